This is an optimization exercise on Yosys and OpenROAD, whose aim is small area, not a production implementation.
Where RTL was checked, it was by simulation tests only, not by an equivalence proof against the original.
Order is by start time. A run may have started before the one above it ended, and the first run may already hold edits.
The series may have gaps, and a smaller design here may also do less where the tests do not look.
Function not checked in runs 3 to 6 and 10 to 13: the RTL went through the layout flow alone.

### config.mk
export PLATFORM = sky130hd
export DESIGN_NAME = c2d_top
export DESIGN_NICKNAME = c2d_top
export VERILOG_FILES = /design/flow/design.v
export SDC_FILE = /design/flow/constraint.sdc
export NUM_CORES = 4
export LEC_CHECK = 0
export CAP_MARGIN = 20
export CORE_MARGIN = 2
export CORE_UTILIZATION = 40
export SLEW_MARGIN = 20
### constraint.sdc
create_clock -name core_clock -period 6.0 [get_ports {core_clk_i}]
set_input_delay 1.2000 -clock core_clock [delete_from_list [all_inputs] [get_ports {core_clk_i}]]
set_output_delay 1.2000 -clock core_clock [all_outputs]
set_load 0.01 [all_outputs]
### design.v
package c2d_pkg;
  localparam int NUM_LANES = 2;
  localparam int BYTE_W    = 8;
  localparam int WORD_W    = NUM_LANES * BYTE_W;
  localparam logic [1:0]  VC      = 2'd0;
  localparam logic [5:0]  DT_RAW8 = 6'h2A;
  localparam logic [5:0]  DT_FS   = 6'h00;
  localparam logic [5:0]  DT_FE   = 6'h01;
  localparam logic [15:0] WC      = 16'd36;   
  localparam int                LINE_WORDS = int'(WC) / NUM_LANES;
  localparam int                BEAT_W     = $clog2(LINE_WORDS);
  localparam logic [BEAT_W-1:0] LAST_BEAT  = BEAT_W'(LINE_WORDS - 1);
  localparam int                 TINIT_CYCLES = 100;
  localparam int                 TINIT_W      = $clog2(TINIT_CYCLES + 1);
  localparam logic [TINIT_W-1:0] TINIT_END    = TINIT_W'(TINIT_CYCLES);
  localparam int                 T_LPX     = 4;
  localparam int                 T_PREPARE = 3;
  localparam int                 T_ZERO    = 6;
  localparam int                 T_TRAIL   = 4;
  localparam int                 DWELL_W   = 4;
  localparam logic [DWELL_W-1:0] LPX_END   = DWELL_W'(T_LPX - 1);
  localparam logic [DWELL_W-1:0] PREP_END  = DWELL_W'(T_PREPARE - 1);
  localparam logic [DWELL_W-1:0] ZERO_END  = DWELL_W'(T_ZERO - 1);
  localparam logic [DWELL_W-1:0] TRAIL_END = DWELL_W'(T_TRAIL - 2);   
  localparam logic [BYTE_W-1:0] SYNC_BYTE = 8'hB8;
  localparam int FIFO_DEPTH = 32;
  localparam int FIFO_AW    = $clog2(FIFO_DEPTH);
  typedef logic [WORD_W-1:0] word_t;   
  typedef enum logic [1:0] {
    EVT_FS   = 2'd0,
    EVT_LINE = 2'd1,
    EVT_FE   = 2'd2
  } evt_kind_t;
endpackage
`timescale 1ns/1ps
module c2d_fifo #(
  parameter int WIDTH = c2d_pkg::WORD_W
) (
  input  logic     core_clk_i,
  input  logic     rst_n_i,
  input  logic     push_i,
  input  logic [WIDTH-1:0] data_i,
  input  logic     pop_i,
  output logic [WIDTH-1:0] data_o,
  output logic     empty_o,
  output logic     full_o
);
  logic [WIDTH-1:0] mem [c2d_pkg::FIFO_DEPTH];
  logic [c2d_pkg::FIFO_AW:0] wr_ptr_q;
  logic [c2d_pkg::FIFO_AW:0] rd_ptr_q;
  assign empty_o = (wr_ptr_q == rd_ptr_q);
  assign full_o  = (wr_ptr_q[c2d_pkg::FIFO_AW] != rd_ptr_q[c2d_pkg::FIFO_AW]) &&
                   (wr_ptr_q[c2d_pkg::FIFO_AW-1:0] == rd_ptr_q[c2d_pkg::FIFO_AW-1:0]);
  assign data_o = mem[rd_ptr_q[c2d_pkg::FIFO_AW-1:0]];   
  always_ff @(posedge core_clk_i or negedge rst_n_i) begin
    if (!rst_n_i) begin
      wr_ptr_q <= '0;
      rd_ptr_q <= '0;
    end else begin
      if (push_i && !full_o) begin
        wr_ptr_q <= wr_ptr_q + 1'b1;
      end
      if (pop_i && !empty_o) begin
        rd_ptr_q <= rd_ptr_q + 1'b1;
      end
    end
  end
  always_ff @(posedge core_clk_i) begin
    if (push_i && !full_o) begin
      mem[wr_ptr_q[c2d_pkg::FIFO_AW-1:0]] <= data_i;
    end
  end
endmodule
`timescale 1ns/1ps
module c2d_startup (
  input  logic core_clk_i,
  input  logic rst_n_i,
  output logic rst_n_o,
  output logic tinit_done_o
);
  logic [1:0]                  sync_q;
  logic [c2d_pkg::TINIT_W-1:0] tinit_cnt_q;
  always_ff @(posedge core_clk_i or negedge rst_n_i) begin
    if (!rst_n_i) begin
      sync_q <= '0;
    end else begin
      sync_q <= {sync_q[0], 1'b1};
    end
  end
  assign rst_n_o = sync_q[1];
  always_ff @(posedge core_clk_i or negedge rst_n_o) begin
    if (!rst_n_o) begin
      tinit_cnt_q <= '0;
    end else if (!tinit_done_o) begin
      tinit_cnt_q <= tinit_cnt_q + 1'b1;
    end
  end
  assign tinit_done_o = (tinit_cnt_q == c2d_pkg::TINIT_END);
endmodule
`timescale 1ns/1ps
module c2d_pixel2byte (
  input  logic                       core_clk_i,
  input  logic                       rst_n_i,
  input  logic                       tinit_done_i,
  input  logic                       fv_i,
  input  logic                       lv_i,
  input  logic                       dvalid_i,
  input  logic [c2d_pkg::BYTE_W-1:0] pixdata_d1_i,
  input  logic [c2d_pkg::BYTE_W-1:0] pixdata_d0_i,
  output logic                       evt_push_o,
  output c2d_pkg::evt_kind_t         evt_o,
  output logic                       word_push_o,
  output c2d_pkg::word_t             word_o
);
  logic fv_q;
  logic lv_q;
  logic armed_q;   
  logic fv_rise;
  logic fv_fall;
  logic lv_fall;
  logic frame_start;
  assign fv_rise     = fv_i && !fv_q;
  assign fv_fall     = !fv_i && fv_q;
  assign lv_fall     = !lv_i && lv_q;
  assign frame_start = fv_rise && tinit_done_i;
  always_ff @(posedge core_clk_i or negedge rst_n_i) begin
    if (!rst_n_i) begin
      fv_q        <= 1'b0;
      lv_q        <= 1'b0;
      armed_q     <= 1'b0;
      evt_push_o  <= 1'b0;
      word_push_o <= 1'b0;
    end else begin
      fv_q <= fv_i;
      lv_q <= lv_i;
      if (frame_start) begin
        armed_q <= 1'b1;
      end else if (fv_fall) begin
        armed_q <= 1'b0;   
      end
      evt_push_o  <= frame_start || (armed_q && (fv_fall || lv_fall));
      word_push_o <= armed_q && lv_i && dvalid_i;
    end
  end
  always_ff @(posedge core_clk_i) begin
    evt_o  <= fv_rise ? c2d_pkg::EVT_FS : (fv_fall ? c2d_pkg::EVT_FE : c2d_pkg::EVT_LINE);
    word_o <= {pixdata_d1_i, pixdata_d0_i};   
  end
endmodule
`timescale 1ns/1ps
module c2d_pkt_formatter (
  input  logic               core_clk_i,
  input  logic               rst_n_i,
  input  c2d_pkg::evt_kind_t evt_i,
  input  logic               evt_empty_i,
  output logic               evt_pop_o,
  input  c2d_pkg::word_t     word_i,
  input  logic               word_empty_i,
  output logic               word_pop_o,
  output logic               hs_req_o,
  input  logic               hs_ack_i,
  output c2d_pkg::word_t     pkt_word_o
);
  typedef enum logic [2:0] {
    F_IDLE,
    F_REQ,
    F_HDR0,
    F_HDR1,
    F_PAY,
    F_CRC,
    F_WAIT
  } fstate_t;
  fstate_t state_q;
  fstate_t state_d;
  logic [15:0]                frame_q;   
  logic [c2d_pkg::BEAT_W-1:0] beat_q;
  logic                       start_ok;
  logic [7:0]  di_q;
  logic [15:0] field_q;   
  logic        long_q;
  logic [15:0] crc_q;
  logic [7:0]  ecc;
  function automatic logic [5:0] ecc6(input logic [23:0] d);
    logic [5:0] p;
    p[0] = ^(d & 24'hF12CB7);
    p[1] = ^(d & 24'hF2555B);
    p[2] = ^(d & 24'h749A6D);
    p[3] = ^(d & 24'hB8E38E);
    p[4] = ^(d & 24'hDF03F0);
    p[5] = ^(d & 24'hEFFC00);
    ecc6 = p;
  endfunction
  function automatic logic [15:0] crc_byte(input logic [15:0] crc_in, input logic [7:0] data);
    logic [15:0] c;
    c = crc_in;
    for (int i = 0; i < 8; i++) begin
      if (c[0] ^ data[i]) begin
        c = (c >> 1) ^ 16'h8408;
      end else begin
        c = c >> 1;
      end
    end
    crc_byte = c;
  endfunction
  assign ecc = {2'b00, ecc6({field_q, di_q})};
  assign start_ok   = !evt_empty_i && ((evt_i != c2d_pkg::EVT_LINE) || !word_empty_i);
  assign evt_pop_o  = (state_q == F_IDLE) && start_ok;
  assign word_pop_o = (state_q == F_PAY) && !word_empty_i;
  assign hs_req_o   = (state_q != F_IDLE) && (state_q != F_WAIT);
  always_comb begin
    state_d = state_q;
    case (state_q)
      F_IDLE: if (start_ok) state_d = F_REQ;
      F_REQ:  if (hs_ack_i) state_d = F_HDR0;
      F_HDR0: state_d = F_HDR1;
      F_HDR1: state_d = long_q ? F_PAY : F_WAIT;
      F_PAY:  if (word_pop_o && beat_q == c2d_pkg::LAST_BEAT) state_d = F_CRC;
      F_CRC:  state_d = F_WAIT;
      F_WAIT: if (!hs_ack_i) state_d = F_IDLE;   
      default: state_d = F_IDLE;
    endcase
  end
  always_comb begin
    case (state_q)
      F_HDR0:  pkt_word_o = {field_q[7:0], di_q};
      F_HDR1:  pkt_word_o = {ecc, field_q[15:8]};
      F_PAY:   pkt_word_o = word_i;
      F_CRC:   pkt_word_o = crc_q;   
      default: pkt_word_o = '0;
    endcase
  end
  always_ff @(posedge core_clk_i or negedge rst_n_i) begin
    if (!rst_n_i) begin
      state_q <= F_IDLE;
      frame_q <= '0;
      beat_q  <= '0;
    end else begin
      state_q <= state_d;
      if (evt_pop_o && evt_i == c2d_pkg::EVT_FS) begin
        frame_q <= frame_q + 1'b1;
      end
      if (state_q != F_PAY) begin
        beat_q <= '0;
      end else if (word_pop_o) begin
        beat_q <= beat_q + 1'b1;
      end
    end
  end
  always_ff @(posedge core_clk_i) begin
    if (evt_pop_o) begin
      long_q <= (evt_i == c2d_pkg::EVT_LINE);
      crc_q  <= 16'hFFFF;
      case (evt_i)
        c2d_pkg::EVT_FS: begin
          di_q    <= {c2d_pkg::VC, c2d_pkg::DT_FS};
          field_q <= frame_q + 1'b1;   
        end
        c2d_pkg::EVT_FE: begin
          di_q    <= {c2d_pkg::VC, c2d_pkg::DT_FE};
          field_q <= frame_q;
        end
        default: begin
          di_q    <= {c2d_pkg::VC, c2d_pkg::DT_RAW8};
          field_q <= c2d_pkg::WC;
        end
      endcase
    end else if (word_pop_o) begin
      crc_q <= crc_byte(crc_byte(crc_q, word_i[c2d_pkg::BYTE_W-1:0]),
                        word_i[c2d_pkg::WORD_W-1:c2d_pkg::BYTE_W]);
    end
  end
endmodule
`timescale 1ns/1ps
module c2d_lane_ctrl (
  input  logic           core_clk_i,
  input  logic           rst_n_i,
  input  logic           hs_req_i,
  output logic           hs_ack_o,
  input  c2d_pkg::word_t pkt_word_i,
  output logic           lp_p_o,
  output logic           lp_n_o,
  output logic           hs_data_en_o,
  output c2d_pkg::word_t hs_data_o
);
  typedef enum logic [2:0] {
    ST_LP11,
    ST_LP01,
    ST_LP00,
    ST_ZERO,
    ST_SYNC,
    ST_DATA,
    ST_TRAIL
  } lstate_t;
  lstate_t                     state_q;
  lstate_t                     state_d;
  logic [c2d_pkg::DWELL_W-1:0] cnt_q;   
  c2d_pkg::word_t              last_q;   
  c2d_pkg::word_t              trail_word;
  always_comb begin
    state_d = state_q;
    case (state_q)
      ST_LP11:  if (hs_req_i && cnt_q != '0) state_d = ST_LP01;   
      ST_LP01:  if (cnt_q == c2d_pkg::LPX_END) state_d = ST_LP00;
      ST_LP00:  if (cnt_q == c2d_pkg::PREP_END) state_d = ST_ZERO;
      ST_ZERO:  if (cnt_q == c2d_pkg::ZERO_END) state_d = ST_SYNC;
      ST_SYNC:  state_d = ST_DATA;
      ST_DATA:  if (!hs_req_i) state_d = ST_TRAIL;
      ST_TRAIL: if (cnt_q == c2d_pkg::TRAIL_END) state_d = ST_LP11;
      default:  state_d = ST_LP11;
    endcase
  end
  always_ff @(posedge core_clk_i or negedge rst_n_i) begin
    if (!rst_n_i) begin
      state_q <= ST_LP11;
      cnt_q   <= '0;
    end else begin
      state_q <= state_d;
      if (state_d != state_q || (state_q == ST_LP11 && !hs_req_i)) begin
        cnt_q <= '0;
      end else begin
        cnt_q <= cnt_q + 1'b1;
      end
    end
  end
  always_ff @(posedge core_clk_i) begin
    if (state_q == ST_DATA && hs_req_i) begin
      last_q <= pkt_word_i;
    end
  end
  always_comb begin
    for (int l = 0; l < c2d_pkg::NUM_LANES; l++) begin
      trail_word[l*c2d_pkg::BYTE_W +: c2d_pkg::BYTE_W] =
        {c2d_pkg::BYTE_W{~last_q[l*c2d_pkg::BYTE_W + c2d_pkg::BYTE_W - 1]}};
    end
  end
  assign lp_p_o       = (state_q == ST_LP11);
  assign lp_n_o       = (state_q == ST_LP11) || (state_q == ST_LP01);
  assign hs_ack_o     = (state_q == ST_SYNC) || (state_q == ST_DATA) || (state_q == ST_TRAIL);
  assign hs_data_en_o = hs_ack_o || (state_q == ST_ZERO);
  always_comb begin
    case (state_q)
      ST_SYNC:  hs_data_o = {c2d_pkg::NUM_LANES{c2d_pkg::SYNC_BYTE}};
      ST_DATA:  hs_data_o = hs_req_i ? pkt_word_i : trail_word;   
      ST_TRAIL: hs_data_o = trail_word;
      default:  hs_data_o = '0;   
    endcase
  end
endmodule
`timescale 1ns/1ps
module c2d_top (
  input  logic                       core_clk_i,
  input  logic                       rst_n_i,
  input  logic                       fv_i,
  input  logic                       lv_i,
  input  logic                       dvalid_i,
  input  logic [c2d_pkg::BYTE_W-1:0] pixdata_d1_i,
  input  logic [c2d_pkg::BYTE_W-1:0] pixdata_d0_i,
  output logic                       tinit_done_o,
  output logic                       lp_p_o,
  output logic                       lp_n_o,
  output logic                       hs_data_en_o,
  output c2d_pkg::word_t             hs_data_o,
  output logic                       d_hs_req_o,
  output logic                       d_hs_ack_o
);
  logic               core_rstn_w;   
  logic               evt_push_w;
  c2d_pkg::evt_kind_t evt_in_w;
  c2d_pkg::evt_kind_t evt_out_w;
  logic [1:0]         evt_out_raw_w;
  logic               evt_empty_w;
  logic               evt_pop_w;
  logic               word_push_w;
  c2d_pkg::word_t     word_in_w;
  c2d_pkg::word_t     word_out_w;
  logic               word_empty_w;
  logic               word_pop_w;
  c2d_pkg::word_t     pkt_word_w;
  c2d_startup i_startup (
    .core_clk_i   (core_clk_i),
    .rst_n_i      (rst_n_i),
    .rst_n_o      (core_rstn_w),
    .tinit_done_o (tinit_done_o)
  );
  c2d_pixel2byte i_pixel2byte (
    .core_clk_i   (core_clk_i),
    .rst_n_i      (core_rstn_w),
    .tinit_done_i (tinit_done_o),
    .fv_i         (fv_i),
    .lv_i         (lv_i),
    .dvalid_i     (dvalid_i),
    .pixdata_d1_i (pixdata_d1_i),
    .pixdata_d0_i (pixdata_d0_i),
    .evt_push_o   (evt_push_w),
    .evt_o        (evt_in_w),
    .word_push_o  (word_push_w),
    .word_o       (word_in_w)
  );
  c2d_fifo #(.WIDTH(2)) i_evt_fifo (
    .core_clk_i (core_clk_i),
    .rst_n_i    (core_rstn_w),
    .push_i     (evt_push_w),
    .data_i     (evt_in_w),
    .pop_i      (evt_pop_w),
    .data_o     (evt_out_raw_w),
    .empty_o    (evt_empty_w),
    .full_o     ()
  );
  assign evt_out_w = c2d_pkg::evt_kind_t'(evt_out_raw_w);
  c2d_fifo #(.WIDTH(c2d_pkg::WORD_W)) i_word_fifo (
    .core_clk_i (core_clk_i),
    .rst_n_i    (core_rstn_w),
    .push_i     (word_push_w),
    .data_i     (word_in_w),
    .pop_i      (word_pop_w),
    .data_o     (word_out_w),
    .empty_o    (word_empty_w),
    .full_o     ()
  );
  c2d_pkt_formatter i_formatter (
    .core_clk_i   (core_clk_i),
    .rst_n_i      (core_rstn_w),
    .evt_i        (evt_out_w),
    .evt_empty_i  (evt_empty_w),
    .evt_pop_o    (evt_pop_w),
    .word_i       (word_out_w),
    .word_empty_i (word_empty_w),
    .word_pop_o   (word_pop_w),
    .hs_req_o     (d_hs_req_o),
    .hs_ack_i     (d_hs_ack_o),
    .pkt_word_o   (pkt_word_w)
  );
  c2d_lane_ctrl i_lane_ctrl (
    .core_clk_i   (core_clk_i),
    .rst_n_i      (core_rstn_w),
    .hs_req_i     (d_hs_req_o),
    .hs_ack_o     (d_hs_ack_o),
    .pkt_word_i   (pkt_word_w),
    .lp_p_o       (lp_p_o),
    .lp_n_o       (lp_n_o),
    .hs_data_en_o (hs_data_en_o),
    .hs_data_o    (hs_data_o)
  );
endmodule
### run.sh
#!/bin/bash
# synth_recipe.tcl (not shown) runs the flow's synth.tcl, then flattens the netlist and writes it again
# the make line also repeats each setting of config.mk as NAME=value (left out here)
make -C /OpenROAD-flow-scripts/flow DESIGN_CONFIG=/design/flow/config.mk WORK_HOME=/design/flow/orfs CLKGATE_MAP_FILE= SYNTH_SCRIPT=/design/flow/synth_recipe.tcl finish
==> summary.txt, run 1 <==
STA
  • Setup TNS after final layout: 0 ns
  • Achievable Freq: 0.1766 GHz
  • Worst-Margin Slew: 1.055 ns
  • Tmin final: 5.662 ns
  • Final clock skew: 0.02199 ns
  • Final Hold Fails: 0
  • Setup Viol. Count Final: 0
  • Worst relative slew slack: 29.56%
  • RSZ-0062 raised after global routing: no
  • Period Utilization, post-route: 94.37%
  • Final Max Tran Viols: 0

Routing
  • DRC: 0
  • Routed vias: 15580
  • Routed wire length: 69900 µm
  • WL/cell: 24.90 µm
  • Vias per inst: 5.551
  • Drt pass-1 iters: 5
  • ANT nets after route: 0
  • Initial DRC Count: 1534

CTS
  • H-Tree Level Count: 3
  • Setup bufs post-CTS: 0
  • Post_cts resized: 0
  • Root Driver: clkbuf_16
  • Hold-fix buffers, CTS: 0
  • Clk buf depth: 3
  • CTS clk-pin slew, worst paths: 0.06 ns
  • TritonCTS buffer count: 75
  • CTS tree: done
  • CTS Sinks: 700
  • Clk Latency, worst-skew pair: 0.62 ns

Synth
  • #FFs+latches synth: 700
  • Yosys warning total: 6
  • Synth async-reset ratio: 9.857%
  • Syn Area/Cell: 17.04 µm²
  • Post-synth top flop: edfxtp_1
  • Post-synth EDFFs: 597
  • Cell variety after synth: 71
  • Seq/Total Area, Yosys: 69.65%
  • Mapped Cells: 1713
  • Synthesized area: 29190 µm²

Final layout
  • N_diodes: 0
  • Fraction of layout cells with a size suffix above 1: 20.29%
  • Syn-to-layout area delta: 13.54%
  • Layout net count: 1828

Floorplan
  • Initial Util: 40.22%
  • Top-Level Pins: 43
  • Core box area: 72590 µm²
  • Row count: 99
  • Die height: 274.2 µm
  • Die W: 274.2 µm
  • Die area: 75160 µm²

Run
  • MaxCap Viol Count: 0

Critical path
  • Largest delay contributor family on the critical path: compound AO/OA/AOI/OAI gates
  • Critical path arrival: 4.46 ns
  • Worst Setup Start Kind: flip-flop
  • CP Buf/Inv Count: 1
  • Crit end category: output port
  • Largest stage delay, worst path: 0.78 ns
  • WS Path Type: flip-flop to output port
  • Crit-path max FO: 33
  • Critical Path Slowest Stage Cell: dfrtp_4
  • Crit path cell chain: nand3b_1 -> o22ai_1 -> a2111oi_0 -> a21oi_1 -> nor2_1 -> or3_1 -> a221oi_1 -> o21a_1 -> clkdlybuf4s50_1
  • Required time of the critical path: 4.80 ns

Global routing
  • Total global-route track usage: 18.75%
  • GRT met3 Usage: 4.116%
  • Global routing's busiest layer: met2
  • Met1 GRT Util: 25.67%
  • Initial antenna violation count: 0
  • Met2 Use GR: 29.96%
  • First-pass GRT wire length: 103400 µm
  • Vias in the first global route: 15670
  • Largest net degree at the start of global routing: 68
  • Total congestion overflow: 0

Outcome
  • Status: finished clean

Placed design
  • Routability Congestion: 0.8550
  • Post-DP HPWL: 41740 µm
  • Port Buffers: 42

Worst hold path
  • Hold crit path type: flip-flop to flip-flop
## cells in the mapped netlist (all sizes together) (4+ instances only)
library cell,count,share of area [%]
a22o,8,0.24
mux2,18,0.69
o221ai,13,0.39
inv,28,0.36
nand2,87,1.1
a221oi,9,0.27
nand4,16,0.34
xnor2,102,3.2
and3,6,0.13
a31o,6,0.18
buf,44,1.1
dfrtp,69,5.9
a211oi,22,0.57
xor2,47,1.4
ha,19,0.81
o21a,9,0.23
a21oi,51,0.87
or3b,4,0.12
clkbuf,46,0.59
xnor3,5,0.39
nand2b,4,0.086
mux2i,39,1.3
edfxtp,597,61
nand3b,7,0.18
nand3,24,0.43
nor2b,10,0.21
a22oi,12,0.31
a31oi,10,0.21
dfxtp,34,2.3
or3,8,0.17
o21ai,37,0.63
mux4,138,11
nor2,132,1.7
nor3,7,0.14
o211ai,9,0.23
## sequential cells by signal, summed over array words and instances (netlist names), 7 cells and up
| name | count |
|---|---|
| i_word_fifo.mem | 512 |
| i_formatter.crc_q | 16 |
| i_formatter.field_q | 16 |
| i_pixel2byte.word_o | 16 |
| i_startup.tinit_cnt_q | 7 |
| i_formatter.frame_q | 16 |
| i_evt_fifo.mem | 64 |
## final cells by class
type                       instances  area, µm²
timing repair buffer              88      815.8
fill                            6255      39440
clock inverter                    34      210.2
inverter                          29      108.9
tap                              959       1200
multi-input combinational        894       8401
clock buffer                     103       2052
sequential                       700      20360
## routing by layer
layer  share of wire, %  vias to the layer above  routed length [µm]
met5                  0                        -                   0
met4                2.3                        0                1608
met3                7.5                      101                5272
met2                 47                      546               33200
met1                 43                     8117               29820
li1                   -                     6819                   -
## kinds of logic after synthesis
kind of cell             after synthesis  share of synthesized area [%]
other                                  1                        0.01284
buffers and inverters                119                          2.070
multiplexers                         195                          12.72
flip-flops                           700                          69.65
adder cells (fa/ha/maj)               19                         0.8143
AO/OA/AOI/OAI                        206                          4.719
AND/OR/NAND/NOR                      318                          4.942
XOR/XNOR                             155                          5.074
## worst paths after layout
path / start / to / slack (ns) / depth (start not counted)
max in group asynchronous: i_startup.sync_q[1] / i_word_fifo.rd_ptr_q[1] / 4.75 / 0
setup / recovery: i_word_fifo.rd_ptr_q[2] / hs_data_o[11] / 0.34 / 9
hold / removal: i_startup.sync_q[0] / i_startup.sync_q[1] / 0.36 / 0
hold reg to reg: i_startup.sync_q[0] / i_startup.sync_q[1] / 0.36 / 0
min in group asynchronous: i_startup.sync_q[1] / i_startup.tinit_cnt_q[4] / 0.48 / 0
setup reg to reg: i_word_fifo.rd_ptr_q[0] / i_formatter.crc_q[0] / 1.36 / 11
## cell usage in the layout, fill, tap and decap left out, types with 10 or more instances in the layout
cell type        count
buf_4               42
edfxtp_1           597
nor2_4              13
mux2i_1             38
a22oi_1             12
clkdlybuf4s50_1     42
xnor2_1             98
o21ai_0             36
a21oi_1             51
o221ai_1            13
nand4_1             16
a31oi_1             10
nor2_2              20
xor2_1              46
a211oi_1            22
ha_1                19
clkbuf_16           77
nor2b_1             10
nor2_1              99
mux4_2             136
nand2_1             87
clkinv_1            10
clkinv_2            13
dfrtp_1             65
dfxtp_1             25
inv_1               27
nand3_1             23
clkbuf_1            22
mux2_2              18
## through the flow
step / util, % / cell area (µm²) / hold WS, ns / std cells / setup WS, ns
floorplan: - / 29190 / 0.3312 / 1713 / 2.129
global placement: 42.48 / 30830 / 0.3394 / 2668 / 0.8598
detailed placement: 42.48 / 30840 / 0.3504 / 2668 / 0.8639
CTS: 45.60 / 33100 / 0.3642 / 2805 / 0.1677
global route: 45.67 / 33150 / 0.3726 / 2807 / 0.2072
finish: 45.67 / 33150 / 0.3569 / 2807 / 0.3379
Power of run 1 is not shown: the default activity estimate is doubtful for this run.
==> run 2: changes to the inputs <==
==> design.v (replaced) <==
package c2d_pkg;
  localparam int BYTE_W     = 8;
  localparam int WORD_W     = 16;
  localparam int LINE_WORDS = 18;   
  localparam logic [6:0] TINIT_END = 7'd100;
  localparam logic [7:0] DI_RAW8 = 8'h2A;
  localparam logic [7:0] WC_LO   = 8'd36;
endpackage
`timescale 1ns/1ps
module c2d_top (
  input  logic                       core_clk_i,
  input  logic                       rst_n_i,
  input  logic                       fv_i,
  input  logic                       lv_i,
  input  logic                       dvalid_i,
  input  logic [c2d_pkg::BYTE_W-1:0] pixdata_d1_i,
  input  logic [c2d_pkg::BYTE_W-1:0] pixdata_d0_i,
  output logic                       tinit_done_o,
  output logic                       lp_p_o,
  output logic                       lp_n_o,
  output logic                       hs_data_en_o,
  output logic [15:0]                hs_data_o,
  output logic                       d_hs_req_o,
  output logic                       d_hs_ack_o
);
  localparam int N = c2d_pkg::LINE_WORDS;
  logic [1:0] sync_q;
  logic       rstn;
  logic [6:0] tinit_q;
  always_ff @(posedge core_clk_i or negedge rst_n_i) begin
    if (!rst_n_i) sync_q <= '0;
    else          sync_q <= {sync_q[0], 1'b1};
  end
  assign rstn = sync_q[1];
  always_ff @(posedge core_clk_i or negedge rstn) begin
    if (!rstn)              tinit_q <= '0;
    else if (!tinit_done_o) tinit_q <= tinit_q + 1'b1;
  end
  assign tinit_done_o = (tinit_q == c2d_pkg::TINIT_END);
  logic fv_q, lv_q, armed_q;
  logic fv_rise, fv_fall, lv_fall;
  logic ev_fs, ev_fe, ev_line;
  logic push;
  assign fv_rise = fv_i && !fv_q;
  assign fv_fall = !fv_i && fv_q;
  assign lv_fall = !lv_i && lv_q;
  assign ev_fs   = fv_rise && tinit_done_o;
  assign ev_fe   = armed_q && fv_fall;
  assign ev_line = armed_q && lv_fall;
  assign push    = armed_q && lv_i && dvalid_i;
  always_ff @(posedge core_clk_i or negedge rstn) begin
    if (!rstn) begin
      fv_q    <= 1'b0;
      lv_q    <= 1'b0;
      armed_q <= 1'b0;
    end else begin
      fv_q <= fv_i;
      lv_q <= lv_i;
      if (ev_fs)        armed_q <= 1'b1;
      else if (fv_fall) armed_q <= 1'b0;
    end
  end
  localparam logic [5:0] Q_POP  = 6'd54;
  localparam logic [5:0] Q_IDLE = 6'd32;
  logic [5:0] q;
  logic [1:0] pend_q;   
  logic       long_q;
  logic       fe_q;
  logic       pop_evt;
  logic       pay;
  assign pop_evt = (q == Q_POP);
  assign pay     = (q >= 6'd9) && (q <= 6'd26);
  always_ff @(posedge core_clk_i or negedge rstn) begin
    if (!rstn) begin
      q      <= Q_IDLE;
      pend_q <= 2'd0;
    end else begin
      if (q == Q_IDLE) begin
        if (pend_q != 2'd0) q <= Q_POP;
      end else if (q == 6'd8 && !long_q) begin
        q <= 6'd28;
      end else begin
        q <= q + 1'b1;
      end
      if (ev_fs)        pend_q <= 2'd1;
      else if (ev_fe)   pend_q <= 2'd2;
      else if (ev_line) pend_q <= 2'd3;
      else if (pop_evt) pend_q <= 2'd0;
    end
  end
  always_ff @(posedge core_clk_i) begin
    if (pop_evt) begin
      long_q <= (pend_q == 2'd3);
      fe_q   <= (pend_q == 2'd2);
    end
  end
  logic [15:0] frame_q;
  always_ff @(posedge core_clk_i or negedge rstn) begin
    if (!rstn)                         frame_q <= '0;
    else if (pop_evt && pend_q == 2'd1) frame_q <= frame_q + 1'b1;
  end
  logic [15:0] buf_q [N];
  logic [N-1:0] v_q;
  logic [N-1:0] ld;
  logic [N-1:0] go;
  logic [15:0]  head;
  assign head = buf_q[N-1];
  always_comb begin
    go[N-1] = pay;
    for (int i = N-1; i >= 1; i--) begin
      ld[i]   = v_q[i-1] && (!v_q[i] || go[i]);
      go[i-1] = ld[i];
    end
    ld[0] = push;
  end
  always_ff @(posedge core_clk_i or negedge rstn) begin
    if (!rstn) begin
      v_q <= '0;
    end else begin
      for (int i = 0; i < N; i++) begin
        v_q[i] <= ld[i] || (v_q[i] && !go[i]);
      end
    end
  end
  always_ff @(posedge core_clk_i) begin
    if (ld[0]) buf_q[0] <= {pixdata_d1_i, pixdata_d0_i};
    for (int i = 1; i < N; i++) begin
      if (ld[i]) buf_q[i] <= buf_q[i-1];
    end
  end
  function automatic logic [15:0] crc_byte(input logic [15:0] crc_in, input logic [7:0] data);
    logic [15:0] c;
    c = crc_in;
    for (int i = 0; i < 8; i++) begin
      if (c[0] ^ data[i]) c = (c >> 1) ^ 16'h8408;
      else                c = c >> 1;
    end
    crc_byte = c;
  endfunction
  function automatic logic [5:0] ecc6(input logic [23:0] d);
    logic [5:0] p;
    p[0] = ^(d & 24'hF12CB7);
    p[1] = ^(d & 24'hF2555B);
    p[2] = ^(d & 24'h749A6D);
    p[3] = ^(d & 24'hB8E38E);
    p[4] = ^(d & 24'hDF03F0);
    p[5] = ^(d & 24'hEFFC00);
    ecc6 = p;
  endfunction
  logic [15:0] crc_q;
  always_ff @(posedge core_clk_i) begin
    if (pop_evt)  crc_q <= 16'hFFFF;
    else if (pay) crc_q <= crc_byte(crc_byte(crc_q, head[7:0]), head[15:8]);
  end
  logic [7:0] di;
  logic [15:0] field;
  logic [7:0] ecc;
  assign di    = long_q ? c2d_pkg::DI_RAW8 : {7'd0, fe_q};
  assign field = long_q ? {8'd0, c2d_pkg::WC_LO} : frame_q;
  assign ecc   = {2'b00, ecc6({field, di})};
  logic tr0, tr1;
  assign tr0 = long_q ? ~crc_q[7]  : ~frame_q[15];
  assign tr1 = long_q ? ~crc_q[15] : 1'b1;
  assign hs_data_en_o = !q[5];
  assign d_hs_ack_o   = (q >= 6'd6) && (q <= 6'd31);
  assign d_hs_req_o   = (q >= 6'd55) || (q <= 6'd27);
  assign lp_p_o       = (q >= 6'd32) && (q <= 6'd56);
  assign lp_n_o       = (q >= 6'd32) && (q <= 6'd60);
  always_comb begin
    if (q <= 6'd5)       hs_data_o = 16'h0000;
    else if (q == 6'd6)  hs_data_o = 16'hB8B8;
    else if (q == 6'd7)  hs_data_o = {field[7:0], di};
    else if (q == 6'd8)  hs_data_o = {ecc, field[15:8]};
    else if (q <= 6'd26) hs_data_o = head;
    else if (q == 6'd27) hs_data_o = crc_q;
    else                 hs_data_o = {{8{tr1}}, {8{tr0}}};
  end
endmodule
==> summary.txt, run 2 <==
Global routing
  • Initial antenna violation count: 0 (unchanged)
  • First-pass GRT wire length: 33020 µm (was 103400 µm)
  • GRT met3 Usage: 2.477% (was 4.116%)
  • Met2 Use GR: 19.90% (was 29.96%)
  • Global routing's busiest layer: met2 (unchanged)
  • Vias in the first global route: 6497 (was 15670)
  • Met1 GRT Util: 14.56% (was 25.67%)
  • Largest net degree at the start of global routing: 53 (was 68)
  • Total global-route track usage: 11.59% (was 18.75%)
  • Total congestion overflow: 0 (unchanged)

Run
  • MaxCap Viol Count: 0 (unchanged)

Synth
  • Post-synth EDFFs: 290 (was 597)
  • Yosys warning total: 2 (was 6)
  • Syn Area/Cell: 16.50 µm² (was 17.04 µm²)
  • Cell variety after synth: 59 (was 71)
  • Synthesized area: 13400 µm² (was 29190 µm²)
  • Count leader, synth: edfxtp_1 (unchanged)
  • #FFs+latches synth: 360 (was 700)
  • Share of the synthesized area in the top cell type: 64.99% (was 61.41%)
  • Synth cell count leaders: 290 x edfxtp_1, 62 x xnor2_1, 60 x nand2_1 (was 597 x edfxtp_1, 136 x mux4_2, 131 x nor2_1)
  • Seq/Total Area, Yosys: 77.48% (was 69.65%)
  • Post-synth top flop: edfxtp_1 (unchanged)
  • Mapped Cells: 812 (was 1713)
  • Cell taking the most area after synthesis: edfxtp_1 (unchanged)
  • Synth async-reset ratio: 15.00% (was 9.857%)
  • Synth area leaders: edfxtp_1 65%, dfrtp_1 9.9%, xnor2_1 4.1% (was edfxtp_1 61%, mux4_2 10%, dfrtp_1 5.9%)

Floorplan
  • Die height: 187.0 µm (was 274.2 µm)
  • Core box area: 33280 µm² (was 72590 µm²)
  • Die W: 187.0 µm (was 274.2 µm)
  • Row count: 67 (was 99)
  • Die area: 34980 µm² (was 75160 µm²)
  • Top-Level Pins: 43 (unchanged)
  • Initial Util: 40.26% (was 40.22%)

Critical path
  • Required time of the critical path: 4.80 ns (about the same)
  • Worst Setup Start Kind: flip-flop (unchanged)
  • Crit end category: output port (unchanged)
  • Crit-path max FO: 14 (was 33)
  • WS Path Type: flip-flop to output port (unchanged)
  • Critical path arrival: 3.69 ns (was 4.46 ns)

STA
  • Final clock skew: 0.01581 ns (was 0.02199 ns)
  • Min Hold Slack: 0.3535 ns (was 0.3569 ns)
  • Final Hold Fails: 0 (unchanged)
  • Period Utilization, post-route: 81.57% (was 94.37%)
  • Tmin final: 4.894 ns (was 5.662 ns)
  • Setup TNS after final layout: 0 ns (unchanged)
  • Worst relative slew slack: 37.50% (was 29.56%)
  • Setup Viol. Count Final: 0 (unchanged)
  • Final Max Tran Viols: 0 (unchanged)
  • RSZ-0062 raised after global routing: no (unchanged)
  • Worst-Margin Slew: 0.9340 ns (was 1.055 ns)
  • Achievable Freq: 0.2043 GHz (was 0.1766 GHz)

Routing
  • Routed vias: 6443 (was 15580)
  • Routed wire length: 19700 µm (was 69900 µm)
  • Initial DRC Count: 388 (was 1534)
  • DRC: 0 (unchanged)
  • Drt pass-1 iters: 5 (unchanged)
  • ANT nets after route: 0 (unchanged)
  • Vias per inst: 4.758 (was 5.551)
  • WL/cell: 14.55 µm (was 24.90 µm)

Final layout
  • Fraction of layout cells with a size suffix above 1: 9.161% (was 20.29%)
  • Syn-to-layout area delta: 16.13% (was 13.54%)
  • Most common cell after layout, fill and taps aside: edfxtp_1 (unchanged)
  • Layout net count: 908 (was 1828)
  • Most frequent cells in the layout: 290 x edfxtp_1, 62 x xnor2_1, 60 x nand2_1 (was 597 x edfxtp_1, 136 x mux4_2, 99 x nor2_1)
  • N_diodes: 0 (unchanged)
  • Max reg flops: 288 (was 512)

CTS
  • Hold-fix buffers, CTS: 0 (unchanged)
  • Clk Latency, worst-skew pair: 0.52 ns (was 0.62 ns)
  • H-Tree Level Count: 2 (was 3)
  • Root Driver: clkbuf_16 (unchanged)
  • Post_cts resized: 0 (unchanged)
  • Setup bufs post-CTS: 0 (unchanged)
  • CTS clk-pin slew, worst paths: 0.06 ns (about the same)
  • CTS tree: done (unchanged)
  • Clk buf depth: 3 (unchanged)
  • TritonCTS buffer count: 37 (was 75)
  • CTS Sinks: 360 (was 700)

Placed design
  • Post-DP HPWL: 13390 µm (was 41740 µm)
  • Routability Congestion: 0.8713 (was 0.8550)
  • Port Buffers: 42 (unchanged)

Outcome
  • Status: finished clean (unchanged)

Worst hold path
  • Hold crit path type: flip-flop to flip-flop (unchanged)
run 2: cells by family (layout without fill, tap and decap cells):
| logic type | Yosys count | after routing | share of synthesized area (%) |
|---|---|---|---|
| compound gates | 113 | 113 | 5.631 |
| buf+inv | 44 | 138 | 1.354 |
| simple gates | 184 | 184 | 6.677 |
| flops | 360 | 360 | 77.48 |
| xor+xnor | 101 | 101 | 8.012 |
| fa+ha+maj | 7 | 7 | 0.6536 |
| mux | 2 | 2 | 0.1681 |
| other cells | 1 | 1 | 0.02799 |
run 2: layer usage:
layer / vias up / share of wire [%]
met2: 128 / 50
met5: - / 0
li1: 3138 / -
met4: 0 / 2.6
met3: 46 / 4.4
met1: 3131 / 43
run 2: path summary, 6_finish.rpt:
kind	startpoint	endpoint	slack, ns	cells after the start
max in group asynchronous	rst_n_i	sync_q[1]	5.03	1
min in group asynchronous	sync_q[1]	tinit_q[0]	0.38	1
min reg2reg	sync_q[0]	sync_q[1]	0.35	0
min	sync_q[0]	sync_q[1]	0.35	0
max reg2reg	q[2]	buf_q[16][5]	2.52	5
max	q[1]	hs_data_o[5]	1.11	7
run 2: layout make-up:
type                            count  area, µm²
Tap cell                          448      560.5
Timing Repair Buffer               56      525.5
Clock buffer                       48      987.2
Multi-Input combinational cell    408       2836
Fill cell                        2870      17720
Inverter                           17      63.81
Clock inverter                     17      203.9
Sequential cell                   360      10380
run 2: critical path, stage by stage, from the launching register on:
cell             delay (ns)
dfrtp_1                0.45
inv_1                  0.12
ha_1                   0.22
nand4_1                0.41
nor2_1                 0.87
a2111oi_0              0.27
a211oi_1               0.26
clkdlybuf4s50_1        0.57
run 2: stage by stage:
step	util (%)	cells	setup slack, ns	area (µm²)
finish	46.75	1354	1.106	15560
global route	46.75	1354	0.7485	15560
CTS	46.75	1354	1.098	15560
detailed placement	43.17	1289	1.665	14370
global placement	43.17	1289	1.804	14370
floorplan	-	812	2.536	13400
Power of run 2 is not shown: the default activity estimate is doubtful for this run.
==> run 3: changes to the inputs <==
--- a/design.v
+++ b/design.v
@@ -26,17 +26,11 @@
   localparam int N = c2d_pkg::LINE_WORDS;
   logic [1:0] sync_q;
   logic       rstn;
-  logic [6:0] tinit_q;
   always_ff @(posedge core_clk_i or negedge rst_n_i) begin
     if (!rst_n_i) sync_q <= '0;
     else          sync_q <= {sync_q[0], 1'b1};
   end
   assign rstn = sync_q[1];
-  always_ff @(posedge core_clk_i or negedge rstn) begin
-    if (!rstn)              tinit_q <= '0;
-    else if (!tinit_done_o) tinit_q <= tinit_q + 1'b1;
-  end
-  assign tinit_done_o = (tinit_q == c2d_pkg::TINIT_END);
   logic fv_q, lv_q, armed_q;
   logic fv_rise, fv_fall, lv_fall;
   logic ev_fs, ev_fe, ev_line;
@@ -95,14 +89,22 @@
     end
   end
   logic [15:0] frame_q;
+  logic        tdone_q;
   always_ff @(posedge core_clk_i or negedge rstn) begin
-    if (!rstn)                         frame_q <= '0;
-    else if (pop_evt && pend_q == 2'd1) frame_q <= frame_q + 1'b1;
+    if (!rstn) begin
+      frame_q <= 16'hFF9C;
+      tdone_q <= 1'b0;
+    end else begin
+      if (!tdone_q || (pop_evt && pend_q == 2'd1)) frame_q <= frame_q + 1'b1;
+      if (&frame_q[6:0]) tdone_q <= 1'b1;   
+    end
   end
+  assign tinit_done_o = tdone_q;
   logic [15:0] buf_q [N];
   logic [N-1:0] v_q;
   logic [N-1:0] ld;
   logic [N-1:0] go;
+  logic [N-1:0] hold;
   logic [15:0]  head;
   assign head = buf_q[N-1];
   always_comb begin
@@ -112,20 +114,21 @@
       go[i-1] = ld[i];
     end
     ld[0] = push;
+    for (int i = 0; i < N; i++) hold[i] = v_q[i] && !go[i];
   end
   always_ff @(posedge core_clk_i or negedge rstn) begin
     if (!rstn) begin
       v_q <= '0;
     end else begin
       for (int i = 0; i < N; i++) begin
-        v_q[i] <= ld[i] || (v_q[i] && !go[i]);
+        v_q[i] <= ld[i] || hold[i];
       end
     end
   end
   always_ff @(posedge core_clk_i) begin
-    if (ld[0]) buf_q[0] <= {pixdata_d1_i, pixdata_d0_i};
+    buf_q[0] <= ({16{hold[0]}} | {pixdata_d1_i, pixdata_d0_i}) & ({16{ld[0]}} | buf_q[0]);
     for (int i = 1; i < N; i++) begin
-      if (ld[i]) buf_q[i] <= buf_q[i-1];
+      buf_q[i] <= ({16{hold[i]}} | buf_q[i-1]) & ({16{ld[i]}} | buf_q[i]);
     end
   end
   function automatic logic [15:0] crc_byte(input logic [15:0] crc_in, input logic [7:0] data);
@@ -149,8 +152,7 @@
   endfunction
   logic [15:0] crc_q;
   always_ff @(posedge core_clk_i) begin
-    if (pop_evt)  crc_q <= 16'hFFFF;
-    else if (pay) crc_q <= crc_byte(crc_byte(crc_q, head[7:0]), head[15:8]);
+    crc_q <= pay ? crc_byte(crc_byte(crc_q, head[7:0]), head[15:8]) : 16'hFFFF;
   end
   logic [7:0] di;
   logic [15:0] field;
@@ -159,8 +161,15 @@
   assign field = long_q ? {8'd0, c2d_pkg::WC_LO} : frame_q;
   assign ecc   = {2'b00, ecc6({field, di})};
   logic tr0, tr1;
-  assign tr0 = long_q ? ~crc_q[7]  : ~frame_q[15];
-  assign tr1 = long_q ? ~crc_q[15] : 1'b1;
+  always_ff @(posedge core_clk_i) begin
+    if (q == 6'd27) begin
+      tr0 <= ~crc_q[7];
+      tr1 <= ~crc_q[15];
+    end else if (q == 6'd8) begin
+      tr0 <= ~frame_q[15];
+      tr1 <= 1'b1;
+    end
+  end
   assign hs_data_en_o = !q[5];
   assign d_hs_ack_o   = (q >= 6'd6) && (q <= 6'd31);
   assign d_hs_req_o   = (q >= 6'd55) || (q <= 6'd27);
--- a/config.mk
+++ b/config.mk
@@ -7,5 +7,7 @@
 export LEC_CHECK = 0
 export CAP_MARGIN = 20
 export CORE_MARGIN = 2
-export CORE_UTILIZATION = 40
+export CORE_UTILIZATION = 65
+export CTS_BUF_LIST = sky130_fd_sc_hd__clkbuf_4
+export PLACE_DENSITY = 0.75
 export SLEW_MARGIN = 20
==> summary.txt, run 3 <==
Critical path
  • WS Path Type: flip-flop to output port (unchanged)
  • Crit end category: output port (unchanged)
  • Required time of the critical path: 4.80 ns (about the same)
  • R2r startpoint: q[0] (was q[2])
  • Critical path arrival: 3.98 ns (was 3.69 ns)
  • Worst Setup Start Kind: flip-flop (unchanged)
  • Crit-path max FO: 25 (was 14)
  • CP startpoint: q[2] (was q[1])

Routing
  • Initial DRC Count: 379 (was 388)
  • Routed wire length: 26540 µm (was 19700 µm)
  • DRC: 0 (unchanged)
  • WL/cell: 17.60 µm (was 14.55 µm)
  • ANT nets after route: 0 (unchanged)
  • Drt pass-1 iters: 5 (unchanged)
  • Routed vias: 8969 (was 6443)
  • Vias per inst: 5.948 (was 4.758)

Floorplan
  • Die W: 146.5 µm (was 187.0 µm)
  • Die area: 21470 µm² (was 34980 µm²)
  • Initial Util: 65.68% (was 40.26%)
  • Top-Level Pins: 43 (unchanged)
  • Die height: 146.5 µm (was 187.0 µm)
  • Core box area: 20100 µm² (was 33280 µm²)
  • Row count: 52 (was 67)

Synth
  • Cell variety after synth: 70 (was 59)
  • Post-synth EDFFs: 4 (was 290)
  • Yosys warning total: 2 (unchanged)
  • Count leader, synth: dfxtp_1 (was edfxtp_1)
  • Synth async-reset ratio: 13.48% (was 15.00%)
  • #FFs+latches synth: 356 (was 360)
  • Syn Area/Cell: 11.80 µm² (was 16.50 µm²)
  • Seq/Total Area, Yosys: 56.22% (was 77.48%)
  • Post-synth top flop: dfxtp_1 (was edfxtp_1)
  • Cell taking the most area after synthesis: dfxtp_1 (was edfxtp_1)
  • Synth area leaders: dfxtp_1 46%, o22a_1 19%, dfrtp_1 6.6% (was edfxtp_1 65%, dfrtp_1 9.9%, xnor2_1 4.1%)
  • Mapped Cells: 1119 (was 812)
  • Synthesized area: 13200 µm² (was 13400 µm²)
  • Synth cell count leaders: 304 x dfxtp_1, 288 x o22a_1, 72 x xnor2_1 (was 290 x edfxtp_1, 62 x xnor2_1, 60 x nand2_1)
  • Share of the synthesized area in the top cell type: 46.09% (was 64.99%)

Run
  • MaxCap Viol Count: 0 (unchanged)

Final layout
  • Most frequent cells in the layout: 304 x dfxtp_1, 288 x o22a_1, 121 x clkbuf_4 (was 290 x edfxtp_1, 62 x xnor2_1, 60 x nand2_1)
  • Layout net count: 1203 (was 908)
  • Fraction of layout cells with a size suffix above 1: 17.38% (was 9.161%)
  • Syn-to-layout area delta: 11.99% (was 16.13%)
  • Max reg flops: 288 (unchanged)
  • Most common cell after layout, fill and taps aside: dfxtp_1 (was edfxtp_1)
  • Multi-input gate area: 5383 µm² (was 2836 µm²)
  • Storage element area: 7427 µm² (was 10380 µm²)
  • Fill count: 1448 (was 2870)

Global routing
  • Total global-route track usage: 24.81% (was 11.59%)
  • Initial antenna violation count: 1 (was 0)
  • Largest net degree at the start of global routing: 47 (was 53)
  • Total congestion overflow: 0 (unchanged)
  • First-pass GRT wire length: 43750 µm (was 33020 µm)
  • Vias in the first global route: 8934 (was 6497)

STA
  • Worst relative slew slack: 30.66% (was 37.50%)
  • Tmin final: 5.180 ns (was 4.894 ns)
  • Worst-Margin Slew: 1.040 ns (was 0.9340 ns)
  • Final clock skew: 0.04995 ns (was 0.01581 ns)
  • Setup Viol. Count Final: 0 (unchanged)
  • Final Max Tran Viols: 0 (unchanged)
  • Achievable Freq: 0.1930 GHz (was 0.2043 GHz)
  • Period Utilization, post-route: 86.33% (was 81.57%)
  • Setup TNS after final layout: 0 ns (unchanged)
  • RSZ-0062 raised after global routing: no (unchanged)
  • Final Hold Fails: 0 (unchanged)
  • Min Hold Slack: 0.3078 ns (was 0.3535 ns)

Outcome
  • Status: finished clean (unchanged)

CTS
  • Post_cts resized: 0 (unchanged)
  • Root Driver: clkbuf_4 (was clkbuf_16)
  • Setup bufs post-CTS: 0 (unchanged)
  • CTS clk-pin slew, worst paths: 0.06 ns (about the same)
  • Clk Latency, worst-skew pair: 0.70 ns (was 0.52 ns)
  • CTS Sinks: 356 (was 360)
  • Hold-fix buffers, CTS: 0 (unchanged)
  • TritonCTS buffer count: 85 (was 37)
  • H-Tree Level Count: 3 (was 2)
  • Clk buf depth: 3 (unchanged)
  • CTS tree: done (unchanged)

Worst hold path
  • Hold crit path type: flip-flop to async pin (was flip-flop to flip-flop)

Placed design
  • Port Buffers: 42 (unchanged)
  • Routability Congestion: 0.8388 (was 0.8713)
  • Post-DP HPWL: 17830 µm (was 13390 µm)
==> run 3: cell count changes in the layout (fill, tap and decap cells not counted), sizes merged, moves of 12 or more <==
cell,change
nand2,-18
o21ai,-19
dfrtp,-18
dfstp,+12
clkbuf,+73
dfxtp,+288
edfxtp,-286
o22a,+288
or2,+14
==> run 3: final timing paths <==
kind                            endpoint  slack (ns)  cells after the start
setup / recovery           hs_data_o[12]        0.82                      6
hold reg to reg                  v_q[15]        0.31                      0
setup reg to reg             buf_q[7][2]        2.85                      7
hold / removal                   v_q[15]        0.31                      0
min in group core_clock        sync_q[1]        0.36                      0
max in group asynchronous      sync_q[1]        5.17                      1
==> run 3: per-stage QoR <==
step | utilization (%) | cell area [µm²] | worst slack, ns | instances
after floorplan | - | 13200 | 2.663 | 1119
after global placement | 67.77 | 13620 | 1.667 | 1353
after detailed placement | 67.83 | 13640 | 1.579 | 1354
after CTS | 73.08 | 14690 | 0.8296 | 1501
after global routing | 73.55 | 14790 | 0.6048 | 1508
final | 73.55 | 14790 | 0.8199 | 1508
==> run 3: cells by family after synthesis <==
family,synth area share [%]
buffers and inverters,3.383
DFF,56.22
adders and majority gates,0.4738
xor gates and xnor gates,7.126
muxes,0.2369
AOI/OAI and AO/OA,25.75
and+or+nand+nor,6.785
other,0.02840
==> run 3: final cells by class <==
class                   count  share of cell area, %
flip-flops and latches    356                  50.23
multi-input cells         665                  36.40
clock buffers             121                  6.143
repair buffers             56                  3.605
well taps                 270                  2.285
clock inverters            26                 0.9900
inverters                  13                 0.3300
diodes                      1                0.01692
==> run 3: critical path: stages (launching register included) <==
cell and delay, ns:
dfrtp_1 0.54, a21o_1 0.27, a21oi_4 0.82, a21oi_1 0.19, a2111oi_0 0.67, a2bb2oi_1 0.25
clkdlybuf4s50_1 0.57
==> run 3: metal layers <==
layer | part of all wire [%] | track usage (%)
met1 | 47 | 32.76
met2 | 48 | 41.01
met3 | 3.7 | 4.875
met4 | 2.0 | 8.786
met5 | 0 | 0
Power of run 3 is not shown: the default activity estimate is doubtful for this run.
==> run 4: changes to the inputs <==
--- a/config.mk
+++ b/config.mk
@@ -7,7 +7,5 @@
 export LEC_CHECK = 0
 export CAP_MARGIN = 20
 export CORE_MARGIN = 2
-export CORE_UTILIZATION = 65
-export CTS_BUF_LIST = sky130_fd_sc_hd__clkbuf_4
-export PLACE_DENSITY = 0.75
+export CORE_UTILIZATION = 40
 export SLEW_MARGIN = 20
==> summary.txt, run 4 <==
Final layout
  • Layout net count: 1149 (was 1203)
  • Most common cell after layout, fill and taps aside: dfxtp_1 (unchanged)
  • Fill count: 3030 (was 1448)
  • Most frequent cells in the layout: 304 x dfxtp_1, 288 x o22a_1, 72 x xnor2_1 (was 304 x dfxtp_1, 288 x o22a_1, 121 x clkbuf_4)
  • Syn-to-layout area delta: 14.67% (was 11.99%)
  • Util after Layout: 46.54% (was 73.55%)
  • Max reg flops: 288 (unchanged)
  • N_diodes: 0 (was 1)
  • Fraction of layout cells with a size suffix above 1: 12.07% (was 17.38%)

Critical path
  • Required time of the critical path: 4.80 ns (about the same)
  • CP Buf/Inv Count: 1 (unchanged)
  • R2r startpoint: q[1] (was q[0])
  • Largest delay contributor family on the critical path: simple AND/OR/NAND/NOR gates (was compound AO/OA/AOI/OAI gates)
  • R2R cell count: 8 (was 7)
  • Critical path arrival: 3.55 ns (was 3.98 ns)
  • Crit end category: output port (unchanged)
  • Critical path depth: 7 (was 6)
  • Worst setup path endpoint: hs_data_o[12] (unchanged)
  • Crit path cell chain: ha_1 -> nor3b_2 -> and2_1 -> nand2_1 -> a2111oi_0 -> a2bb2oi_1 -> clkdlybuf4s50_1 (was a21o_1 -> a21oi_4 -> a21oi_1 -> a2111oi_0 -> a2bb2oi_1 -> clkdlybuf4s50_1)
  • Worst Setup Start Kind: flip-flop (unchanged)
  • Largest stage delay, worst path: 0.56 ns (was 0.82 ns)
  • Crit-path max FO: 12 (was 25)
  • Flop-to-flop setup slack: 2.61 ns (was 2.85 ns)
  • WS Path Type: flip-flop to output port (unchanged)
  • CP startpoint: q[0] (was q[2])
  • Critical Path Slowest Stage Cell: clkdlybuf4s50_1 (was a21oi_4)
  • Reg2Reg Capture Point: buf_q[10][14] (was buf_q[7][2])

Global routing
  • Global routing's busiest layer: met2 (unchanged)
  • Met1 GRT Util: 20.64% (was 32.76%)
  • First-pass GRT wire length: 44120 µm (was 43750 µm)
  • Total congestion overflow: 0 (unchanged)
  • GRT met3 Usage: 2.661% (was 4.875%)
  • Met2 Use GR: 25.98% (was 41.01%)
  • Largest net degree at the start of global routing: 47 (unchanged)
  • Initial antenna violation count: 0 (was 1)
  • Vias in the first global route: 8706 (was 8934)
  • Total global-route track usage: 15.66% (was 24.81%)

Synth
  • Synth area leaders: dfxtp_1 46%, o22a_1 19%, dfrtp_1 6.6% (unchanged)
  • Mapped Cells: 1119 (unchanged)
  • Share of the synthesized area in the top cell type: 46.09% (unchanged)
  • Post-synthesis adder-cell area fraction: 0.4738% (unchanged)
  • Synth cell count leaders: 304 x dfxtp_1, 288 x o22a_1, 72 x xnor2_1 (unchanged)
  • Post-synth top flop: dfxtp_1 (unchanged)
  • Syn Area/Cell: 11.80 µm² (unchanged)
  • Yosys warning total: 2 (unchanged)
  • Multiplexer share of the synthesized area: 0.2369% (unchanged)
  • Cell taking the most area after synthesis: dfxtp_1 (unchanged)
  • Post-synth EDFFs: 4 (unchanged)
  • Largest family of logic cells by synthesized area: compound AO/OA/AOI/OAI gates (unchanged)
  • Count leader, synth: dfxtp_1 (unchanged)
  • Xor/xnor share of the synthesized area: 7.126% (unchanged)
  • Cell variety after synth: 70 (unchanged)
  • Synth async-reset ratio: 13.48% (unchanged)
  • #FFs+latches synth: 356 (unchanged)
  • Simple-gate portion of the synthesized area: 6.785% (unchanged)
  • Compound-gate portion of the synthesized area: 25.75% (unchanged)
  • Seq/Total Area, Yosys: 56.22% (unchanged)
  • Synthesized area: 13200 µm² (unchanged)

Routing
  • Drt pass-1 iters: 4 (was 5)
  • DRC: 0 (unchanged)
  • WL/cell: 16.57 µm (was 17.60 µm)
  • ANT nets after route: 0 (unchanged)
  • Initial DRC Count: 402 (was 379)
  • Vias per inst: 5.374 (was 5.948)
  • Routed wire length: 26410 µm (was 26540 µm)
  • Routed vias: 8566 (was 8969)

Floorplan
  • Core box area: 32540 µm² (was 20100 µm²)
  • Die area: 34480 µm² (was 21470 µm²)
  • Row count: 66 (was 52)
  • Die W: 185.7 µm (was 146.5 µm)
  • Initial Util: 40.58% (was 65.68%)
  • Top-Level Pins: 43 (unchanged)
  • Die height: 185.7 µm (was 146.5 µm)

Placed design
  • Post-DP HPWL: 18580 µm (was 17830 µm)
  • Routability Congestion: 0.8446 (was 0.8388)
  • Port Buffers: 42 (unchanged)

STA
  • Period Utilization, post-route: 79.16% (was 86.33%)
  • Worst-Margin Slew: 1.060 ns (was 1.040 ns)
  • Achievable Freq: 0.2106 GHz (was 0.1930 GHz)
  • Setup TNS after final layout: 0 ns (unchanged)
  • RSZ-0062 raised after global routing: no (unchanged)
  • Tmin final: 4.749 ns (was 5.180 ns)
  • Final Hold Fails: 0 (unchanged)
  • Setup Viol. Count Final: 0 (unchanged)
  • Final Max Tran Viols: 0 (unchanged)
  • Worst relative slew slack: 29.30% (was 30.66%)
  • Final clock skew: 0.01852 ns (was 0.04995 ns)

CTS
  • CTS clk-pin slew, worst paths: 0.06 ns (about the same)
  • Clk buf depth: 3 (unchanged)
  • CTS tree: done (unchanged)
  • H-Tree Level Count: 2 (was 3)
  • Root Driver: clkbuf_16 (was clkbuf_4)
  • CTS Sinks: 356 (unchanged)
  • Setup bufs post-CTS: 0 (unchanged)
  • TritonCTS buffer count: 37 (was 85)
  • Hold-fix buffers, CTS: 0 (unchanged)
  • Post_cts resized: 0 (unchanged)
  • Clk Latency, worst-skew pair: 0.53 ns (was 0.70 ns)

Run
  • MaxCap Viol Count: 0 (unchanged)

Worst hold path
  • Hold crit path type: flip-flop to async pin (unchanged)

Outcome
  • Status: finished clean (unchanged)
==> run 4: kinds of logic (layout without fill, tap and decap cells) <==
group,Yosys count,after routing
flip-flops,356,356
AO/OA/AOI/OAI,389,389
multiplexers,3,3
AND/OR/NAND/NOR,169,169
adder cells (fa/ha/maj),5,5
buffers and inverters,98,131
XOR/XNOR,98,98
other,1,1
==> run 4: worst min path at each step <==
stage | startpoint | end | slack (ns) | cells after the start
final | sync_q[1] | frame_q[5] | 0.35 | 0
after global routing | sync_q[0] | sync_q[1] | 0.37 | 0
after CTS | sync_q[0] | sync_q[1] | 0.36 | 0
after detailed placement | sync_q[0] | sync_q[1] | 0.34 | 0
after global placement | sync_q[0] | sync_q[1] | 0.33 | 0
after floorplan | sync_q[0] | sync_q[1] | 0.33 | 0
==> run 4: worst reg2reg max path: stages (launching register included) <==
cell       delay, ns
dfrtp_1         0.45
inv_1           0.13
ha_1            0.23
nor3b_2         0.29
o21ai_4         0.27
a2111oi_4       1.06
nor2b_1         0.41
buf_6           0.26
o22a_1          0.18
==> run 4: area by class of cell <==
cell class / count / area (µm²) / share of cell area (%)
tap: 442 / 553.0 / 3.653
multi-input combinational: 665 / 5403 / 35.68
clock buffer: 56 / 1107 / 7.313
inverter: 13 / 48.80 / 0.3223
timing repair buffer: 50 / 484.2 / 3.198
sequential: 356 / 7427 / 49.05
clock inverter: 12 / 117.6 / 0.7768
==> run 4: per-stage QoR <==
step	instance area [µm²]	hold slack [ns]	setup slack, ns	std cells
CTS	15070	0.3558	1.202	1593
global route	15140	0.3695	0.9641	1594
floorplan	13200	0.3312	2.663	1119
finish	15140	0.3469	1.251	1594
detailed placement	13850	0.3425	1.770	1525
global placement	13830	0.3319	1.845	1524
==> run 4: layer usage <==
layer  vias to the layer above  part of all wire, %
li1                       4234                    -
met1                      4166                   48
met2                       118                   46
met3                        48                  3.6
met4                         0                  2.3
met5                         -                    0
Power of run 4 is not shown: the default activity estimate is doubtful for this run.
==> run 5: changes to the inputs <==
==> flow/run.sh (new file) <==
#!/bin/bash
# Standard synthesis and layout, with small port buffers and a clock tree
# built without dummy loads. Each tool's output goes to a log file here.
set -euo pipefail
export BUFFER_PORTS_ARGS="-buffer_cell sky130_fd_sc_hd__buf_1"
export CTS_ARGS="-sink_clustering_enable -repair_clock_nets -dont_use_dummy_load -sink_clustering_size 24 -sink_clustering_max_diameter 80 -buf_list sky130_fd_sc_hd__clkbuf_16"
bash standard.sh synth > synth.log 2>&1
bash standard.sh finish > layout.log 2>&1
==> standard.sh (new file) <==
#!/bin/bash
# synth_recipe.tcl (not shown) runs the flow's synth.tcl, then flattens the netlist and writes it again
# the make line also repeats each setting of config.mk as NAME=value (left out here)
make -C /OpenROAD-flow-scripts/flow DESIGN_CONFIG=/design/flow/config.mk WORK_HOME=/design/flow/orfs CLKGATE_MAP_FILE= SYNTH_SCRIPT=/design/flow/synth_recipe.tcl "${@:-finish}"
--- a/config.mk
+++ b/config.mk
@@ -7,5 +7,6 @@
 export LEC_CHECK = 0
 export CAP_MARGIN = 20
 export CORE_MARGIN = 2
-export CORE_UTILIZATION = 40
+export CORE_UTILIZATION = 65
+export PLACE_DENSITY = 0.75
 export SLEW_MARGIN = 20
removed: run.sh
==> summary.txt, run 5 <==
Routing
  • WL/cell: 18.07 µm (was 16.57 µm)
  • Vias per inst: 6.156 (was 5.374)
  • Routed wire length: 24820 µm (was 26410 µm)
  • Routed vias: 8458 (was 8566)
  • ANT nets after route: 0 (unchanged)
  • Initial DRC Count: 412 (was 402)
  • DRC: 0 (unchanged)
  • Drt pass-1 iters: 4 (unchanged)

Synth
  • Xor/xnor share of the synthesized area: 7.126% (unchanged)
  • Cell taking the most area after synthesis: dfxtp_1 (unchanged)
  • Simple-gate portion of the synthesized area: 6.785% (unchanged)
  • Largest family of logic cells by synthesized area: compound AO/OA/AOI/OAI gates (unchanged)
  • #FFs+latches synth: 356 (unchanged)
  • Synth cell count leaders: 304 x dfxtp_1, 288 x o22a_1, 72 x xnor2_1 (unchanged)
  • Synthesized area: 13200 µm² (unchanged)
  • Syn Area/Cell: 11.80 µm² (unchanged)
  • Synth area leaders: dfxtp_1 46%, o22a_1 19%, dfrtp_1 6.6% (unchanged)
  • Count leader, synth: dfxtp_1 (unchanged)
  • Cell variety after synth: 70 (unchanged)
  • Yosys warning total: 2 (unchanged)
  • Multiplexer share of the synthesized area: 0.2369% (unchanged)
  • Post-synth EDFFs: 4 (unchanged)
  • Compound-gate portion of the synthesized area: 25.75% (unchanged)
  • Synth async-reset ratio: 13.48% (unchanged)
  • Post-synth top flop: dfxtp_1 (unchanged)
  • Post-synthesis adder-cell area fraction: 0.4738% (unchanged)
  • Mapped Cells: 1119 (unchanged)
  • Share of the synthesized area in the top cell type: 46.09% (unchanged)
  • Seq/Total Area, Yosys: 56.22% (unchanged)

Floorplan
  • Initial Util: 65.68% (was 40.58%)
  • Core box area: 20100 µm² (was 32540 µm²)
  • Row count: 52 (was 66)
  • Die height: 146.5 µm (was 185.7 µm)
  • Die area: 21470 µm² (was 34480 µm²)
  • Top-Level Pins: 43 (unchanged)
  • Die W: 146.5 µm (was 185.7 µm)

CTS
  • Hold-fix buffers, CTS: 0 (unchanged)
  • H-Tree Level Count: 1 (was 2)
  • TritonCTS buffer count: 19 (was 37)
  • CTS tree: done (unchanged)
  • Setup bufs post-CTS: 0 (unchanged)
  • Root Driver: clkbuf_16 (unchanged)
  • Post_cts resized: 0 (unchanged)
  • Clk buf depth: 3 (unchanged)
  • CTS clk-pin slew, worst paths: 0.09 ns (was 0.06 ns)
  • Clk Latency, worst-skew pair: 0.51 ns (was 0.53 ns)
  • CTS Sinks: 356 (unchanged)

STA
  • Achievable Freq: 0.2242 GHz (was 0.2106 GHz)
  • Min Hold Slack: 0.3378 ns (was 0.3469 ns)
  • Final Hold Fails: 0 (unchanged)
  • Worst-Margin Slew: 1.119 ns (was 1.060 ns)
  • Tmin final: 4.461 ns (was 4.749 ns)
  • Period Utilization, post-route: 74.35% (was 79.16%)
  • RSZ-0062 raised after global routing: no (unchanged)
  • Setup Viol. Count Final: 0 (unchanged)
  • Final Max Tran Viols: 0 (unchanged)
  • Setup TNS after final layout: 0 ns (unchanged)
  • Worst relative slew slack: 25.42% (was 29.30%)
  • Final clock skew: 0.03071 ns (was 0.01852 ns)

Run
  • MaxCap Viol Count: 0 (unchanged)

Final layout
  • Max reg flops: 288 (unchanged)
  • Layout net count: 1132 (was 1149)
  • N_diodes: 0 (unchanged)
  • Fraction of layout cells with a size suffix above 1: 9.058% (was 12.07%)
  • Storage element area: 7427 µm² (unchanged)
  • Fin cells: 1374 (was 1594)
  • Fill count: 1526 (was 3030)
  • Most common cell after layout, fill and taps aside: dfxtp_1 (unchanged)
  • Multi-input gate area: 5390 µm² (was 5403 µm²)
  • Most frequent cells in the layout: 304 x dfxtp_1, 288 x o22a_1, 72 x xnor2_1 (unchanged)
  • Syn-to-layout area delta: 5.335% (was 14.67%)

Global routing
  • Vias in the first global route: 8403 (was 8706)
  • Initial antenna violation count: 0 (unchanged)
  • First-pass GRT wire length: 42010 µm (was 44120 µm)
  • Largest net degree at the start of global routing: 47 (unchanged)
  • Total congestion overflow: 0 (unchanged)
  • Total global-route track usage: 23.53% (was 15.66%)

Placed design
  • Post-DP HPWL: 17230 µm (was 18580 µm)
  • Routability Congestion: 0.8544 (was 0.8446)
  • Placed cells: 1352 (was 1525)
  • Port Buffers: 42 (unchanged)

Critical path
  • R2r startpoint: q[0] (was q[1])
  • R2R cell count: 7 (was 8)
  • Critical path arrival: 3.26 ns (was 3.55 ns)
  • Crit end category: output port (unchanged)
  • Flop-to-flop setup slack: 2.82 ns (was 2.61 ns)
  • Required time of the critical path: 4.80 ns (about the same)
  • WS Path Type: flip-flop to output port (unchanged)
  • Reg2Reg Capture Point: buf_q[5][14] (was buf_q[10][14])
  • Crit-path max FO: 25 (was 12)
  • Worst Setup Start Kind: flip-flop (unchanged)

Worst hold path
  • Hold crit path type: flip-flop to async pin (unchanged)

Outcome
  • Status: finished clean (unchanged)
run 5: cell counts after synthesis:
Identical to the previous run, type by type.
run 5: worst max-delay path, cell delays in order (launching register included):
cell and delay, ns:
dfrtp_1 0.53, a21o_1 0.26, a21oi_4 0.84, a21oi_1 0.18
a2111oi_0 0.53, a2bb2oi_1 0.24, buf_1 0.17
run 5: cells by family after synthesis:
family,count (synthesis)
compound gates,389
xor+xnor,98
fa+ha+maj,5
buf+inv,98
flops,356
mux,3
other cells,1
simple gates,169
run 5: layout make-up:
cell class	instances	share of cell area, %
Timing Repair Buffer	51	1.646
Inverter	13	0.3508
Multi-Input combinational cell	665	38.76
Tap cell	270	2.429
Clock buffer	19	3.419
Sequential cell	356	53.40
run 5: metal layers:
layer | global-route usage (%) | share of wire [%] | vias up
met4 | 5.631 | 1.9 | 0
met5 | 0 | 0 | -
met2 | 39.76 | 48 | 91
met3 | 2.656 | 2.5 | 34
li1 | - | - | 4133
met1 | 32.77 | 48 | 4200
run 5: how the worst max path moves through the flow:
| stage | depth (start not counted) | slack (ns) | start | endpoint |
|---|---|---|---|---|
| 5_1_grt | 7 | 1.26 | q[0] | hs_data_o[11] |
| 3_5_place_dp | 6 | 2.09 | q[2] | hs_data_o[11] |
| 3_3_place_gp | 6 | 2.13 | q[2] | hs_data_o[11] |
| 6_report | 6 | 1.54 | q[2] | hs_data_o[11] |
| 2_1_floorplan | 6 | 2.66 | q[0] | hs_data_o[13] |
| 4_1_cts | 6 | 1.52 | q[2] | hs_data_o[11] |
run 5: metrics by stage:
step | instance area [µm²] | worst slack, ns | util [%]
floorplan | 13200 | 2.663 | -
global placement | 13350 | 2.126 | 66.42
detailed placement | 13360 | 2.087 | 66.46
CTS | 13840 | 1.521 | 68.83
global route | 13910 | 1.264 | 69.18
finish | 13910 | 1.539 | 69.18
Power of run 5 is not shown: the default activity estimate is doubtful for this run.
==> run 6: changes to the inputs <==
==> flow/run.sh (replaced) <==
#!/bin/bash
# Standard synthesis and layout, with small port buffers and a clock tree
# built without dummy loads. Each tool's output goes to a log file here.
set -euo pipefail
export BUFFER_PORTS_ARGS="-buffer_cell sky130_fd_sc_hd__buf_1"
export CTS_ARGS="-sink_clustering_enable -repair_clock_nets -dont_use_dummy_load -sink_clustering_size 30 -sink_clustering_max_diameter 100 -buf_list {sky130_fd_sc_hd__clkbuf_8 sky130_fd_sc_hd__clkbuf_16}"
bash standard.sh synth > synth.log 2>&1
bash standard.sh finish > layout.log 2>&1
==> summary.txt, run 6 <==
STA
  • Setup TNS after final layout: 0 ns (unchanged)
  • Final Max Tran Viols: 0 (unchanged)
  • RSZ-0062 raised after global routing: no (unchanged)
  • Final Hold Fails: 0 (unchanged)
  • Period Utilization, post-route: 75.55% (was 74.35%)
  • Worst relative slew slack: 24.84% (was 25.42%)
  • Worst-Margin Slew: 1.127 ns (was 1.119 ns)
  • Final clock skew: 0.04302 ns (was 0.03071 ns)
  • Setup Viol. Count Final: 0 (unchanged)
  • Achievable Freq: 0.2206 GHz (was 0.2242 GHz)
  • Min Hold Slack: 0.3535 ns (was 0.3378 ns)
  • Tmin final: 4.533 ns (was 4.461 ns)

Floorplan
  • Die W: 146.5 µm (unchanged)
  • Core box area: 20100 µm² (unchanged)
  • Die height: 146.5 µm (unchanged)
  • Row count: 52 (unchanged)
  • Initial Util: 65.68% (unchanged)
  • Top-Level Pins: 43 (unchanged)
  • Die area: 21470 µm² (unchanged)

Routing
  • Initial DRC Count: 345 (was 412)
  • DRC: 0 (unchanged)
  • Vias per inst: 6.128 (was 6.156)
  • ANT nets after route: 0 (unchanged)
  • Routed vias: 8402 (was 8458)
  • Routed wire length: 24820 µm (about the same)
  • WL/cell: 18.11 µm (was 18.07 µm)
  • Drt pass-1 iters: 4 (unchanged)

Critical path
  • R2r startpoint: q[0] (unchanged)
  • Crit end category: output port (unchanged)
  • Crit path cell chain: a21o_1 -> a21oi_4 -> a21oi_1 -> a2111oi_0 -> a2bb2oi_1 -> buf_1 (unchanged)
  • Critical path arrival: 3.33 ns (was 3.26 ns)
  • R2R cell count: 7 (unchanged)
  • Critical Path Slowest Stage Cell: a21oi_4 (unchanged)
  • Largest stage delay, worst path: 0.84 ns (about the same)
  • WS Path Type: flip-flop to output port (unchanged)
  • Worst Setup Start Kind: flip-flop (unchanged)
  • Crit-path max FO: 25 (unchanged)
  • Reg2Reg Capture Point: buf_q[17][4] (was buf_q[5][14])
  • Required time of the critical path: 4.80 ns (about the same)
  • Flop-to-flop setup slack: 2.59 ns (was 2.82 ns)

Synth
  • Post-synth EDFFs: 4 (unchanged)
  • Compound-gate portion of the synthesized area: 25.75% (unchanged)
  • Count leader, synth: dfxtp_1 (unchanged)
  • Seq/Total Area, Yosys: 56.22% (unchanged)
  • Cell variety after synth: 70 (unchanged)
  • Multiplexer share of the synthesized area: 0.2369% (unchanged)
  • Largest family of logic cells by synthesized area: compound AO/OA/AOI/OAI gates (unchanged)
  • Share of the synthesized area in the top cell type: 46.09% (unchanged)
  • Syn Area/Cell: 11.80 µm² (unchanged)
  • #FFs+latches synth: 356 (unchanged)
  • Synth cell count leaders: 304 x dfxtp_1, 288 x o22a_1, 72 x xnor2_1 (unchanged)
  • Post-synthesis adder-cell area fraction: 0.4738% (unchanged)
  • Simple-gate portion of the synthesized area: 6.785% (unchanged)
  • Synth area leaders: dfxtp_1 46%, o22a_1 19%, dfrtp_1 6.6% (unchanged)
  • Post-synth top flop: dfxtp_1 (unchanged)
  • Cell taking the most area after synthesis: dfxtp_1 (unchanged)
  • Mapped Cells: 1119 (unchanged)
  • Yosys warning total: 2 (unchanged)
  • Synth async-reset ratio: 13.48% (unchanged)
  • Xor/xnor share of the synthesized area: 7.126% (unchanged)
  • Synthesized area: 13200 µm² (unchanged)

Run
  • MaxCap Viol Count: 0 (unchanged)

Final layout
  • Fraction of layout cells with a size suffix above 1: 8.719% (was 9.058%)
  • Max reg flops: 288 (unchanged)
  • Layout net count: 1129 (was 1132)
  • Most frequent cells in the layout: 304 x dfxtp_1, 288 x o22a_1, 72 x xnor2_1 (unchanged)
  • N_diodes: 0 (unchanged)
  • Fill count: 1538 (was 1526)
  • Most common cell after layout, fill and taps aside: dfxtp_1 (unchanged)
  • Syn-to-layout area delta: 4.748% (was 5.335%)

CTS
  • CTS Sinks: 356 (unchanged)
  • TritonCTS buffer count: 16 (was 19)
  • Post_cts resized: 0 (unchanged)
  • Clk Latency, worst-skew pair: 0.51 ns (about the same)
  • CTS tree: done (unchanged)
  • H-Tree Level Count: 1 (unchanged)
  • Clk buf depth: 3 (unchanged)
  • Hold-fix buffers, CTS: 0 (unchanged)
  • CTS clk-pin slew, worst paths: 0.11 ns (was 0.09 ns)
  • Setup bufs post-CTS: 0 (unchanged)
  • Root Driver: clkbuf_16 (unchanged)

Placed design
  • Post-DP HPWL: 17230 µm (unchanged)
  • Routability Congestion: 0.8544 (unchanged)
  • Port Buffers: 42 (unchanged)

Worst hold path
  • Hold crit path type: flip-flop to async pin (unchanged)

Outcome
  • Status: finished clean (unchanged)

Global routing
  • Initial antenna violation count: 0 (unchanged)
  • Total congestion overflow: 0 (unchanged)
  • Largest net degree at the start of global routing: 47 (unchanged)
  • Vias in the first global route: 8314 (was 8403)
  • First-pass GRT wire length: 41700 µm (was 42010 µm)
  • Total global-route track usage: 23.36% (was 23.53%)
[run 6: cell count changes in the layout (fill, tap and decap cells not counted)]
| cell | delta |
|---|---|
| nor2_2 | -1 |
| clkbuf_16 | -3 |
| nor2_1 | +1 |
[run 6: final cells by class]
type                            count  area [µm²]  area share (%)
Multi-Input combinational cell    665        5388           38.95
Clock buffer                       16       400.4           2.895
Tap cell                          270       337.8           2.443
Sequential cell                   356        7427           53.70
Inverter                           13       48.80          0.3528
Timing Repair Buffer               51       229.0           1.656
[run 6: layer usage]
layer	up-vias	routed length (µm)	GRT usage (%)
met3	34	558	2.750
met2	79	11850	39.41
met4	0	442	5.777
li1	4129	-	-
met1	4160	11970	32.44
met5	-	0	0
[run 6: worst max path at each step]
stage	startpoint	to	slack [ns]	cells past startpoint
2_1_floorplan	q[0]	hs_data_o[13]	2.66	6
3_3_place_gp	q[2]	hs_data_o[11]	2.13	6
3_5_place_dp	q[2]	hs_data_o[11]	2.09	6
4_1_cts	q[2]	hs_data_o[11]	1.53	6
5_1_grt	q[0]	hs_data_o[11]	1.26	7
6_report	q[2]	hs_data_o[11]	1.47	6
[run 6: logic make-up (layout without fill, tap and decap cells)]
group                      after synthesis  in the layout
and+or+nand+nor                        169            169
AOI/OAI and AO/OA                      389            389
adders and majority gates                5              5
DFF                                    356            356
xor gates and xnor gates                98             98
other                                    1              1
buffers and inverters                   98             80
muxes                                    3              3
[run 6: worst max-delay path, delay by kind of cell, from the launching register on]
kind            cells  cell delay (ns)
flops               1             0.54
buf+inv             1             0.18
compound gates      5             2.11
[run 6: per-stage QoR]
step | worst slack (ns) | utilization [%] | instances | cell area, µm²
finish | 1.467 | 68.80 | 1371 | 13830
global placement | 2.126 | 66.42 | 1352 | 13350
CTS | 1.529 | 68.45 | 1368 | 13760
global route | 1.255 | 68.80 | 1371 | 13830
detailed placement | 2.087 | 66.46 | 1352 | 13360
floorplan | 2.663 | - | 1119 | 13200
Power of run 6 is not shown: the default activity estimate is doubtful for this run.
==> run 7: changes to the inputs <==
--- a/design.v
+++ b/design.v
@@ -100,35 +100,23 @@
     end
   end
   assign tinit_done_o = tdone_q;
-  logic [15:0] buf_q [N];
-  logic [N-1:0] v_q;
-  logic [N-1:0] ld;
-  logic [N-1:0] go;
-  logic [N-1:0] hold;
+  logic [15:0]  buf_q [N];
+  logic [N-1:0] upper;   
+  logic [N-1:0] sh;      
+  logic [N-1:0] sh_n;
   logic [15:0]  head;
   assign head = buf_q[N-1];
   always_comb begin
-    go[N-1] = pay;
-    for (int i = N-1; i >= 1; i--) begin
-      ld[i]   = v_q[i-1] && (!v_q[i] || go[i]);
-      go[i-1] = ld[i];
-    end
-    ld[0] = push;
-    for (int i = 0; i < N; i++) hold[i] = v_q[i] && !go[i];
-  end
-  always_ff @(posedge core_clk_i or negedge rstn) begin
-    if (!rstn) begin
-      v_q <= '0;
-    end else begin
-      for (int i = 0; i < N; i++) begin
-        v_q[i] <= ld[i] || hold[i];
-      end
+    for (int i = 0; i < N; i++) begin
+      upper[i] = (q >= 6'd9) && (q <= 6'(8 + i));
+      sh[i]    = push || upper[i];
+      sh_n[i]  = !sh[i];
     end
   end
   always_ff @(posedge core_clk_i) begin
-    buf_q[0] <= ({16{hold[0]}} | {pixdata_d1_i, pixdata_d0_i}) & ({16{ld[0]}} | buf_q[0]);
+    buf_q[0] <= ({16{sh_n[0]}} | {pixdata_d1_i, pixdata_d0_i}) & ({16{sh[0]}} | buf_q[0]);
     for (int i = 1; i < N; i++) begin
-      buf_q[i] <= ({16{hold[i]}} | buf_q[i-1]) & ({16{ld[i]}} | buf_q[i]);
+      buf_q[i] <= ({16{sh_n[i]}} | buf_q[i-1]) & ({16{sh[i]}} | buf_q[i]);
     end
   end
   function automatic logic [15:0] crc_byte(input logic [15:0] crc_in, input logic [7:0] data);
==> flow/run.sh (replaced) <==
#!/bin/bash
# Standard synthesis and layout, with small port buffers and a clock tree
# built without dummy loads. Each tool's output goes to a log file here.
set -euo pipefail
export BUFFER_PORTS_ARGS="-buffer_cell sky130_fd_sc_hd__buf_1"
export CTS_ARGS="-sink_clustering_enable -repair_clock_nets -dont_use_dummy_load -sink_clustering_size 36 -sink_clustering_max_diameter 60 -buf_list sky130_fd_sc_hd__clkbuf_16"
bash standard.sh synth > synth.log 2>&1
bash standard.sh finish > layout.log 2>&1
==> summary.txt, run 7 <==
Final layout
  • Syn-to-layout area delta: 7.569% (was 4.748%)
  • Fill count: 1182 (was 1538)
  • Most frequent cells in the layout: 292 x edfxtp_1, 54 x xnor2_1, 46 x nand2_1 (was 304 x dfxtp_1, 288 x o22a_1, 72 x xnor2_1)
  • Multi-input gate area: 2556 µm² (was 5388 µm²)
  • Most common cell after layout, fill and taps aside: edfxtp_1 (was dfxtp_1)
  • N_diodes: 0 (unchanged)
  • Storage element area: 9857 µm² (was 7427 µm²)
  • Layout net count: 798 (was 1129)
  • Fraction of layout cells with a size suffix above 1: 8.701% (was 8.719%)
  • Util after Layout: 71.77% (was 68.80%)

CTS
  • CTS Sinks: 338 (was 356)
  • CTS clk-pin slew, worst paths: 0.09 ns (was 0.11 ns)
  • Hold-fix buffers, CTS: 0 (unchanged)
  • Post_cts resized: 0 (unchanged)
  • TritonCTS buffer count: 19 (was 16)
  • Root Driver: clkbuf_16 (unchanged)
  • Clk Latency, worst-skew pair: 0.53 ns (was 0.51 ns)
  • Clk buf depth: 3 (unchanged)
  • H-Tree Level Count: 1 (unchanged)
  • CTS tree: done (unchanged)
  • Setup bufs post-CTS: 0 (unchanged)

Routing
  • ANT nets after route: 0 (unchanged)
  • Initial DRC Count: 585 (was 345)
  • DRC: 0 (unchanged)
  • Routed wire length: 20670 µm (was 24820 µm)
  • Vias per inst: 5.746 (was 6.128)
  • Routed vias: 5918 (was 8402)
  • Drt pass-1 iters: 6 (was 4)
  • WL/cell: 20.07 µm (was 18.11 µm)

Synth
  • Cell variety after synth: 63 (was 70)
  • Mapped Cells: 726 (was 1119)
  • Synth async-reset ratio: 8.876% (was 13.48%)
  • Cell taking the most area after synthesis: edfxtp_1 (was dfxtp_1)
  • Yosys warning total: 2 (unchanged)
  • #FFs+latches synth: 338 (was 356)
  • Post-synth top flop: edfxtp_1 (was dfxtp_1)
  • Post-synth EDFFs: 292 (was 4)
  • Count leader, synth: edfxtp_1 (was dfxtp_1)
  • Seq/Total Area, Yosys: 78.45% (was 56.22%)
  • Synthesized area: 12560 µm² (was 13200 µm²)
  • Syn Area/Cell: 17.30 µm² (was 11.80 µm²)
  • Synth cell count leaders: 292 x edfxtp_1, 54 x xnor2_1, 46 x nand2_1 (was 304 x dfxtp_1, 288 x o22a_1, 72 x xnor2_1)
  • Synth area leaders: edfxtp_1 70%, xnor2_1 3.8%, dfrtp_1 3.4% (was dfxtp_1 46%, o22a_1 19%, dfrtp_1 6.6%)
  • Share of the synthesized area in the top cell type: 69.79% (was 46.09%)

Critical path
  • CP Buf/Inv Count: 2 (was 1)
  • Critical path arrival: 3.11 ns (was 3.33 ns)
  • R2R cell count: 8 (was 7)
  • WS Path Type: flip-flop to output port (unchanged)
  • Critical path depth: 8 (was 6)
  • Flop-to-flop setup slack: 2.63 ns (was 2.59 ns)
  • Crit path cell chain: inv_1 -> ha_1 -> nand3b_1 -> nor3_1 -> nor3_1 -> a2111oi_2 -> a31o_2 -> buf_1 (was a21o_1 -> a21oi_4 -> a21oi_1 -> a2111oi_0 -> a2bb2oi_1 -> buf_1)
  • Required time of the critical path: 4.80 ns (about the same)
  • Critical Path Slowest Stage Cell: nor3_1 (was a21oi_4)
  • Worst Setup Start Kind: flip-flop (unchanged)
  • R2r startpoint: q[0] (unchanged)
  • Largest stage delay, worst path: 0.62 ns (was 0.84 ns)
  • Largest delay contributor family on the critical path: simple AND/OR/NAND/NOR gates (was compound AO/OA/AOI/OAI gates)
  • Crit-path max FO: 8 (was 25)
  • Crit end category: output port (unchanged)
  • CP most frequent cell: nor3_1

Floorplan
  • Top-Level Pins: 43 (unchanged)
  • Initial Util: 66.72% (was 65.68%)
  • Die W: 143.0 µm (was 146.5 µm)
  • Die height: 143.0 µm (was 146.5 µm)
  • Row count: 50 (was 52)
  • Core box area: 18830 µm² (was 20100 µm²)
  • Die area: 20460 µm² (was 21470 µm²)

STA
  • Worst relative slew slack: 50.52% (was 24.84%)
  • Tmin final: 4.305 ns (was 4.533 ns)
  • Setup TNS after final layout: 0 ns (unchanged)
  • Final Hold Fails: 0 (unchanged)
  • Period Utilization, post-route: 71.75% (was 75.55%)
  • RSZ-0062 raised after global routing: no (unchanged)
  • Final Max Tran Viols: 0 (unchanged)
  • Worst-Margin Slew: 0.7404 ns (was 1.127 ns)
  • Final clock skew: 0.07021 ns (was 0.04302 ns)
  • Achievable Freq: 0.2323 GHz (was 0.2206 GHz)
  • Setup Viol. Count Final: 0 (unchanged)

Placed design
  • Post-DP HPWL: 14560 µm (was 17230 µm)
  • Routability Congestion: 0.9293 (was 0.8544)
  • Port Buffers: 42 (unchanged)

Global routing
  • Total congestion overflow: 0 (unchanged)
  • First-pass GRT wire length: 31130 µm (was 41700 µm)
  • Total global-route track usage: 20.77% (was 23.36%)
  • Largest net degree at the start of global routing: 35 (was 47)
  • Vias in the first global route: 5696 (was 8314)
  • Initial antenna violation count: 0 (unchanged)

Outcome
  • Status: finished clean (unchanged)

Run
  • MaxCap Viol Count: 0 (unchanged)

Worst hold path
  • Hold crit path type: flip-flop to async pin (unchanged)
==> run 7: layout make-up <==
cell class                      instances  area share, %
Tap cell                              260          2.407
Timing Repair Buffer                   55          1.889
Inverter                               12         0.3333
Clock buffer                           19          3.518
Sequential cell                       338          72.94
Multi-Input combinational cell        346          18.91
==> run 7: how the worst max path moves through the flow <==
stage | from | endpoint | slack [ns]
floorplan | q[0] | flip-flop | 2.71
global placement | q[0] | hs_data_o[1] | 2.36
detailed placement | q[1] | hs_data_o[5] | 2.17
finish | q[0] | hs_data_o[9] | 1.69
CTS | q[0] | hs_data_o[5] | 1.59
global route | q[0] | hs_data_o[9] | 1.42
==> run 7: through the flow <==
step | instance area [µm²] | setup WS (ns) | hold WS (ns) | cells
after floorplan | 12560 | 2.713 | 0.3312 | 726
after global placement | 13030 | 2.358 | 0.3413 | 1011
after detailed placement | 13030 | 2.174 | 0.3510 | 1011
after CTS | 13500 | 1.594 | 0.3490 | 1030
after global routing | 13510 | 1.417 | 0.3404 | 1030
final | 13510 | 1.695 | 0.2778 | 1030
==> run 7: kinds of logic (layout without fill, tap and decap cells) <==
| family | count (synthesis) | in the layout | share of synthesized area [%] |
|---|---|---|---|
| adders and majority gates | 5 | 5 | 0.4980 |
| AOI/OAI and AO/OA | 102 | 102 | 5.308 |
| buffers and inverters | 42 | 86 | 1.384 |
| DFF | 338 | 338 | 78.45 |
| muxes | 2 | 2 | 0.1693 |
| and+or+nand+nor | 141 | 141 | 5.697 |
| other | 1 | 1 | 0.02985 |
| xor gates and xnor gates | 95 | 95 | 8.465 |
==> run 7: worst register-to-register path, cell delays in order (launching register included) <==
cell,delay [ns]
dfrtp_1,0.50
inv_1,0.14
ha_1,0.30
nand2b_1,0.18
o21ai_0,0.20
or3_1,0.50
and2_1,0.25
inv_1,0.50
a31o_2,0.46
==> run 7: metal layers <==
metal	up-vias	GRT usage (%)	share of wire, %
li1	2768	-	-
met1	2916	28.19	42
met2	196	34.47	49
met3	38	3.856	6.1
met4	0	7.035	3.2
met5	-	0	0
Power of run 7 is not shown: the default activity estimate is doubtful for this run.
==> run 8: changes to the inputs <==
==> flow/run.sh (replaced) <==
#!/bin/bash
# Standard synthesis and layout, with small port buffers and a clock tree
# built without dummy loads. Each tool's output goes to a log file here.
set -euo pipefail
export BUFFER_PORTS_ARGS="-buffer_cell sky130_fd_sc_hd__buf_1"
export CTS_ARGS="-sink_clustering_enable -repair_clock_nets -dont_use_dummy_load -sink_clustering_size 20 -sink_clustering_max_diameter 60 -buf_list sky130_fd_sc_hd__clkbuf_8"
bash standard.sh synth > synth.log 2>&1
bash standard.sh finish > layout.log 2>&1
==> summary.txt, run 8 <==
Outcome
  • Status: finished clean (unchanged)

STA
  • RSZ-0062 raised after global routing: no (unchanged)
  • Period Utilization, post-route: 71.91% (was 71.75%)
  • Worst-Margin Slew: 0.7340 ns (was 0.7404 ns)
  • Final clock skew: 0.05626 ns (was 0.07021 ns)
  • Achievable Freq: 0.2318 GHz (was 0.2323 GHz)
  • Tmin final: 4.314 ns (was 4.305 ns)
  • Worst relative slew slack: 51.07% (was 50.52%)
  • Final Max Tran Viols: 0 (unchanged)
  • Setup TNS after final layout: 0 ns (unchanged)
  • Final Hold Fails: 0 (unchanged)
  • Setup Viol. Count Final: 0 (unchanged)

CTS
  • Clk buf depth: 3 (unchanged)
  • CTS Sinks: 338 (unchanged)
  • Clk Latency, worst-skew pair: 0.54 ns (was 0.53 ns)
  • Post_cts resized: 0 (unchanged)
  • Setup bufs post-CTS: 0 (unchanged)
  • H-Tree Level Count: 1 (unchanged)
  • Root Driver: clkbuf_8 (was clkbuf_16)
  • CTS clk-pin slew, worst paths: 0.10 ns (was 0.09 ns)
  • TritonCTS buffer count: 22 (was 19)
  • CTS tree: done (unchanged)
  • Hold-fix buffers, CTS: 0 (unchanged)

Synth
  • Post-synth top flop: edfxtp_1 (unchanged)
  • #FFs+latches synth: 338 (unchanged)
  • Seq/Total Area, Yosys: 78.45% (unchanged)
  • Cell taking the most area after synthesis: edfxtp_1 (unchanged)
  • Synth cell count leaders: 292 x edfxtp_1, 54 x xnor2_1, 46 x nand2_1 (unchanged)
  • Share of the synthesized area in the top cell type: 69.79% (unchanged)
  • Synthesized area: 12560 µm² (unchanged)
  • Synth area leaders: edfxtp_1 70%, xnor2_1 3.8%, dfrtp_1 3.4% (unchanged)
  • Count leader, synth: edfxtp_1 (unchanged)
  • Synth async-reset ratio: 8.876% (unchanged)
  • Syn Area/Cell: 17.30 µm² (unchanged)
  • Cell variety after synth: 63 (unchanged)
  • Yosys warning total: 2 (unchanged)
  • Post-synth EDFFs: 292 (unchanged)
  • Mapped Cells: 726 (unchanged)

Global routing
  • Met1 GRT Util: 27.52% (was 28.19%)
  • Total global-route track usage: 19.76% (was 20.77%)
  • First-pass GRT wire length: 30220 µm (was 31130 µm)
  • Global routing's busiest layer: met2 (unchanged)
  • Total congestion overflow: 0 (unchanged)
  • GRT met3 Usage: 3.152% (was 3.856%)
  • Vias in the first global route: 5672 (was 5696)
  • Initial antenna violation count: 0 (unchanged)
  • Met2 Use GR: 33.14% (was 34.47%)
  • Largest net degree at the start of global routing: 29 (was 35)

Floorplan
  • Core box area: 18830 µm² (unchanged)
  • Die area: 20460 µm² (unchanged)
  • Row count: 50 (unchanged)
  • Die height: 143.0 µm (unchanged)
  • Top-Level Pins: 43 (unchanged)
  • Initial Util: 66.72% (unchanged)
  • Die W: 143.0 µm (unchanged)

Routing
  • Vias per inst: 5.718 (was 5.746)
  • Routed wire length: 19920 µm (was 20670 µm)
  • Drt pass-1 iters: 5 (was 6)
  • Routed vias: 5907 (was 5918)
  • Initial DRC Count: 603 (was 585)
  • DRC: 0 (unchanged)
  • WL/cell: 19.29 µm (was 20.07 µm)
  • ANT nets after route: 0 (unchanged)

Critical path
  • Flop-to-flop setup slack: 2.66 ns (was 2.63 ns)
  • R2R cell count: 8 (unchanged)
  • WS Path Type: flip-flop to output port (unchanged)
  • Crit end category: output port (unchanged)
  • Crit-path max FO: 8 (unchanged)
  • Required time of the critical path: 4.80 ns (about the same)
  • Critical path arrival: 3.11 ns (about the same)
  • Worst Setup Start Kind: flip-flop (unchanged)
  • R2r startpoint: q[0] (unchanged)

Final layout
  • Fin cells: 1033 (was 1030)
  • Storage element area: 9857 µm² (unchanged)
  • Layout net count: 801 (was 798)
  • Most common cell after layout, fill and taps aside: edfxtp_1 (unchanged)
  • N_diodes: 0 (unchanged)
  • Fraction of layout cells with a size suffix above 1: 9.056% (was 8.701%)
  • Multi-input gate area: 2556 µm² (unchanged)
  • Most frequent cells in the layout: 292 x edfxtp_1, 54 x xnor2_1, 46 x nand2_1 (unchanged)
  • Syn-to-layout area delta: 6.194% (was 7.569%)
  • Fill count: 1185 (was 1182)

Placed design
  • Routability Congestion: 0.9293 (unchanged)
  • Port Buffers: 42 (unchanged)
  • Post-DP HPWL: 14560 µm (unchanged)
  • Placed cells: 1011 (unchanged)

Run
  • MaxCap Viol Count: 0 (unchanged)

Worst hold path
  • Hold crit path type: flip-flop to async pin (unchanged)
-- run 8: layout make-up --
type / count / area share [%]
well taps: 260 / 2.438
flip-flops and latches: 338 / 73.88
repair buffers: 55 / 1.913
multi-input cells: 346 / 19.16
inverters: 12 / 0.3376
clock buffers: 22 / 2.270
-- run 8: layer usage --
layer / vias up / part of all wire (%)
li1: 2771 / -
met1: 2908 / 43
met2: 189 / 49
met3: 39 / 5.5
met4: 0 / 2.6
met5: - / 0
-- run 8: kinds of logic after synthesis --
family / synth area share [%]
other: 0.02985
AND/OR/NAND/NOR: 5.697
XOR/XNOR: 8.465
AO/OA/AOI/OAI: 5.308
multiplexers: 0.1693
buffers and inverters: 1.384
adder cells (fa/ha/maj): 0.4980
flip-flops: 78.45
-- run 8: worst max path at each step --
stage / from / endpoint / cells past startpoint
floorplan: q[0] / flip-flop / 6
global placement: q[0] / hs_data_o[1] / 7
detailed placement: q[1] / hs_data_o[5] / 8
CTS: q[0] / hs_data_o[5] / 8
global route: q[0] / hs_data_o[9] / 8
finish: q[0] / hs_data_o[9] / 8
-- run 8: worst max-delay path: stages (launching register included) --
cell,delay [ns]
dfrtp_1,0.48
inv_1,0.15
ha_1,0.30
nand3b_1,0.22
nor3_1,0.60
nor3_1,0.12
a2111oi_2,0.38
a31o_2,0.16
buf_1,0.15
-- run 8: metrics by stage --
| stage | utilization, % | hold WS [ns] | setup WS (ns) | instance area [µm²] |
|---|---|---|---|---|
| 2_1_floorplan | - | 0.3312 | 2.713 | 12560 |
| 3_3_place_gp | 69.19 | 0.3413 | 2.358 | 13030 |
| 3_5_place_dp | 69.19 | 0.3510 | 2.174 | 13030 |
| 4_1_cts | 70.80 | 0.3786 | 1.568 | 13330 |
| 5_1_grt | 70.85 | 0.3418 | 1.402 | 13340 |
| 6_report | 70.85 | 0.2846 | 1.686 | 13340 |
Power of run 8 is not shown: the default activity estimate is doubtful for this run.
==> run 9: changes to the inputs <==
==> flow/run.sh (replaced) <==
#!/bin/bash
# Standard synthesis and layout, with small port buffers and a clock tree
# built without dummy loads. Each tool's output goes to a log file here.
set -euo pipefail
export BUFFER_PORTS_ARGS="-buffer_cell sky130_fd_sc_hd__buf_1"
export CTS_ARGS="-sink_clustering_enable -repair_clock_nets -dont_use_dummy_load -sink_clustering_size 12 -sink_clustering_max_diameter 40 -buf_list sky130_fd_sc_hd__clkbuf_4"
bash standard.sh synth > synth.log 2>&1
bash standard.sh finish > layout.log 2>&1
==> summary.txt, run 9 <==
Synth
  • Synth async-reset ratio: 8.876% (unchanged)
  • Synth area leaders: edfxtp_1 70%, xnor2_1 3.8%, dfrtp_1 3.4% (unchanged)
  • Seq/Total Area, Yosys: 78.45% (unchanged)
  • Synthesized area: 12560 µm² (unchanged)
  • Post-synth EDFFs: 292 (unchanged)
  • Yosys warning total: 2 (unchanged)
  • Cell variety after synth: 63 (unchanged)
  • Share of the synthesized area in the top cell type: 69.79% (unchanged)
  • Post-synth top flop: edfxtp_1 (unchanged)
  • Mapped Cells: 726 (unchanged)
  • #FFs+latches synth: 338 (unchanged)
  • Syn Area/Cell: 17.30 µm² (unchanged)
  • Synth cell count leaders: 292 x edfxtp_1, 54 x xnor2_1, 46 x nand2_1 (unchanged)
  • Count leader, synth: edfxtp_1 (unchanged)
  • Cell taking the most area after synthesis: edfxtp_1 (unchanged)

Routing
  • Initial DRC Count: 641 (was 603)
  • Vias per inst: 5.690 (was 5.718)
  • Routed vias: 5975 (was 5907)
  • Drt pass-1 iters: 6 (was 5)
  • DRC: 0 (unchanged)
  • ANT nets after route: 0 (unchanged)
  • Routed wire length: 20080 µm (was 19920 µm)
  • WL/cell: 19.13 µm (was 19.29 µm)

Global routing
  • Total congestion overflow: 0 (unchanged)
  • Vias in the first global route: 5795 (was 5672)
  • Initial antenna violation count: 1 (was 0)
  • Total global-route track usage: 20.21% (was 19.76%)
  • Largest net degree at the start of global routing: 29 (unchanged)
  • First-pass GRT wire length: 30620 µm (was 30220 µm)

Final layout
  • Syn-to-layout area delta: 6.075% (was 6.194%)
  • Most common cell after layout, fill and taps aside: edfxtp_1 (unchanged)
  • Layout net count: 817 (was 801)
  • Util after Layout: 70.77% (was 70.85%)
  • Fraction of layout cells with a size suffix above 1: 10.90% (was 9.056%)
  • Most frequent cells in the layout: 292 x edfxtp_1, 54 x xnor2_1, 46 x nand2_1 (unchanged)

STA
  • Worst relative slew slack: 50.60% (was 51.07%)
  • Worst-Margin Slew: 0.7392 ns (was 0.7340 ns)
  • Tmin final: 4.407 ns (was 4.314 ns)
  • Period Utilization, post-route: 73.45% (was 71.91%)
  • Final clock skew: 0.06912 ns (was 0.05626 ns)
  • Final Hold Fails: 0 (unchanged)
  • Setup Viol. Count Final: 0 (unchanged)
  • Achievable Freq: 0.2269 GHz (was 0.2318 GHz)
  • RSZ-0062 raised after global routing: no (unchanged)
  • Final Max Tran Viols: 0 (unchanged)
  • Setup WS post-layout: 1.593 ns (was 1.686 ns)
  • Setup TNS after final layout: 0 ns (unchanged)
  • Min Hold Slack: 0.2822 ns (was 0.2846 ns)

Floorplan
  • Die W: 143.0 µm (unchanged)
  • Die height: 143.0 µm (unchanged)
  • Core box area: 18830 µm² (unchanged)
  • Top-Level Pins: 43 (unchanged)
  • Row count: 50 (unchanged)
  • Initial Util: 66.72% (unchanged)
  • Die area: 20460 µm² (unchanged)

Critical path
  • R2r startpoint: q[0] (unchanged)
  • WS Path Type: flip-flop to output port (unchanged)
  • Critical path arrival: 3.21 ns (was 3.11 ns)
  • Crit-path max FO: 8 (unchanged)
  • Worst Setup Start Kind: flip-flop (unchanged)
  • Crit end category: output port (unchanged)
  • R2R cell count: 8 (unchanged)
  • Required time of the critical path: 4.80 ns (about the same)
  • Flop-to-flop setup slack: 2.66 ns (about the same)

CTS
  • H-Tree Level Count: 2 (was 1)
  • Post_cts resized: 0 (unchanged)
  • Clk buf depth: 3 (unchanged)
  • CTS Sinks: 338 (unchanged)
  • Root Driver: clkbuf_4 (was clkbuf_8)
  • Setup bufs post-CTS: 0 (unchanged)
  • Hold-fix buffers, CTS: 0 (unchanged)
  • CTS tree: done (unchanged)
  • Clk Latency, worst-skew pair: 0.61 ns (was 0.54 ns)
  • TritonCTS buffer count: 38 (was 22)
  • CTS clk-pin slew, worst paths: 0.12 ns (was 0.10 ns)

Worst hold path
  • Hold crit path type: flip-flop to async pin (unchanged)

Placed design
  • Port Buffers: 42 (unchanged)
  • Placement Setup Slack: 2.174 ns (unchanged)
  • Post-DP HPWL: 14560 µm (unchanged)
  • Routability Congestion: 0.9293 (unchanged)

Outcome
  • Status: finished clean (unchanged)

Run
  • MaxCap Viol Count: 0 (unchanged)
run 9: through the flow:
stage / cells / area [µm²]
3_3_place_gp: 1011 / 13030
2_1_floorplan: 726 / 12560
6_report: 1050 / 13330
5_1_grt: 1050 / 13330
3_5_place_dp: 1011 / 13030
4_1_cts: 1049 / 13310
run 9: worst max-delay path, stage by stage, from the launching register on:
cell and delay [ns]:
dfrtp_1 0.49, inv_1 0.15, ha_1 0.29, nand3b_1 0.22, nor3_1 0.62, nor3_1 0.12
a2111oi_2 0.38, a31o_2 0.16, buf_1 0.15
run 9: cells by family (layout without fill, tap and decap cells):
kind of cell	Yosys count	after routing	synth area share (%)
and+or+nand+nor	141	141	5.697
DFF	338	338	78.45
adders and majority gates	5	5	0.4980
xor gates and xnor gates	95	95	8.465
buffers and inverters	42	105	1.384
muxes	2	2	0.1693
AOI/OAI and AO/OA	102	102	5.308
other	1	2	0.02985
run 9: cell type report:
class                           instances  area, µm²
Clock buffer                           38      285.3
Inverter                               12      45.04
Antenna cell                            1      2.502
Sequential cell                       338       9857
Multi-Input combinational cell        346       2556
Tap cell                              260      325.3
Fill cell                            1212       5504
Timing Repair Buffer                   55      255.2
run 9: worst max path at each step:
| stage | startpoint | end | slack (ns) | cells after the start |
|---|---|---|---|---|
| detailed placement | q[1] | hs_data_o[5] | 2.17 | 8 |
| finish | q[0] | hs_data_o[9] | 1.59 | 8 |
| global placement | q[0] | hs_data_o[1] | 2.36 | 7 |
| global route | q[0] | hs_data_o[9] | 1.28 | 8 |
| floorplan | q[0] | flip-flop | 2.71 | 6 |
| CTS | q[0] | hs_data_o[5] | 1.46 | 8 |
run 9: per-layer routing:
layer | up-vias | routed length (µm) | GRT usage (%)
met5 | - | 0 | 0
met4 | 0 | 495 | 6.722
met3 | 46 | 1146 | 4.125
met2 | 199 | 9788 | 32.91
met1 | 2910 | 8654 | 27.84
li1 | 2820 | - | -
Power of run 9 is not shown: the default activity estimate is doubtful for this run.
==> run 10: changes to the inputs <==
--- a/design.v
+++ b/design.v
@@ -42,14 +42,14 @@
   assign ev_fe   = armed_q && fv_fall;
   assign ev_line = armed_q && lv_fall;
   assign push    = armed_q && lv_i && dvalid_i;
+  always_ff @(posedge core_clk_i) begin
+    fv_q <= fv_i;
+    lv_q <= lv_i;
+  end
   always_ff @(posedge core_clk_i or negedge rstn) begin
     if (!rstn) begin
-      fv_q    <= 1'b0;
-      lv_q    <= 1'b0;
       armed_q <= 1'b0;
     end else begin
-      fv_q <= fv_i;
-      lv_q <= lv_i;
       if (ev_fs)        armed_q <= 1'b1;
       else if (fv_fall) armed_q <= 1'b0;
     end
@@ -110,7 +110,7 @@
     for (int i = 0; i < N; i++) begin
       upper[i] = (q >= 6'd9) && (q <= 6'(8 + i));
       sh[i]    = push || upper[i];
-      sh_n[i]  = !sh[i];
+      sh_n[i]  = !push && ((q < 6'd9) || (q > 6'(8 + i)));
     end
   end
   always_ff @(posedge core_clk_i) begin
@@ -139,25 +139,24 @@
     ecc6 = p;
   endfunction
   logic [15:0] crc_q;
+  logic [15:0] crc_next;
+  logic        trail;
+  assign crc_next = crc_byte(crc_byte(crc_q, head[7:0]), head[15:8]);
+  assign trail    = (q >= 6'd27) && (q <= 6'd31);
   always_ff @(posedge core_clk_i) begin
-    crc_q <= pay ? crc_byte(crc_byte(crc_q, head[7:0]), head[15:8]) : 16'hFFFF;
-  end
-  logic [7:0] di;
-  logic [15:0] field;
-  logic [7:0] ecc;
-  assign di    = long_q ? c2d_pkg::DI_RAW8 : {7'd0, fe_q};
-  assign field = long_q ? {8'd0, c2d_pkg::WC_LO} : frame_q;
-  assign ecc   = {2'b00, ecc6({field, di})};
-  logic tr0, tr1;
-  always_ff @(posedge core_clk_i) begin
-    if (q == 6'd27) begin
-      tr0 <= ~crc_q[7];
-      tr1 <= ~crc_q[15];
-    end else if (q == 6'd8) begin
-      tr0 <= ~frame_q[15];
-      tr1 <= 1'b1;
+    for (int i = 0; i < 16; i++) begin
+      if (pay)                             crc_q[i] <= crc_next[i];
+      else if (!(trail && (i % 8 == 7)))   crc_q[i] <= 1'b1;
     end
   end
+  localparam logic [5:0] ECC_LONG = ecc6({8'd0, c2d_pkg::WC_LO, c2d_pkg::DI_RAW8});
+  logic [15:0] hdr0, hdr1;
+  assign hdr0 = long_q ? {c2d_pkg::WC_LO, c2d_pkg::DI_RAW8} : {frame_q[7:0], 7'd0, fe_q};
+  assign hdr1 = long_q ? {2'b00, ECC_LONG, 8'd0}
+                       : {2'b00, ecc6({frame_q, 7'd0, fe_q}), frame_q[15:8]};
+  logic tr0, tr1;
+  assign tr0 = long_q ? ~crc_q[7]  : ~frame_q[15];
+  assign tr1 = long_q ? ~crc_q[15] : 1'b1;
   assign hs_data_en_o = !q[5];
   assign d_hs_ack_o   = (q >= 6'd6) && (q <= 6'd31);
   assign d_hs_req_o   = (q >= 6'd55) || (q <= 6'd27);
@@ -166,8 +165,8 @@
   always_comb begin
     if (q <= 6'd5)       hs_data_o = 16'h0000;
     else if (q == 6'd6)  hs_data_o = 16'hB8B8;
-    else if (q == 6'd7)  hs_data_o = {field[7:0], di};
-    else if (q == 6'd8)  hs_data_o = {ecc, field[15:8]};
+    else if (q == 6'd7)  hs_data_o = hdr0;
+    else if (q == 6'd8)  hs_data_o = hdr1;
     else if (q <= 6'd26) hs_data_o = head;
     else if (q == 6'd27) hs_data_o = crc_q;
     else                 hs_data_o = {{8{tr1}}, {8{tr0}}};
==> flow/run.sh (replaced) <==
#!/bin/bash
# Standard synthesis and layout, with small port buffers and a clock tree
# built without dummy loads. Each tool's output goes to a log file here.
set -euo pipefail
export BUFFER_PORTS_ARGS="-buffer_cell sky130_fd_sc_hd__buf_1"
export CTS_ARGS="-sink_clustering_enable -repair_clock_nets -dont_use_dummy_load -sink_clustering_size 20 -sink_clustering_max_diameter 60 -buf_list sky130_fd_sc_hd__clkbuf_8"
bash standard.sh synth > synth.log 2>&1
bash standard.sh finish > layout.log 2>&1
==> summary.txt, run 10 <==
Synth
  • Synth area leaders: dfxtp_1 48%, o22a_1 20%, xnor2_1 4.1% (was edfxtp_1 70%, xnor2_1 3.8%, dfrtp_1 3.4%)
  • Synth cell count leaders: 304 x dfxtp_1, 288 x o22a_1, 59 x xnor2_1 (was 292 x edfxtp_1, 54 x xnor2_1, 46 x nand2_1)
  • Cell taking the most area after synthesis: dfxtp_1 (was edfxtp_1)
  • Cell variety after synth: 73 (was 63)
  • Post-synth top flop: dfxtp_1 (was edfxtp_1)
  • Count leader, synth: dfxtp_1 (was edfxtp_1)
  • Seq/Total Area, Yosys: 55.13% (was 78.45%)
  • Syn Area/Cell: 11.62 µm² (was 17.30 µm²)
  • Share of the synthesized area in the top cell type: 48.47% (was 69.79%)
  • Synthesized area: 12560 µm² (about the same)
  • Mapped Cells: 1081 (was 726)
  • #FFs+latches synth: 336 (was 338)
  • Synth async-reset ratio: 8.333% (was 8.876%)
  • Post-synth EDFFs: 4 (was 292)
  • Yosys warning total: 2 (unchanged)

STA
  • Worst relative slew slack: 27.42% (was 50.60%)
  • Final clock skew: 0.07210 ns (was 0.06912 ns)
  • Achievable Freq: 0.2177 GHz (was 0.2269 GHz)
  • RSZ-0062 raised after global routing: no (unchanged)
  • Tmin final: 4.594 ns (was 4.407 ns)
  • Setup Viol. Count Final: 0 (unchanged)
  • Final Hold Fails: 0 (unchanged)
  • Worst-Margin Slew: 1.085 ns (was 0.7392 ns)
  • Setup TNS after final layout: 0 ns (unchanged)
  • Period Utilization, post-route: 76.57% (was 73.45%)
  • Final Max Tran Viols: 0 (unchanged)

Floorplan
  • Row count: 50 (unchanged)
  • Die area: 20450 µm² (was 20460 µm²)
  • Top-Level Pins: 43 (unchanged)
  • Initial Util: 66.68% (was 66.72%)
  • Die height: 143.0 µm (about the same)
  • Die W: 143.0 µm (about the same)
  • Core box area: 18830 µm² (unchanged)

Final layout
  • Fraction of layout cells with a size suffix above 1: 8.234% (was 10.90%)
  • Most common cell after layout, fill and taps aside: dfxtp_1 (was edfxtp_1)
  • Syn-to-layout area delta: 4.713% (was 6.075%)
  • Storage element area: 6924 µm² (was 9857 µm²)
  • Most frequent cells in the layout: 304 x dfxtp_1, 288 x o22a_1, 59 x xnor2_1 (was 292 x edfxtp_1, 54 x xnor2_1, 46 x nand2_1)
  • N_diodes: 0 (was 1)
  • Max reg flops: 288
  • Layout net count: 1127 (was 817)
  • Fill count: 1438 (was 1212)
  • Multi-input gate area: 5330 µm² (was 2556 µm²)

CTS
  • Clk Latency, worst-skew pair: 0.56 ns (was 0.61 ns)
  • Root Driver: clkbuf_8 (was clkbuf_4)
  • Hold-fix buffers, CTS: 0 (unchanged)
  • TritonCTS buffer count: 22 (was 38)
  • Setup bufs post-CTS: 0 (unchanged)
  • CTS clk-pin slew, worst paths: 0.12 ns (about the same)
  • Clk buf depth: 3 (unchanged)
  • CTS Sinks: 336 (was 338)
  • Post_cts resized: 0 (unchanged)
  • CTS tree: done (unchanged)
  • H-Tree Level Count: 1 (was 2)

Global routing
  • Total global-route track usage: 24.72% (was 20.21%)
  • Largest net degree at the start of global routing: 27 (was 29)
  • Vias in the first global route: 7781 (was 5795)
  • Initial antenna violation count: 0 (was 1)
  • Total congestion overflow: 0 (unchanged)
  • First-pass GRT wire length: 40940 µm (was 30620 µm)

Routing
  • WL/cell: 18.63 µm (was 19.13 µm)
  • Drt pass-1 iters: 5 (was 6)
  • Vias per inst: 6.109 (was 5.690)
  • Routed vias: 8265 (was 5975)
  • ANT nets after route: 0 (unchanged)
  • DRC: 0 (unchanged)
  • Routed wire length: 25200 µm (was 20080 µm)
  • Initial DRC Count: 568 (was 641)

Critical path
  • R2R cell count: 5 (was 8)
  • Worst Setup Start Kind: flip-flop (unchanged)
  • Crit-path max FO: 24 (was 8)
  • Crit end category: output port (unchanged)
  • WS Path Type: flip-flop to output port (unchanged)
  • Critical path arrival: 3.39 ns (was 3.21 ns)
  • Required time of the critical path: 4.80 ns (about the same)

Placed design
  • Port Buffers: 42 (unchanged)
  • Routability Congestion: 0.9538 (was 0.9293)
  • Post-DP HPWL: 18110 µm (was 14560 µm)

Run
  • MaxCap Viol Count: 0 (unchanged)

Worst hold path
  • Hold crit path type: flip-flop to async pin (unchanged)

Outcome
  • Status: finished clean (unchanged)
run 10: cell types whose count changed after synthesis, moves of 16 or more:
cell	before	now
buf_2	12	40
dfxtp_1	16	304
edfxtp_1	292	4
nor2_1	20	36
o21ai_0	33	7
o22a_1	1	288
run 10: kinds of logic after synthesis:
kind of cell,share of synthesized area (%)
multiplexers,0.08967
flip-flops,55.13
other,0.02986
adder cells (fa/ha/maj),1.096
AO/OA/AOI/OAI,26.52
AND/OR/NAND/NOR,6.477
buffers and inverters,2.670
XOR/XNOR,7.981
run 10: cell type report:
cell class	instances	share of cell area, %
tap	260	2.474
timing repair buffer	52	1.770
clock buffer	22	2.303
multi-input combinational	674	40.54
sequential	336	52.66
inverter	9	0.2569
run 10: worst paths after layout:
kind | slack (ns) | startpoint | endpoint
worst max-delay path | 1.41 | q[3] | hs_data_o[7]
worst min-delay path | 0.28 | sync_q[1] | armed_q
worst max register to register | 3.00 | q[4] | buf_q[8][4]
worst min register to register | 0.28 | sync_q[1] | armed_q
max in group asynchronous | 5.26 | sync_q[1] | q[3]
min in group core_clock | 0.37 | sync_q[0] | sync_q[1]
run 10: critical path, cell delays in order, from the launching register on:
cell and delay [ns]:
dfrtp_1 0.81, nor4b_2 0.42, nand2_1 0.36, nor2_1 0.70
a22oi_1 0.20, a21oi_1 0.23, buf_1 0.17
run 10: metrics by stage:
step | utilization, % | worst slack (ns) | hold WS [ns] | std cells | instance area [µm²]
3_5_place_dp | 68.04 | 2.015 | 0.3464 | 1330 | 12810
6_report | 69.83 | 1.406 | 0.2793 | 1353 | 13150
3_3_place_gp | 68.00 | 2.034 | 0.3362 | 1329 | 12800
4_1_cts | 69.65 | 1.432 | 0.3733 | 1352 | 13120
5_1_grt | 69.83 | 1.182 | 0.3253 | 1353 | 13150
2_1_floorplan | - | 2.883 | 0.3239 | 1081 | 12560
run 10: metal layers:
metal  track usage, %  share of wire (%)  vias up
met5                0                  0        -
met4            5.419                1.8        0
met3            2.951                3.5       39
met2            38.28                 44      162
met1            37.34                 51     3984
li1                 -                  -     4080
Power of run 10 is not shown: the default activity estimate is doubtful for this run.
==> run 11: changes to the inputs <==
--- a/design.v
+++ b/design.v
@@ -110,7 +110,7 @@
     for (int i = 0; i < N; i++) begin
       upper[i] = (q >= 6'd9) && (q <= 6'(8 + i));
       sh[i]    = push || upper[i];
-      sh_n[i]  = !push && ((q < 6'd9) || (q > 6'(8 + i)));
+      sh_n[i]  = !sh[i];
     end
   end
   always_ff @(posedge core_clk_i) begin
==> summary.txt, run 11 <==
Critical path
  • Crit path cell chain: inv_1 -> ha_1 -> nor3b_1 -> or4_1 -> nand3_1 -> a2111oi_0 -> a21o_1 -> buf_1 (was nor4b_2 -> nand2_1 -> nor2_1 -> a22oi_1 -> a21oi_1 -> buf_1)
  • Largest stage delay, worst path: 0.76 ns (was 0.81 ns)
  • Crit end category: output port (unchanged)
  • WS Path Type: flip-flop to output port (unchanged)
  • Required time of the critical path: 4.80 ns (about the same)
  • Crit-path max FO: 10 (was 24)
  • Critical path arrival: 3.48 ns (was 3.39 ns)
  • Critical Path Slowest Stage Cell: a2111oi_0 (was dfrtp_1)
  • Worst Setup Start Kind: flip-flop (unchanged)

Synth
  • Cell taking the most area after synthesis: edfxtp_1 (was dfxtp_1)
  • Compound-gate portion of the synthesized area: 5.012% (was 26.52%)
  • Post-synth top flop: edfxtp_1 (was dfxtp_1)
  • #FFs+latches synth: 336 (unchanged)
  • Xor/xnor share of the synthesized area: 7.609% (was 7.981%)
  • Mapped Cells: 729 (was 1081)
  • Syn Area/Cell: 17.05 µm² (was 11.62 µm²)
  • Largest family of logic cells by synthesized area: XOR/XNOR gates (was compound AO/OA/AOI/OAI gates)
  • Count leader, synth: edfxtp_1 (was dfxtp_1)
  • Synth async-reset ratio: 8.333% (unchanged)
  • Seq/Total Area, Yosys: 78.87% (was 55.13%)
  • Simple-gate portion of the synthesized area: 6.129% (was 6.477%)
  • Multiplexer share of the synthesized area: 0.1711% (was 0.08968%)
  • Cell variety after synth: 61 (was 73)
  • Post-synthesis adder-cell area fraction: 1.107% (was 1.096%)
  • Synthesized area: 12430 µm² (was 12560 µm²)
  • Yosys warning total: 2 (unchanged)
  • Synth cell count leaders: 292 x edfxtp_1, 62 x xnor2_1, 43 x nand2_1 (was 304 x dfxtp_1, 288 x o22a_1, 59 x xnor2_1)
  • Post-synth EDFFs: 292 (was 4)
  • Synth area leaders: edfxtp_1 71%, xnor2_1 4.4%, dfrtp_1 3.0% (was dfxtp_1 48%, o22a_1 20%, xnor2_1 4.1%)
  • Share of the synthesized area in the top cell type: 70.53% (was 48.47%)

CTS
  • Setup bufs post-CTS: 0 (unchanged)
  • Root Driver: clkbuf_8 (unchanged)
  • Hold-fix buffers, CTS: 0 (unchanged)
  • CTS Sinks: 336 (unchanged)
  • CTS tree: done (unchanged)
  • CTS clk-pin slew, worst paths: 0.10 ns (was 0.12 ns)
  • H-Tree Level Count: 1 (unchanged)
  • Clk buf depth: 3 (unchanged)
  • Post_cts resized: 0 (unchanged)
  • TritonCTS buffer count: 23 (was 22)
  • Clk Latency, worst-skew pair: 0.54 ns (was 0.56 ns)

Global routing
  • First-pass GRT wire length: 31290 µm (was 40940 µm)
  • Initial antenna violation count: 0 (unchanged)
  • Total global-route track usage: 20.52% (was 24.72%)
  • Total congestion overflow: 0 (unchanged)
  • Vias in the first global route: 5840 (was 7781)
  • Largest net degree at the start of global routing: 27 (unchanged)

STA
  • RSZ-0062 raised after global routing: no (unchanged)
  • Final Max Tran Viols: 0 (unchanged)
  • Worst relative slew slack: 30.87% (was 27.42%)
  • Achievable Freq: 0.2137 GHz (was 0.2177 GHz)
  • Setup TNS after final layout: 0 ns (unchanged)
  • Setup Viol. Count Final: 0 (unchanged)
  • Tmin final: 4.680 ns (was 4.594 ns)
  • Period Utilization, post-route: 78.00% (was 76.57%)
  • Worst-Margin Slew: 1.034 ns (was 1.085 ns)
  • Final clock skew: 0.08067 ns (was 0.07210 ns)
  • Final Hold Fails: 0 (unchanged)

Routing
  • Drt pass-1 iters: 5 (unchanged)
  • DRC: 0 (unchanged)
  • Routed vias: 5944 (was 8265)
  • Routed wire length: 19980 µm (was 25200 µm)
  • Initial DRC Count: 502 (was 568)
  • ANT nets after route: 0 (unchanged)
  • Vias per inst: 5.850 (was 6.109)
  • WL/cell: 19.67 µm (was 18.63 µm)

Final layout
  • Syn-to-layout area delta: 6.310% (was 4.713%)
  • Layout net count: 816 (was 1127)
  • Fraction of layout cells with a size suffix above 1: 7.801% (was 8.234%)
  • Most frequent cells in the layout: 292 x edfxtp_1, 62 x xnor2_1, 43 x nand2_1 (was 304 x dfxtp_1, 288 x o22a_1, 59 x xnor2_1)
  • Storage element area: 9807 µm² (was 6924 µm²)
  • N_diodes: 0 (unchanged)
  • Fill count: 1184 (was 1438)
  • Most common cell after layout, fill and taps aside: edfxtp_1 (was dfxtp_1)
  • Multi-input gate area: 2507 µm² (was 5330 µm²)

Floorplan
  • Die height: 142.3 µm (was 143.0 µm)
  • Row count: 50 (unchanged)
  • Die area: 20250 µm² (was 20450 µm²)
  • Core box area: 18710 µm² (was 18830 µm²)
  • Top-Level Pins: 43 (unchanged)
  • Die W: 142.3 µm (was 143.0 µm)
  • Initial Util: 66.46% (was 66.68%)

Worst hold path
  • Hold crit path type: flip-flop to async pin (unchanged)

Outcome
  • Status: finished clean (unchanged)

Placed design
  • Routability Congestion: 0.9734 (was 0.9538)
  • Post-DP HPWL: 14560 µm (was 18110 µm)
  • Port Buffers: 42 (unchanged)

Run
  • MaxCap Viol Count: 0 (unchanged)
## run 11: changes by cell type in the layout (fill, tap and decap cells not counted), moves of 8 or more
| cell | delta |
|---|---|
| a21oi_1 | -11 |
| a31oi_1 | -8 |
| dfxtp_1 | -288 |
| edfxtp_1 | +288 |
| nand2_1 | -13 |
| o21ai_1 | +9 |
| o22a_1 | -288 |
## run 11: cells by family after synthesis
kind of cell	count (synthesis)
flip-flops	336
AO/OA/AOI/OAI	95
buffers and inverters	34
adder cells (fa/ha/maj)	11
multiplexers	2
other	1
AND/OR/NAND/NOR	154
XOR/XNOR	96
## run 11: cell type report
type	instances	area share, %
inverter	8	0.2272
clock buffer	23	2.395
sequential	336	74.20
multi-input combinational	359	18.97
timing repair buffer	56	1.988
tap	234	2.215
## run 11: layer usage
metal  vias up  global-route usage (%)  part of all wire (%)
li1       2815                       -                     -
met1      2929                   28.19                    43
met2       173                   33.99                    48
met3        27                   4.475                   6.6
met4         0                   5.576                   2.3
met5         -                       0                     0
## run 11: worst max-delay path: cells and delay by family, from the launching register on
kind | cells | cell delay (ns)
fa+ha+maj | 1 | 0.35
compound gates | 2 | 0.92
flops | 1 | 0.50
buf+inv | 2 | 0.29
simple gates | 3 | 0.92
## run 11: metrics by stage
step / cells / worst slack (ns) / util [%] / hold slack [ns] / instance area [µm²]
after CTS: 1016 / 1.378 / 70.64 / 0.3445 / 13210
after floorplan: 729 / 2.511 / - / 0.3239 / 12430
final: 1016 / 1.320 / 70.66 / 0.2645 / 13220
after detailed placement: 993 / 1.954 / 68.94 / 0.3410 / 12900
after global placement: 993 / 2.017 / 68.94 / 0.3395 / 12900
after global routing: 1016 / 1.013 / 70.66 / 0.3189 / 13220
## run 11: final timing paths
check                                 to  slack [ns]  startpoint  cells past startpoint
max                        hs_data_o[14]        1.32        q[0]                      8
min                           frame_q[1]        0.26   sync_q[1]                      0
max reg2reg                    flip-flop        2.95        q[0]                      6
min reg2reg                   frame_q[1]        0.26   sync_q[1]                      0
max in group asynchronous    frame_q[14]        5.30   sync_q[1]                      0
min in group core_clock        flip-flop        0.34   flip-flop                      0
Power of run 11 is not shown: the default activity estimate is doubtful for this run.
==> run 12: changes to the inputs <==
--- a/design.v
+++ b/design.v
@@ -104,13 +104,20 @@
   logic [N-1:0] upper;   
   logic [N-1:0] sh;      
   logic [N-1:0] sh_n;
+  logic [N-1:0] upper_n;
   logic [15:0]  head;
   assign head = buf_q[N-1];
+  always_comb begin
+    upper_n[0] = 1'b1;
+    for (int i = 1; i < N; i++) begin
+      upper_n[i] = upper_n[i-1] && (q != 6'(8 + i));
+    end
+  end
   always_comb begin
     for (int i = 0; i < N; i++) begin
       upper[i] = (q >= 6'd9) && (q <= 6'(8 + i));
       sh[i]    = push || upper[i];
-      sh_n[i]  = !sh[i];
+      sh_n[i]  = !push && upper_n[i];
     end
   end
   always_ff @(posedge core_clk_i) begin
==> summary.txt, run 12 <==
CTS
  • TritonCTS buffer count: 23 (unchanged)
  • Setup bufs post-CTS: 0 (unchanged)
  • Clk buf depth: 3 (unchanged)
  • CTS Sinks: 336 (unchanged)
  • Hold-fix buffers, CTS: 0 (unchanged)
  • Root Driver: clkbuf_8 (unchanged)
  • CTS clk-pin slew, worst paths: 0.11 ns (was 0.10 ns)
  • CTS tree: done (unchanged)
  • Clk Latency, worst-skew pair: 0.58 ns (was 0.54 ns)
  • H-Tree Level Count: 1 (unchanged)
  • Post_cts resized: 0 (unchanged)

STA
  • Worst-Margin Slew: 0.9136 ns (was 1.034 ns)
  • Final Hold Fails: 0 (unchanged)
  • Min Hold Slack: 0.2711 ns (was 0.2645 ns)
  • Final Max Tran Viols: 0 (unchanged)
  • Setup WS post-layout: 1.241 ns (was 1.320 ns)
  • Tmin final: 4.759 ns (was 4.680 ns)
  • Setup TNS after final layout: 0 ns (unchanged)
  • Achievable Freq: 0.2101 GHz (was 0.2137 GHz)
  • Period Utilization, post-route: 79.32% (was 78.00%)
  • Final clock skew: 0.1117 ns (was 0.08067 ns)
  • Setup Viol. Count Final: 0 (unchanged)
  • Worst relative slew slack: 39.10% (was 30.87%)
  • RSZ-0062 raised after global routing: no (unchanged)

Final layout
  • Post-route cell area: 13360 µm² (was 13220 µm²)
  • N_diodes: 0 (unchanged)
  • Multi-input gate area: 5519 µm² (was 2507 µm²)
  • Syn-to-layout area delta: 4.862% (was 6.310%)
  • Storage element area: 6924 µm² (was 9807 µm²)
  • Most frequent cells in the layout: 304 x dfxtp_1, 272 x o22a_1, 69 x xnor2_1 (was 292 x edfxtp_1, 62 x xnor2_1, 43 x nand2_1)
  • Most common cell after layout, fill and taps aside: dfxtp_1 (was edfxtp_1)
  • Max reg flops: 288
  • Fill count: 1536 (was 1184)
  • Layout net count: 1144 (was 816)
  • Fraction of layout cells with a size suffix above 1: 8.739% (was 7.801%)

Floorplan
  • Top-Level Pins: 43 (unchanged)
  • Die height: 144.0 µm (was 142.3 µm)
  • Die area: 20730 µm² (was 20250 µm²)
  • Die W: 144.0 µm (was 142.3 µm)
  • Row count: 51 (was 50)
  • Core box area: 19330 µm² (was 18710 µm²)
  • Initial Util: 65.88% (was 66.46%)

Routing
  • DRC: 0 (unchanged)
  • Vias per inst: 6.151 (was 5.850)
  • Drt pass-1 iters: 5 (unchanged)
  • WL/cell: 18.46 µm (was 19.67 µm)
  • ANT nets after route: 0 (unchanged)
  • Initial DRC Count: 327 (was 502)
  • Routed wire length: 25380 µm (was 19980 µm)
  • Routed vias: 8457 (was 5944)

Synth
  • Synth async-reset ratio: 8.333% (unchanged)
  • Post-synth EDFFs: 4 (was 292)
  • Cell taking the most area after synthesis: dfxtp_1 (was edfxtp_1)
  • Synth area leaders: dfxtp_1 48%, o22a_1 19%, xnor2_1 4.7% (was edfxtp_1 71%, xnor2_1 4.4%, dfrtp_1 3.0%)
  • Post-synth top flop: dfxtp_1 (was edfxtp_1)
  • Share of the synthesized area in the top cell type: 47.78% (was 70.53%)
  • Count leader, synth: dfxtp_1 (was edfxtp_1)
  • Synth cell count leaders: 304 x dfxtp_1, 272 x o22a_1, 69 x xnor2_1 (was 292 x edfxtp_1, 62 x xnor2_1, 43 x nand2_1)
  • Seq/Total Area, Yosys: 54.35% (was 78.87%)
  • Synthesized area: 12740 µm² (was 12430 µm²)
  • #FFs+latches synth: 336 (unchanged)
  • Cell variety after synth: 76 (was 61)
  • Syn Area/Cell: 11.58 µm² (was 17.05 µm²)
  • Mapped Cells: 1100 (was 729)
  • Yosys warning total: 2 (unchanged)

Outcome
  • Status: finished clean (unchanged)

Global routing
  • First-pass GRT wire length: 41170 µm (was 31290 µm)
  • Initial antenna violation count: 0 (unchanged)
  • Total global-route track usage: 24.67% (was 20.52%)
  • Total congestion overflow: 0 (unchanged)
  • Largest net degree at the start of global routing: 32 (was 27)
  • Vias in the first global route: 8042 (was 5840)

Critical path
  • Worst Setup Start Kind: flip-flop (unchanged)
  • Worst setup path endpoint: hs_data_o[5] (was hs_data_o[14])
  • Flop-to-flop setup slack: 2.38 ns (was 2.95 ns)
  • Critical path arrival: 3.56 ns (was 3.48 ns)
  • Crit end category: output port (unchanged)
  • Crit-path max FO: 29 (was 10)
  • R2R cell count: 7 (was 6)
  • R2r startpoint: q[0] (unchanged)
  • CP startpoint: q[3] (was q[0])
  • Required time of the critical path: 4.80 ns (about the same)
  • WS Path Type: flip-flop to output port (unchanged)
  • Reg2Reg Capture Point: buf_q[17][15]

Run
  • MaxCap Viol Count: 0 (unchanged)

Placed design
  • Placed cell area: 13030 µm² (was 12900 µm²)
  • Placement Setup Slack: 1.889 ns (was 1.954 ns)
  • Routability Congestion: 0.8937 (was 0.9734)
  • Post-DP HPWL: 17920 µm (was 14560 µm)
  • Port Buffers: 42 (unchanged)

Worst hold path
  • Hold crit path type: flip-flop to async pin (unchanged)
-- run 12: cell types whose count changed in the layout (fill, tap and decap cells not counted), moves of 8 or more --
cell,before,now
o22a_1,0,272
mux2_2,1,16
dfxtp_1,16,304
nand4_1,12,4
nor2_1,33,23
edfxtp_1,292,4
xor2_1,26,18
nand2_1,43,65
-- run 12: cell families after synthesis --
family	share of synthesized area, %
xor+xnor	7.347
compound gates	24.67
simple gates	8.378
flops	54.35
buf+inv	2.652
mux	1.493
fa+ha+maj	1.080
other cells	0.02944
-- run 12: critical path: stages, from the launching register on --
cell and delay [ns]:
dfrtp_1 0.96, nor4b_2 0.50, nand2_1 0.30, nor2_1 0.57, a211oi_1 0.16, a221oi_1 0.29, buf_1 0.19
-- run 12: cell type report --
cell class | instances | share of cell area, %
Inverter | 9 | 0.2529
Sequential cell | 336 | 51.84
Timing Repair Buffer | 52 | 1.742
Clock buffer | 23 | 2.370
Multi-Input combinational cell | 690 | 41.32
Tap cell | 265 | 2.482
-- run 12: worst min path at each step --
stage / end / slack (ns)
global placement: sync_q[1] / 0.33
detailed placement: sync_q[1] / 0.35
global route: q[3] / 0.33
floorplan: armed_q / 0.32
CTS: sync_q[0] / 0.36
finish: q[3] / 0.27
-- run 12: through the flow --
step	util, %	std cells
5_1_grt	69.09	1375
4_1_cts	69.04	1375
2_1_floorplan	-	1100
3_3_place_gp	67.26	1351
6_report	69.09	1375
3_5_place_dp	67.40	1352
-- run 12: metal layers --
| layer | up-vias | routed length, µm | track usage, % |
|---|---|---|---|
| met5 | - | 0 | 0 |
| met4 | 0 | 471 | 4.954 |
| met3 | 39 | 803 | 2.980 |
| met2 | 127 | 12060 | 42.23 |
| met1 | 4147 | 12050 | 34.01 |
| li1 | 4144 | - | - |
Power of run 12 is not shown: the default activity estimate is doubtful for this run.
==> run 13: changes to the inputs <==
--- a/design.v
+++ b/design.v
@@ -54,8 +54,8 @@
       else if (fv_fall) armed_q <= 1'b0;
     end
   end
-  localparam logic [5:0] Q_POP  = 6'd54;
-  localparam logic [5:0] Q_IDLE = 6'd32;
+  localparam logic [5:0] Q_POP  = 6'd63;
+  localparam logic [5:0] Q_IDLE = 6'd41;
   logic [5:0] q;
   logic [1:0] pend_q;   
   logic       long_q;
@@ -63,7 +63,7 @@
   logic       pop_evt;
   logic       pay;
   assign pop_evt = (q == Q_POP);
-  assign pay     = (q >= 6'd9) && (q <= 6'd26);
+  assign pay     = ((q >= 6'd18) && (q <= 6'd35));
   always_ff @(posedge core_clk_i or negedge rstn) begin
     if (!rstn) begin
       q      <= Q_IDLE;
@@ -71,8 +71,8 @@
     end else begin
       if (q == Q_IDLE) begin
         if (pend_q != 2'd0) q <= Q_POP;
-      end else if (q == 6'd8 && !long_q) begin
-        q <= 6'd28;
+      end else if (q == 6'd17 && !long_q) begin
+        q <= 6'd37;
       end else begin
         q <= q + 1'b1;
       end
@@ -104,20 +104,49 @@
   logic [N-1:0] upper;   
   logic [N-1:0] sh;      
   logic [N-1:0] sh_n;
-  logic [N-1:0] upper_n;
   logic [15:0]  head;
   assign head = buf_q[N-1];
   always_comb begin
-    upper_n[0] = 1'b1;
-    for (int i = 1; i < N; i++) begin
-      upper_n[i] = upper_n[i-1] && (q != 6'(8 + i));
-    end
-  end
-  always_comb begin
     for (int i = 0; i < N; i++) begin
-      upper[i] = (q >= 6'd9) && (q <= 6'(8 + i));
+      upper[i] = 1'b0;
+      if (i == 0) upper[i] = 1'b0;
+      if (i == 1) upper[i] = (q == 6'd18);
+      if (i == 2) upper[i] = ((q >= 6'd18) && (q <= 6'd19));
+      if (i == 3) upper[i] = ((q >= 6'd18) && (q <= 6'd20));
+      if (i == 4) upper[i] = ((q >= 6'd18) && (q <= 6'd21));
+      if (i == 5) upper[i] = ((q >= 6'd18) && (q <= 6'd22));
+      if (i == 6) upper[i] = ((q >= 6'd18) && (q <= 6'd23));
+      if (i == 7) upper[i] = ((q >= 6'd18) && (q <= 6'd24));
+      if (i == 8) upper[i] = ((q >= 6'd18) && (q <= 6'd25));
+      if (i == 9) upper[i] = ((q >= 6'd18) && (q <= 6'd26));
+      if (i == 10) upper[i] = ((q >= 6'd18) && (q <= 6'd27));
+      if (i == 11) upper[i] = ((q >= 6'd18) && (q <= 6'd28));
+      if (i == 12) upper[i] = ((q >= 6'd18) && (q <= 6'd29));
+      if (i == 13) upper[i] = ((q >= 6'd18) && (q <= 6'd30));
+      if (i == 14) upper[i] = ((q >= 6'd18) && (q <= 6'd31));
+      if (i == 15) upper[i] = ((q >= 6'd18) && (q <= 6'd32));
+      if (i == 16) upper[i] = ((q >= 6'd18) && (q <= 6'd33));
+      if (i == 17) upper[i] = ((q >= 6'd18) && (q <= 6'd34));
       sh[i]    = push || upper[i];
-      sh_n[i]  = !push && upper_n[i];
+      sh_n[i] = 1'b0;
+      if (i == 0) sh_n[i] = !push && 1'b1;
+      if (i == 1) sh_n[i] = !push && ((q >= 6'd19) || (q <= 6'd17));
+      if (i == 2) sh_n[i] = !push && ((q >= 6'd20) || (q <= 6'd17));
+      if (i == 3) sh_n[i] = !push && ((q >= 6'd21) || (q <= 6'd17));
+      if (i == 4) sh_n[i] = !push && ((q >= 6'd22) || (q <= 6'd17));
+      if (i == 5) sh_n[i] = !push && ((q >= 6'd23) || (q <= 6'd17));
+      if (i == 6) sh_n[i] = !push && ((q >= 6'd24) || (q <= 6'd17));
+      if (i == 7) sh_n[i] = !push && ((q >= 6'd25) || (q <= 6'd17));
+      if (i == 8) sh_n[i] = !push && ((q >= 6'd26) || (q <= 6'd17));
+      if (i == 9) sh_n[i] = !push && ((q >= 6'd27) || (q <= 6'd17));
+      if (i == 10) sh_n[i] = !push && ((q >= 6'd28) || (q <= 6'd17));
+      if (i == 11) sh_n[i] = !push && ((q >= 6'd29) || (q <= 6'd17));
+      if (i == 12) sh_n[i] = !push && ((q >= 6'd30) || (q <= 6'd17));
+      if (i == 13) sh_n[i] = !push && ((q >= 6'd31) || (q <= 6'd17));
+      if (i == 14) sh_n[i] = !push && ((q >= 6'd32) || (q <= 6'd17));
+      if (i == 15) sh_n[i] = !push && ((q >= 6'd33) || (q <= 6'd17));
+      if (i == 16) sh_n[i] = !push && ((q >= 6'd34) || (q <= 6'd17));
+      if (i == 17) sh_n[i] = !push && ((q >= 6'd35) || (q <= 6'd17));
     end
   end
   always_ff @(posedge core_clk_i) begin
@@ -149,7 +178,7 @@
   logic [15:0] crc_next;
   logic        trail;
   assign crc_next = crc_byte(crc_byte(crc_q, head[7:0]), head[15:8]);
-  assign trail    = (q >= 6'd27) && (q <= 6'd31);
+  assign trail    = ((q >= 6'd36) && (q <= 6'd40));
   always_ff @(posedge core_clk_i) begin
     for (int i = 0; i < 16; i++) begin
       if (pay)                             crc_q[i] <= crc_next[i];
@@ -164,18 +193,18 @@
   logic tr0, tr1;
   assign tr0 = long_q ? ~crc_q[7]  : ~frame_q[15];
   assign tr1 = long_q ? ~crc_q[15] : 1'b1;
-  assign hs_data_en_o = !q[5];
-  assign d_hs_ack_o   = (q >= 6'd6) && (q <= 6'd31);
-  assign d_hs_req_o   = (q >= 6'd55) || (q <= 6'd27);
-  assign lp_p_o       = (q >= 6'd32) && (q <= 6'd56);
-  assign lp_n_o       = (q >= 6'd32) && (q <= 6'd60);
+  assign hs_data_en_o = ((q >= 6'd9) && (q <= 6'd40));
+  assign d_hs_ack_o   = ((q >= 6'd15) && (q <= 6'd40));
+  assign d_hs_req_o   = (q <= 6'd36);
+  assign lp_p_o       = ((q >= 6'd41) || (q <= 6'd1));
+  assign lp_n_o       = ((q >= 6'd41) || (q <= 6'd5));
   always_comb begin
-    if (q <= 6'd5)       hs_data_o = 16'h0000;
-    else if (q == 6'd6)  hs_data_o = 16'hB8B8;
-    else if (q == 6'd7)  hs_data_o = hdr0;
-    else if (q == 6'd8)  hs_data_o = hdr1;
-    else if (q <= 6'd26) hs_data_o = head;
-    else if (q == 6'd27) hs_data_o = crc_q;
-    else                 hs_data_o = {{8{tr1}}, {8{tr0}}};
+    if (pay)                  hs_data_o = head;
+    else if (q == 6'd36)    hs_data_o = crc_q;
+    else if (q == 6'd16)    hs_data_o = hdr0;
+    else if (q == 6'd17)    hs_data_o = hdr1;
+    else if (q == 6'd15)    hs_data_o = 16'hB8B8;
+    else if (((q >= 6'd37) && (q <= 6'd40))) hs_data_o = {{8{tr1}}, {8{tr0}}};
+    else                      hs_data_o = 16'h0000;
   end
 endmodule
==> summary.txt, run 13 <==
Global routing
  • Initial antenna violation count: 0 (unchanged)
  • Total congestion overflow: 0 (unchanged)
  • Vias in the first global route: 7977 (was 8042)
  • First-pass GRT wire length: 40760 µm (was 41170 µm)
  • Largest net degree at the start of global routing: 32 (unchanged)
  • Total global-route track usage: 24.82% (was 24.67%)

Routing
  • Max layer used: met4 (unchanged)
  • DRC: 0 (unchanged)
  • Routed vias: 8299 (was 8457)
  • Drt pass-1 iters: 5 (unchanged)
  • Routed wire length: 24820 µm (was 25380 µm)
  • Initial DRC Count: 434 (was 327)
  • Wire length on met2: 11820 µm (was 12060 µm)
  • Vias per inst: 6.316 (was 6.151)
  • Post-Route M1 WL: 11450 µm (was 12050 µm)
  • Metal3 WL: 901 µm (was 803 µm)
  • WL/cell: 18.89 µm (was 18.46 µm)
  • ANT nets after route: 0 (unchanged)

Critical path
  • Critical path arrival: 3.60 ns (was 3.56 ns)
  • Required time of the critical path: 4.80 ns (about the same)
  • Crit end category: output port (unchanged)
  • Worst Setup Start Kind: flip-flop (unchanged)
  • WS Path Type: flip-flop to output port (unchanged)
  • Crit-path max FO: 17 (was 29)

Final layout
  • Fraction of layout cells with a size suffix above 1: 8.241% (was 8.739%)
  • N_diodes: 0 (unchanged)
  • Fill count: 1458 (was 1536)
  • Layout net count: 1113 (was 1144)
  • Fin cells: 1314 (was 1375)
  • Most frequent cells in the layout: 288 x dfxtp_1, 273 x o22a_1, 67 x xnor2_1 (was 304 x dfxtp_1, 272 x o22a_1, 69 x xnor2_1)
  • Most common cell after layout, fill and taps aside: dfxtp_1 (unchanged)
  • Max reg flops: 272 (was 288)
  • Syn-to-layout area delta: 5.937% (was 4.862%)

STA
  • Worst-Margin Slew: 1.005 ns (was 0.9136 ns)
  • Final clock skew: 0.09605 ns (was 0.1117 ns)
  • Final Hold Fails: 0 (unchanged)
  • Setup Viol. Count Final: 0 (unchanged)
  • Tmin final: 4.797 ns (was 4.759 ns)
  • Final Max Tran Viols: 0 (unchanged)
  • RSZ-0062 raised after global routing: no (unchanged)
  • Worst relative slew slack: 32.74% (was 39.10%)
  • Period Utilization, post-route: 79.95% (was 79.32%)
  • Setup TNS after final layout: 0 ns (unchanged)
  • Achievable Freq: 0.2085 GHz (was 0.2101 GHz)

Floorplan
  • Die area: 20050 µm² (was 20730 µm²)
  • Die height: 141.6 µm (was 144.0 µm)
  • Top-Level Pins: 43 (unchanged)
  • Die W: 141.6 µm (was 144.0 µm)
  • Core box area: 18640 µm² (was 19330 µm²)
  • Row count: 50 (was 51)
  • Initial Util: 66.02% (was 65.88%)

Synth
  • Synth async-reset ratio: 8.333% (unchanged)
  • Post-synth EDFFs: 20 (was 4)
  • Cell variety after synth: 76 (unchanged)
  • Seq/Total Area, Yosys: 57.57% (was 54.35%)
  • Mapped Cells: 1051 (was 1100)
  • Synth cell count leaders: 288 x dfxtp_1, 273 x o22a_1, 67 x xnor2_1 (was 304 x dfxtp_1, 272 x o22a_1, 69 x xnor2_1)
  • Count leader, synth: dfxtp_1 (unchanged)
  • Synthesized area: 12310 µm² (was 12740 µm²)
  • Synth area leaders: dfxtp_1 47%, o22a_1 19%, edfxtp_1 4.9% (was dfxtp_1 48%, o22a_1 19%, xnor2_1 4.7%)
  • Syn Area/Cell: 11.71 µm² (was 11.58 µm²)
  • Share of the synthesized area in the top cell type: 46.84% (was 47.78%)
  • #FFs+latches synth: 336 (unchanged)
  • Post-synth top flop: dfxtp_1 (unchanged)
  • Yosys warning total: 2 (unchanged)
  • Cell taking the most area after synthesis: dfxtp_1 (unchanged)

CTS
  • Clk buf depth: 3 (unchanged)
  • Post_cts resized: 0 (unchanged)
  • Hold-fix buffers, CTS: 0 (unchanged)
  • Root Driver: clkbuf_8 (unchanged)
  • Setup bufs post-CTS: 0 (unchanged)
  • CTS Sinks: 336 (unchanged)
  • CTS tree: done (unchanged)
  • TritonCTS buffer count: 23 (unchanged)
  • CTS clk-pin slew, worst paths: 0.11 ns (about the same)
  • H-Tree Level Count: 1 (unchanged)
  • Clk Latency, worst-skew pair: 0.58 ns (about the same)

Placed design
  • Routability Congestion: 0.9352 (was 0.8937)
  • Post-DP HPWL: 17420 µm (was 17920 µm)
  • Port Buffers: 42 (unchanged)
  • Placed cells: 1290 (was 1352)

Run
  • MaxCap Viol Count: 0 (unchanged)

Worst hold path
  • Hold crit path type: flip-flop to async pin (unchanged)

Outcome
  • Status: finished clean (unchanged)
[run 13: changes by cell type after synthesis, sizes merged, moves of 5 or more]
cell    delta
edfxtp    +16
nand2     -13
clkbuf     -6
xnor3      -7
dfxtp     -16
mux2      -15
xor2      +12
nor2      +12
o21ai     +13
a21o       -5
o211ai    -12
o22ai      +6
nand3     -18
[run 13: cells by family (layout without fill, tap and decap cells)]
family                   count (synthesis)  after routing  synth area share [%]
AND/OR/NAND/NOR                        151            151                 6.262
XOR/XNOR                                97             97                 6.902
flip-flops                             336            336                 57.57
multiplexers                             6              6                0.4981
AO/OA/AOI/OAI                          384            384                 25.43
adder cells (fa/ha/maj)                 10             10                 1.017
buffers and inverters                   66             95                 2.287
other                                    1              1               0.03047
[run 13: per-layer routing]
layer / vias to the layer above / GRT usage [%]
met5: - / 0
met4: 0 / 7.368
met3: 45 / 3.105
met2: 167 / 41.62
met1: 4077 / 34.01
li1: 4010 / -
[run 13: layout make-up]
cell class	instances	area [µm²]	share of cell area, %
timing repair buffer	63	335.3	2.572
tap	234	292.8	2.245
inverter	9	33.78	0.2591
clock buffer	23	316.6	2.428
sequential	336	7086	54.34
multi-input combinational	649	4975	38.15
[run 13: worst max-delay path, stage by stage, from the launching register on]
cell	delay [ns]
dfrtp_1	0.55
inv_1	0.18
ha_1	0.55
nand2b_1	0.30
nor3_1	0.73
a221o_1	0.28
o21ai_0	0.07
o21ai_0	0.18
buf_1	0.17
[run 13: per-stage QoR]
step	hold WS (ns)	setup slack (ns)	cell area (µm²)	util [%]
floorplan	0.3223	2.617	12310	-
global placement	0.3342	1.968	12650	67.87
detailed placement	0.3417	1.918	12680	67.99
CTS	0.3567	1.253	12990	69.69
global route	0.3705	0.9389	13040	69.94
finish	0.3493	1.203	13040	69.94
[run 13: final timing paths]
check                      startpoint       endpoint  slack (ns)  cells after the start
max                              q[1]  hs_data_o[14]        1.20                      8
min                         sync_q[1]           q[2]        0.35                      1
max reg2reg                      q[1]  buf_q[16][12]        2.72                      7
min reg2reg                 sync_q[1]           q[2]        0.35                      1
max in group asynchronous   sync_q[1]    frame_q[15]        5.38                      1
min in group core_clock     sync_q[0]      sync_q[1]        0.36                      0
Power of run 13 is not shown: the default activity estimate is doubtful for this run.
==> run 14: changes to the inputs <==
--- a/design.v
+++ b/design.v
@@ -128,25 +128,7 @@
       if (i == 16) upper[i] = ((q >= 6'd18) && (q <= 6'd33));
       if (i == 17) upper[i] = ((q >= 6'd18) && (q <= 6'd34));
       sh[i]    = push || upper[i];
-      sh_n[i] = 1'b0;
-      if (i == 0) sh_n[i] = !push && 1'b1;
-      if (i == 1) sh_n[i] = !push && ((q >= 6'd19) || (q <= 6'd17));
-      if (i == 2) sh_n[i] = !push && ((q >= 6'd20) || (q <= 6'd17));
-      if (i == 3) sh_n[i] = !push && ((q >= 6'd21) || (q <= 6'd17));
-      if (i == 4) sh_n[i] = !push && ((q >= 6'd22) || (q <= 6'd17));
-      if (i == 5) sh_n[i] = !push && ((q >= 6'd23) || (q <= 6'd17));
-      if (i == 6) sh_n[i] = !push && ((q >= 6'd24) || (q <= 6'd17));
-      if (i == 7) sh_n[i] = !push && ((q >= 6'd25) || (q <= 6'd17));
-      if (i == 8) sh_n[i] = !push && ((q >= 6'd26) || (q <= 6'd17));
-      if (i == 9) sh_n[i] = !push && ((q >= 6'd27) || (q <= 6'd17));
-      if (i == 10) sh_n[i] = !push && ((q >= 6'd28) || (q <= 6'd17));
-      if (i == 11) sh_n[i] = !push && ((q >= 6'd29) || (q <= 6'd17));
-      if (i == 12) sh_n[i] = !push && ((q >= 6'd30) || (q <= 6'd17));
-      if (i == 13) sh_n[i] = !push && ((q >= 6'd31) || (q <= 6'd17));
-      if (i == 14) sh_n[i] = !push && ((q >= 6'd32) || (q <= 6'd17));
-      if (i == 15) sh_n[i] = !push && ((q >= 6'd33) || (q <= 6'd17));
-      if (i == 16) sh_n[i] = !push && ((q >= 6'd34) || (q <= 6'd17));
-      if (i == 17) sh_n[i] = !push && ((q >= 6'd35) || (q <= 6'd17));
+      sh_n[i]  = !sh[i];
     end
   end
   always_ff @(posedge core_clk_i) begin
==> summary.txt, run 14 <==
Synth
  • Seq/Total Area, Yosys: 80.13% (was 57.57%)
  • Synth area leaders: edfxtp_1 72%, xnor2_1 4.6%, dfstp_2 3.2% (was dfxtp_1 47%, o22a_1 19%, edfxtp_1 4.9%)
  • #FFs+latches synth: 336 (unchanged)
  • Cell taking the most area after synthesis: edfxtp_1 (was dfxtp_1)
  • Syn Area/Cell: 17.31 µm² (was 11.71 µm²)
  • Synth cell count leaders: 292 x edfxtp_1, 64 x xnor2_1, 51 x nand2_1 (was 288 x dfxtp_1, 273 x o22a_1, 67 x xnor2_1)
  • Synth async-reset ratio: 8.333% (unchanged)
  • Post-synth top flop: edfxtp_1 (was dfxtp_1)
  • Mapped Cells: 707 (was 1051)
  • Synthesized area: 12240 µm² (was 12310 µm²)
  • Post-synth EDFFs: 292 (was 20)
  • Cell variety after synth: 53 (was 76)
  • Share of the synthesized area in the top cell type: 71.63% (was 46.84%)
  • Yosys warning total: 2 (unchanged)
  • Count leader, synth: edfxtp_1 (was dfxtp_1)

Critical path
  • Crit end category: output port (unchanged)
  • R2R cell count: 5 (was 7)
  • Critical path depth: 6 (was 8)
  • Critical Path Slowest Stage Cell: o21a_1 (was nor3_1)
  • R2r startpoint: q[2] (was q[1])
  • Crit path cell chain: or2_2 -> o21ai_1 -> o21a_1 -> o21ai_1 -> o32a_1 -> buf_1 (was inv_1 -> ha_1 -> nand2b_1 -> nor3_1 -> a221o_1 -> o21ai_0 -> o21ai_0 -> buf_1)
  • Critical path arrival: 3.62 ns (was 3.60 ns)
  • CP most frequent cell: o21ai_1 (was o21ai_0)
  • Crit-path max FO: 25 (was 17)
  • Required time of the critical path: 4.80 ns (about the same)
  • CP Buf/Inv Count: 1 (was 2)
  • Largest delay contributor family on the critical path: compound AO/OA/AOI/OAI gates (was simple AND/OR/NAND/NOR gates)
  • Worst Setup Start Kind: flip-flop (unchanged)
  • WS Path Type: flip-flop to output port (unchanged)
  • Largest stage delay, worst path: 0.76 ns (was 0.73 ns)
  • Flop-to-flop setup slack: 3.02 ns (was 2.72 ns)

STA
  • Setup Viol. Count Final: 0 (unchanged)
  • Final clock skew: 0.08127 ns (was 0.09605 ns)
  • RSZ-0062 raised after global routing: no (unchanged)
  • Setup TNS after final layout: 0 ns (unchanged)
  • Worst relative slew slack: 27.17% (was 32.74%)
  • Final Max Tran Viols: 0 (unchanged)
  • Period Utilization, post-route: 80.32% (was 79.95%)
  • Worst-Margin Slew: 1.088 ns (was 1.005 ns)
  • Tmin final: 4.819 ns (was 4.797 ns)
  • Final Hold Fails: 0 (unchanged)
  • Achievable Freq: 0.2075 GHz (was 0.2085 GHz)

Final layout
  • Fill count: 1170 (was 1458)
  • Syn-to-layout area delta: 6.450% (was 5.937%)
  • Storage element area: 9809 µm² (was 7086 µm²)
  • Most frequent cells in the layout: 292 x edfxtp_1, 64 x xnor2_1, 51 x nand2_1 (was 288 x dfxtp_1, 273 x o22a_1, 67 x xnor2_1)
  • Most common cell after layout, fill and taps aside: edfxtp_1 (was dfxtp_1)
  • Fraction of layout cells with a size suffix above 1: 9.399% (was 8.241%)
  • N_diodes: 0 (unchanged)
  • Multi-input gate area: 2315 µm² (was 4975 µm²)
  • Layout net count: 799 (was 1113)

Run
  • MaxCap Viol Count: 0 (unchanged)

CTS
  • CTS Sinks: 336 (unchanged)
  • Setup bufs post-CTS: 0 (unchanged)
  • CTS clk-pin slew, worst paths: 0.12 ns (was 0.11 ns)
  • Hold-fix buffers, CTS: 0 (unchanged)
  • CTS tree: done (unchanged)
  • Root Driver: clkbuf_8 (unchanged)
  • Clk Latency, worst-skew pair: 0.56 ns (was 0.58 ns)
  • Clk buf depth: 3 (unchanged)
  • TritonCTS buffer count: 23 (unchanged)
  • Post_cts resized: 0 (unchanged)
  • H-Tree Level Count: 1 (unchanged)

Routing
  • Routed vias: 5757 (was 8299)
  • Initial DRC Count: 456 (was 434)
  • Vias per inst: 5.757 (was 6.316)
  • ANT nets after route: 0 (unchanged)
  • Routed wire length: 18730 µm (was 24820 µm)
  • WL/cell: 18.73 µm (was 18.89 µm)
  • DRC: 0 (unchanged)
  • Drt pass-1 iters: 6 (was 5)

Floorplan
  • Die area: 19940 µm² (was 20050 µm²)
  • Core box area: 18580 µm² (was 18640 µm²)
  • Row count: 50 (unchanged)
  • Initial Util: 65.88% (was 66.02%)
  • Die W: 141.2 µm (was 141.6 µm)
  • Die height: 141.2 µm (was 141.6 µm)
  • Top-Level Pins: 43 (unchanged)

Placed design
  • Routability Congestion: 0.9541 (was 0.9352)
  • Post-DP HPWL: 13010 µm (was 17420 µm)
  • Port Buffers: 42 (unchanged)

Global routing
  • Largest net degree at the start of global routing: 27 (was 32)
  • Total global-route track usage: 19.20% (was 24.82%)
  • Initial antenna violation count: 0 (unchanged)
  • Total congestion overflow: 0 (unchanged)
  • First-pass GRT wire length: 29750 µm (was 40760 µm)
  • Vias in the first global route: 5769 (was 7977)

Worst hold path
  • Hold crit path type: flip-flop to async pin (unchanged)

Outcome
  • Status: finished clean (unchanged)
==> run 14: area by class of cell <==
type	instances	share of cell area [%]
inverters	9	0.2593
clock buffers	23	2.429
flip-flops and latches	336	75.28
well taps	234	2.247
multi-input cells	342	17.76
repair buffers	56	2.017
==> run 14: worst max-delay path by stage <==
stage	from	to
after floorplan	q[1]	flip-flop
after global placement	q[2]	hs_data_o[8]
after detailed placement	q[2]	hs_data_o[8]
after CTS	q[2]	hs_data_o[8]
after global routing	q[2]	hs_data_o[9]
final	q[2]	hs_data_o[8]
==> run 14: through the flow <==
| stage | hold slack, ns | utilization (%) | instances | cell area [µm²] | setup WS [ns] |
|---|---|---|---|---|---|
| 2_1_floorplan | 0.3223 | - | 707 | 12240 | 2.442 |
| 3_3_place_gp | 0.3356 | 68.42 | 977 | 12710 | 1.955 |
| 3_5_place_dp | 0.3564 | 68.42 | 977 | 12710 | 1.855 |
| 4_1_cts | 0.3751 | 70.12 | 1000 | 13030 | 1.233 |
| 5_1_grt | 0.3301 | 70.13 | 1000 | 13030 | 0.9086 |
| 6_report | 0.2784 | 70.13 | 1000 | 13030 | 1.181 |
==> run 14: logic make-up after synthesis <==
group	count (synthesis)	share of synthesized area, %
compound gates	85	4.314
fa+ha+maj	10	1.022
simple gates	150	5.796
flops	336	80.13
other cells	1	0.03064
buf+inv	29	1.022
mux	1	0.09199
xor+xnor	95	7.595
==> run 14: per-layer routing <==
| metal | track usage [%] | share of wire (%) | wire length (µm) |
|---|---|---|---|
| met3 | 2.819 | 4.7 | 885 |
| met4 | 5.263 | 2.4 | 455 |
| met5 | 0 | 0 | 0 |
| met1 | 25.17 | 41 | 7706 |
| met2 | 34.06 | 52 | 9679 |
Power of run 14 is not shown: the default activity estimate is doubtful for this run.
==> run 15: changes to the inputs <==
--- a/config.mk
+++ b/config.mk
@@ -5,8 +5,8 @@
 export SDC_FILE = /design/flow/constraint.sdc
 export NUM_CORES = 4
 export LEC_CHECK = 0
-export CAP_MARGIN = 20
+export CAP_MARGIN = 0
 export CORE_MARGIN = 2
 export CORE_UTILIZATION = 65
 export PLACE_DENSITY = 0.75
-export SLEW_MARGIN = 20
+export SLEW_MARGIN = 0
==> summary.txt, run 15 <==
Outcome
  • Status: finished clean (unchanged)

STA
  • Setup TNS after final layout: 0 ns (unchanged)
  • Final Hold Fails: 0 (unchanged)
  • Achievable Freq: 0.2096 GHz (was 0.2075 GHz)
  • Worst relative slew slack: 27.85% (was 27.17%)
  • Final Max Tran Viols: 0 (unchanged)
  • Final clock skew: 0.08118 ns (was 0.08127 ns)
  • Period Utilization, post-route: 79.50% (was 80.32%)
  • Setup Viol. Count Final: 0 (unchanged)
  • Worst-Margin Slew: 1.082 ns (was 1.088 ns)
  • RSZ-0062 raised after global routing: no (unchanged)
  • Tmin final: 4.770 ns (was 4.819 ns)

Synth
  • Simple-gate portion of the synthesized area: 5.796% (unchanged)
  • Cell variety after synth: 53 (unchanged)
  • Multiplexer share of the synthesized area: 0.09200% (unchanged)
  • Share of the synthesized area in the top cell type: 71.63% (unchanged)
  • Post-synth EDFFs: 292 (unchanged)
  • Largest family of logic cells by synthesized area: XOR/XNOR gates (unchanged)
  • Synth async-reset ratio: 8.333% (unchanged)
  • Syn Area/Cell: 17.31 µm² (unchanged)
  • Synthesized area: 12240 µm² (unchanged)
  • Compound-gate portion of the synthesized area: 4.314% (unchanged)
  • Mapped Cells: 707 (unchanged)
  • Synth area leaders: edfxtp_1 72%, xnor2_1 4.6%, dfstp_2 3.2% (unchanged)
  • Cell taking the most area after synthesis: edfxtp_1 (unchanged)
  • Synth cell count leaders: 292 x edfxtp_1, 64 x xnor2_1, 51 x nand2_1 (unchanged)
  • Count leader, synth: edfxtp_1 (unchanged)
  • #FFs+latches synth: 336 (unchanged)
  • Post-synthesis adder-cell area fraction: 1.022% (unchanged)
  • Seq/Total Area, Yosys: 80.13% (unchanged)
  • Post-synth top flop: edfxtp_1 (unchanged)
  • Yosys warning total: 2 (unchanged)
  • Xor/xnor share of the synthesized area: 7.595% (unchanged)

Global routing
  • Vias in the first global route: 5769 (unchanged)
  • Total congestion overflow: 0 (unchanged)
  • Initial antenna violation count: 0 (unchanged)
  • Met1 GRT Util: 25.17% (unchanged)
  • GRT met3 Usage: 2.819% (unchanged)
  • Global routing's busiest layer: met2 (unchanged)
  • First-pass GRT wire length: 29750 µm (unchanged)
  • Largest net degree at the start of global routing: 27 (unchanged)
  • Total global-route track usage: 19.20% (unchanged)
  • Met2 Use GR: 34.06% (unchanged)

CTS
  • H-Tree Level Count: 1 (unchanged)
  • Root Driver: clkbuf_8 (unchanged)
  • Setup bufs post-CTS: 0 (unchanged)
  • TritonCTS buffer count: 23 (unchanged)
  • Clk buf depth: 3 (unchanged)
  • Hold-fix buffers, CTS: 0 (unchanged)
  • Clk Latency, worst-skew pair: 0.56 ns (about the same)
  • CTS tree: done (unchanged)
  • CTS Sinks: 336 (unchanged)
  • CTS clk-pin slew, worst paths: 0.12 ns (about the same)
  • Post_cts resized: 0 (unchanged)

Run
  • MaxCap Viol Count: 0 (unchanged)

Final layout
  • Util after Layout: 70.12% (was 70.13%)
  • Most frequent cells in the layout: 292 x edfxtp_1, 64 x xnor2_1, 51 x nand2_1 (unchanged)
  • Most common cell after layout, fill and taps aside: edfxtp_1 (unchanged)
  • Syn-to-layout area delta: 6.439% (was 6.450%)
  • N_diodes: 0 (unchanged)
  • Fraction of layout cells with a size suffix above 1: 9.269% (was 9.399%)
  • Layout net count: 799 (unchanged)

Floorplan
  • Die area: 19940 µm² (unchanged)
  • Die W: 141.2 µm (unchanged)
  • Row count: 50 (unchanged)
  • Initial Util: 65.88% (unchanged)
  • Top-Level Pins: 43 (unchanged)
  • Core box area: 18580 µm² (unchanged)
  • Die height: 141.2 µm (unchanged)

Placed design
  • Post-DP HPWL: 13010 µm (unchanged)
  • Routability Congestion: 0.9541 (unchanged)
  • Port Buffers: 42 (unchanged)

Routing
  • ANT nets after route: 0 (unchanged)
  • Vias per inst: 5.744 (was 5.757)
  • WL/cell: 18.71 µm (was 18.73 µm)
  • Routed wire length: 18710 µm (was 18730 µm)
  • DRC: 0 (unchanged)
  • Initial DRC Count: 438 (was 456)
  • Drt pass-1 iters: 7 (was 6)
  • Routed vias: 5744 (was 5757)

Critical path
  • WS Path Type: flip-flop to output port (unchanged)
  • Worst Setup Start Kind: flip-flop (unchanged)
  • R2R cell count: 5 (unchanged)
  • Critical path arrival: 3.57 ns (was 3.62 ns)
  • Flop-to-flop setup slack: 3.06 ns (was 3.02 ns)
  • Required time of the critical path: 4.80 ns (about the same)
  • Crit end category: output port (unchanged)
  • Crit-path max FO: 25 (unchanged)
  • Worst setup path endpoint: hs_data_o[8] (unchanged)
  • R2r startpoint: q[2] (unchanged)
  • CP startpoint: q[2] (unchanged)

Worst hold path
  • Hold crit path type: flip-flop to flip-flop (was flip-flop to async pin)
  • HP Start: sync_q[0]
## run 15: cell counts after synthesis
Identical to the previous run, type by type.
## run 15: metrics by stage
| stage | hold WS, ns | std cells | area, µm² | worst slack [ns] |
|---|---|---|---|---|
| 3_5_place_dp | 0.3564 | 977 | 12710 | 1.855 |
| 2_1_floorplan | 0.3223 | 707 | 12240 | 2.442 |
| 6_report | 0.3764 | 1000 | 13030 | 1.230 |
| 5_1_grt | 0.3816 | 1000 | 13030 | 0.9086 |
| 4_1_cts | 0.3751 | 1000 | 13030 | 1.233 |
| 3_3_place_gp | 0.3356 | 977 | 12710 | 1.955 |
## run 15: final cells by class
cell class	count	area (µm²)
clock buffer	23	316.6
fill	1168	5552
inverter	9	33.78
multi-input combinational	342	2315
sequential	336	9808
tap	234	292.8
timing repair buffer	56	262.8
## run 15: layer usage
layer	part of all wire (%)	up-vias	wire length, µm
met3	5.0	36	934
met4	2.4	0	446
li1	-	2694	-
met2	52	195	9690
met5	0	-	0
met1	41	2819	7635
## run 15: worst min-delay path by stage
stage               cells after the start         to  slack, ns
finish                                  0  sync_q[1]       0.38
global route                            1  sync_q[0]       0.38
CTS                                     1  sync_q[1]       0.38
detailed placement                      0  sync_q[1]       0.36
global placement                        0  sync_q[1]       0.34
floorplan                               0    armed_q       0.32
## run 15: critical path, cell delays in order, from the launching register on
cell,delay [ns]
dfrtp_1,0.54
or2_2,0.39
o21ai_1,0.55
o21a_1,0.76
o21ai_1,0.25
o32a_1,0.41
buf_1,0.13
## run 15: logic make-up (layout without fill, tap and decap cells)
| kind of cell | after synthesis | in the layout |
|---|---|---|
| AOI/OAI and AO/OA | 85 | 85 |
| xor gates and xnor gates | 95 | 95 |
| adders and majority gates | 10 | 10 |
| buffers and inverters | 29 | 88 |
| DFF | 336 | 336 |
| muxes | 1 | 1 |
| other | 1 | 1 |
| and+or+nand+nor | 150 | 150 |
Power of run 15 is not shown: the default activity estimate is doubtful for this run.
==> run 16: changes to the inputs <==
--- a/config.mk
+++ b/config.mk
@@ -8,5 +8,6 @@
 export CAP_MARGIN = 0
 export CORE_MARGIN = 2
 export CORE_UTILIZATION = 65
+export GPL_TIMING_DRIVEN = 0
 export PLACE_DENSITY = 0.75
 export SLEW_MARGIN = 0
==> summary.txt, run 16 <==
Global routing
  • First-pass GRT wire length: 30220 µm (was 29750 µm)
  • Initial antenna violation count: 0 (unchanged)
  • Total congestion overflow: 0 (unchanged)
  • Total global-route track usage: 19.71% (was 19.20%)
  • Largest net degree at the start of global routing: 27 (unchanged)
  • Vias in the first global route: 5862 (was 5769)

STA
  • Final Hold Fails: 0 (unchanged)
  • Min Hold Slack: 0.3487 ns (was 0.3764 ns)
  • Setup Viol. Count Final: 0 (unchanged)
  • Period Utilization, post-route: 73.79% (was 79.50%)
  • Final Max Tran Viols: 0 (unchanged)
  • Worst relative slew slack: 28.99% (was 27.85%)
  • Worst-Margin Slew: 1.065 ns (was 1.082 ns)
  • Tmin final: 4.428 ns (was 4.770 ns)
  • RSZ-0062 raised after global routing: no (unchanged)
  • Achievable Freq: 0.2259 GHz (was 0.2096 GHz)
  • Final clock skew: 0.08958 ns (was 0.08118 ns)
  • Setup TNS after final layout: 0 ns (unchanged)

Synth
  • Yosys warning total: 2 (unchanged)
  • Count leader, synth: edfxtp_1 (unchanged)
  • Mapped Cells: 707 (unchanged)
  • Cell taking the most area after synthesis: edfxtp_1 (unchanged)
  • Cell variety after synth: 53 (unchanged)
  • Seq/Total Area, Yosys: 80.13% (unchanged)
  • Post-synth EDFFs: 292 (unchanged)
  • Share of the synthesized area in the top cell type: 71.63% (unchanged)
  • Simple-gate portion of the synthesized area: 5.796% (unchanged)
  • Compound-gate portion of the synthesized area: 4.314% (unchanged)
  • Multiplexer share of the synthesized area: 0.09200% (unchanged)
  • #FFs+latches synth: 336 (unchanged)
  • Synth area leaders: edfxtp_1 72%, xnor2_1 4.6%, dfstp_2 3.2% (unchanged)
  • Synthesized area: 12240 µm² (unchanged)
  • Synth async-reset ratio: 8.333% (unchanged)
  • Post-synthesis adder-cell area fraction: 1.022% (unchanged)
  • Post-synth top flop: edfxtp_1 (unchanged)
  • Largest family of logic cells by synthesized area: XOR/XNOR gates (unchanged)
  • Xor/xnor share of the synthesized area: 7.595% (unchanged)
  • Synth cell count leaders: 292 x edfxtp_1, 64 x xnor2_1, 51 x nand2_1 (unchanged)
  • Syn Area/Cell: 17.31 µm² (unchanged)

Critical path
  • CP Buf/Inv Count: 3 (was 1)
  • CP most frequent cell: a21oi_1 (was o21ai_1)
  • Largest delay contributor family on the critical path: buffers and inverters (was compound AO/OA/AOI/OAI gates)
  • Required time of the critical path: 4.80 ns (about the same)
  • CP startpoint: q[1] (was q[2])
  • WS Path Type: flip-flop to output port (unchanged)
  • Critical path arrival: 3.23 ns (was 3.57 ns)
  • Flop-to-flop setup slack: 3.18 ns (was 3.06 ns)
  • Crit end category: output port (unchanged)
  • R2R cell count: 8 (was 5)
  • Crit-path max FO: 10 (was 25)
  • Worst Setup Start Kind: flip-flop (unchanged)
  • R2r startpoint: q[1] (was q[2])
  • Crit path cell chain: inv_1 -> ha_1 -> clkbuf_1 -> nand2b_1 -> a21oi_1 -> or3_1 -> a21oi_1 -> a21oi_1 -> a21oi_1 -> buf_1 (was or2_2 -> o21ai_1 -> o21a_1 -> o21ai_1 -> o32a_1 -> buf_1)
  • Worst setup path endpoint: hs_data_o[2] (was hs_data_o[8])
  • Critical Path Slowest Stage Cell: dfrtp_1 (was o21a_1)
  • Critical path depth: 10 (was 6)
  • Largest stage delay, worst path: 0.49 ns (was 0.76 ns)

Final layout
  • Fraction of layout cells with a size suffix above 1: 10.00% (was 9.269%)
  • Layout net count: 813 (was 799)
  • Syn-to-layout area delta: 6.890% (was 6.439%)
  • N_diodes: 0 (unchanged)
  • Fill count: 1155 (was 1168)
  • Most frequent cells in the layout: 292 x edfxtp_1, 64 x xnor2_1, 51 x nand2_1 (unchanged)
  • Most common cell after layout, fill and taps aside: edfxtp_1 (unchanged)

Routing
  • Routed wire length: 19150 µm (was 18710 µm)
  • ANT nets after route: 0 (unchanged)
  • DRC: 0 (unchanged)
  • Initial DRC Count: 360 (was 438)
  • Max layer used: met4 (unchanged)
  • Drt pass-1 iters: 5 (was 7)
  • WL/cell: 18.89 µm (was 18.71 µm)
  • Post-Route M1 WL: 7865 µm (was 7635 µm)
  • Vias per inst: 5.706 (was 5.744)
  • Metal3 WL: 993 µm (was 934 µm)
  • Routed vias: 5786 (was 5744)
  • Wire length on met2: 9831 µm (was 9690 µm)

Floorplan
  • Core box area: 18580 µm² (unchanged)
  • Row count: 50 (unchanged)
  • Initial Util: 65.88% (unchanged)
  • Die height: 141.2 µm (unchanged)
  • Die area: 19940 µm² (unchanged)
  • Top-Level Pins: 43 (unchanged)
  • Die W: 141.2 µm (unchanged)

CTS
  • TritonCTS buffer count: 22 (was 23)
  • H-Tree Level Count: 1 (unchanged)
  • Clk Latency, worst-skew pair: 0.57 ns (was 0.56 ns)
  • CTS tree: done (unchanged)
  • Clk buf depth: 3 (unchanged)
  • Root Driver: clkbuf_8 (unchanged)
  • Post_cts resized: 0 (unchanged)
  • CTS clk-pin slew, worst paths: 0.12 ns (about the same)
  • Setup bufs post-CTS: 0 (unchanged)
  • CTS Sinks: 336 (unchanged)
  • Hold-fix buffers, CTS: 0 (unchanged)

Outcome
  • Status: finished clean (unchanged)

Run
  • MaxCap Viol Count: 0 (unchanged)

Placed design
  • Post-DP HPWL: 13580 µm (was 13010 µm)
  • Routability Congestion: 0.8914 (was 0.9541)
  • Port Buffers: 42 (unchanged)

Worst hold path
  • Hold crit path type: flip-flop to flip-flop (unchanged)
## run 16: cell counts after synthesis
Identical to the previous run, type by type.
## run 16: how the worst min path moves through the flow
stage          depth (start not counted)       from  slack, ns         to
2_1_floorplan                          0  sync_q[1]       0.32    armed_q
3_3_place_gp                           0  sync_q[0]       0.34  sync_q[1]
3_5_place_dp                           0  sync_q[0]       0.35  sync_q[1]
4_1_cts                                0  sync_q[0]       0.35  sync_q[1]
5_1_grt                                1    rst_n_i       0.35  sync_q[1]
6_report                               0  sync_q[0]       0.35  sync_q[1]
## run 16: kinds of logic after synthesis
family / after synthesis
other: 1
adder cells (fa/ha/maj): 10
XOR/XNOR: 95
buffers and inverters: 29
AND/OR/NAND/NOR: 150
AO/OA/AOI/OAI: 85
multiplexers: 1
flip-flops: 336
## run 16: area by class of cell
type                            instances  area [µm²]  area share [%]
Inverter                                9       33.78          0.2582
Multi-Input combinational cell        342        2330           17.81
Buffer                                 20       91.34          0.6981
Sequential cell                       336        9808           74.96
Timing Repair Buffer                   51       225.2           1.721
Clock buffer                           22       302.8           2.314
Tap cell                              234       292.8           2.238
## run 16: metrics by stage
stage	util [%]	setup slack (ns)	instances	area, µm²
6_report	70.42	1.572	1014	13080
5_1_grt	70.42	1.381	1014	13080
4_1_cts	70.42	1.595	1014	13080
3_5_place_dp	68.79	2.248	992	12780
3_3_place_gp	68.30	1.252	983	12690
2_1_floorplan	-	2.442	707	12240
## run 16: metal layers
layer / track usage (%) / vias up
met2: 34.85 / 176
met3: 3.125 / 37
met4: 5.526 / 0
met1: 25.71 / 2848
met5: 0 / -
li1: - / 2725
Power of run 16 is not shown: the default activity estimate is doubtful for this run.
==> run 17: changes to the inputs <==
==> flow/run.sh (replaced) <==
#!/bin/bash
# Standard synthesis and layout, with small port buffers and a clock tree
# built without dummy loads. Each tool's output goes to a log file here.
set -euo pipefail
export BUFFER_PORTS_ARGS="-buffer_cell sky130_fd_sc_hd__buf_1"
export CTS_ARGS="-sink_clustering_enable -repair_clock_nets -dont_use_dummy_load -sink_clustering_size 12 -sink_clustering_max_diameter 40 -buf_list sky130_fd_sc_hd__clkbuf_4"
bash standard.sh synth > synth.log 2>&1
bash standard.sh finish > layout.log 2>&1
--- a/config.mk
+++ b/config.mk
@@ -5,9 +5,8 @@
 export SDC_FILE = /design/flow/constraint.sdc
 export NUM_CORES = 4
 export LEC_CHECK = 0
-export CAP_MARGIN = 0
+export CAP_MARGIN = 20
 export CORE_MARGIN = 2
 export CORE_UTILIZATION = 65
-export GPL_TIMING_DRIVEN = 0
 export PLACE_DENSITY = 0.75
-export SLEW_MARGIN = 0
+export SLEW_MARGIN = 20
==> summary.txt, run 17 <==
Outcome
  • Status: finished clean (unchanged)

Synth
  • Synthesized area: 12240 µm² (unchanged)
  • Xor/xnor share of the synthesized area: 7.595% (unchanged)
  • Cell taking the most area after synthesis: edfxtp_1 (unchanged)
  • Cell variety after synth: 53 (unchanged)
  • Post-synthesis adder-cell area fraction: 1.022% (unchanged)
  • Synth area leaders: edfxtp_1 72%, xnor2_1 4.6%, dfstp_2 3.2% (unchanged)
  • Mapped Cells: 707 (unchanged)
  • Synth async-reset ratio: 8.333% (unchanged)
  • Synth cell count leaders: 292 x edfxtp_1, 64 x xnor2_1, 51 x nand2_1 (unchanged)
  • Count leader, synth: edfxtp_1 (unchanged)
  • Seq/Total Area, Yosys: 80.13% (unchanged)
  • Post-synth EDFFs: 292 (unchanged)
  • Post-synth top flop: edfxtp_1 (unchanged)
  • Multiplexer share of the synthesized area: 0.09200% (unchanged)
  • Yosys warning total: 2 (unchanged)
  • Simple-gate portion of the synthesized area: 5.796% (unchanged)
  • Share of the synthesized area in the top cell type: 71.63% (unchanged)
  • Largest family of logic cells by synthesized area: XOR/XNOR gates (unchanged)
  • Compound-gate portion of the synthesized area: 4.314% (unchanged)
  • #FFs+latches synth: 336 (unchanged)
  • Syn Area/Cell: 17.31 µm² (unchanged)

Final layout
  • Most frequent cells in the layout: 292 x edfxtp_1, 64 x xnor2_1, 51 x nand2_1 (unchanged)
  • Fill count: 1194 (was 1155)
  • Syn-to-layout area delta: 6.399% (was 6.890%)
  • Storage element area: 9809 µm² (was 9808 µm²)
  • Most common cell after layout, fill and taps aside: edfxtp_1 (unchanged)
  • Layout net count: 817 (was 813)
  • Multi-input gate area: 2315 µm² (was 2330 µm²)
  • Fraction of layout cells with a size suffix above 1: 11.48% (was 10.00%)

STA
  • Final Hold Fails: 0 (unchanged)
  • Setup TNS after final layout: 0 ns (unchanged)
  • Period Utilization, post-route: 82.24% (was 73.79%)
  • Worst relative slew slack: 28.84% (was 28.99%)
  • Setup Viol. Count Final: 0 (unchanged)
  • RSZ-0062 raised after global routing: no (unchanged)
  • Tmin final: 4.934 ns (was 4.428 ns)
  • Final Max Tran Viols: 0 (unchanged)
  • Achievable Freq: 0.2027 GHz (was 0.2259 GHz)
  • Worst-Margin Slew: 1.063 ns (was 1.065 ns)
  • Final clock skew: 0.08912 ns (was 0.08958 ns)

Critical path
  • Crit-path max FO: 25 (was 10)
  • WS Path Type: flip-flop to output port (unchanged)
  • Crit end category: output port (unchanged)
  • Worst Setup Start Kind: flip-flop (unchanged)
  • Critical path arrival: 3.73 ns (was 3.23 ns)
  • Required time of the critical path: 4.80 ns (about the same)

CTS
  • CTS tree: done (unchanged)
  • CTS Sinks: 336 (unchanged)
  • Setup bufs post-CTS: 0 (unchanged)
  • H-Tree Level Count: 2 (was 1)
  • CTS clk-pin slew, worst paths: 0.12 ns (about the same)
  • Post_cts resized: 0 (unchanged)
  • Root Driver: clkbuf_4 (was clkbuf_8)
  • Hold-fix buffers, CTS: 0 (unchanged)
  • Clk Latency, worst-skew pair: 0.66 ns (was 0.57 ns)
  • Clk buf depth: 3 (unchanged)
  • TritonCTS buffer count: 41 (was 22)

Routing
  • ANT nets after route: 0 (unchanged)
  • Initial DRC Count: 480 (was 360)
  • Routed vias: 5851 (was 5786)
  • WL/cell: 18.60 µm (was 18.89 µm)
  • Routed wire length: 18950 µm (was 19150 µm)
  • Drt pass-1 iters: 5 (unchanged)
  • Vias per inst: 5.742 (was 5.706)
  • DRC: 0 (unchanged)

Global routing
  • Total global-route track usage: 19.47% (was 19.71%)
  • Initial antenna violation count: 1 (was 0)
  • First-pass GRT wire length: 29960 µm (was 30220 µm)
  • Total congestion overflow: 0 (unchanged)
  • Largest net degree at the start of global routing: 27 (unchanged)
  • Vias in the first global route: 5970 (was 5862)

Floorplan
  • Die W: 141.2 µm (unchanged)
  • Top-Level Pins: 43 (unchanged)
  • Row count: 50 (unchanged)
  • Die height: 141.2 µm (unchanged)
  • Core box area: 18580 µm² (unchanged)
  • Die area: 19940 µm² (unchanged)
  • Initial Util: 65.88% (unchanged)

Worst hold path
  • Hold crit path type: flip-flop to async pin (was flip-flop to flip-flop)

Run
  • MaxCap Viol Count: 0 (unchanged)

Placed design
  • Port Buffers: 42 (unchanged)
  • Routability Congestion: 0.9541 (was 0.8914)
  • Post-DP HPWL: 13010 µm (was 13580 µm)
==> run 17: cell types whose count changed in the layout (fill, tap and decap cells not counted), moves of 3 or more <==
cell,delta
clkbuf_4,+41
clkbuf_1,-10
clkbuf_8,-22
buf_4,+3
o21ai_1,+4
buf_2,-6
o21ai_2,-4
==> run 17: final cells by class <==
type | count | area share, %
Clock buffer | 41 | 2.363
Multi-Input combinational cell | 342 | 17.77
Sequential cell | 336 | 75.32
Antenna cell | 1 | 0.01921
Tap cell | 234 | 2.248
Timing Repair Buffer | 56 | 2.017
Inverter | 9 | 0.2594
==> run 17: final timing paths <==
check,cells past startpoint,slack [ns],from,end
max,6,1.07,q[2],hs_data_o[8]
min,0,0.27,sync_q[1],q[2]
max reg2reg,5,2.98,q[2],flip-flop
min reg2reg,0,0.27,sync_q[1],q[2]
max in group asynchronous,0,5.26,sync_q[1],frame_q[0]
min in group core_clock,0,0.37,flip-flop,flip-flop
==> run 17: per-layer routing <==
layer | up-vias | share of wire (%) | track usage, %
met5 | - | 0 | 0
met4 | 0 | 1.8 | 6.368
met3 | 37 | 6.3 | 4.314
met2 | 216 | 52 | 34.01
met1 | 2848 | 40 | 24.49
li1 | 2750 | - | -
==> run 17: kinds of logic after synthesis <==
logic type               count (synthesis)
adder cells (fa/ha/maj)                 10
multiplexers                             1
flip-flops                             336
AO/OA/AOI/OAI                           85
AND/OR/NAND/NOR                        150
XOR/XNOR                                95
other                                    1
buffers and inverters                   29
==> run 17: critical path, cell delays in order (launching register included) <==
cell	delay, ns
dfrtp_1	0.55
or2_2	0.39
o21ai_1	0.56
o21a_1	0.76
o21ai_1	0.25
o32a_1	0.41
buf_1	0.13
==> run 17: per-stage QoR <==
step / setup WS (ns) / std cells / cell area [µm²] / hold WS, ns / utilization (%)
CTS: 1.070 / 1018 / 13020 / 0.2385 / 70.07
finish: 1.066 / 1019 / 13020 / 0.2747 / 70.09
global route: 0.7522 / 1019 / 13020 / 0.2424 / 70.09
floorplan: 2.442 / 707 / 12240 / 0.3223 / -
global placement: 1.955 / 977 / 12710 / 0.3356 / 68.42
detailed placement: 1.855 / 977 / 12710 / 0.3564 / 68.42
Power of run 17 is not shown: the default activity estimate is doubtful for this run.
==> run 18: changes to the inputs <==
==> flow/run.sh (replaced) <==
#!/bin/bash
# Standard synthesis and layout, with small port buffers and a clock tree
# built without dummy loads. Each tool's output goes to a log file here.
set -euo pipefail
export BUFFER_PORTS_ARGS="-buffer_cell sky130_fd_sc_hd__buf_1"
export REMOVE_ABC_BUFFERS=1
export CTS_ARGS="-sink_clustering_enable -repair_clock_nets -dont_use_dummy_load -sink_clustering_size 20 -sink_clustering_max_diameter 60 -buf_list sky130_fd_sc_hd__clkbuf_8"
bash standard.sh synth > synth.log 2>&1
bash standard.sh finish > layout.log 2>&1
--- a/config.mk
+++ b/config.mk
@@ -8,5 +8,6 @@
 export CAP_MARGIN = 20
 export CORE_MARGIN = 2
 export CORE_UTILIZATION = 65
+export GPL_TIMING_DRIVEN = 0
 export PLACE_DENSITY = 0.75
 export SLEW_MARGIN = 20
==> summary.txt, run 18 <==
Outcome
  • Status: finished clean (unchanged)

Worst hold path
  • Hold crit path type: flip-flop to async pin (unchanged)

Global routing
  • Total congestion overflow: 0 (unchanged)
  • Initial antenna violation count: 0 (was 1)
  • First-pass GRT wire length: 29430 µm (was 29960 µm)
  • Global routing's busiest layer: met2 (unchanged)
  • Vias in the first global route: 5839 (was 5970)
  • Met1 GRT Util: 23.69% (was 24.49%)
  • Met2 Use GR: 34.80% (was 34.01%)
  • Total global-route track usage: 19.13% (was 19.47%)
  • GRT met3 Usage: 3.465% (was 4.314%)
  • Largest net degree at the start of global routing: 27 (unchanged)

Floorplan
  • Top-Level Pins: 43 (unchanged)
  • Initial Util: 65.88% (unchanged)
  • Core box area: 18580 µm² (unchanged)
  • Die W: 141.2 µm (unchanged)
  • Die height: 141.2 µm (unchanged)
  • Row count: 50 (unchanged)
  • Die area: 19940 µm² (unchanged)

STA
  • Setup Viol. Count Final: 0 (unchanged)
  • Final Hold Fails: 0 (unchanged)
  • Period Utilization, post-route: 83.68% (was 82.24%)
  • Worst-Margin Slew: 0.9791 ns (was 1.063 ns)
  • Final clock skew: 0.1021 ns (was 0.08912 ns)
  • Final Max Tran Viols: 0 (unchanged)
  • Achievable Freq: 0.1992 GHz (was 0.2027 GHz)
  • Tmin final: 5.021 ns (was 4.934 ns)
  • Worst relative slew slack: 34.54% (was 28.84%)
  • RSZ-0062 raised after global routing: no (unchanged)
  • Setup TNS after final layout: 0 ns (unchanged)

CTS
  • TritonCTS buffer count: 22 (was 41)
  • CTS Sinks: 336 (unchanged)
  • Setup bufs post-CTS: 0 (unchanged)
  • H-Tree Level Count: 1 (was 2)
  • CTS tree: done (unchanged)
  • Root Driver: clkbuf_8 (was clkbuf_4)
  • Clk buf depth: 3 (unchanged)
  • Post_cts resized: 0 (unchanged)
  • Clk Latency, worst-skew pair: 0.58 ns (was 0.66 ns)
  • Hold-fix buffers, CTS: 0 (unchanged)
  • CTS clk-pin slew, worst paths: 0.12 ns (about the same)

Routing
  • DRC: 0 (unchanged)
  • ANT nets after route: 0 (unchanged)
  • WL/cell: 18.63 µm (was 18.60 µm)
  • Drt pass-1 iters: 4 (was 5)
  • Routed wire length: 18580 µm (was 18950 µm)
  • Vias per inst: 5.724 (was 5.742)
  • Routed vias: 5707 (was 5851)
  • Initial DRC Count: 340 (was 480)

Synth
  • #FFs+latches synth: 336 (unchanged)
  • Seq/Total Area, Yosys: 80.13% (unchanged)
  • Post-synth EDFFs: 292 (unchanged)
  • Cell variety after synth: 53 (unchanged)
  • Count leader, synth: edfxtp_1 (unchanged)
  • Synthesized area: 12240 µm² (unchanged)
  • Post-synth top flop: edfxtp_1 (unchanged)
  • Mapped Cells: 707 (unchanged)
  • Synth cell count leaders: 292 x edfxtp_1, 64 x xnor2_1, 51 x nand2_1 (unchanged)
  • Cell taking the most area after synthesis: edfxtp_1 (unchanged)
  • Synth area leaders: edfxtp_1 72%, xnor2_1 4.6%, dfstp_2 3.2% (unchanged)
  • Yosys warning total: 2 (unchanged)
  • Synth async-reset ratio: 8.333% (unchanged)
  • Share of the synthesized area in the top cell type: 71.63% (unchanged)
  • Syn Area/Cell: 17.31 µm² (unchanged)

Final layout
  • Post-route cell area: 13100 µm² (was 13020 µm²)
  • Fill count: 1169 (was 1194)
  • Syn-to-layout area delta: 7.002% (was 6.399%)
  • Fin cells: 997 (was 1019)
  • Fraction of layout cells with a size suffix above 1: 11.01% (was 11.48%)
  • Most common cell after layout, fill and taps aside: edfxtp_1 (unchanged)
  • Layout net count: 796 (was 817)
  • Most frequent cells in the layout: 292 x edfxtp_1, 64 x xnor2_1, 51 x nand2_1 (unchanged)
  • N_diodes: 0 (was 1)

Critical path
  • Critical path depth: 6 (unchanged)
  • Largest stage delay, worst path: 0.84 ns (was 0.76 ns)
  • Crit end category: output port (unchanged)
  • Critical path arrival: 3.82 ns (was 3.73 ns)
  • R2R cell count: 5 (unchanged)
  • Required time of the critical path: 4.80 ns (about the same)
  • R2r startpoint: q[2] (unchanged)
  • Critical Path Slowest Stage Cell: o21a_1 (unchanged)
  • Crit-path max FO: 25 (unchanged)
  • Worst setup path endpoint: hs_data_o[8] (unchanged)
  • Flop-to-flop setup slack: 2.84 ns (was 2.98 ns)
  • Crit path cell chain: or2_2 -> o21ai_2 -> o21a_1 -> o21ai_1 -> o32a_1 -> buf_1 (was or2_2 -> o21ai_1 -> o21a_1 -> o21ai_1 -> o32a_1 -> buf_1)
  • Worst Setup Start Kind: flip-flop (unchanged)
  • Largest delay contributor family on the critical path: compound AO/OA/AOI/OAI gates (unchanged)
  • WS Path Type: flip-flop to output port (unchanged)
  • CP Buf/Inv Count: 1 (unchanged)
  • CP startpoint: q[2] (unchanged)

Placed design
  • Placed cells: 975 (was 977)
  • Routability Congestion: 0.8916 (was 0.9541)
  • Placed cell area: 12790 µm² (was 12710 µm²)
  • Port Buffers: 42 (unchanged)
  • Post-DP HPWL: 13290 µm (was 13010 µm)

Run
  • MaxCap Viol Count: 0 (unchanged)
-- run 18: cell counts after synthesis --
No cell type changed its count.
-- run 18: final cells by class --
class / instances / area, µm² / share of cell area [%]
Inverter: 9 / 33.78 / 0.2579
Clock buffer: 22 / 302.8 / 2.312
Multi-Input combinational cell: 342 / 2370 / 18.09
Tap cell: 234 / 292.8 / 2.235
Sequential cell: 336 / 9809 / 74.89
Timing Repair Buffer: 54 / 289.0 / 2.207
-- run 18: logic make-up (layout without fill, tap and decap cells) --
logic type / count (synthesis) / count (layout) / synth area share (%)
adders and majority gates: 10 / 10 / 1.022
DFF: 336 / 336 / 80.13
xor gates and xnor gates: 95 / 95 / 7.595
muxes: 1 / 1 / 0.09199
other: 1 / 1 / 0.03064
AOI/OAI and AO/OA: 85 / 85 / 4.314
buffers and inverters: 29 / 85 / 1.022
and+or+nand+nor: 150 / 150 / 5.796
-- run 18: metal layers --
metal	wire (µm)	vias to the layer above
met1	7760	2855
met5	0	-
met3	725	32
met4	455	0
li1	-	2695
met2	9636	125
-- run 18: worst reg2reg max path: cells and delay by family (launching register included) --
| family | cells | cell delay, ns |
|---|---|---|
| simple gates | 1 | 0.42 |
| buf+inv | 1 | 0.23 |
| compound gates | 3 | 1.60 |
| flops | 1 | 0.57 |
-- run 18: stage by stage --
| step | utilization, % | hold WS [ns] | worst slack, ns |
|---|---|---|---|
| 5_1_grt | 70.49 | 0.3134 | 0.7368 |
| 3_5_place_dp | 68.82 | 0.3418 | 1.295 |
| 6_report | 70.49 | 0.2683 | 0.9794 |
| 2_1_floorplan | - | 0.3223 | 2.489 |
| 3_3_place_gp | 67.81 | 0.3356 | 1.401 |
| 4_1_cts | 70.45 | 0.3073 | 0.6453 |
-- run 18: worst min path at each step --
stage | start | endpoint | cells past startpoint
floorplan | sync_q[1] | armed_q | 0
global placement | sync_q[0] | sync_q[1] | 0
detailed placement | sync_q[0] | sync_q[1] | 0
CTS | sync_q[0] | sync_q[1] | 0
global route | sync_q[0] | sync_q[1] | 0
finish | sync_q[1] | pend_q[1] | 0
Power of run 18 is not shown: the default activity estimate is doubtful for this run.
==> run 19: changes to the inputs <==
--- a/design.v
+++ b/design.v
@@ -54,8 +54,8 @@
       else if (fv_fall) armed_q <= 1'b0;
     end
   end
-  localparam logic [5:0] Q_POP  = 6'd63;
-  localparam logic [5:0] Q_IDLE = 6'd41;
+  localparam logic [5:0] Q_POP  = 6'd40;
+  localparam logic [5:0] Q_IDLE = 6'd18;
   logic [5:0] q;
   logic [1:0] pend_q;   
   logic       long_q;
@@ -63,7 +63,7 @@
   logic       pop_evt;
   logic       pay;
   assign pop_evt = (q == Q_POP);
-  assign pay     = ((q >= 6'd18) && (q <= 6'd35));
+  assign pay     = ((q >= 6'd59) || (q <= 6'd12));
   always_ff @(posedge core_clk_i or negedge rstn) begin
     if (!rstn) begin
       q      <= Q_IDLE;
@@ -71,8 +71,8 @@
     end else begin
       if (q == Q_IDLE) begin
         if (pend_q != 2'd0) q <= Q_POP;
-      end else if (q == 6'd17 && !long_q) begin
-        q <= 6'd37;
+      end else if (q == 6'd58 && !long_q) begin
+        q <= 6'd14;
       end else begin
         q <= q + 1'b1;
       end
@@ -110,23 +110,23 @@
     for (int i = 0; i < N; i++) begin
       upper[i] = 1'b0;
       if (i == 0) upper[i] = 1'b0;
-      if (i == 1) upper[i] = (q == 6'd18);
-      if (i == 2) upper[i] = ((q >= 6'd18) && (q <= 6'd19));
-      if (i == 3) upper[i] = ((q >= 6'd18) && (q <= 6'd20));
-      if (i == 4) upper[i] = ((q >= 6'd18) && (q <= 6'd21));
-      if (i == 5) upper[i] = ((q >= 6'd18) && (q <= 6'd22));
-      if (i == 6) upper[i] = ((q >= 6'd18) && (q <= 6'd23));
-      if (i == 7) upper[i] = ((q >= 6'd18) && (q <= 6'd24));
-      if (i == 8) upper[i] = ((q >= 6'd18) && (q <= 6'd25));
-      if (i == 9) upper[i] = ((q >= 6'd18) && (q <= 6'd26));
-      if (i == 10) upper[i] = ((q >= 6'd18) && (q <= 6'd27));
-      if (i == 11) upper[i] = ((q >= 6'd18) && (q <= 6'd28));
-      if (i == 12) upper[i] = ((q >= 6'd18) && (q <= 6'd29));
-      if (i == 13) upper[i] = ((q >= 6'd18) && (q <= 6'd30));
-      if (i == 14) upper[i] = ((q >= 6'd18) && (q <= 6'd31));
-      if (i == 15) upper[i] = ((q >= 6'd18) && (q <= 6'd32));
-      if (i == 16) upper[i] = ((q >= 6'd18) && (q <= 6'd33));
-      if (i == 17) upper[i] = ((q >= 6'd18) && (q <= 6'd34));
+      if (i == 1) upper[i] = (q == 6'd59);
+      if (i == 2) upper[i] = ((q >= 6'd59) && (q <= 6'd60));
+      if (i == 3) upper[i] = ((q >= 6'd59) && (q <= 6'd61));
+      if (i == 4) upper[i] = ((q >= 6'd59) && (q <= 6'd62));
+      if (i == 5) upper[i] = (q >= 6'd59);
+      if (i == 6) upper[i] = ((q >= 6'd59) || (q <= 6'd0));
+      if (i == 7) upper[i] = ((q >= 6'd59) || (q <= 6'd1));
+      if (i == 8) upper[i] = ((q >= 6'd59) || (q <= 6'd2));
+      if (i == 9) upper[i] = ((q >= 6'd59) || (q <= 6'd3));
+      if (i == 10) upper[i] = ((q >= 6'd59) || (q <= 6'd4));
+      if (i == 11) upper[i] = ((q >= 6'd59) || (q <= 6'd5));
+      if (i == 12) upper[i] = ((q >= 6'd59) || (q <= 6'd6));
+      if (i == 13) upper[i] = ((q >= 6'd59) || (q <= 6'd7));
+      if (i == 14) upper[i] = ((q >= 6'd59) || (q <= 6'd8));
+      if (i == 15) upper[i] = ((q >= 6'd59) || (q <= 6'd9));
+      if (i == 16) upper[i] = ((q >= 6'd59) || (q <= 6'd10));
+      if (i == 17) upper[i] = ((q >= 6'd59) || (q <= 6'd11));
       sh[i]    = push || upper[i];
       sh_n[i]  = !sh[i];
     end
@@ -160,7 +160,7 @@
   logic [15:0] crc_next;
   logic        trail;
   assign crc_next = crc_byte(crc_byte(crc_q, head[7:0]), head[15:8]);
-  assign trail    = ((q >= 6'd36) && (q <= 6'd40));
+  assign trail    = ((q >= 6'd13) && (q <= 6'd17));
   always_ff @(posedge core_clk_i) begin
     for (int i = 0; i < 16; i++) begin
       if (pay)                             crc_q[i] <= crc_next[i];
@@ -175,18 +175,18 @@
   logic tr0, tr1;
   assign tr0 = long_q ? ~crc_q[7]  : ~frame_q[15];
   assign tr1 = long_q ? ~crc_q[15] : 1'b1;
-  assign hs_data_en_o = ((q >= 6'd9) && (q <= 6'd40));
-  assign d_hs_ack_o   = ((q >= 6'd15) && (q <= 6'd40));
-  assign d_hs_req_o   = (q <= 6'd36);
-  assign lp_p_o       = ((q >= 6'd41) || (q <= 6'd1));
-  assign lp_n_o       = ((q >= 6'd41) || (q <= 6'd5));
+  assign hs_data_en_o = ((q >= 6'd50) || (q <= 6'd17));
+  assign d_hs_ack_o   = ((q >= 6'd56) || (q <= 6'd17));
+  assign d_hs_req_o   = ((q >= 6'd41) || (q <= 6'd13));
+  assign lp_p_o       = ((q >= 6'd18) && (q <= 6'd42));
+  assign lp_n_o       = ((q >= 6'd18) && (q <= 6'd46));
   always_comb begin
     if (pay)                  hs_data_o = head;
-    else if (q == 6'd36)    hs_data_o = crc_q;
-    else if (q == 6'd16)    hs_data_o = hdr0;
-    else if (q == 6'd17)    hs_data_o = hdr1;
-    else if (q == 6'd15)    hs_data_o = 16'hB8B8;
-    else if (((q >= 6'd37) && (q <= 6'd40))) hs_data_o = {{8{tr1}}, {8{tr0}}};
+    else if (q == 6'd13)    hs_data_o = crc_q;
+    else if (q == 6'd57)    hs_data_o = hdr0;
+    else if (q == 6'd58)    hs_data_o = hdr1;
+    else if (q == 6'd56)    hs_data_o = 16'hB8B8;
+    else if (((q >= 6'd14) && (q <= 6'd17))) hs_data_o = {{8{tr1}}, {8{tr0}}};
     else                      hs_data_o = 16'h0000;
   end
 endmodule
==> flow/run.sh (replaced) <==
#!/bin/bash
# Standard synthesis and layout, with small port buffers and a clock tree
# built without dummy loads. Each tool's output goes to a log file here.
set -euo pipefail
export BUFFER_PORTS_ARGS="-buffer_cell sky130_fd_sc_hd__buf_1"
export CTS_ARGS="-sink_clustering_enable -repair_clock_nets -dont_use_dummy_load -sink_clustering_size 20 -sink_clustering_max_diameter 60 -buf_list sky130_fd_sc_hd__clkbuf_8"
bash standard.sh synth > synth.log 2>&1
bash standard.sh finish > layout.log 2>&1
--- a/config.mk
+++ b/config.mk
@@ -8,6 +8,5 @@
 export CAP_MARGIN = 20
 export CORE_MARGIN = 2
 export CORE_UTILIZATION = 65
-export GPL_TIMING_DRIVEN = 0
 export PLACE_DENSITY = 0.75
 export SLEW_MARGIN = 20
==> summary.txt, run 19 <==
Global routing
  • Total congestion overflow: 0 (unchanged)
  • Initial antenna violation count: 0 (unchanged)
  • Vias in the first global route: 5907 (was 5839)
  • Total global-route track usage: 20.21% (was 19.13%)
  • Largest net degree at the start of global routing: 33 (was 27)
  • First-pass GRT wire length: 31010 µm (was 29430 µm)

Final layout
  • Fraction of layout cells with a size suffix above 1: 8.661% (was 11.01%)
  • Layout net count: 796 (unchanged)
  • Syn-to-layout area delta: 6.101% (was 7.002%)
  • Most frequent cells in the layout: 292 x edfxtp_1, 64 x xnor2_1, 55 x nand2_1 (was 292 x edfxtp_1, 64 x xnor2_1, 51 x nand2_1)
  • Fill count: 1193 (was 1169)
  • N_diodes: 0 (unchanged)
  • Fin cells: 996 (was 997)
  • Post-route cell area: 13010 µm² (was 13100 µm²)
  • Most common cell after layout, fill and taps aside: edfxtp_1 (unchanged)

CTS
  • Root Driver: clkbuf_8 (unchanged)
  • H-Tree Level Count: 1 (unchanged)
  • CTS Sinks: 336 (unchanged)
  • Hold-fix buffers, CTS: 0 (unchanged)
  • Post_cts resized: 0 (unchanged)
  • Clk Latency, worst-skew pair: 0.56 ns (was 0.58 ns)
  • Clk buf depth: 3 (unchanged)
  • CTS tree: done (unchanged)
  • Setup bufs post-CTS: 0 (unchanged)
  • TritonCTS buffer count: 23 (was 22)
  • CTS clk-pin slew, worst paths: 0.12 ns (about the same)

Placed design
  • Placed cells: 973 (was 975)
  • Port Buffers: 42 (unchanged)
  • Routability Congestion: 0.9685 (was 0.8916)
  • Placement Setup Slack: 2.238 ns (was 1.295 ns)
  • Placed cell area: 12690 µm² (was 12790 µm²)
  • Post-DP HPWL: 13970 µm (was 13290 µm)

Routing
  • Routed wire length: 19420 µm (was 18580 µm)
  • Routed vias: 5709 (was 5707)
  • Drt pass-1 iters: 6 (was 4)
  • Vias per inst: 5.732 (was 5.724)
  • DRC: 0 (unchanged)
  • WL/cell: 19.49 µm (was 18.63 µm)
  • Initial DRC Count: 592 (was 340)
  • ANT nets after route: 0 (unchanged)

Critical path
  • Crit path cell chain: inv_1 -> ha_1 -> nor2_1 -> o31ai_1 -> nand3b_1 -> a21boi_0 -> nand2_1 -> a21oi_1 -> buf_1 (was or2_2 -> o21ai_2 -> o21a_1 -> o21ai_1 -> o32a_1 -> buf_1)
  • Crit-path max FO: 7 (was 25)
  • Worst Setup Start Kind: flip-flop (unchanged)
  • Required time of the critical path: 4.80 ns (about the same)
  • Crit end category: output port (unchanged)
  • Critical Path Slowest Stage Cell: dfrtp_1 (was o21a_1)
  • Largest stage delay, worst path: 0.45 ns (was 0.84 ns)
  • Critical path arrival: 3.24 ns (was 3.82 ns)
  • WS Path Type: flip-flop to output port (unchanged)

Synth
  • Seq/Total Area, Yosys: 79.97% (was 80.13%)
  • Post-synth top flop: edfxtp_1 (unchanged)
  • Count leader, synth: edfxtp_1 (unchanged)
  • Mapped Cells: 708 (was 707)
  • Cell taking the most area after synthesis: edfxtp_1 (unchanged)
  • Synthesized area: 12260 µm² (was 12240 µm²)
  • Synth area leaders: edfxtp_1 72%, xnor2_1 4.6%, dfstp_2 3.0% (was edfxtp_1 72%, xnor2_1 4.6%, dfstp_2 3.2%)
  • Share of the synthesized area in the top cell type: 71.50% (was 71.63%)
  • Syn Area/Cell: 17.32 µm² (was 17.31 µm²)
  • Yosys warning total: 2 (unchanged)
  • Post-synth EDFFs: 292 (unchanged)
  • Cell variety after synth: 61 (was 53)
  • Synth async-reset ratio: 8.333% (unchanged)
  • #FFs+latches synth: 336 (unchanged)
  • Synth cell count leaders: 292 x edfxtp_1, 64 x xnor2_1, 55 x nand2_1 (was 292 x edfxtp_1, 64 x xnor2_1, 51 x nand2_1)

Floorplan
  • Initial Util: 66.00% (was 65.88%)
  • Core box area: 18580 µm² (unchanged)
  • Row count: 50 (unchanged)
  • Top-Level Pins: 43 (unchanged)
  • Die area: 19980 µm² (was 19940 µm²)
  • Die height: 141.4 µm (was 141.2 µm)
  • Die W: 141.4 µm (was 141.2 µm)

STA
  • Final clock skew: 0.08788 ns (was 0.1021 ns)
  • Period Utilization, post-route: 74.06% (was 83.68%)
  • Worst-Margin Slew: 0.9010 ns (was 0.9791 ns)
  • Final Hold Fails: 0 (unchanged)
  • Worst relative slew slack: 39.93% (was 34.54%)
  • Setup Viol. Count Final: 0 (unchanged)
  • Achievable Freq: 0.2251 GHz (was 0.1992 GHz)
  • RSZ-0062 raised after global routing: no (unchanged)
  • Tmin final: 4.443 ns (was 5.021 ns)
  • Final Max Tran Viols: 0 (unchanged)
  • Setup TNS after final layout: 0 ns (unchanged)
  • Setup WS post-layout: 1.557 ns (was 0.9794 ns)

Worst hold path
  • Hold crit path type: flip-flop to async pin (unchanged)

Outcome
  • Status: finished clean (unchanged)

Run
  • MaxCap Viol Count: 0 (unchanged)
-- run 19: layout make-up --
| cell class | count | area, µm² | area share, % |
|---|---|---|---|
| Timing Repair Buffer | 50 | 217.7 | 1.673 |
| Sequential cell | 336 | 9808 | 75.38 |
| Clock buffer | 23 | 316.6 | 2.433 |
| Tap cell | 234 | 292.8 | 2.250 |
| Multi-Input combinational cell | 345 | 2346 | 18.03 |
| Inverter | 8 | 30.03 | 0.2308 |
-- run 19: per-stage QoR --
stage	hold WS, ns	util, %
3_3_place_gp	0.3369	68.32
5_1_grt	0.3322	70.03
3_5_place_dp	0.3434	68.32
2_1_floorplan	0.3231	-
6_report	0.2704	70.03
4_1_cts	0.3601	70.02
-- run 19: path summary, 6_finish.rpt --
check	start	to	slack (ns)	cells past startpoint
min in group core_clock	sync_q[0]	sync_q[1]	0.36	0
min	sync_q[1]	armed_q	0.27	0
max in group asynchronous	sync_q[1]	frame_q[9]	5.25	0
max	q[0]	hs_data_o[7]	1.56	9
min reg2reg	sync_q[1]	armed_q	0.27	0
max reg2reg	armed_q	flip-flop	3.12	4
-- run 19: worst max-delay path, delay by kind of cell, from the launching register on --
kind	cells	cell delay [ns]
compound gates	3	0.96
simple gates	3	0.56
flops	1	0.45
buf+inv	2	0.33
fa+ha+maj	1	0.38
-- run 19: kinds of logic after synthesis --
group           synth area share (%)
buf+inv                       0.9896
mux                          0.09182
xor+xnor                       7.132
flops                          79.97
compound gates                 4.561
fa+ha+maj                      1.122
other cells                  0.03058
simple gates                   6.101
-- run 19: layer usage --
| layer | up-vias | GRT usage, % | wire [µm] |
|---|---|---|---|
| met5 | - | 0 | 0 |
| met4 | 0 | 6.842 | 623 |
| met3 | 46 | 2.700 | 880 |
| met2 | 173 | 36.13 | 10010 |
| met1 | 2794 | 25.87 | 7899 |
| li1 | 2696 | - | - |
Power of run 19 is not shown: the default activity estimate is doubtful for this run.
==> run 20: changes to the inputs <==
--- a/config.mk
+++ b/config.mk
@@ -7,6 +7,6 @@
 export LEC_CHECK = 0
 export CAP_MARGIN = 20
 export CORE_MARGIN = 2
-export CORE_UTILIZATION = 65
-export PLACE_DENSITY = 0.75
+export CORE_UTILIZATION = 80
+export PLACE_DENSITY = 0.88
 export SLEW_MARGIN = 20
==> summary.txt, run 20 <==
Synth
  • Post-synth top flop: edfxtp_1 (unchanged)
  • Yosys warning total: 2 (unchanged)
  • Syn Area/Cell: 17.32 µm² (unchanged)
  • Cell variety after synth: 61 (unchanged)
  • Share of the synthesized area in the top cell type: 71.50% (unchanged)
  • Count leader, synth: edfxtp_1 (unchanged)
  • Synth area leaders: edfxtp_1 72%, xnor2_1 4.6%, dfstp_2 3.0% (unchanged)
  • Post-synth EDFFs: 292 (unchanged)
  • Synth async-reset ratio: 8.333% (unchanged)
  • Cell taking the most area after synthesis: edfxtp_1 (unchanged)
  • Seq/Total Area, Yosys: 79.97% (unchanged)
  • Synth cell count leaders: 292 x edfxtp_1, 64 x xnor2_1, 55 x nand2_1 (unchanged)
  • Synthesized area: 12260 µm² (unchanged)
  • Mapped Cells: 708 (unchanged)
  • #FFs+latches synth: 336 (unchanged)

Placed design
  • Routability Congestion: 1.038 (was 0.9685)
  • Port Buffers: 42 (unchanged)
  • Post-DP HPWL: 17080 µm (was 13970 µm)

Outcome
  • Fail Step: 3_5_place_dp
  • Status: stopped before the end (was finished clean)
  • Log Error: [ERROR DPL-0033] detailed placement checks failed during check placement.

Floorplan
  • Row count: 45 (was 50)
  • Initial Util: 81.27% (was 66.00%)
  • Die height: 127.8 µm (was 141.4 µm)
  • Die W: 127.8 µm (was 141.4 µm)
  • Top-Level Pins: 43 (unchanged)
-- run 20: how the worst max path moves through the flow --
stage | startpoint | to | slack, ns | cells after the start
after floorplan | q[0] | hs_data_o[12] | 2.78 | 8
after global placement | q[1] | hs_data_o[14] | 2.41 | 10
-- run 20: logic make-up after synthesis --
group | after synthesis | synth area share, %
flip-flops | 336 | 79.97
AND/OR/NAND/NOR | 152 | 6.101
XOR/XNOR | 94 | 7.132
AO/OA/AOI/OAI | 86 | 4.561
buffers and inverters | 27 | 0.9896
adder cells (fa/ha/maj) | 11 | 1.122
other | 1 | 0.03058
multiplexers | 1 | 0.09182
-- run 20: stage by stage --
stage / setup WS [ns] / instance area, µm²
after global placement: 2.406 / 12640
after floorplan: 2.776 / 12260
==> run 21: changes to the inputs <==
==> flow/run.sh (replaced) <==
#!/bin/bash
# Standard synthesis and layout, with small port buffers and a clock tree
# built without dummy loads. Each tool's output goes to a log file here.
set -euo pipefail
export BUFFER_PORTS_ARGS="-buffer_cell sky130_fd_sc_hd__buf_1"
export CTS_ARGS="-sink_clustering_enable -repair_clock_nets -dont_use_dummy_load -sink_clustering_size 24 -sink_clustering_max_diameter 45 -buf_list sky130_fd_sc_hd__clkbuf_8"
bash standard.sh synth > synth.log 2>&1
bash standard.sh finish > layout.log 2>&1
--- a/config.mk
+++ b/config.mk
@@ -7,6 +7,6 @@
 export LEC_CHECK = 0
 export CAP_MARGIN = 20
 export CORE_MARGIN = 2
-export CORE_UTILIZATION = 80
-export PLACE_DENSITY = 0.88
+export CORE_UTILIZATION = 65
+export PLACE_DENSITY = 0.75
 export SLEW_MARGIN = 20
==> summary.txt, run 21 <==
Outcome
  • Status: finished clean (was stopped before the end)

Final layout
  • Fraction of layout cells with a size suffix above 1: 9.375%
  • Multi-input gate area: 2346 µm²
  • Syn-to-layout area delta: 6.775%
  • Layout net count: 802
  • Fill count: 1178
  • Most frequent cells in the layout: 292 x edfxtp_1, 64 x xnor2_1, 55 x nand2_1
  • Storage element area: 9808 µm²
  • Most common cell after layout, fill and taps aside: edfxtp_1
  • N_diodes: 0

Floorplan
  • Die height: 141.4 µm (was 127.8 µm)
  • Die W: 141.4 µm (was 127.8 µm)
  • Initial Util: 66.00% (was 81.27%)
  • Top-Level Pins: 43 (unchanged)
  • Core box area: 18580 µm²
  • Row count: 50 (was 45)
  • Die area: 19980 µm²

Routing
  • Drt pass-1 iters: 5
  • Initial DRC Count: 552
  • Routed wire length: 19460 µm
  • ANT nets after route: 0
  • DRC: 0
  • Vias per inst: 5.727
  • WL/cell: 19.42 µm
  • Routed vias: 5738

Critical path
  • Crit end category: output port
  • R2r startpoint: armed_q
  • R2R cell count: 4
  • Required time of the critical path: 4.80 ns
  • Critical path arrival: 3.24 ns
  • WS Path Type: flip-flop to output port
  • Flop-to-flop setup slack: 3.09 ns
  • Crit-path max FO: 7
  • Worst Setup Start Kind: flip-flop

CTS
  • TritonCTS buffer count: 29
  • Post_cts resized: 0
  • Setup bufs post-CTS: 0
  • Clk buf depth: 3
  • CTS clk-pin slew, worst paths: 0.11 ns
  • Hold-fix buffers, CTS: 0
  • Root Driver: clkbuf_8
  • CTS tree: done
  • H-Tree Level Count: 1
  • CTS Sinks: 336
  • Clk Latency, worst-skew pair: 0.59 ns

Global routing
  • First-pass GRT wire length: 31080 µm
  • Initial antenna violation count: 0
  • Largest net degree at the start of global routing: 33
  • Global routing's busiest layer: met2
  • Total global-route track usage: 20.26%
  • Vias in the first global route: 5942
  • Total congestion overflow: 0
  • Met2 Use GR: 36.89%
  • GRT met3 Usage: 2.936%
  • Met1 GRT Util: 25.57%

STA
  • Period Utilization, post-route: 74.04%
  • Achievable Freq: 0.2251 GHz
  • Final clock skew: 0.09045 ns
  • RSZ-0062 raised after global routing: no
  • Worst relative slew slack: 39.47%
  • Setup TNS after final layout: 0 ns
  • Tmin final: 4.443 ns
  • Final Max Tran Viols: 0
  • Final Hold Fails: 0
  • Worst-Margin Slew: 0.9078 ns
  • Setup Viol. Count Final: 0

Synth
  • Count leader, synth: edfxtp_1 (unchanged)
  • Cell variety after synth: 61 (unchanged)
  • Synth cell count leaders: 292 x edfxtp_1, 64 x xnor2_1, 55 x nand2_1 (unchanged)
  • Seq/Total Area, Yosys: 79.97% (unchanged)
  • Synthesized area: 12260 µm² (unchanged)
  • Post-synth top flop: edfxtp_1 (unchanged)
  • Mapped Cells: 708 (unchanged)
  • Yosys warning total: 2 (unchanged)
  • Cell taking the most area after synthesis: edfxtp_1 (unchanged)
  • #FFs+latches synth: 336 (unchanged)
  • Syn Area/Cell: 17.32 µm² (unchanged)
  • Share of the synthesized area in the top cell type: 71.50% (unchanged)
  • Post-synth EDFFs: 292 (unchanged)
  • Synth async-reset ratio: 8.333% (unchanged)
  • Synth area leaders: edfxtp_1 72%, xnor2_1 4.6%, dfstp_2 3.0% (unchanged)

Placed design
  • Post-DP HPWL: 13970 µm (was 17080 µm)
  • Routability Congestion: 0.9685 (was 1.038)
  • Port Buffers: 42 (unchanged)

Worst hold path
  • Hold crit path type: flip-flop to async pin

Run
  • MaxCap Viol Count: 0
[run 21: layout make-up]
type                            instances  share of cell area (%)
Sequential cell                       336                   74.91
Multi-Input combinational cell        345                   17.92
Clock buffer                           29                   3.048
Tap cell                              234                   2.236
Timing Repair Buffer                   50                   1.663
Inverter                                8                  0.2293
[run 21: cell families after synthesis]
logic type | synth area share, %
compound gates | 4.561
xor+xnor | 7.132
fa+ha+maj | 1.122
buf+inv | 0.9896
flops | 79.97
mux | 0.09182
other cells | 0.03058
simple gates | 6.101
[run 21: worst max-delay path by stage]
stage                     from            end  slack [ns]  cells after the start
final                     q[0]   hs_data_o[7]        1.56                      9
after global routing      q[0]   hs_data_o[4]        1.31                      9
after CTS                 q[0]   hs_data_o[4]        1.60                      9
after detailed placement  lv_i      flip-flop        2.24                      5
after global placement    lv_i      flip-flop        2.35                      5
after floorplan           q[0]  hs_data_o[12]        2.78                      8
[run 21: per-stage QoR]
step	std cells	utilization, %	hold WS, ns	cell area [µm²]	worst slack [ns]
detailed placement	973	68.32	0.3434	12690	2.238
finish	1002	70.47	0.2874	13090	1.557
global placement	973	68.32	0.3369	12690	2.346
global route	1002	70.47	0.3413	13090	1.313
floorplan	708	-	0.3231	12260	2.776
CTS	1002	70.46	0.3370	13090	1.596
[run 21: metal layers]
layer / vias to the layer above / routed length (µm)
met3: 39 / 902
met2: 153 / 10210
li1: 2712 / -
met5: - / 0
met1: 2834 / 7745
met4: 0 / 599
[run 21: critical path, stage by stage (launching register included)]
cell and delay [ns]:
dfrtp_1 0.44, inv_1 0.14, ha_1 0.37, nor2_1 0.18
o31ai_1 0.41, nand3b_1 0.23, a21boi_0 0.37, nand2_1 0.14
a21oi_1 0.20, buf_1 0.18
Power of run 21 is not shown: the default activity estimate is doubtful for this run.
==> run 22: changes to the inputs <==
==> flow/run.sh (replaced) <==
#!/bin/bash
# Standard synthesis and layout, with small port buffers and a clock tree
# built without dummy loads. Each tool's output goes to a log file here.
set -euo pipefail
export BUFFER_PORTS_ARGS="-buffer_cell sky130_fd_sc_hd__buf_1"
export CTS_ARGS="-sink_clustering_enable -repair_clock_nets -dont_use_dummy_load -sink_clustering_size 16 -sink_clustering_max_diameter 50 -buf_list {sky130_fd_sc_hd__clkbuf_4 sky130_fd_sc_hd__clkbuf_8}"
bash standard.sh synth > synth.log 2>&1
bash standard.sh finish > layout.log 2>&1
==> summary.txt, run 22 <==
Placed design
  • Port Buffers: 42 (unchanged)
  • Routability Congestion: 0.9685 (unchanged)
  • Post-DP HPWL: 13970 µm (unchanged)

Global routing
  • Total global-route track usage: 20.48% (was 20.26%)
  • First-pass GRT wire length: 31490 µm (was 31080 µm)
  • Initial antenna violation count: 0 (unchanged)
  • Vias in the first global route: 6024 (was 5942)
  • Largest net degree at the start of global routing: 33 (unchanged)
  • Total congestion overflow: 0 (unchanged)

Synth
  • Yosys warning total: 2 (unchanged)
  • Mapped Cells: 708 (unchanged)
  • Count leader, synth: edfxtp_1 (unchanged)
  • #FFs+latches synth: 336 (unchanged)
  • Seq/Total Area, Yosys: 79.97% (unchanged)
  • Synth area leaders: edfxtp_1 72%, xnor2_1 4.6%, dfstp_2 3.0% (unchanged)
  • Cell taking the most area after synthesis: edfxtp_1 (unchanged)
  • Syn Area/Cell: 17.32 µm² (unchanged)
  • Post-synth EDFFs: 292 (unchanged)
  • Synth async-reset ratio: 8.333% (unchanged)
  • Synth cell count leaders: 292 x edfxtp_1, 64 x xnor2_1, 55 x nand2_1 (unchanged)
  • Post-synth top flop: edfxtp_1 (unchanged)
  • Cell variety after synth: 61 (unchanged)
  • Synthesized area: 12260 µm² (unchanged)
  • Share of the synthesized area in the top cell type: 71.50% (unchanged)

CTS
  • Clk Latency, worst-skew pair: 0.56 ns (was 0.59 ns)
  • Root Driver: clkbuf_8 (unchanged)
  • Clk buf depth: 3 (unchanged)
  • Post_cts resized: 0 (unchanged)
  • TritonCTS buffer count: 29 (unchanged)
  • CTS Sinks: 336 (unchanged)
  • CTS clk-pin slew, worst paths: 0.10 ns (was 0.11 ns)
  • Hold-fix buffers, CTS: 0 (unchanged)
  • CTS tree: done (unchanged)
  • Setup bufs post-CTS: 0 (unchanged)
  • H-Tree Level Count: 1 (unchanged)

Critical path
  • Crit-path max FO: 7 (unchanged)
  • R2R cell count: 4 (unchanged)
  • Worst Setup Start Kind: flip-flop (unchanged)
  • WS Path Type: flip-flop to output port (unchanged)
  • Crit end category: output port (unchanged)
  • Critical path arrival: 3.23 ns (was 3.24 ns)
  • Required time of the critical path: 4.80 ns (about the same)

Floorplan
  • Die area: 19980 µm² (unchanged)
  • Row count: 50 (unchanged)
  • Die W: 141.4 µm (unchanged)
  • Core box area: 18580 µm² (unchanged)
  • Top-Level Pins: 43 (unchanged)
  • Die height: 141.4 µm (unchanged)
  • Initial Util: 66.00% (unchanged)

Routing
  • DRC: 0 (unchanged)
  • WL/cell: 19.63 µm (was 19.42 µm)
  • Routed wire length: 19670 µm (was 19460 µm)
  • Vias per inst: 5.750 (was 5.727)
  • ANT nets after route: 0 (unchanged)
  • Routed vias: 5761 (was 5738)
  • Initial DRC Count: 558 (was 552)
  • Drt pass-1 iters: 6 (was 5)

STA
  • Setup Viol. Count Final: 0 (unchanged)
  • Final clock skew: 0.05167 ns (was 0.09045 ns)
  • Tmin final: 4.432 ns (was 4.443 ns)
  • Period Utilization, post-route: 73.86% (was 74.04%)
  • RSZ-0062 raised after global routing: no (unchanged)
  • Achievable Freq: 0.2256 GHz (was 0.2251 GHz)
  • Final Hold Fails: 0 (unchanged)
  • Worst relative slew slack: 37.57% (was 39.47%)
  • Worst-Margin Slew: 0.9364 ns (was 0.9078 ns)
  • Final Max Tran Viols: 0 (unchanged)
  • Setup TNS after final layout: 0 ns (unchanged)

Final layout
  • N_diodes: 0 (unchanged)
  • Fraction of layout cells with a size suffix above 1: 9.375% (unchanged)
  • Most frequent cells in the layout: 292 x edfxtp_1, 64 x xnor2_1, 55 x nand2_1 (unchanged)
  • Syn-to-layout area delta: 6.775% (unchanged)
  • Layout net count: 802 (unchanged)
  • Most common cell after layout, fill and taps aside: edfxtp_1 (unchanged)

Outcome
  • Status: finished clean (unchanged)

Worst hold path
  • Hold crit path type: flip-flop to async pin (unchanged)

Run
  • MaxCap Viol Count: 0 (unchanged)
==> run 22: cell counts after synthesis <==
No cell type changed its count.
==> run 22: cell type report <==
type	instances	area [µm²]
clock buffers	29	399.1
fillers	1178	5487
well taps	234	292.8
multi-input cells	345	2346
repair buffers	50	217.7
flip-flops and latches	336	9808
inverters	8	30.03
==> run 22: worst max-delay path, stage by stage (launching register included) <==
cell and delay, ns:
dfrtp_1 0.44, inv_1 0.15, ha_1 0.38, nor2_1 0.18, o31ai_1 0.41, nand3b_1 0.23, a21boi_0 0.38, nand2_1 0.15
a21oi_1 0.19, buf_1 0.18
==> run 22: through the flow <==
| step | hold WS (ns) | cells | area, µm² | util [%] | setup slack (ns) |
|---|---|---|---|---|---|
| 6_report | 0.2576 | 1002 | 13090 | 70.47 | 1.568 |
| 5_1_grt | 0.3193 | 1002 | 13090 | 70.47 | 1.335 |
| 4_1_cts | 0.3644 | 1002 | 13090 | 70.46 | 1.635 |
| 3_5_place_dp | 0.3434 | 973 | 12690 | 68.32 | 2.238 |
| 3_3_place_gp | 0.3369 | 973 | 12690 | 68.32 | 2.346 |
| 2_1_floorplan | 0.3231 | 708 | 12260 | - | 2.776 |
==> run 22: path summary, 6_finish.rpt <==
| check | from | slack [ns] | to |
|---|---|---|---|
| max | q[0] | 1.57 | hs_data_o[7] |
| min reg2reg | sync_q[1] | 0.26 | armed_q |
| max in group asynchronous | sync_q[1] | 5.31 | frame_q[2] |
| min | sync_q[1] | 0.26 | armed_q |
| max reg2reg | armed_q | 3.09 | flip-flop |
| min in group core_clock | sync_q[0] | 0.36 | sync_q[1] |
==> run 22: metal layers <==
metal	share of wire (%)	up-vias	GRT usage (%)
met5	0	-	0
li1	-	2707	-
met2	52	182	37.15
met4	2.4	0	5.579
met1	40	2836	26.13
met3	5.1	36	3.037
==> run 22: kinds of logic after synthesis <==
| group | synth area share, % |
|---|---|
| compound gates | 4.561 |
| xor+xnor | 7.132 |
| fa+ha+maj | 1.122 |
| buf+inv | 0.9896 |
| flops | 79.97 |
| mux | 0.09182 |
| other cells | 0.03058 |
| simple gates | 6.101 |
Power of run 22 is not shown: the default activity estimate is doubtful for this run.
==> run 23: changes to the inputs <==
==> flow/run.sh (replaced) <==
#!/bin/bash
# Standard synthesis and layout, with small port buffers and a clock tree
# built without dummy loads. Each tool's output goes to a log file here.
set -euo pipefail
export BUFFER_PORTS_ARGS="-buffer_cell sky130_fd_sc_hd__buf_1"
export CTS_ARGS="-sink_clustering_enable -repair_clock_nets -dont_use_dummy_load -sink_clustering_size 20 -sink_clustering_max_diameter 60 -buf_list sky130_fd_sc_hd__clkbuf_8"
bash standard.sh synth > synth.log 2>&1
bash standard.sh finish > layout.log 2>&1
--- a/config.mk
+++ b/config.mk
@@ -7,6 +7,6 @@
 export LEC_CHECK = 0
 export CAP_MARGIN = 20
 export CORE_MARGIN = 2
-export CORE_UTILIZATION = 65
-export PLACE_DENSITY = 0.75
+export CORE_UTILIZATION = 55
+export PLACE_DENSITY = 0.65
 export SLEW_MARGIN = 20
==> summary.txt, run 23 <==
Global routing
  • Largest net degree at the start of global routing: 33 (unchanged)
  • GRT met3 Usage: 2.665% (was 3.037%)
  • Global routing's busiest layer: met2 (unchanged)
  • Initial antenna violation count: 0 (unchanged)
  • First-pass GRT wire length: 32040 µm (was 31490 µm)
  • Total global-route track usage: 17.45% (was 20.48%)
  • Met1 GRT Util: 22.21% (was 26.13%)
  • Total congestion overflow: 0 (unchanged)
  • Met2 Use GR: 31.23% (was 37.15%)
  • Vias in the first global route: 5845 (was 6024)

Routing
  • WL/cell: 18.98 µm (was 19.63 µm)
  • Drt pass-1 iters: 6 (unchanged)
  • Routed vias: 5668 (was 5761)
  • ANT nets after route: 0 (unchanged)
  • Vias per inst: 5.440 (was 5.750)
  • Routed wire length: 19780 µm (was 19670 µm)
  • DRC: 0 (unchanged)
  • Initial DRC Count: 449 (was 558)

Synth
  • Cell variety after synth: 61 (unchanged)
  • Mapped Cells: 708 (unchanged)
  • Synthesized area: 12260 µm² (unchanged)
  • Simple-gate portion of the synthesized area: 6.101% (unchanged)
  • Largest family of logic cells by synthesized area: XOR/XNOR gates (unchanged)
  • Compound-gate portion of the synthesized area: 4.561% (unchanged)
  • Syn Area/Cell: 17.32 µm² (unchanged)
  • Post-synth EDFFs: 292 (unchanged)
  • Cell taking the most area after synthesis: edfxtp_1 (unchanged)
  • Synth async-reset ratio: 8.333% (unchanged)
  • Xor/xnor share of the synthesized area: 7.132% (unchanged)
  • Yosys warning total: 2 (unchanged)
  • Synth area leaders: edfxtp_1 72%, xnor2_1 4.6%, dfstp_2 3.0% (unchanged)
  • Seq/Total Area, Yosys: 79.97% (unchanged)
  • Count leader, synth: edfxtp_1 (unchanged)
  • Post-synthesis adder-cell area fraction: 1.122% (unchanged)
  • Synth cell count leaders: 292 x edfxtp_1, 64 x xnor2_1, 55 x nand2_1 (unchanged)
  • #FFs+latches synth: 336 (unchanged)
  • Share of the synthesized area in the top cell type: 71.50% (unchanged)
  • Post-synth top flop: edfxtp_1 (unchanged)
  • Multiplexer share of the synthesized area: 0.09183% (unchanged)

CTS
  • Clk Latency, worst-skew pair: 0.57 ns (was 0.56 ns)
  • Setup bufs post-CTS: 0 (unchanged)
  • CTS Sinks: 336 (unchanged)
  • TritonCTS buffer count: 24 (was 29)
  • CTS clk-pin slew, worst paths: 0.11 ns (was 0.10 ns)
  • Clk buf depth: 3 (unchanged)
  • H-Tree Level Count: 1 (unchanged)
  • Hold-fix buffers, CTS: 0 (unchanged)
  • Post_cts resized: 0 (unchanged)
  • CTS tree: done (unchanged)
  • Root Driver: clkbuf_8 (unchanged)

Critical path
  • CP Buf/Inv Count: 2 (unchanged)
  • Required time of the critical path: 4.80 ns (about the same)
  • Crit end category: output port (unchanged)
  • Critical Path Slowest Stage Cell: ha_1 (was dfrtp_1)
  • Critical path arrival: 3.25 ns (was 3.23 ns)
  • WS Path Type: flip-flop to output port (unchanged)
  • Worst Setup Start Kind: flip-flop (unchanged)
  • Largest delay contributor family on the critical path: compound AO/OA/AOI/OAI gates (unchanged)
  • Crit-path max FO: 12 (was 7)
  • Crit path cell chain: inv_1 -> ha_1 -> nor2_1 -> o31ai_1 -> nand3b_1 -> a21boi_0 -> a211oi_1 -> o22ai_1 -> buf_1 (was inv_1 -> ha_1 -> nor2_1 -> o31ai_1 -> nand3b_1 -> a21boi_0 -> nand2_1 -> a21oi_1 -> buf_1)
  • Flop-to-flop setup slack: 3.01 ns (was 3.09 ns)
  • Largest stage delay, worst path: 0.45 ns (was 0.44 ns)

STA
  • Worst relative slew slack: 34.00% (was 37.57%)
  • Final Hold Fails: 0 (unchanged)
  • Final Max Tran Viols: 0 (unchanged)
  • Setup WS post-layout: 1.550 ns (was 1.568 ns)
  • Setup Viol. Count Final: 0 (unchanged)
  • Worst-Margin Slew: 0.9863 ns (was 0.9364 ns)
  • Achievable Freq: 0.2247 GHz (was 0.2256 GHz)
  • Period Utilization, post-route: 74.17% (was 73.86%)
  • Tmin final: 4.450 ns (was 4.432 ns)
  • Final clock skew: 0.08724 ns (was 0.05167 ns)
  • RSZ-0062 raised after global routing: no (unchanged)
  • Setup TNS after final layout: 0 ns (unchanged)

Placed design
  • Port Buffers: 42 (unchanged)
  • Routability Congestion: 0.8904 (was 0.9685)
  • Post-DP HPWL: 14310 µm (was 13970 µm)
  • Placement Setup Slack: 2.168 ns (was 2.238 ns)

Floorplan
  • Row count: 54 (was 50)
  • Die W: 153.3 µm (was 141.4 µm)
  • Core box area: 21820 µm² (was 18580 µm²)
  • Die height: 153.3 µm (was 141.4 µm)
  • Initial Util: 56.19% (was 66.00%)
  • Die area: 23510 µm² (was 19980 µm²)
  • Top-Level Pins: 43 (unchanged)

Final layout
  • Most common cell after layout, fill and taps aside: edfxtp_1 (unchanged)
  • Storage element area: 9808 µm² (unchanged)
  • Layout net count: 796 (was 802)
  • N_diodes: 0 (unchanged)
  • Most frequent cells in the layout: 292 x edfxtp_1, 64 x xnor2_1, 55 x nand2_1 (unchanged)
  • Fill count: 1622 (was 1178)
  • Syn-to-layout area delta: 6.652% (was 6.775%)
  • Fraction of layout cells with a size suffix above 1: 8.793% (was 9.375%)
  • Multi-input gate area: 2350 µm² (was 2346 µm²)

Worst hold path
  • Hold crit path type: flip-flop to async pin (unchanged)

Run
  • MaxCap Viol Count: 0 (unchanged)

Outcome
  • Status: finished clean (unchanged)
[run 23: cell counts after synthesis]
No cell type changed its count.
[run 23: per-layer routing]
layer | share of wire, % | routed length [µm]
met3 | 4.2 | 822
met2 | 52 | 10310
met1 | 41 | 8058
met5 | 0 | 0
met4 | 3.0 | 594
[run 23: logic make-up (layout without fill, tap and decap cells)]
logic type / count (synthesis) / after routing
flip-flops: 336 / 336
other: 1 / 1
AND/OR/NAND/NOR: 152 / 152
multiplexers: 1 / 1
buffers and inverters: 27 / 81
adder cells (fa/ha/maj): 11 / 11
XOR/XNOR: 94 / 94
AO/OA/AOI/OAI: 86 / 86
[run 23: final timing paths]
path | startpoint | endpoint | depth (start not counted)
worst max register to register | armed_q | flip-flop | 4
worst min register to register | sync_q[1] | q[0] | 0
worst min-delay path | sync_q[1] | q[0] | 0
min in group core_clock | sync_q[0] | sync_q[1] | 0
worst max-delay path | q[1] | hs_data_o[5] | 9
max in group asynchronous | sync_q[1] | frame_q[14] | 0
[run 23: final cells by class]
| type | count | share of cell area (%) |
|---|---|---|
| multi-input combinational | 345 | 17.97 |
| tap | 280 | 2.679 |
| sequential | 336 | 74.99 |
| clock buffer | 24 | 2.526 |
| timing repair buffer | 49 | 1.607 |
| inverter | 8 | 0.2296 |
[run 23: through the flow]
| step | instance area, µm² | std cells | hold WS [ns] | util, % |
|---|---|---|---|---|
| after floorplan | 12260 | 708 | 0.3231 | - |
| after global placement | 12750 | 1018 | 0.3351 | 58.41 |
| after detailed placement | 12750 | 1018 | 0.3608 | 58.41 |
| after global routing | 13080 | 1042 | 0.3188 | 59.93 |
| after CTS | 13080 | 1042 | 0.3625 | 59.92 |
| final | 13080 | 1042 | 0.2678 | 59.93 |
Power of run 23 is not shown: the default activity estimate is doubtful for this run.

==> static timing again, ports no longer ideal <==
The results above use ideal ports. As a check the final layouts listed here were re-extracted and re-timed, cells and wires unchanged.
Step 1 (the two cells are an assumption about what drives the block):
set clk [get_ports {core_clk_i}]
set_driving_cell -lib_cell sky130_fd_sc_hd__clkbuf_16 $clk
set_driving_cell -lib_cell sky130_fd_sc_hd__buf_2 [delete_from_list [all_inputs] $clk]
Step 2 times the ports against the registers' clock, not the clock port: input delays grow and output delays shrink by t, the midpoint of the rising clock arrivals with the driver on.
a / b / c = ideal / step 1 / step 2; a / b = the first two.
run	t, ns	setup WS [ns]	worst setup path after step 2
run 1	0.672	0.338 / 0.276 / 0.948	register to output
run 2	0.565	1.106 / 1.057 / 1.622	register to output
run 3	0.726	0.820 / 0.776 / 1.502	register to output
run 4	0.566	1.251 / 1.206 / 1.771	register to output
run 5	0.540	1.539 / 1.492 / 2.032	register to output
run 6	0.540	1.467 / 1.420 / 1.960	register to output
run 7	0.546	1.695 / 1.646 / 2.193	register to output
run 8	0.544	1.686 / 1.650 / 2.195	register to output
run 9	0.621	1.593 / 1.552 / 2.173	register to output
run 10	0.569	1.406 / 1.363 / 1.932	register to output
run 11	0.549	1.320 / 1.276 / 1.825	register to output
run 12	0.566	1.241 / 1.199 / 1.765	register to output
run 13	0.572	1.203 / 1.161 / 1.733	register to output
run 14	0.554	1.181 / 1.141 / 1.696	register to output
run 15	0.555	1.230 / 1.190 / 1.746	register to output
run 16	0.565	1.572 / 1.532 / 2.097	register to output
run 17	0.655	1.066 / 1.028 / 1.683	register to output
run 18	0.568	0.979 / 0.943 / 1.511	register to output
run 19	0.561	1.557 / 1.516 / 2.077	register to output
run 21	0.584	1.557 / 1.518 / 2.102	register to output
run 22	0.576	1.568 / 1.528 / 2.103	register to output
run 23	0.566	1.550 / 1.511 / 2.076	register to output
After both steps every run listed still meets setup and hold.
